Context: an optimization exercise on an open-source flow, tuned for small area, a short achievable clock period and few clock cycles. The choices shown serve that exercise and are no tape-out recipe.
Only simulation tests tie the RTL to the original design; equivalence was not proved.
Order is by start time. A run may have started before the one above it ended, and the first run may already hold edits.
Some runs may be left out. An edit can pass the tests and still lose a function that they never use.
No activity file was given, so power comes from the tool's default toggle rates.

===== design/flow/design.v =====
package cpu_pkg;
    typedef enum logic [4:0] {
        OP_ADD  = 5'd0,  OP_SUB = 5'd1,  OP_CMP = 5'd5,  OP_AND = 5'd6,  OP_OR  = 5'd7,
        OP_NOT  = 5'd8,  OP_MOV = 5'd9,  OP_LSL = 5'd10, OP_LSR = 5'd11, OP_ASR = 5'd12,
        OP_NOP  = 5'd13, OP_LD  = 5'd14, OP_ST  = 5'd15, OP_BEQ = 5'd16, OP_BGT = 5'd17,
        OP_B    = 5'd18, OP_CALL = 5'd19, OP_RET = 5'd20
    } opcode_e;
    typedef enum logic [2:0] {S_FETCH, S_DECODE, S_EXEC, S_MEM, S_WB, S_HALT} state_e;
    typedef struct packed {
        logic e;
        logic gt;
    } flags_t;
    localparam int OP_LO  = 27;
    localparam int I_BIT  = 26;
    localparam int RD_LO  = 22;
    localparam int RS1_LO = 18;
    localparam int RS2_LO = 14;
    function automatic logic isLegal(input logic [4:0] op);
        isLegal = op <= 5'd20 && !(op >= 5'd2 && op <= 5'd4);
    endfunction
endpackage
module dp_alu #(
    parameter int DATA_W = 32
) (
    input  logic [DATA_W-1:0] A,
    input  logic [DATA_W-1:0] B,
    input  cpu_pkg::opcode_e           op,
    output logic [DATA_W-1:0] result,
    output logic              E,
    output logic              GT
);
    localparam int SH_W = $clog2(DATA_W);
    logic [SH_W-1:0]   sh;
    logic [DATA_W-1:0] asrRes;
    assign sh = B[SH_W-1:0];
    assign asrRes = $signed(A) >>> sh;
    assign E = A == B;
    assign GT = $signed(A) > $signed(B);
    always_comb
        result = op == cpu_pkg::OP_SUB || op == cpu_pkg::OP_CMP ? A - B :
                 op == cpu_pkg::OP_AND ? A & B :
                 op == cpu_pkg::OP_OR  ? A | B :
                 op == cpu_pkg::OP_NOT ? ~B :
                 op == cpu_pkg::OP_MOV ? B :
                 op == cpu_pkg::OP_LSL ? A << sh :
                 op == cpu_pkg::OP_LSR ? A >> sh :
                 op == cpu_pkg::OP_ASR ? asrRes :
                 A + B;
endmodule
module multicycle_datapath #(
    parameter int DATA_W  = 32,
    parameter int NREG    = 16,
    parameter int IADDR_W = 10,
    parameter int DADDR_W = 10
) (
    input  logic               clk,
    input  logic               rst,
    output logic               imem_req,
    output logic [IADDR_W-1:0] imem_addr,
    input  logic               imem_ack,
    input  logic [31:0]        imem_rdata,
    output logic               dmem_req,
    output logic               dmem_we,
    output logic [DADDR_W-1:0] dmem_addr,
    output logic [DATA_W-1:0]  dmem_wdata,
    input  logic               dmem_ack,
    input  logic [DATA_W-1:0]  dmem_rdata,
    output logic [31:0]        pc,
    output logic               halted,
    output logic               err
);
    localparam int RI_W = $clog2(NREG);
    localparam logic [RI_W-1:0] RA = RI_W'(NREG - 1);
    cpu_pkg::state_e            state, nextState;
    logic [31:0]       ir, pcPlus4, target;
    cpu_pkg::flags_t            flags;
    logic [DATA_W-1:0] regs [NREG];
    logic [DATA_W-1:0] opA, opB, immx, immNext, res, mdr, aluB, aluRes;
    logic [RI_W-1:0]   rs1Idx, rs2Idx, rdIdx;
    logic [15:0]       imm16;
    logic              fill, aluE, aluGt, taken;
    cpu_pkg::opcode_e           op;
    assign op = cpu_pkg::opcode_e'(ir[cpu_pkg::OP_LO +: 5]);
    assign rs1Idx = op == cpu_pkg::OP_RET ? RA : ir[cpu_pkg::RS1_LO +: RI_W];
    assign rs2Idx = op == cpu_pkg::OP_ST ? ir[cpu_pkg::RD_LO +: RI_W] : ir[cpu_pkg::RS2_LO +: RI_W];
    assign rdIdx = op == cpu_pkg::OP_CALL ? RA : ir[cpu_pkg::RD_LO +: RI_W];
    assign imm16 = ir[15:0];
    assign fill = ir[17:16] == 2'b00 ? imm16[15] : ir[17:16] == 2'b10;
    assign immNext = ir[17:16] == 2'b11 ? DATA_W'({imm16, 16'h0000}) : {{(DATA_W-16){fill}}, imm16};
    assign aluB = ir[cpu_pkg::I_BIT] ? immx : opB;
    assign pcPlus4 = pc + 32'd4;
    assign target = op == cpu_pkg::OP_RET ? opA[31:0] : pc + {{3{ir[26]}}, ir[26:0], 2'b00};
    assign taken = op == cpu_pkg::OP_B || op == cpu_pkg::OP_CALL || op == cpu_pkg::OP_RET || (op == cpu_pkg::OP_BEQ && flags.e) || (op == cpu_pkg::OP_BGT && flags.gt);
    dp_alu #(.DATA_W(DATA_W)) uAlu (
        .A      (opA),
        .B      (aluB),
        .op     (op),
        .result (aluRes),
        .E      (aluE),
        .GT     (aluGt)
    );
    assign imem_addr = pc[IADDR_W+1:2];
    assign dmem_addr = res[DADDR_W+1:2];
    assign dmem_wdata = opB;
    assign dmem_we = op == cpu_pkg::OP_ST;
    assign halted = state == cpu_pkg::S_HALT && !rst;
    assign err = state == cpu_pkg::S_HALT && !rst;
    always_ff @(posedge clk)
        state <= rst ? cpu_pkg::S_FETCH : nextState;
    always_comb begin
        nextState = state;
        imem_req = 1'b0;
        dmem_req = 1'b0;
        case (state)
            cpu_pkg::S_FETCH: begin
                imem_req = 1'b1;
                nextState = imem_ack ? cpu_pkg::S_DECODE : cpu_pkg::S_FETCH;
            end
            cpu_pkg::S_DECODE: nextState = cpu_pkg::isLegal(ir[cpu_pkg::OP_LO +: 5]) ? cpu_pkg::S_EXEC : cpu_pkg::S_HALT;
            cpu_pkg::S_EXEC: nextState = op == cpu_pkg::OP_LD || op == cpu_pkg::OP_ST ? cpu_pkg::S_MEM :
                                op == cpu_pkg::OP_CMP || op == cpu_pkg::OP_NOP || op == cpu_pkg::OP_B || op == cpu_pkg::OP_BEQ || op == cpu_pkg::OP_BGT || op == cpu_pkg::OP_RET ? cpu_pkg::S_FETCH : cpu_pkg::S_WB;
            cpu_pkg::S_MEM: begin
                dmem_req = 1'b1;
                nextState = !dmem_ack ? cpu_pkg::S_MEM : op == cpu_pkg::OP_LD ? cpu_pkg::S_WB : cpu_pkg::S_FETCH;
            end
            cpu_pkg::S_WB: nextState = cpu_pkg::S_FETCH;
            default: nextState = cpu_pkg::S_HALT;
        endcase
        if (rst) begin
            imem_req = 1'b0;
            dmem_req = 1'b0;
        end
    end
    always_ff @(posedge clk)
        if (rst) begin
            pc <= '0;
            ir <= '0;
            flags <= '0;
            opA <= '0;
            opB <= '0;
            immx <= '0;
            res <= '0;
            mdr <= '0;
            for (int i = 0; i < NREG; i++) regs[i] <= '0;
        end else
            case (state)
                cpu_pkg::S_FETCH: if (imem_ack) ir <= imem_rdata;
                cpu_pkg::S_DECODE: begin
                    opA <= regs[rs1Idx];
                    opB <= regs[rs2Idx];
                    immx <= immNext;
                end
                cpu_pkg::S_EXEC: begin
                    res <= op == cpu_pkg::OP_CALL ? DATA_W'(pcPlus4) : aluRes;
                    if (op == cpu_pkg::OP_CMP) flags <= {aluE, aluGt};
                    pc <= taken ? target : pcPlus4;
                end
                cpu_pkg::S_MEM: if (dmem_ack && op == cpu_pkg::OP_LD) mdr <= dmem_rdata;
                cpu_pkg::S_WB: regs[rdIdx] <= op == cpu_pkg::OP_LD ? mdr : res;
                default: ;
            endcase
endmodule

===== design/flow/run.sh =====
#!/bin/bash
# synth_recipe.tcl (not shown) runs the flow's synth.tcl, then flattens the netlist and writes it again
# the make line also repeats each setting of config.mk as NAME=value (left out here)
make -C /OpenROAD-flow-scripts/flow DESIGN_CONFIG=/design/flow/config.mk WORK_HOME=/design/flow/orfs CLKGATE_MAP_FILE= SYNTH_SCRIPT=/design/flow/synth_recipe.tcl finish

===== design/flow/config.mk =====
export PLATFORM = sky130hd
export DESIGN_NAME = multicycle_datapath
export DESIGN_NICKNAME = multicycle_datapath
export VERILOG_FILES = /design/flow/design.v
export SDC_FILE = /design/flow/constraint.sdc
export NUM_CORES = 4
export LEC_CHECK = 0
export CAP_MARGIN = 20
export CORE_MARGIN = 2
export CORE_UTILIZATION = 40
export SLEW_MARGIN = 20

===== design/flow/constraint.sdc =====
create_clock -name core_clock -period 10.0 [get_ports {clk}]
set_input_delay 2.0000 -clock core_clock [delete_from_list [all_inputs] [get_ports {clk}]]
set_output_delay 2.0000 -clock core_clock [all_outputs]
set_load 0.01 [all_outputs]

==> impl_results.md, run 1 <==
- Status: timing/DRC/antenna clean
- Top achievable clock speed: 172 MHz
- Final-layout fill cell count: around 11000
- Detailed Route Iter0 Violations: roughly 7100
- Setup CP Type: in2out
- Adder-Cell Fraction of Synth Area: approximately 3.5%
- Initial core utilization: about two fifths
- Worst Reg-to-Reg Cells: 15
- CTS Hold Bufs: 0
- I/O pins: between 150 and 200
- Maximum Capacitance Violations: 0
- Syn Std Cell Area: between 40000 and 50000 um^2
- Via count: between 40000 and 50000
- Length of routed met3 wiring: 27800 um
- Class of the worst hold path: reg2reg
- Multi-input combinational cell area: ~25000 um^2
- Height of the chip: 348 um
- Data arrival, critical path: ~3800 ps
- Drt wl/cell: ~32 um
- Yosys reg bits: approximately 740
- Leakage: around 18 nW
- Layout area overhead: 11.9%
- Simple logic cell fraction of the synthesized area: about 17%
- Crit. End Element: output port
- Final Hold Viols: 0
- Max-Slew Margin vs Limit: 22.6%
- Syn_area_per_cell: about 9.2 um^2
- Final std cell area, no fill: between 50000 and 60000 um^2
- Primary flip-flop cell chosen by synthesis mapping: sky130_fd_sc_hd__edfxtp_1
- Fin Clk Skew: 36.2 ps
- CTS buffer count: a little over 80
- Area after detailed placement: 50200 um^2
- Placement row count: about 130
- Final critical-path setup slack: around 4200 ps
- Final estimated routing congestion in global placement: around 1.1
- Time the worst path needs with I/O delays and setup: roughly 5800 ps
- Clock Root Buffer: sky130_fd_sc_hd__clkbuf_16
- Net count after synthesis: around 5300
- Detailed-route wire length on metal 1: approximately 82000 um
- Number of H-tree levels: 3
- Core Box Area: about 120000 um^2
- Overall die area: 121000 um^2
- TritonCTS clock tree: built
- Detailed Route WL: roughly 210000 um
- Total Neg Setup Slack: 0 ps
- Number of iterations in the first detailed-routing pass: 8
- Die span in x: roughly 350 um
- Data required time of the worst path: approximately 8000 ps
- Total of warnings raised by yosys: 2
- Final count of pins violating max slew: 0
- Clock transition at the registers of the reported paths: about 60 ps
- Grt total ovfl: 0
- Global-route usage over all layers: 34.0%
- Number of port buffers: roughly 160
- Compound-cell area share of the yosys netlist: between 10% and 20%
- Dominant combinational cell family by area after synthesis: compound AO/OA/AOI/OAI gates
- Uppermost layer routed: met5
- Number of sinks on the clock net: around 740
- Via count of the first global-routing pass: 40677
- Power per unit of standard cell area: approximately 180 nW/um^2
- Largest fanout on the critical path: 60
- DRC violation count after routing: 0
- Global-route wire length before repair: around 300000 um
- Met2 routed wirelength: a little under 90000 um
- HPWL after detailed placement: 149000 um
- Worst Setup Start Kind: input pin
- Worst hold path depth: 2
- RSZ-0062 raised after global routing: false
- Xor and xnor fraction of the mapped netlist area: roughly 2.3%
- Via/cell ratio: 6.59
- Final period util: 58.0%
- Post-synthesis cell type count: slightly above 100
- Setup violations, final: 0
- Maximum number of pins on one net before global-route repair: 187
- Place WS: between 3000 and 4000 ps
- Number of antenna violations at the first check in global routing: 10
- Number of synthesized flops with an enable pin: slightly above 500
- NumNets Final: approximately 5200
- Post-layout total power: around 9.3 mW
- Cell count after synthesis: a little over 5000
- Largest vdd supply drop: ~140 uV
- Sequential cell area fraction in the yosys report: 42.1%
- Slew at the pin with the worst max-slew slack: approximately 1200 ps
- Post_cts resized: 0
- CTS max path bufs: 3
- Area taken by flip-flops and latches: about 20000 um^2
- Setup bufs post-CTS: 0
- Mux cell area share after synthesis: around an eighth
- Async set-reset flop share out of synthesis: 0%
- Clock latency of the later-clocked register in the worst-skew pair: a little under 700 ps
- Proportion of layout cells with a drive suffix above 1: 11.0%
- Post-detailed-route count of antenna-violating nets: 0
## cell usage in the layout (no fill, tap or decap), types with 15 or more instances in the layout
cell | Yosys | layout
sky130_fd_sc_hd__nor2_1 | 734 | 725
sky130_fd_sc_hd__a21oi_1 | 378 | 378
sky130_fd_sc_hd__and3_1 | 17 | 16
sky130_fd_sc_hd__nand2b_1 | 16 | 15
sky130_fd_sc_hd__xnor2_1 | 91 | 91
sky130_fd_sc_hd__nand3_1 | 176 | 172
sky130_fd_sc_hd__o21bai_1 | 16 | 16
sky130_fd_sc_hd__nand2_1 | 744 | 715
sky130_fd_sc_hd__mux2i_1 | 146 | 136
sky130_fd_sc_hd__mux4_2 | 182 | 182
sky130_fd_sc_hd__a221oi_1 | 35 | 35
sky130_fd_sc_hd__and2_0 | 25 | 25
sky130_fd_sc_hd__o221ai_1 | 83 | 83
sky130_fd_sc_hd__o211ai_1 | 62 | 62
sky130_fd_sc_hd__nor2b_1 | 19 | 19
sky130_fd_sc_hd__inv_1 | 107 | 106
sky130_fd_sc_hd__clkdlybuf4s50_1 | 0 | 155
sky130_fd_sc_hd__dfxtp_1 | 229 | 226
sky130_fd_sc_hd__clkbuf_16 | 0 | 85
sky130_fd_sc_hd__nor3_1 | 52 | 50
sky130_fd_sc_hd__edfxtp_1 | 512 | 512
sky130_fd_sc_hd__a31oi_1 | 101 | 101
sky130_fd_sc_hd__and2_1 | 49 | 48
sky130_fd_sc_hd__ha_1 | 127 | 127
sky130_fd_sc_hd__o22ai_1 | 93 | 93
sky130_fd_sc_hd__nand2_2 | 0 | 28
sky130_fd_sc_hd__xor2_1 | 31 | 31
sky130_fd_sc_hd__o21ai_1 | 24 | 20
sky130_fd_sc_hd__buf_4 | 32 | 127
sky130_fd_sc_hd__o21ai_0 | 233 | 233
sky130_fd_sc_hd__a211oi_1 | 121 | 121
## metrics by stage
step	std cells	util, %	hold slack, ps
floorplan	5151	-	424
detailed placement	6500	42.6	448
CTS	6654	45.0	455
global placement	6500	42.6	441
finish	6659	45.0	453
global route	6656	45.0	472
## cell type report
cell class | instances | area share (%)
Sequential cell | 741 | 37.6
Timing Repair Buffer | 289 | 4.98
Clock inverter | 44 | 0.973
Tap cell | 1536 | 3.62
Multi-Input combinational cell | 3823 | 47.6
Inverter | 113 | 0.813
Clock buffer | 110 | 4.37
Antenna cell | 3 | 0.0141
## sequential cells by signal, indices dropped and copies added (netlist names)
signal / cells
res: 32
state: 3
flags: 2
opB: 32
immx: 32
mdr: 32
ir: 32
opA: 32
pc: 32
regs: 512
## power by group
part	internal [mW]	total, mW	leakage [nW]	switching (mW)
logic	0.862	2.47	9.55	1.61
clock network	1.83	3.21	1.37	1.38
registers	3.41	3.62	7.15	0.210
## per-layer routing
metal  GRT usage, %  vias up
met1           46.2    21554
met3           9.17      539
met5              0        -
met4           17.6        6
met2           49.4     3103
li1               -    18664
## synthesized netlist by cell type, types with 83 or more instances
cell type / instances / area share, %
sky130_fd_sc_hd__clkbuf_1: 321 / 2.5
sky130_fd_sc_hd__edfxtp_1: 512 / 32
sky130_fd_sc_hd__o21ai_0: 233 / 2.5
sky130_fd_sc_hd__xnor2_1: 91 / 1.7
sky130_fd_sc_hd__a31oi_1: 101 / 1.3
sky130_fd_sc_hd__inv_1: 107 / 0.85
sky130_fd_sc_hd__o22ai_1: 93 / 1.2
sky130_fd_sc_hd__nand3_1: 176 / 1.9
sky130_fd_sc_hd__dfxtp_1: 229 / 9.7
sky130_fd_sc_hd__nor2_1: 734 / 5.8
sky130_fd_sc_hd__a21oi_1: 378 / 4.0
sky130_fd_sc_hd__ha_1: 127 / 3.3
sky130_fd_sc_hd__o221ai_1: 83 / 1.5
sky130_fd_sc_hd__a211oi_1: 121 / 1.9
sky130_fd_sc_hd__mux4_2: 182 / 8.6
sky130_fd_sc_hd__nand2_1: 744 / 5.9
sky130_fd_sc_hd__mux2i_1: 146 / 3.1
## final timing paths
check | start | endpoint | slack (ps)
max | rst | dmem_req | 4200
min | immx[15] | immx[15] | 450
max reg2reg | ir[26] | res[30] | 4310
min reg2reg | immx[15] | immx[15] | 450
## kinds of logic after synthesis
| family | count (synthesis) |
|---|---|
| simple gates | 1909 |
| fa+ha+maj | 131 |
| mux | 347 |
| xor+xnor | 122 |
| flops | 741 |
| buf+inv | 587 |
| compound gates | 1314 |
## worst max-delay path, stage by stage
cell	delay, ps
sky130_fd_sc_hd__buf_6	210
sky130_fd_sc_hd__inv_2	370
sky130_fd_sc_hd__buf_4	400
sky130_fd_sc_hd__and2_1	200
sky130_fd_sc_hd__clkdlybuf4s50_1	540
Testbench counts, summed over its fixed seeds: cycles 60,343.
==> run 2, diff against run 1 <==
==> design/flow/design.v (replaced) <==
package cpu_pkg;
    typedef enum logic [4:0] {
        OP_ADD  = 5'd0,  OP_SUB = 5'd1,  OP_CMP = 5'd5,  OP_AND = 5'd6,  OP_OR  = 5'd7,
        OP_NOT  = 5'd8,  OP_MOV = 5'd9,  OP_LSL = 5'd10, OP_LSR = 5'd11, OP_ASR = 5'd12,
        OP_NOP  = 5'd13, OP_LD  = 5'd14, OP_ST  = 5'd15, OP_BEQ = 5'd16, OP_BGT = 5'd17,
        OP_B    = 5'd18, OP_CALL = 5'd19, OP_RET = 5'd20
    } opcode_e;
    localparam int OP_LO  = 27;
    localparam int I_BIT  = 26;
    localparam int RD_LO  = 22;
    localparam int RS1_LO = 18;
    localparam int RS2_LO = 14;
    function automatic logic isLegal(input logic [4:0] op);
        isLegal = op <= 5'd20 && !(op >= 5'd2 && op <= 5'd4);
    endfunction
endpackage
module dp_alu #(
    parameter int DATA_W = 32
) (
    input  logic [DATA_W-1:0] A,
    input  logic [DATA_W-1:0] B,
    input  logic              fSub,    
    input  logic              fArith,  
    input  logic              fAnd,
    input  logic              fOr,
    input  logic              fNot,
    input  logic              fMov,
    input  logic              fLsl,
    input  logic              fLsr,
    input  logic              fAsr,
    output logic [DATA_W-1:0] result
);
    localparam int SH_W = $clog2(DATA_W);
    logic [SH_W-1:0]   sh;
    logic [DATA_W-1:0] sum, asrRes;
    assign sh = B[SH_W-1:0];
    assign sum = fSub ? A - B : A + B;
    assign asrRes = $signed(A) >>> sh;
    always_comb
        result = ({DATA_W{fArith}} & sum)
               | ({DATA_W{fAnd}}   & (A & B))
               | ({DATA_W{fOr}}    & (A | B))
               | ({DATA_W{fNot}}   & ~B)
               | ({DATA_W{fMov}}   & B)
               | ({DATA_W{fLsl}}   & (A << sh))
               | ({DATA_W{fLsr}}   & (A >> sh))
               | ({DATA_W{fAsr}}   & asrRes);
endmodule
module multicycle_datapath #(
    parameter int DATA_W  = 32,
    parameter int NREG    = 16,
    parameter int IADDR_W = 10,
    parameter int DADDR_W = 10
) (
    input  logic               clk,
    input  logic               rst,
    output logic               imem_req,
    output logic [IADDR_W-1:0] imem_addr,
    input  logic               imem_ack,
    input  logic [31:0]        imem_rdata,
    output logic               dmem_req,
    output logic               dmem_we,
    output logic [DADDR_W-1:0] dmem_addr,
    output logic [DATA_W-1:0]  dmem_wdata,
    input  logic               dmem_ack,
    input  logic [DATA_W-1:0]  dmem_rdata,
    output logic [31:0]        pc,
    output logic               halted,
    output logic               err
);
    localparam int RI_W = $clog2(NREG);
    localparam logic [RI_W-1:0] RA = 4'd15;    
    logic [31:0]       fpc;                  
    logic              rstQ, stopF;
    logic              irV, irCall;
    logic [31:0]       ir;                   
    logic              xV, xWe, xLd, xSt, xCmp, xSub, xArith, xAnd, xOr, xNot, xMov, xLsl, xLsr, xAsr;
    logic [RI_W-1:0]   xRd;
    logic [DATA_W-1:0] xA, xB, xSD;
    logic              flagE, flagGt;
    logic [DATA_W-1:0] regs [NREG];
    logic [NREG-1:0]   rv;                   
    logic [DATA_W-1:0] aluRes, xRes;
    logic [11:0]       addrSum;
    logic              stallX, xE, xGt;
    dp_alu #(.DATA_W(DATA_W)) uAlu (
        .A(xA), .B(xB), .fSub(xSub), .fArith(xArith), .fAnd(xAnd), .fOr(xOr), .fNot(xNot),
        .fMov(xMov), .fLsl(xLsl), .fLsr(xLsr), .fAsr(xAsr), .result(aluRes)
    );
    assign addrSum = xA[11:0] + xB[11:0];
    assign xE = xA == xB;
    assign xGt = $signed(xA) > $signed(xB);
    assign xRes = xLd ? dmem_rdata : aluRes;
    assign stallX = xV && (xLd || xSt) && !dmem_ack;
    assign dmem_req = xV && (xLd || xSt);
    assign dmem_we = xSt;
    assign dmem_addr = addrSum[DADDR_W+1:2];
    assign dmem_wdata = xSD;
    always_ff @(posedge clk)
        if (xV && xWe) regs[xRd] <= xRes;
    always_ff @(posedge clk)
        if (rst) rv <= '0;
        else if (xV && xWe) rv[xRd] <= 1'b1;
    always_ff @(posedge clk)
        if (rst) begin
            flagE <= 1'b0;
            flagGt <= 1'b0;
        end else if (xV && xCmp) begin
            flagE <= xE;
            flagGt <= xGt;
        end
    logic [4:0]        dOp;
    logic [RI_W-1:0]   dRd, dRs1, dRbIdx;
    logic              dI, dSt, dLd, dCmp, dWe, dAdv;
    logic [DATA_W-1:0] rA, rB, opA, opBr, immx;
    logic [15:0]       imm16;
    logic              fill;
    assign dOp = ir[cpu_pkg::OP_LO +: 5];
    assign dI = ir[cpu_pkg::I_BIT];
    assign dRd = irCall ? RA : ir[cpu_pkg::RD_LO +: RI_W];
    assign dRs1 = ir[cpu_pkg::RS1_LO +: RI_W];
    assign dSt = !irCall && dOp == cpu_pkg::OP_ST;
    assign dLd = !irCall && dOp == cpu_pkg::OP_LD;
    assign dCmp = !irCall && dOp == cpu_pkg::OP_CMP;
    assign dWe = irCall || !(dOp == cpu_pkg::OP_CMP || dOp == cpu_pkg::OP_ST);
    assign dRbIdx = dSt ? ir[cpu_pkg::RD_LO +: RI_W] : ir[cpu_pkg::RS2_LO +: RI_W];
    assign rA = rv[dRs1] ? regs[dRs1] : '0;
    assign rB = rv[dRbIdx] ? regs[dRbIdx] : '0;
    assign opA = xV && xWe && xRd == dRs1 ? xRes : rA;
    assign opBr = xV && xWe && xRd == dRbIdx ? xRes : rB;
    assign imm16 = ir[15:0];
    assign fill = ir[17:16] == 2'b00 ? imm16[15] : ir[17:16] == 2'b10;
    assign immx = ir[17:16] == 2'b11 ? DATA_W'({imm16, 16'h0000}) : {{(DATA_W-16){fill}}, imm16};
    assign dAdv = !stallX;
    always_ff @(posedge clk)
        if (rst) xV <= 1'b0;
        else if (dAdv) xV <= irV;
    always_ff @(posedge clk)
        if (dAdv) begin
            xA <= opA;
            xB <= irCall ? ir : dI ? immx : opBr;
            xSD <= opBr;
            xRd <= dRd;
            xWe <= dWe;
            xLd <= dLd;
            xSt <= dSt;
            xCmp <= dCmp;
            xSub <= !irCall && (dOp == cpu_pkg::OP_SUB || dOp == cpu_pkg::OP_CMP);
            xArith <= !irCall && (dOp == cpu_pkg::OP_ADD || dOp == cpu_pkg::OP_SUB);
            xAnd <= !irCall && dOp == cpu_pkg::OP_AND;
            xOr <= !irCall && dOp == cpu_pkg::OP_OR;
            xNot <= !irCall && dOp == cpu_pkg::OP_NOT;
            xMov <= irCall || dOp == cpu_pkg::OP_MOV;
            xLsl <= !irCall && dOp == cpu_pkg::OP_LSL;
            xLsr <= !irCall && dOp == cpu_pkg::OP_LSR;
            xAsr <= !irCall && dOp == cpu_pkg::OP_ASR;
        end
    logic [4:0]  fOp;
    logic        fLegal, fB, fCond, fCall, fRet, fNop, fPush, fTaken, fBlock, fConsume, irFree;
    logic        effE, effGt, dWrRa, xWrRa;
    logic [31:0] fpc4, ftgt, ra;
    assign fOp = imem_rdata[cpu_pkg::OP_LO +: 5];
    assign fLegal = cpu_pkg::isLegal(fOp);
    assign fB = fOp == cpu_pkg::OP_B;
    assign fCond = fOp == cpu_pkg::OP_BEQ || fOp == cpu_pkg::OP_BGT;
    assign fCall = fOp == cpu_pkg::OP_CALL;
    assign fRet = fOp == cpu_pkg::OP_RET;
    assign fNop = fOp == cpu_pkg::OP_NOP;
    assign fPush = fLegal && !(fB || fCond || fRet || fNop);
    assign fpc4 = fpc + 32'd4;
    assign ftgt = fpc + {{3{imem_rdata[26]}}, imem_rdata[26:0], 2'b00};
    assign effE = xV && xCmp ? xE : flagE;
    assign effGt = xV && xCmp ? xGt : flagGt;
    assign fTaken = fB || fCall || (fOp == cpu_pkg::OP_BEQ && effE) || (fOp == cpu_pkg::OP_BGT && effGt);
    assign dWrRa = irV && dWe && dRd == RA;
    assign xWrRa = xV && xWe && xRd == RA;
    assign ra = rv[15] ? regs[15] : '0;
    assign irFree = !irV || dAdv;
    assign fBlock = (fPush && !irFree) || (fCond && irV && dCmp) || (fRet && (dWrRa || xWrRa));
    assign fConsume = imem_req && imem_ack && !fBlock;
    assign imem_req = !rstQ && !stopF;
    assign imem_addr = fpc[IADDR_W+1:2];
    always_ff @(posedge clk) rstQ <= rst;
    always_ff @(posedge clk)
        if (rst) begin
            fpc <= '0;
            stopF <= 1'b0;
        end else if (fConsume) begin
            if (!fLegal) stopF <= 1'b1;
            else fpc <= fRet ? ra : fTaken ? ftgt : fpc4;
        end
    always_ff @(posedge clk)
        if (rst) irV <= 1'b0;
        else if (irFree) irV <= fConsume && fPush;
    always_ff @(posedge clk)
        if (irFree) begin
            ir <= fCall ? fpc4 : imem_rdata;
            irCall <= fCall;
        end
    assign pc = fpc;
    assign halted = stopF && !irV && !xV;
    assign err = halted;
endmodule
==> run 2 against run 1 <==
Against the previous run: clock skew grew 1.3 ps; sequential share of layout area grew 3.8 points; largest cell class unchanged; register-to-register slack gained 130 ps; largest power group unchanged; setup slack lost 450 ps; global-route usage shrank 4.3 points; via count shrank 15%; hold slack gained 40 ps; synthesized cell count shrank 20%; synthesized area shrank 5.2%; sequential cell count shrank 25; first-iteration DRC count shrank 29%; die area shrank 5.2%.
==> impl_results.md, run 2 <==
- Status: timing/DRC/antenna clean
- Final std cell area, no fill: 50600 um^2 (-4.7%)
- Crit path cell chain: buf_4 -> clkinv_1 -> buf_4 -> ha_1 -> a21oi_1 -> o21ai_1 -> a21o_1 -> a21oi_1 -> xnor2_1 -> clkdlybuf4s50_1
- Top achievable clock speed: 160 MHz (-7.1%)
- Setup CP Type: reg2out
- Worst Setup Start Kind: register
- Cell with the largest stage delay on the worst path: sky130_fd_sc_hd__o21ai_1
- Largest register FFs: 512 (unchanged)
- Number of antenna violations at the first check in global routing: 6 (-4)
- Via count of the first global-routing pass: 35208 (-13%)
- Global-route usage over all layers: 29.7% (-4.3 points)
- Number of H-tree levels: 3 (unchanged)
- Class of the worst hold path: reg2reg
- Power per unit of standard cell area: 148 nW/um^2 (-15%)
- Cell internal power dissipation: 5.48 mW (-10%)
- Commonest non-fill, non-tap cell in the layout: sky130_fd_sc_hd__edfxtp_1
- Largest cells by area after synthesis: sky130_fd_sc_hd__edfxtp_1, sky130_fd_sc_hd__mux4_2, sky130_fd_sc_hd__nand2_1
- Initial core utilization: 40.5% (+0.22 points)
- Via/cell ratio: 6.57 (-0.29%)
- Fin Clk Skew: 37.5 ps (+1.33 ps)
- TritonCTS clock tree: built
- Proportion of power drawn by combinational gates: 14.8% (-12 points)
- Sw Ratio: 26.9% (-7.5 points)
- Final estimated routing congestion in global placement: 1.05 (-6.0%)
- Clock Root Buffer: sky130_fd_sc_hd__clkbuf_16
- Net Sw Power: 2.01 mW (-37%)
- Maximum Capacitance Violations: 0 (unchanged)
- Clock transition at the registers of the reported paths: 80 ps (+20 ps)
- Sequential cell area fraction in the yosys report: 46.5% (+4.5 points)
- Largest vdd supply drop: 111 uV (-22%)
- Via count: 37492 (-15%)
- Layout area overhead: 12.5%
- Grt total ovfl: 0 (unchanged)
- Total of warnings raised by yosys: 2 (unchanged)
- Cell count after synthesis: 4138 (-20%)
- Leading cell types in the layout, fill and taps excluded: sky130_fd_sc_hd__edfxtp_1, sky130_fd_sc_hd__nand2_1, sky130_fd_sc_hd__nor2_1
- Slew at the pin with the worst max-slew slack: 1210 ps (+49.7 ps)
- Syn Std Cell Area: 45000 um^2 (-5.2%)
- Clock Power Share: 39.8% (+5.3 points)
- Overall die area: 115000 um^2 (-5.2%)
- RSZ-0062 raised after global routing: false
- Primary flip-flop cell chosen by synthesis mapping: sky130_fd_sc_hd__edfxtp_1
- Placement row count: 122 (-3.2%)
- Syn_area_per_cell: 10.9 um^2 (+18%)
- Most repeated cell in the gate-level netlist after synthesis: sky130_fd_sc_hd__edfxtp_1
- Number of port buffers: 156 (unchanged)
- Max-Slew Margin vs Limit: 18.8% (-3.9 points)
- CTS buffer count: 78 (-6.0%)
- Setup bufs post-CTS: 0 (unchanged)
- Proportion of netlist area held by the largest area contributor: 43.9% (+12 points)
- Start point of the worst min-delay path: rv[13]
- Time the worst path needs with I/O delays and setup: 6240 ps (+445 ps)
- Critical path's top delay family: buffers and inverters
- Net count after synthesis: 4350 (-19%)
- Crit. End Element: output port
- CTS Hold Bufs: 0 (unchanged)
- Maximum number of pins on one net before global-route repair: 106 (-43%)
- Launch instance of the worst register-to-register path: xB[4]
- Leading post-synthesis cells by instance count: sky130_fd_sc_hd__edfxtp_1, sky130_fd_sc_hd__nand2_1, sky130_fd_sc_hd__nor2_1
- HPWL after detailed placement: 118000 um (-21%)
- Final count of pins violating max slew: 0 (unchanged)
- Largest register by flop count: regs
- Detailed Route WL: 175000 um (-18%)
- Number of sinks on the clock net: 716 (-3.4%)
- CTS max path bufs: 3 (unchanged)
- Post-detailed-route count of antenna-violating nets: 0 (unchanged)
- Die span in x: 339 um (-2.6%)
- Data required time of the worst path: 8000 ps (about the same)
- Global-route wire length before repair: 252000 um (-16%)
- Post-synthesis cell type count: 89 (-13%)
- Proportion of layout cells with a drive suffix above 1: 13.1% (+2.1 points)
- Setup violations, final: 0 (unchanged)
- Final period util: 62.4% (+4.5 points)
- Area after detailed placement: 48000 um^2 (-4.4%)
- Total Neg Setup Slack: 0 ps (unchanged)
- Number of synthesized flops with an enable pin: 658 (+29%)
- Final Hold Viols: 0 (unchanged)
- Data arrival, critical path: 4240 ps (+440 ps)
- Sequential group share of total power: 45.4% (+6.5 points)
- Largest fanout on the critical path: 26 (-57%)
- Post_cts resized: 0 (unchanged)
- Critical Path Source: xB[4]
- Async set-reset flop share out of synthesis: 0% (unchanged)
- I/O pins: 157 (unchanged)
- Post-layout total power: 7.49 mW (-19%)
- DRC violation count after routing: 0 (unchanged)
- Clock latency of the later-clocked register in the worst-skew pair: 650 ps (-40 ps)
- Core Box Area: 111000 um^2 (-5.8%)
- Biggest cell delay along the critical path: 710 ps (+170 ps)
- Detailed Route Iter0 Violations: 5023 (-29%)
- Largest area contributor in the synthesized netlist: sky130_fd_sc_hd__edfxtp_1
- Number of antenna cells inserted: 0 (-3)
- Drt wl/cell: 30.7 um (-4.0%)
- Height of the chip: 339 um (-2.6%)
- Number of iterations in the first detailed-routing pass: 5 (-3)
- Yosys reg bits: 716 (-3.4%)
- NumNets Final: 4371 (-17%)
- Leakage: 17.9 nW (-0.76%)
- Combined buffer and inverter count along the critical path: 4 (unchanged)
## run 2: cell count changes after synthesis, moves of 83 or more
| cell | delta |
|---|---|
| sky130_fd_sc_hd__a211oi_1 | -83 |
| sky130_fd_sc_hd__a21oi_1 | -168 |
| sky130_fd_sc_hd__clkbuf_1 | -141 |
| sky130_fd_sc_hd__dfxtp_1 | -171 |
| sky130_fd_sc_hd__edfxtp_1 | +146 |
| sky130_fd_sc_hd__nand2_1 | -127 |
| sky130_fd_sc_hd__nor2_1 | -425 |
## run 2: power by group through the flow
stage,Sequential [mW],Combinational [mW],Clock (mW)
finish,3.40,1.11,2.98
detailed placement,3.46,1.07,0
global placement,3.46,1.07,0
CTS,3.40,1.08,3.01
global route,3.40,1.17,3.13
floorplan,3.42,0.710,0
## run 2: layer usage
layer,up-vias,share of wire (%),GRT usage [%]
met1,18699,39,40.4
met5,-,0.021,0
li1,15865,-,-
met4,6,6.4,16.8
met3,441,12,6.65
met2,2481,43,43.8
## run 2: metrics by stage
stage	hold slack, ps	setup WS, ps	cells	util, %
floorplan	448	4320	4138	-
global placement	470	4180	5565	43.2
detailed placement	481	4240	5565	43.2
CTS	496	3800	5706	45.5
global route	536	3620	5708	45.5
finish	492	3760	5708	45.5
## run 2: logic make-up after synthesis
kind of cell               Yosys count  synth area share (%)
buffers and inverters              451                  4.22
AOI/OAI and AO/OA                  914                  13.9
DFF                                716                  46.5
and+or+nand+nor                   1456                  14.5
xor gates and xnor gates            89                  1.73
adders and majority gates          144                  4.06
muxes                              368                  15.2
## run 2: final timing paths
path                       end  slack [ps]  depth (start not counted)
setup reg to reg  regs[15][13]        4440                         14
hold / removal          rv[13]         490                          2
setup / recovery  dmem_addr[9]        3760                         10
hold reg to reg         rv[13]         490                          2
## run 2: layout make-up
type	count	area [um^2]
fill	10301	60500
multi-input combinational	2971	22400
sequential	716	20900
timing repair buffer	247	2250
clock buffer	96	2110
tap	1488	1860
inverter	145	547
clock inverter	45	489
## run 2: tightest hold or removal path, delay by kind of cell, from the launching register on
kind | cells | cell delay [ps]
AOI/OAI and AO/OA | 1 | 50
DFF | 1 | 340
and+or+nand+nor | 1 | 70
Testbench counts for the RTL of run 2, summed over its fixed seeds: cycles 17,924.
==> run 3, diff against run 2 <==
--- a/design/flow/design.v
+++ b/design/flow/design.v
@@ -159,6 +159,9 @@
     logic        fLegal, fB, fCond, fCall, fRet, fNop, fPush, fTaken, fBlock, fConsume, irFree;
     logic        effE, effGt, dWrRa, xWrRa;
     logic [31:0] fpc4, ftgt, ra;
+    logic        fPredict, fPredT, resolveNow, mispred, redirect;
+    logic        pend, pendBgt, pendPredT, kill;    
+    logic [31:0] altPc;                             
     assign fOp = imem_rdata[cpu_pkg::OP_LO +: 5];
     assign fLegal = cpu_pkg::isLegal(fOp);
     assign fB = fOp == cpu_pkg::OP_B;
@@ -175,8 +178,13 @@
     assign dWrRa = irV && dWe && dRd == RA;
     assign xWrRa = xV && xWe && xRd == RA;
     assign ra = rv[15] ? regs[15] : '0;
+    assign fPredict = fCond && irV && dCmp;
+    assign fPredT = imem_rdata[26];
+    assign resolveNow = pend && xV && xCmp;
+    assign mispred = resolveNow && ((pendBgt ? xGt : xE) != pendPredT);
+    assign redirect = (mispred || kill) && imem_ack;
     assign irFree = !irV || dAdv;
-    assign fBlock = (fPush && !irFree) || (fCond && irV && dCmp) || (fRet && (dWrRa || xWrRa));
+    assign fBlock = (fPush && !irFree) || (fRet && (dWrRa || xWrRa)) || (pend && !resolveNow) || mispred || kill;
     assign fConsume = imem_req && imem_ack && !fBlock;
     assign imem_req = !rstQ && !stopF;
     assign imem_addr = fpc[IADDR_W+1:2];
@@ -185,9 +193,27 @@
         if (rst) begin
             fpc <= '0;
             stopF <= 1'b0;
-        end else if (fConsume) begin
+        end else if (redirect)
+            fpc <= altPc;
+        else if (fConsume) begin
             if (!fLegal) stopF <= 1'b1;
-            else fpc <= fRet ? ra : fTaken ? ftgt : fpc4;
+            else fpc <= fRet ? ra : fPredict ? (fPredT ? ftgt : fpc4) : fTaken ? ftgt : fpc4;
+        end
+    always_ff @(posedge clk)
+        if (rst) begin
+            pend <= 1'b0;
+            kill <= 1'b0;
+        end else begin
+            if (resolveNow) pend <= 1'b0;
+            else if (fConsume && fPredict) pend <= 1'b1;
+            if (redirect) kill <= 1'b0;
+            else if (mispred) kill <= 1'b1;
+        end
+    always_ff @(posedge clk)
+        if (fConsume && fPredict) begin
+            pendBgt <= fOp == cpu_pkg::OP_BGT;
+            pendPredT <= fPredT;
+            altPc <= fPredT ? fpc4 : ftgt;
         end
     always_ff @(posedge clk)
         if (rst) irV <= 1'b0;
--- a/design/flow/config.mk
+++ b/design/flow/config.mk
@@ -7,5 +7,6 @@
 export LEC_CHECK = 0
 export CAP_MARGIN = 20
 export CORE_MARGIN = 2
-export CORE_UTILIZATION = 40
+export CORE_UTILIZATION = 50
+export SETUP_SLACK_MARGIN = 5
 export SLEW_MARGIN = 20
==> run 3 against run 2 <==
Against the previous run: global-route usage is 8.9 points higher; clock power is 13% higher; routed wire length is 4.7% higher; power is 11% higher; setup slack better by 1200 ps; critical path depth stayed put; sequential share of layout area is 0.36 points higher; synthesized cell count is 11% lower; sequential power is 6.2% higher; non-clock buffer count is 69 higher; highest routed layer unchanged.
==> impl_results.md, run 3 <==
- Critical path's top delay family: compound AO/OA/AOI/OAI gates
- Global-route usage over all layers: 38.6% (+8.9 points)
- DRC violation count after routing: 0 (unchanged)
- Clock Root Buffer: sky130_fd_sc_hd__clkbuf_16
- Async set-reset flop share out of synthesis: 0% (unchanged)
- Crit. End Element: output port
- Post-synthesis cell type count: 102 (+15%)
- Data required time of the worst path: 8000 ps (about the same)
- CTS max path bufs: 3 (unchanged)
- Power per unit of standard cell area: 157 nW/um^2 (+6.1%)
- Multi-input combinational cell area: 22600 um^2 (+0.63%)
- Setup violations, final: 0 (unchanged)
- Commonest non-fill, non-tap cell in the layout: sky130_fd_sc_hd__edfxtp_1
- Non-filler cells in the finished layout: 5091 (-11%)
- Cell count after synthesis: 3703 (-11%)
- Combined buffer and inverter count along the critical path: 2 (-2)
- Time the worst path needs with I/O delays and setup: 5090 ps (-1160 ps)
- Post-detailed-route count of antenna-violating nets: 0 (unchanged)
- Cell internal power dissipation: 6.02 mW (+9.9%)
- Sw Ratio: 27.3% (+0.41 points)
- Clock Power Share: 40.7% (+0.9 points)
- Net count after synthesis: 3915 (-10%)
- Largest register by flop count: regs
- NumNets Final: 4042 (-7.5%)
- Fin Clk Skew: 46.0 ps (+8.49 ps)
- Sequential group share of total power: 43.6% (-1.8 points)
- Yosys reg bits: 752 (+5.0%)
- Leading cell types in the layout, fill and taps excluded: sky130_fd_sc_hd__edfxtp_1, sky130_fd_sc_hd__mux4_2, sky130_fd_sc_hd__nand2_1
- I/O pins: 157 (unchanged)
- Global-route wire length before repair: 259000 um (+3.0%)
- Via count of the first global-routing pass: 35077 (-0.37%)
- Detailed Route Iter0 Violations: 4941 (-1.6%)
- Proportion of netlist area held by the largest area contributor: 45.2% (+1.3 points)
- CTS buffer count: 83 (+6.4%)
- Layout area overhead: 14.8%
- Cell mode on critical path: sky130_fd_sc_hd__a21oi_2
- Maximum Capacitance Violations: 0 (unchanged)
- Number of placed instances with taps included: 4882 (-12%)
- Primary flip-flop cell chosen by synthesis mapping: sky130_fd_sc_hd__edfxtp_1
- Syn Std Cell Area: 45900 um^2 (+2.1%)
- Via/cell ratio: 7.04 (+7.2%)
- Syn_area_per_cell: 12.4 um^2 (+14%)
- Largest area contributor in the synthesized netlist: sky130_fd_sc_hd__edfxtp_1
- Max-Slew Margin vs Limit: 19.5% (+0.71 points)
- Maximum number of pins on one net before global-route repair: 105 (-0.94%)
- Final count of pins violating max slew: 0 (unchanged)
- Initial core utilization: 50.3% (+9.8 points)
- Largest cells by area after synthesis: sky130_fd_sc_hd__edfxtp_1, sky130_fd_sc_hd__mux4_2, sky130_fd_sc_hd__ha_1
- Top achievable clock speed: 197 MHz (+23%)
- Cell with the largest stage delay on the worst path: sky130_fd_sc_hd__edfxtp_1
- TritonCTS clock tree: built
- Die span in x: 307 um (-9.5%)
- Setup CP Type: reg2out
- Largest fanout on the critical path: 9 (-65%)
- Largest register FFs: 512 (unchanged)
- Net Sw Power: 2.26 mW (+12%)
- Biggest cell delay along the critical path: 610 ps (-100 ps)
- Number of port buffers: 156 (unchanged)
- Drt wl/cell: 36.0 um (+17%)
- Sequential cell area fraction in the yosys report: 47.9% (+1.3 points)
- Core Box Area: 91400 um^2 (-18%)
- Final period util: 50.9% (-12 points)
- HPWL after detailed placement: 123000 um (+4.3%)
- Height of the chip: 307 um (-9.5%)
- Class of the worst hold path: reg2reg
- Number of iterations in the first detailed-routing pass: 6 (+1)
- Placement row count: 111 (-9.0%)
- Worst Setup Start Kind: register
- CTS Hold Bufs: 0 (unchanged)
- Clock transition at the registers of the reported paths: 60 ps (-20 ps)
- Proportion of power drawn by combinational gates: 15.6% (+0.8 points)
- Leakage: 19.0 nW (+5.7%)
- Final estimated routing congestion in global placement: 1.01 (-3.6%)
- Total Neg Setup Slack: 0 ps (unchanged)
- Overall die area: 94300 um^2 (-18%)
- Most repeated cell in the gate-level netlist after synthesis: sky130_fd_sc_hd__edfxtp_1
- Number of sinks on the clock net: 752 (+5.0%)
- Leading post-synthesis cells by instance count: sky130_fd_sc_hd__edfxtp_1, sky130_fd_sc_hd__mux4_2, sky130_fd_sc_hd__nor2_1
- Crit path cell chain: inv_1 -> ha_4 -> a21oi_2 -> o22ai_2 -> or2_2 -> a41oi_2 -> o21bai_2 -> a21oi_2 -> xnor2_1 -> buf_2
- Number of H-tree levels: 3 (unchanged)
- Number of synthesized flops with an enable pin: 692 (+5.2%)
- Detailed Route WL: 184000 um (+4.7%)
- Via count: 35857 (-4.4%)
- RSZ-0062 raised after global routing: true
- Status: timing/DRC/antenna clean
- Total of warnings raised by yosys: 2 (unchanged)
- Proportion of layout cells with a drive suffix above 1: 19.9% (+6.8 points)
- Slew at the pin with the worst max-slew slack: 1200 ps (-2.42 ps)
- Data arrival, critical path: 3090 ps (-1150 ps)
- Grt total ovfl: 0 (unchanged)
- Final Hold Viols: 0 (unchanged)
- Clock latency of the later-clocked register in the worst-skew pair: 690 ps (+40 ps)
- Number of antenna violations at the first check in global routing: 22 (+16)
- Area taken by flip-flops and latches: 22000 um^2 (+5.1%)
- Largest vdd supply drop: 166 uV (+49%)
- Final-layout fill cell count: 7425 (-28%)
-- run 3: cell types whose count changed after synthesis, moves of 31 or more --
cell,delta
sky130_fd_sc_hd__clkbuf_1,-37
sky130_fd_sc_hd__nor2b_1,+31
sky130_fd_sc_hd__nor2_1,-44
sky130_fd_sc_hd__nand3_1,-145
sky130_fd_sc_hd__a311oi_1,-53
sky130_fd_sc_hd__mux2i_1,+65
sky130_fd_sc_hd__edfxtp_1,+34
sky130_fd_sc_hd__mux4_2,+98
sky130_fd_sc_hd__and3_1,-36
sky130_fd_sc_hd__nand2_1,-356
-- run 3: area by class of cell --
cell class	instances	share of cell area, %
diodes	8	0.0380
clock buffers	97	4.19
clock inverters	55	1.49
inverters	157	1.18
multi-input cells	2520	42.8
flip-flops and latches	752	41.7
well taps	1186	2.82
repair buffers	316	5.78
-- run 3: through the flow --
stage               util (%)  cell area [um^2]  hold WS (ps)  worst slack [ps]  total power, mW
floorplan                  -             46000           445              5090             4.41
global placement        53.4             48800           471              4030             4.86
detailed placement      53.4             48800           478              4240             4.88
CTS                     57.3             52300           491              4780             8.26
global route            57.7             52700           528              4840             8.49
finish                  57.7             52700           497              4910             8.28
-- run 3: kinds of logic (layout without fill, tap and decap cells) --
| family | Yosys count | after routing | share of synthesized area (%) |
|---|---|---|---|
| multiplexers | 520 | 520 | 20.8 |
| AO/OA/AOI/OAI | 859 | 859 | 12.2 |
| XOR/XNOR | 94 | 94 | 1.84 |
| flip-flops | 752 | 752 | 47.9 |
| buffers and inverters | 431 | 625 | 4.03 |
| adder cells (fa/ha/maj) | 144 | 144 | 3.97 |
| other | 0 | 8 | 0 |
| AND/OR/NAND/NOR | 903 | 903 | 9.28 |
-- run 3: timing repair --
action	CTS	global route
pin swaps	9	5
cloned	4	1
setup buffers	25	18
resized for setup	71	37
setup endpoints to repair	191	62
-- run 3: final timing paths --
check / from / to / slack (ps) / depth (start not counted)
max: xA[3] / dmem_addr[9] / 4910 / 10
min: flagGt / flagGt / 500 / 2
max reg2reg: irCall / xB[1] / 5020 / 12
min reg2reg: flagGt / flagGt / 500 / 2
-- run 3: power by group through the flow --
stage          Clock [mW]  Sequential (mW)  Combinational, mW
4_1_cts              3.40             3.61               1.25
6_report             3.37             3.61               1.29
3_5_place_dp            0             3.68               1.20
2_1_floorplan           0             3.63              0.774
5_1_grt              3.52             3.61               1.36
3_3_place_gp            0             3.68               1.19
-- run 3: worst min-delay path, cell delays in order (launching register included) --
cell and delay (ps):
sky130_fd_sc_hd__dfxtp_1 300, sky130_fd_sc_hd__inv_1 70, sky130_fd_sc_hd__a221oi_1 70
-- run 3: metal layers --
| metal | global-route usage, % | routed length (um) | vias up |
|---|---|---|---|
| met2 | 60.7 | 85100 | 2292 |
| met5 | 0 | 165 | - |
| met4 | 21.8 | 12000 | 26 |
| met1 | 49.3 | 68500 | 18277 |
| li1 | - | - | 14784 |
| met3 | 9.01 | 17800 | 478 |
Testbench counts for the RTL of run 3, summed over its fixed seeds: cycles 16,908.
==> run 4, diff against run 3 <==
--- a/design/flow/design.v
+++ b/design/flow/design.v
@@ -26,25 +26,37 @@
     input  logic              fNot,
     input  logic              fMov,
     input  logic              fLsl,
-    input  logic              fLsr,
+    input  logic              fShr,    
     input  logic              fAsr,
-    output logic [DATA_W-1:0] result
+    output logic [DATA_W-1:0] result,
+    output logic              E,       
+    output logic              GT       
 );
     localparam int SH_W = $clog2(DATA_W);
     logic [SH_W-1:0]   sh;
-    logic [DATA_W-1:0] sum, asrRes;
+    logic [DATA_W-1:0] sum, shIn, shOut, shRev;
+    logic [DATA_W:0]   sumx;
+    logic              fillBit;
     assign sh = B[SH_W-1:0];
-    assign sum = fSub ? A - B : A + B;
-    assign asrRes = $signed(A) >>> sh;
+    assign sumx = {A, 1'b1} + {B ^ {DATA_W{fSub}}, fSub};
+    assign sum = sumx[DATA_W:1];
+    assign E = A == B;
+    assign GT = $signed(A) > $signed(B);
+    always_comb
+        for (int i = 0; i < DATA_W; i++) begin
+            shIn[i] = fLsl ? A[DATA_W-1-i] : A[i];
+            shRev[i] = shOut[DATA_W-1-i];
+        end
+    assign fillBit = fAsr & A[DATA_W-1];
+    assign shOut = DATA_W'($signed({fillBit, shIn}) >>> sh);
     always_comb
         result = ({DATA_W{fArith}} & sum)
                | ({DATA_W{fAnd}}   & (A & B))
                | ({DATA_W{fOr}}    & (A | B))
                | ({DATA_W{fNot}}   & ~B)
                | ({DATA_W{fMov}}   & B)
-               | ({DATA_W{fLsl}}   & (A << sh))
-               | ({DATA_W{fLsr}}   & (A >> sh))
-               | ({DATA_W{fAsr}}   & asrRes);
+               | ({DATA_W{fLsl}}   & shRev)
+               | ({DATA_W{fShr}}   & shOut);
 endmodule
 module multicycle_datapath #(
     parameter int DATA_W  = 32,
@@ -74,28 +86,25 @@
     logic              rstQ, stopF;
     logic              irV, irCall;
     logic [31:0]       ir;                   
-    logic              xV, xWe, xLd, xSt, xCmp, xSub, xArith, xAnd, xOr, xNot, xMov, xLsl, xLsr, xAsr;
+    logic              xV, xWe, xLd, xSt, xCmp, xSub, xArith, xAnd, xOr, xNot, xMov, xLsl, xShr, xAsr;
     logic [RI_W-1:0]   xRd;
-    logic [DATA_W-1:0] xA, xB, xSD;
+    logic [DATA_W-1:0] xA, xB;               
+    logic [DADDR_W-1:0] xAddr;             
     logic              flagE, flagGt;
     logic [DATA_W-1:0] regs [NREG];
     logic [NREG-1:0]   rv;                   
     logic [DATA_W-1:0] aluRes, xRes;
-    logic [11:0]       addrSum;
     logic              stallX, xE, xGt;
     dp_alu #(.DATA_W(DATA_W)) uAlu (
         .A(xA), .B(xB), .fSub(xSub), .fArith(xArith), .fAnd(xAnd), .fOr(xOr), .fNot(xNot),
-        .fMov(xMov), .fLsl(xLsl), .fLsr(xLsr), .fAsr(xAsr), .result(aluRes)
+        .fMov(xMov), .fLsl(xLsl), .fShr(xShr), .fAsr(xAsr), .result(aluRes), .E(xE), .GT(xGt)
     );
-    assign addrSum = xA[11:0] + xB[11:0];
-    assign xE = xA == xB;
-    assign xGt = $signed(xA) > $signed(xB);
     assign xRes = xLd ? dmem_rdata : aluRes;
     assign stallX = xV && (xLd || xSt) && !dmem_ack;
     assign dmem_req = xV && (xLd || xSt);
     assign dmem_we = xSt;
-    assign dmem_addr = addrSum[DADDR_W+1:2];
-    assign dmem_wdata = xSD;
+    assign dmem_addr = xAddr;
+    assign dmem_wdata = xB;
     always_ff @(posedge clk)
         if (xV && xWe) regs[xRd] <= xRes;
     always_ff @(posedge clk)
@@ -111,7 +120,8 @@
         end
     logic [4:0]        dOp;
     logic [RI_W-1:0]   dRd, dRs1, dRbIdx;
-    logic              dI, dSt, dLd, dCmp, dWe, dAdv;
+    logic              dI, dSt, dLd, dCmp, dWe, dAdv, dHaz, dGo;
+    logic [DADDR_W+1:0] dAddr;
     logic [DATA_W-1:0] rA, rB, opA, opBr, immx;
     logic [15:0]       imm16;
     logic              fill;
@@ -124,22 +134,34 @@
     assign dCmp = !irCall && dOp == cpu_pkg::OP_CMP;
     assign dWe = irCall || !(dOp == cpu_pkg::OP_CMP || dOp == cpu_pkg::OP_ST);
     assign dRbIdx = dSt ? ir[cpu_pkg::RD_LO +: RI_W] : ir[cpu_pkg::RS2_LO +: RI_W];
-    assign rA = rv[dRs1] ? regs[dRs1] : '0;
-    assign rB = rv[dRbIdx] ? regs[dRbIdx] : '0;
+    logic [NREG-1:0] selA, selB;
+    always_comb begin
+        rA = '0;
+        rB = '0;
+        for (int i = 0; i < NREG; i++) begin
+            selA[i] = rv[i] && dRs1 == RI_W'(i);
+            selB[i] = rv[i] && dRbIdx == RI_W'(i);
+            rA = rA | (regs[i] & {DATA_W{selA[i]}});
+            rB = rB | (regs[i] & {DATA_W{selB[i]}});
+        end
+    end
     assign opA = xV && xWe && xRd == dRs1 ? xRes : rA;
     assign opBr = xV && xWe && xRd == dRbIdx ? xRes : rB;
     assign imm16 = ir[15:0];
     assign fill = ir[17:16] == 2'b00 ? imm16[15] : ir[17:16] == 2'b10;
     assign immx = ir[17:16] == 2'b11 ? DATA_W'({imm16, 16'h0000}) : {{(DATA_W-16){fill}}, imm16};
+    assign dAddr = rA[DADDR_W+1:0] + (dI ? immx[DADDR_W+1:0] : rB[DADDR_W+1:0]);
+    assign dHaz = (dLd || dSt) && xV && xWe && (xRd == dRs1 || (!dI && xRd == dRbIdx));
     assign dAdv = !stallX;
+    assign dGo = dAdv && !dHaz;
     always_ff @(posedge clk)
         if (rst) xV <= 1'b0;
-        else if (dAdv) xV <= irV;
+        else if (dAdv) xV <= irV && !dHaz;
     always_ff @(posedge clk)
         if (dAdv) begin
             xA <= opA;
-            xB <= irCall ? ir : dI ? immx : opBr;
-            xSD <= opBr;
+            xB <= irCall ? ir : dI && !dSt ? immx : opBr;
+            xAddr <= dAddr[DADDR_W+1:2];
             xRd <= dRd;
             xWe <= dWe;
             xLd <= dLd;
@@ -152,7 +174,7 @@
             xNot <= !irCall && dOp == cpu_pkg::OP_NOT;
             xMov <= irCall || dOp == cpu_pkg::OP_MOV;
             xLsl <= !irCall && dOp == cpu_pkg::OP_LSL;
-            xLsr <= !irCall && dOp == cpu_pkg::OP_LSR;
+            xShr <= !irCall && (dOp == cpu_pkg::OP_LSR || dOp == cpu_pkg::OP_ASR);
             xAsr <= !irCall && dOp == cpu_pkg::OP_ASR;
         end
     logic [4:0]  fOp;
@@ -162,6 +184,8 @@
     logic        fPredict, fPredT, resolveNow, mispred, redirect;
     logic        pend, pendBgt, pendPredT, kill;    
     logic [31:0] altPc;                             
+    logic        farPend;                           
+    logic [16:0] farHi;
     assign fOp = imem_rdata[cpu_pkg::OP_LO +: 5];
     assign fLegal = cpu_pkg::isLegal(fOp);
     assign fB = fOp == cpu_pkg::OP_B;
@@ -170,21 +194,33 @@
     assign fRet = fOp == cpu_pkg::OP_RET;
     assign fNop = fOp == cpu_pkg::OP_NOP;
     assign fPush = fLegal && !(fB || fCond || fRet || fNop);
+    logic [IADDR_W:0] fLoSum;
+    logic [19:0]      fpcHi, hiP1, hiM1, tHi;
+    logic             offHiZ, offHiO, fFar;
     assign fpc4 = fpc + 32'd4;
-    assign ftgt = fpc + {{3{imem_rdata[26]}}, imem_rdata[26:0], 2'b00};
+    assign fLoSum = {1'b0, fpc[IADDR_W+1:2]} + {1'b0, imem_rdata[IADDR_W-1:0]};
+    assign fpcHi = fpc[31:12];
+    assign hiP1 = fpcHi + 20'd1;
+    assign hiM1 = fpcHi - 20'd1;
+    assign offHiZ = imem_rdata[26:10] == '0;
+    assign offHiO = imem_rdata[26:10] == '1;
+    assign fFar = !offHiZ && !offHiO;
+    assign tHi = offHiO ? (fLoSum[IADDR_W] ? fpcHi : hiM1) : (fLoSum[IADDR_W] ? hiP1 : fpcHi);
+    assign ftgt = {tHi, fLoSum[IADDR_W-1:0], fpc[1:0]};
     assign effE = xV && xCmp ? xE : flagE;
     assign effGt = xV && xCmp ? xGt : flagGt;
     assign fTaken = fB || fCall || (fOp == cpu_pkg::OP_BEQ && effE) || (fOp == cpu_pkg::OP_BGT && effGt);
     assign dWrRa = irV && dWe && dRd == RA;
     assign xWrRa = xV && xWe && xRd == RA;
     assign ra = rv[15] ? regs[15] : '0;
-    assign fPredict = fCond && irV && dCmp;
+    assign fPredict = fCond && irV && dCmp && !fFar;
     assign fPredT = imem_rdata[26];
     assign resolveNow = pend && xV && xCmp;
     assign mispred = resolveNow && ((pendBgt ? xGt : xE) != pendPredT);
     assign redirect = (mispred || kill) && imem_ack;
-    assign irFree = !irV || dAdv;
-    assign fBlock = (fPush && !irFree) || (fRet && (dWrRa || xWrRa)) || (pend && !resolveNow) || mispred || kill;
+    assign irFree = !irV || dGo;
+    assign fBlock = (fPush && !irFree) || (fRet && (dWrRa || xWrRa)) || (pend && !resolveNow) || mispred || kill
+                  || farPend || (fCond && irV && dCmp && fFar);
     assign fConsume = imem_req && imem_ack && !fBlock;
     assign imem_req = !rstQ && !stopF;
     assign imem_addr = fpc[IADDR_W+1:2];
@@ -195,10 +231,16 @@
             stopF <= 1'b0;
         end else if (redirect)
             fpc <= altPc;
+        else if (farPend)
+            fpc[31:12] <= fpcHi + {{3{farHi[16]}}, farHi};
         else if (fConsume) begin
             if (!fLegal) stopF <= 1'b1;
             else fpc <= fRet ? ra : fPredict ? (fPredT ? ftgt : fpc4) : fTaken ? ftgt : fpc4;
         end
+    always_ff @(posedge clk)
+        if (rst) farPend <= 1'b0;
+        else farPend <= fConsume && fLegal && !fRet && !fPredict && fTaken && fFar;
+    always_ff @(posedge clk) farHi <= imem_rdata[26:10];
     always_ff @(posedge clk)
         if (rst) begin
             pend <= 1'b0;
==> design/flow/flow/run.sh (new file) <==
#!/bin/bash
set -euo pipefail
cd "$(dirname "$0")/.."
bash standard.sh \
  "SETUP_SLACK_MARGIN=7" \
  "BUFFER_PORTS_ARGS=-buffer_cell sky130_fd_sc_hd__buf_4" \
  finish > flow.log 2>&1
==> design/flow/standard.sh (new file) <==
#!/bin/bash
# synth_recipe.tcl (not shown) runs the flow's synth.tcl, then flattens the netlist and writes it again
# the make line also repeats each setting of config.mk as NAME=value (left out here)
make -C /OpenROAD-flow-scripts/flow DESIGN_CONFIG=/design/flow/config.mk WORK_HOME=/design/flow/orfs CLKGATE_MAP_FILE= SYNTH_SCRIPT=/design/flow/synth_recipe.tcl "${@:-finish}"
--- a/design/flow/config.mk
+++ b/design/flow/config.mk
@@ -8,5 +8,4 @@
 export CAP_MARGIN = 20
 export CORE_MARGIN = 2
 export CORE_UTILIZATION = 50
-export SETUP_SLACK_MARGIN = 5
 export SLEW_MARGIN = 20
removed: design/flow/run.sh
==> run 4 against run 3 <==
Against the previous run: die area is 5.7% lower; fmax is 16% higher; power is 4.7% lower; largest power group unchanged; synthesized area is 5.8% lower; setup slack better by 710 ps; clock skew is 9.8 ps lower; synthesized cell count is 8.3% higher; sequential power is 3% lower; critical endpoint is now xAddr[7]; still clean on timing, DRC and antenna.
==> impl_results.md, run 4 <==
- Status: timing/DRC/antenna clean
- Number of sinks on the clock net: 744 (-1.1%)
- Overall die area: 88900 um^2 (-5.7%)
- Post-synthesis cell type count: 97 (-4.9%)
- Height of the chip: 298 um (-2.9%)
- Worst Setup Start Kind: register
- Maximum number of pins on one net before global-route repair: 70 (-33%)
- Data required time of the worst path: 10390 ps (+2390 ps)
- Placement row count: 107 (-3.6%)
- Simple logic cell fraction of the synthesized area: 12.1% (+2.8 points)
- Drt wl/cell: 36.3 um (+0.65%)
- Commonest non-fill, non-tap cell in the layout: sky130_fd_sc_hd__edfxtp_1
- Grt total ovfl: 0 (unchanged)
- Net count after synthesis: 4255 (+8.7%)
- Leading post-synthesis cells by instance count: sky130_fd_sc_hd__edfxtp_1, sky130_fd_sc_hd__nand2_1, sky130_fd_sc_hd__nor2_1
- Sequential cell area fraction in the yosys report: 49.9% (+2.1 points)
- Global-route usage over all layers: 46.0% (+7.5 points)
- Final Hold Viols: 0 (unchanged)
- Fin Clk Skew: 36.2 ps (-9.82 ps)
- Biggest cell delay along the critical path: 430 ps (-180 ps)
- Via count: 43345 (+21%)
- Final period util: 43.8% (-7.1 points)
- Yosys reg bits: 744 (-1.1%)
- Number of antenna violations at the first check in global routing: 23 (+4.5%)
- RSZ-0062 raised after global routing: true
- Largest vdd supply drop: 135 uV (-19%)
- Final std cell area, no fill: 60200 um^2 (+14%)
- Most repeated cell in the gate-level netlist after synthesis: sky130_fd_sc_hd__edfxtp_1
- Die span in x: 298 um (-2.9%)
- Time the worst path needs with I/O delays and setup: 4380 ps (-711 ps)
- Slew at the pin with the worst max-slew slack: 1010 ps (-193 ps)
- DRC violation count after routing: 0 (unchanged)
- Clock transition at the registers of the reported paths: 60 ps (about the same)
- Number of port buffers: 156 (unchanged)
- Largest register FFs: 512 (unchanged)
- Post-detailed-route count of antenna-violating nets: 0 (unchanged)
- Final count of pins violating max slew: 0 (unchanged)
- Leading cell types in the layout, fill and taps excluded: sky130_fd_sc_hd__edfxtp_1, sky130_fd_sc_hd__buf_4, sky130_fd_sc_hd__nand2_1
- Final-layout fill cell count: 6041 (-19%)
- Clock latency of the later-clocked register in the worst-skew pair: 670 ps (-20 ps)
- Layout area overhead: 39.1%
- Top achievable clock speed: 229 MHz (+16%)
- Largest fanout on the critical path: 7 (-2)
- Max-Slew Margin vs Limit: 32.6% (+13 points)
- Number of synthesized flops with an enable pin: 670 (-3.2%)
- Compound-cell area share of the yosys netlist: 21.6% (+9.4 points)
- CTS buffer count: 82 (-1.2%)
- Syn Std Cell Area: 43300 um^2 (-5.8%)
- Core Box Area: 85400 um^2 (-6.5%)
- CTS Hold Bufs: 0 (unchanged)
- Place WS: 4570 ps (+332 ps)
- Total of warnings raised by yosys: 2 (unchanged)
- Adder-Cell Fraction of Synth Area: 5.12% (+1.2 points)
- Number of iterations in the first detailed-routing pass: 7 (+1)
- Post-layout total power: 7.89 mW (-4.7%)
- TritonCTS clock tree: built
- Number of H-tree levels: 3 (unchanged)
- Dominant combinational cell family by area after synthesis: compound AO/OA/AOI/OAI gates
- NumNets Final: 4938 (+22%)
- Largest register by flop count: regs
- Initial core utilization: 50.7% (+0.41 points)
- Cell count after synthesis: 4011 (+8.3%)
- Largest area contributor in the synthesized netlist: sky130_fd_sc_hd__edfxtp_1
- Data arrival, critical path: 4770 ps (+1680 ps)
- Crit. End Element: register
- Proportion of layout cells with a drive suffix above 1: 35.8% (+16 points)
- Proportion of netlist area held by the largest area contributor: 46.5% (+1.2 points)
- Setup violations, final: 0 (unchanged)
- Critical path's top delay family: simple AND/OR/NAND/NOR gates
- Xor and xnor fraction of the mapped netlist area: 2.79% (+0.95 points)
- Detailed Route Iter0 Violations: 8335 (+69%)
- Mux cell area share after synthesis: 4.54% (-16 points)
- Total Neg Setup Slack: 0 ps (unchanged)
- CTS max path bufs: 3 (unchanged)
- Clock Root Buffer: sky130_fd_sc_hd__clkbuf_16
- Syn_area_per_cell: 10.8 um^2 (-13%)
- Detailed Route WL: 215000 um (+17%)
- I/O pins: 157 (unchanged)
- Largest cells by area after synthesis: sky130_fd_sc_hd__edfxtp_1, sky130_fd_sc_hd__ha_1, sky130_fd_sc_hd__a22oi_1
- Combined buffer and inverter count along the critical path: 5 (+3)
- HPWL after detailed placement: 122000 um (-0.76%)
- Area after detailed placement: 46300 um^2 (-5.1%)
- Leakage: 22.8 nW (+20%)
- Crit path cell chain: buf_12 -> nor4bb_4 -> buf_6 -> nand2_2 -> buf_4 -> nor2_1 -> o21a_2 -> buf_12 -> buf_4 -> a22oi_1 -> nand3_1 -> nor2_4 -> o21ai_1 -> ha_2 -> and3_1 -> a211oi_2 -> nor2b_1 -> a21o_1 -> a211oi_2 -> nor2_1
- Power per unit of standard cell area: 131 nW/um^2 (-17%)
- Via/cell ratio: 7.33 (+4.0%)
- Final estimated routing congestion in global placement: 1.02 (+1.1%)
- Cell with the largest stage delay on the worst path: sky130_fd_sc_hd__edfxtp_1
- Async set-reset flop share out of synthesis: 0% (unchanged)
- Global-route wire length before repair: 295000 um (+14%)
- Final critical-path setup slack: 5620 ps (+711 ps)
- Via count of the first global-routing pass: 40016 (+14%)
- Maximum Capacitance Violations: 0 (unchanged)
- Primary flip-flop cell chosen by synthesis mapping: sky130_fd_sc_hd__edfxtp_1
- Setup CP Type: reg2reg
- Class of the worst hold path: reg2reg
run 4: power by group:
part	switching, mW	internal (mW)
combinational	0.684	0.538
sequential	0.0635	3.45
clock	1.33	1.83
run 4: layout make-up:
type                    count  area (um^2)  share of cell area (%)
multi-input cells        2829        24100                    40.0
flip-flops and latches    744        21700                    36.1
repair buffers            877         9490                    15.8
clock buffers             105         2240                    3.72
well taps                1144         1430                    2.38
inverters                 156          684                    1.14
clock inverters            46          529                   0.879
repair inverters            4         28.8                  0.0478
diodes                     10         25.0                  0.0416
run 4: path summary, 6_finish.rpt:
check	startpoint	endpoint	slack [ps]	depth (start not counted)
max	irCall	xAddr[7]	5620	20
min	flagE	flagE	500	2
max reg2reg	irCall	xAddr[7]	5620	20
min reg2reg	flagE	flagE	500	2
run 4: per-layer routing:
layer  wire [um]  part of all wire, %  track usage [%]
met2       88400                   41             65.6
met1       73400                   34             59.2
met4       18900                  8.8             30.2
met3       33800                   16             16.1
met5         138                0.064                0
run 4: per-stage QoR:
step / hold WS [ps] / cells / utilization, %
6_report: 498 / 5915 / 70.5
5_1_grt: 537 / 5905 / 70.5
4_1_cts: 502 / 5753 / 67.2
3_5_place_dp: 453 / 5119 / 54.2
3_3_place_gp: 452 / 5119 / 54.2
2_1_floorplan: 452 / 4011 / -
run 4: logic make-up after synthesis:
logic type / after synthesis
xor+xnor: 138
mux: 146
buf+inv: 440
flops: 744
simple gates: 1078
fa+ha+maj: 176
compound gates: 1289
run 4: tightest hold or removal path: stages, from the launching register on:
cell                      delay (ps)
sky130_fd_sc_hd__dfxtp_1         330
sky130_fd_sc_hd__a21oi_1          60
sky130_fd_sc_hd__nor2_1           70
run 4: timing repair:
action,CTS,global route
endpoints found under the setup margin,844,774
setup buffers,435,148
pin swaps,221,200
gates resized for setup,863,315
cloned,48,4
Testbench counts for the RTL of run 4, summed over its fixed seeds: cycles 17,080.
==> run 5, diff against run 4 <==
--- a/design/flow/design.v
+++ b/design/flow/design.v
@@ -50,8 +50,8 @@
     assign fillBit = fAsr & A[DATA_W-1];
     assign shOut = DATA_W'($signed({fillBit, shIn}) >>> sh);
     always_comb
-        result = ({DATA_W{fArith}} & sum)
-               | ({DATA_W{fAnd}}   & (A & B))
+        result = fArith ? sum :
+                 ({DATA_W{fAnd}}   & (A & B))
                | ({DATA_W{fOr}}    & (A | B))
                | ({DATA_W{fNot}}   & ~B)
                | ({DATA_W{fMov}}   & B)
@@ -86,13 +86,13 @@
     logic              rstQ, stopF;
     logic              irV, irCall;
     logic [31:0]       ir;                   
+    logic [RI_W-1:0]   irRb;                 
     logic              xV, xWe, xLd, xSt, xCmp, xSub, xArith, xAnd, xOr, xNot, xMov, xLsl, xShr, xAsr;
     logic [RI_W-1:0]   xRd;
     logic [DATA_W-1:0] xA, xB;               
     logic [DADDR_W-1:0] xAddr;             
     logic              flagE, flagGt;
-    logic [DATA_W-1:0] regs [NREG];
-    logic [NREG-1:0]   rv;                   
+    logic [NREG-1:0][DATA_W-1:0] regs;
     logic [DATA_W-1:0] aluRes, xRes;
     logic              stallX, xE, xGt;
     dp_alu #(.DATA_W(DATA_W)) uAlu (
@@ -105,11 +105,14 @@
     assign dmem_we = xSt;
     assign dmem_addr = xAddr;
     assign dmem_wdata = xB;
-    always_ff @(posedge clk)
-        if (xV && xWe) regs[xRd] <= xRes;
-    always_ff @(posedge clk)
-        if (rst) rv <= '0;
-        else if (xV && xWe) rv[xRd] <= 1'b1;
+    logic [DATA_W-1:0] wData;
+    logic [NREG-1:0]   wEn;
+    assign wData = rst ? '0 : xRes;
+    always_comb
+        for (int i = 0; i < NREG; i++) wEn[i] = rst || (xV && xWe && xRd == RI_W'(i));
+    always_ff @(posedge clk)
+        for (int i = 0; i < NREG; i++)
+            if (wEn[i]) regs[i] <= wData;
     always_ff @(posedge clk)
         if (rst) begin
             flagE <= 1'b0;
@@ -133,14 +136,14 @@
     assign dLd = !irCall && dOp == cpu_pkg::OP_LD;
     assign dCmp = !irCall && dOp == cpu_pkg::OP_CMP;
     assign dWe = irCall || !(dOp == cpu_pkg::OP_CMP || dOp == cpu_pkg::OP_ST);
-    assign dRbIdx = dSt ? ir[cpu_pkg::RD_LO +: RI_W] : ir[cpu_pkg::RS2_LO +: RI_W];
+    assign dRbIdx = irRb;
     logic [NREG-1:0] selA, selB;
     always_comb begin
         rA = '0;
         rB = '0;
         for (int i = 0; i < NREG; i++) begin
-            selA[i] = rv[i] && dRs1 == RI_W'(i);
-            selB[i] = rv[i] && dRbIdx == RI_W'(i);
+            selA[i] = dRs1 == RI_W'(i);
+            selB[i] = dRbIdx == RI_W'(i);
             rA = rA | (regs[i] & {DATA_W{selA[i]}});
             rB = rB | (regs[i] & {DATA_W{selB[i]}});
         end
@@ -212,7 +215,7 @@
     assign fTaken = fB || fCall || (fOp == cpu_pkg::OP_BEQ && effE) || (fOp == cpu_pkg::OP_BGT && effGt);
     assign dWrRa = irV && dWe && dRd == RA;
     assign xWrRa = xV && xWe && xRd == RA;
-    assign ra = rv[15] ? regs[15] : '0;
+    assign ra = regs[15];
     assign fPredict = fCond && irV && dCmp && !fFar;
     assign fPredT = imem_rdata[26];
     assign resolveNow = pend && xV && xCmp;
@@ -263,6 +266,7 @@
     always_ff @(posedge clk)
         if (irFree) begin
             ir <= fCall ? fpc4 : imem_rdata;
+            irRb <= fOp == cpu_pkg::OP_ST ? imem_rdata[cpu_pkg::RD_LO +: RI_W] : imem_rdata[cpu_pkg::RS2_LO +: RI_W];
             irCall <= fCall;
         end
     assign pc = fpc;
==> design/flow/flow/run.sh (replaced) <==
#!/bin/bash
# Layout: the standard ORFS flow, with changes only to how the layout is optimised:
set -euo pipefail
cd "$(dirname "$0")/.."
bash standard.sh \
  "SETUP_SLACK_MARGIN=7" \
  "TNS_END_PERCENT=0" \
  "BUFFER_PORTS_ARGS=-buffer_cell sky130_fd_sc_hd__buf_4" \
  finish > flow.log 2>&1
==> run 5 against run 4 <==
Against the previous run: sequential power up 13%; hold slack worse by 22 ps; still clean; largest cell class is now sequential cells; combinational power up 71%; critical endpoint is now altPc[9].
==> impl_results.md, run 5 <==
- Status: timing/DRC/antenna clean
- Setup CP Type: reg2reg
- Top achievable clock speed: 231 MHz (+1.0%)
- Final period util: 43.3% (-0.44 points)
- Detailed Route Iter0 Violations: 5892 (-29%)
- CTS max path bufs: 3 (unchanged)
- Clock Root Buffer: sky130_fd_sc_hd__clkbuf_16
- Largest area contributor in the synthesized netlist: sky130_fd_sc_hd__edfxtp_1
- Die span in x: 295 um (-1.0%)
- Largest vdd supply drop: 173 uV (+28%)
- Cell count after synthesis: 3820 (-4.8%)
- Largest fanout on the critical path: 20 (+13)
- Drt wl/cell: 36.0 um (-0.88%)
- Clock latency of the later-clocked register in the worst-skew pair: 670 ps (about the same)
- Overall die area: 87100 um^2 (-2.0%)
- Net count after synthesis: 4059 (-4.6%)
- Number of H-tree levels: 3 (unchanged)
- Via count of the first global-routing pass: 35623 (-11%)
- Final estimated routing congestion in global placement: 0.978 (-4.1%)
- Layout area overhead: 16.3%
- Power per unit of standard cell area: 184 nW/um^2 (+41%)
- Most repeated cell in the gate-level netlist after synthesis: sky130_fd_sc_hd__edfxtp_1
- Leading cell types in the layout, fill and taps excluded: sky130_fd_sc_hd__edfxtp_1, sky130_fd_sc_hd__buf_4, sky130_fd_sc_hd__nand2_1
- Number of antenna violations at the first check in global routing: 12 (-48%)
- RSZ-0062 raised after global routing: true
- Largest register by flop count: regs
- Syn Std Cell Area: 42400 um^2 (-2.0%)
- Clock transition at the registers of the reported paths: 70 ps (about the same)
- Number of sinks on the clock net: 732 (-1.6%)
- Fin Clk Skew: 55.4 ps (+19.2 ps)
- CTS Hold Bufs: 0 (unchanged)
- Leakage: 18.3 nW (-20%)
- Class of the worst hold path: reg2reg
- Crit. End Element: register
- Sequential cell area fraction in the yosys report: 50.5% (+0.57 points)
- Primary flip-flop cell chosen by synthesis mapping: sky130_fd_sc_hd__edfxtp_1
- HPWL after detailed placement: 120000 um (-2.1%)
- Largest register FFs: 512 (unchanged)
- Time the worst path needs with I/O delays and setup: 4330 ps (-44.3 ps)
- Total of warnings raised by yosys: 2 (unchanged)
- Maximum Capacitance Violations: 0 (unchanged)
- Global-route usage over all layers: 41.8% (-4.2 points)
- Maximum number of pins on one net before global-route repair: 69 (-1.4%)
- Final std cell area, no fill: 49300 um^2 (-18%)
- Number of synthesized flops with an enable pin: 674 (+0.60%)
- Worst Setup Start Kind: register
- Largest cells by area after synthesis: sky130_fd_sc_hd__edfxtp_1, sky130_fd_sc_hd__ha_1, sky130_fd_sc_hd__a22oi_1
- Area after detailed placement: 44900 um^2 (-3.0%)
- I/O pins: 157 (unchanged)
- TritonCTS clock tree: built
- Final Hold Viols: 0 (unchanged)
- Data arrival, critical path: 4690 ps (-80 ps)
- Most crowded layer after global routing: met2
- Async set-reset flop share out of synthesis: 0% (unchanged)
- Syn_area_per_cell: 11.1 um^2 (+2.9%)
- Height of the chip: 295 um (-1.0%)
- Via count: 38037 (-12%)
- Proportion of layout cells with a drive suffix above 1: 18.5% (-17 points)
- NumNets Final: 4218 (-15%)
- Via/cell ratio: 7.33 (about the same)
- Met2 track demand over resource in global routing: 62.1% (-3.5 points)
- Setup violations, final: 0 (unchanged)
- Number of iterations in the first detailed-routing pass: 9 (+2)
- Grt total ovfl: 0 (unchanged)
- Initial core utilization: 50.6% (-0.089 points)
- Data required time of the worst path: 10350 ps (-40 ps)
- Proportion of netlist area held by the largest area contributor: 47.7% (+1.3 points)
- Post-synthesis cell type count: 102 (+5.2%)
- Final count of pins violating max slew: 0 (unchanged)
- Leading post-synthesis cells by instance count: sky130_fd_sc_hd__edfxtp_1, sky130_fd_sc_hd__nor2_1, sky130_fd_sc_hd__clkbuf_1
- Slew at the pin with the worst max-slew slack: 1300 ps (+285 ps)
- Detailed Route WL: 187000 um (-13%)
- Yosys reg bits: 732 (-1.6%)
- Met3 Use GR: 11.4% (-4.7 points)
- CTS buffer count: 79 (-3.7%)
- Fraction of met1 tracks used by global routing: 55.1% (-4.1 points)
- Placement row count: 106 (-0.93%)
- Global-route wire length before repair: 260000 um (-12%)
- Max-Slew Margin vs Limit: 13.6% (-19 points)
- Commonest non-fill, non-tap cell in the layout: sky130_fd_sc_hd__edfxtp_1
- Core Box Area: 83800 um^2 (-1.9%)
- Number of port buffers: 156 (unchanged)
- Post-detailed-route count of antenna-violating nets: 0 (unchanged)
- Total Neg Setup Slack: 0 ps (unchanged)
- DRC violation count after routing: 0 (unchanged)
-- run 5: final timing paths --
kind	from	end	slack, ps	depth (start not counted)
hold / removal	flagGt	flagGt	480	2
setup / recovery	xB[12]	altPc[9]	5670	13
hold reg to reg	flagGt	flagGt	480	2
setup reg to reg	xB[12]	altPc[9]	5670	13
-- run 5: power by group --
group | internal (mW) | leakage, nW | switching, mW | total [mW]
sequential | 3.65 | 7.48 | 0.298 | 3.95
clock | 1.74 | 1.31 | 1.30 | 3.04
combinational | 0.754 | 9.46 | 1.34 | 2.09
-- run 5: per-stage QoR --
| stage | setup slack, ps | util [%] | hold WS (ps) | std cells | power [mW] |
|---|---|---|---|---|---|
| final | 5670 | 58.8 | 476 | 5188 | 9.08 |
| after floorplan | 5190 | - | 433 | 3820 | 5.03 |
| after global routing | 5560 | 58.8 | 513 | 5180 | 9.33 |
| after detailed placement | 4080 | 53.6 | 465 | 4921 | 5.88 |
| after CTS | 5610 | 57.7 | 474 | 5117 | 8.92 |
| after global placement | 4120 | 53.6 | 447 | 4920 | 5.84 |
-- run 5: final cells by class --
type                            count  area, um^2
Tap cell                         1134        1420
Clock buffer                      100        2130
Sequential cell                   732       21400
Timing Repair Buffer              362        2920
Fill cell                        6989       34500
Inverter                          131         499
Multi-Input combinational cell   2673       20300
Antenna cell                        9        22.5
Clock inverter                     47         587
-- run 5: worst max-delay path, stage by stage, from the launching register on --
cell	delay [ps]
sky130_fd_sc_hd__edfxtp_1	510
sky130_fd_sc_hd__inv_1	130
sky130_fd_sc_hd__ha_1	330
sky130_fd_sc_hd__or4_1	640
sky130_fd_sc_hd__nor4_4	260
sky130_fd_sc_hd__buf_4	190
sky130_fd_sc_hd__nand4b_4	160
sky130_fd_sc_hd__and4b_1	290
sky130_fd_sc_hd__a311oi_4	460
sky130_fd_sc_hd__inv_2	200
sky130_fd_sc_hd__nor2_1	280
sky130_fd_sc_hd__nand2_1	180
sky130_fd_sc_hd__nor2_4	180
sky130_fd_sc_hd__buf_12	200
-- run 5: logic make-up (layout without fill, tap and decap cells) --
family                     Yosys count  in the layout  synth area share, %
AOI/OAI and AO/OA                 1248           1249                 21.5
and+or+nand+nor                    937            937                 10.8
DFF                                732            732                 50.5
buffers and inverters              416            640                 3.90
adders and majority gates          171            171                 5.08
muxes                              163            163                 5.04
xor gates and xnor gates           153            153                 3.16
other                                0              9                    0
-- run 5: what timing repair did --
action / in CTS / in global routing
endpoints found under the setup margin: 1397 / 1413
gates cloned: 1 / 0
resized for setup: 81 / 103
setup buffers: 48 / 62
pin swaps: 20 / 29
-- run 5: per-layer routing --
metal	up-vias	wire length (um)
met5	-	9
met4	2	12400
met3	719	25000
met2	3247	80600
met1	18620	68600
li1	15449	-
Testbench counts for the RTL of run 5, summed over its fixed seeds: cycles 17,080.
==> run 6, diff against run 5 <==
--- a/design/flow/design.v
+++ b/design/flow/design.v
@@ -36,12 +36,13 @@
     logic [SH_W-1:0]   sh;
     logic [DATA_W-1:0] sum, shIn, shOut, shRev;
     logic [DATA_W:0]   sumx;
-    logic              fillBit;
+    logic              fillBit, ovf;
     assign sh = B[SH_W-1:0];
     assign sumx = {A, 1'b1} + {B ^ {DATA_W{fSub}}, fSub};
     assign sum = sumx[DATA_W:1];
-    assign E = A == B;
-    assign GT = $signed(A) > $signed(B);
+    assign ovf = (A[DATA_W-1] != B[DATA_W-1]) && (sum[DATA_W-1] != A[DATA_W-1]);
+    assign E = sum == '0;
+    assign GT = !E && (sum[DATA_W-1] == ovf);
     always_comb
         for (int i = 0; i < DATA_W; i++) begin
             shIn[i] = fLsl ? A[DATA_W-1-i] : A[i];
@@ -85,6 +86,7 @@
     logic [31:0]       fpc;                  
     logic              rstQ, stopF;
     logic              irV, irCall;
+    logic              irSpec, resolveOk;    
     logic [31:0]       ir;                   
     logic [RI_W-1:0]   irRb;                 
     logic              xV, xWe, xLd, xSt, xCmp, xSub, xArith, xAnd, xOr, xNot, xMov, xLsl, xShr, xAsr;
@@ -156,10 +158,10 @@
     assign dAddr = rA[DADDR_W+1:0] + (dI ? immx[DADDR_W+1:0] : rB[DADDR_W+1:0]);
     assign dHaz = (dLd || dSt) && xV && xWe && (xRd == dRs1 || (!dI && xRd == dRbIdx));
     assign dAdv = !stallX;
-    assign dGo = dAdv && !dHaz;
+    assign dGo = dAdv && !dHaz && !(irSpec && !resolveOk);
     always_ff @(posedge clk)
         if (rst) xV <= 1'b0;
-        else if (dAdv) xV <= irV && !dHaz;
+        else if (dAdv) xV <= irV && !dHaz && !(irSpec && !resolveOk);
     always_ff @(posedge clk)
         if (dAdv) begin
             xA <= opA;
@@ -180,15 +182,18 @@
             xShr <= !irCall && (dOp == cpu_pkg::OP_LSR || dOp == cpu_pkg::OP_ASR);
             xAsr <= !irCall && dOp == cpu_pkg::OP_ASR;
         end
-    logic [4:0]  fOp;
-    logic        fLegal, fB, fCond, fCall, fRet, fNop, fPush, fTaken, fBlock, fConsume, irFree;
-    logic        effE, effGt, dWrRa, xWrRa;
-    logic [31:0] fpc4, ftgt, ra;
-    logic        fPredict, fPredT, resolveNow, mispred, redirect;
-    logic        pend, pendBgt, pendPredT, kill;    
-    logic [31:0] altPc;                             
-    logic        farPend;                           
-    logic [16:0] farHi;
+    logic [4:0]       fOp;
+    logic             fLegal, fB, fCond, fCall, fRet, fNop, fPush, fBr, fSpecOk, fBlock, fConsume, irFree;
+    logic             fUnres, fPredict, fPredT, fTaken, fJump, dWrRa, xWrRa;
+    logic [31:0]      fpc4, ftgt, ra;
+    logic [IADDR_W:0] fLoSum;
+    logic             fCross;
+    logic             pend, pendBgt, pendPredT, altFix, kill;
+    logic [1:0]       pStage;                     
+    logic             mispred, redirect;
+    logic [31:0]      altPc;                      
+    logic             fixPend, fixC;
+    logic [16:0]      fixHi;
     assign fOp = imem_rdata[cpu_pkg::OP_LO +: 5];
     assign fLegal = cpu_pkg::isLegal(fOp);
     assign fB = fOp == cpu_pkg::OP_B;
@@ -196,34 +201,28 @@
     assign fCall = fOp == cpu_pkg::OP_CALL;
     assign fRet = fOp == cpu_pkg::OP_RET;
     assign fNop = fOp == cpu_pkg::OP_NOP;
+    assign fBr = fB || fCond || fCall;
     assign fPush = fLegal && !(fB || fCond || fRet || fNop);
-    logic [IADDR_W:0] fLoSum;
-    logic [19:0]      fpcHi, hiP1, hiM1, tHi;
-    logic             offHiZ, offHiO, fFar;
+    assign fSpecOk = (fPush && !fCall) || fNop;   
     assign fpc4 = fpc + 32'd4;
     assign fLoSum = {1'b0, fpc[IADDR_W+1:2]} + {1'b0, imem_rdata[IADDR_W-1:0]};
-    assign fpcHi = fpc[31:12];
-    assign hiP1 = fpcHi + 20'd1;
-    assign hiM1 = fpcHi - 20'd1;
-    assign offHiZ = imem_rdata[26:10] == '0;
-    assign offHiO = imem_rdata[26:10] == '1;
-    assign fFar = !offHiZ && !offHiO;
-    assign tHi = offHiO ? (fLoSum[IADDR_W] ? fpcHi : hiM1) : (fLoSum[IADDR_W] ? hiP1 : fpcHi);
-    assign ftgt = {tHi, fLoSum[IADDR_W-1:0], fpc[1:0]};
-    assign effE = xV && xCmp ? xE : flagE;
-    assign effGt = xV && xCmp ? xGt : flagGt;
-    assign fTaken = fB || fCall || (fOp == cpu_pkg::OP_BEQ && effE) || (fOp == cpu_pkg::OP_BGT && effGt);
+    assign fCross = !((imem_rdata[26:10] == '0 && !fLoSum[IADDR_W]) || (imem_rdata[26:10] == '1 && fLoSum[IADDR_W]));
+    assign ftgt = {fpc[31:12], fLoSum[IADDR_W-1:0], fpc[1:0]};
+    assign fUnres = (irV && dCmp) || (xV && xCmp);
+    assign fPredict = fCond && fUnres;
+    assign fPredT = imem_rdata[26];
+    assign fTaken = fB || fCall || (fOp == cpu_pkg::OP_BEQ && flagE) || (fOp == cpu_pkg::OP_BGT && flagGt);
+    assign fJump = fPredict ? fPredT : fTaken;
     assign dWrRa = irV && dWe && dRd == RA;
     assign xWrRa = xV && xWe && xRd == RA;
     assign ra = regs[15];
-    assign fPredict = fCond && irV && dCmp && !fFar;
-    assign fPredT = imem_rdata[26];
-    assign resolveNow = pend && xV && xCmp;
-    assign mispred = resolveNow && ((pendBgt ? xGt : xE) != pendPredT);
+    assign mispred = pend && pStage == 2'd2 && ((pendBgt ? flagGt : flagE) != pendPredT);
+    assign resolveOk = pend && pStage == 2'd2 && !mispred;
     assign redirect = (mispred || kill) && imem_ack;
     assign irFree = !irV || dGo;
-    assign fBlock = (fPush && !irFree) || (fRet && (dWrRa || xWrRa)) || (pend && !resolveNow) || mispred || kill
-                  || farPend || (fCond && irV && dCmp && fFar);
+    assign fBlock = (fPush && !irFree) || (fRet && (dWrRa || xWrRa))
+                  || (pend && pStage == 2'd0) || (pend && pStage == 2'd1 && !fSpecOk)
+                  || mispred || kill || fixPend;
     assign fConsume = imem_req && imem_ack && !fBlock;
     assign imem_req = !rstQ && !stopF;
     assign imem_addr = fpc[IADDR_W+1:2];
@@ -234,35 +233,50 @@
             stopF <= 1'b0;
         end else if (redirect)
             fpc <= altPc;
-        else if (farPend)
-            fpc[31:12] <= fpcHi + {{3{farHi[16]}}, farHi};
+        else if (fixPend)
+            fpc[31:12] <= fpc[31:12] + {{3{fixHi[16]}}, fixHi} + 20'(fixC);
         else if (fConsume) begin
             if (!fLegal) stopF <= 1'b1;
-            else fpc <= fRet ? ra : fPredict ? (fPredT ? ftgt : fpc4) : fTaken ? ftgt : fpc4;
-        end
-    always_ff @(posedge clk)
-        if (rst) farPend <= 1'b0;
-        else farPend <= fConsume && fLegal && !fRet && !fPredict && fTaken && fFar;
-    always_ff @(posedge clk) farHi <= imem_rdata[26:10];
+            else if (fRet) fpc <= ra;
+            else if (fBr && fJump) fpc <= ftgt;
+            else fpc <= fpc4;
+        end
+    always_ff @(posedge clk)
+        if (rst) fixPend <= 1'b0;
+        else fixPend <= (fConsume && fBr && fJump && fCross) || (redirect && altFix);
+    always_ff @(posedge clk)
+        if (fConsume && fBr) begin
+            fixHi <= imem_rdata[26:10];
+            fixC <= fLoSum[IADDR_W];
+        end
     always_ff @(posedge clk)
         if (rst) begin
             pend <= 1'b0;
             kill <= 1'b0;
         end else begin
-            if (resolveNow) pend <= 1'b0;
-            else if (fConsume && fPredict) pend <= 1'b1;
-            if (redirect) kill <= 1'b0;
-            else if (mispred) kill <= 1'b1;
+            if (!pend || pStage == 2'd2) begin
+                pend <= fConsume && fPredict;
+                pStage <= irV && dCmp ? (dGo ? 2'd1 : 2'd0) : 2'd2;
+            end else if (pStage == 2'd1 || dGo)
+                pStage <= pStage + 2'd1;
+            kill <= (mispred || kill) && !imem_ack;
         end
     always_ff @(posedge clk)
         if (fConsume && fPredict) begin
             pendBgt <= fOp == cpu_pkg::OP_BGT;
             pendPredT <= fPredT;
             altPc <= fPredT ? fpc4 : ftgt;
-        end
-    always_ff @(posedge clk)
-        if (rst) irV <= 1'b0;
-        else if (irFree) irV <= fConsume && fPush;
+            altFix <= !fPredT && fCross;
+        end
+    always_ff @(posedge clk)
+        if (rst || (mispred && irSpec)) begin
+            irV <= 1'b0;
+            irSpec <= 1'b0;
+        end else if (irFree) begin
+            irV <= fConsume && fPush;
+            irSpec <= fConsume && fPush && pend && pStage == 2'd1;
+        end else if (resolveOk)
+            irSpec <= 1'b0;
     always_ff @(posedge clk)
         if (irFree) begin
             ir <= fCall ? fpc4 : imem_rdata;
==> design/flow/flow/run.sh (replaced) <==
#!/bin/bash
# Layout: the standard ORFS flow, with changes only to how the layout is optimised:
set -euo pipefail
cd "$(dirname "$0")/.."
bash standard.sh \
  "SETUP_SLACK_MARGIN=9" \
  "TNS_END_PERCENT=0" \
  "BUFFER_PORTS_ARGS=-buffer_cell sky130_fd_sc_hd__buf_2" \
  finish > flow.log 2>&1
==> run 6 against run 5 <==
Against the previous run: still clean; core utilization is 1.1 points lower; synthesized cell count is 6.3% lower; design area is 5.5% lower; via count is 5.6% lower; critical path type unchanged; largest cell class unchanged.
==> impl_results.md, run 6 <==
- RSZ-0062 raised after global routing: true
- Maximum number of pins on one net before global-route repair: 77 (+12%)
- Sw Ratio: 33.3% (+0.95 points)
- Global-route wire length before repair: 248000 um (-4.6%)
- Leakage: 16.9 nW (-7.4%)
- Xor and xnor fraction of the mapped netlist area: 3.11% (-0.054 points)
- Power per unit of standard cell area: 203 nW/um^2 (+10%)
- Total of warnings raised by yosys: 2 (unchanged)
- Final count of pins violating max slew: 0 (unchanged)
- Clock Root Buffer: sky130_fd_sc_hd__clkbuf_16
- Layout area overhead: 14.3%
- Proportion of netlist area held by the largest area contributor: 51.2% (+3.5 points)
- Clock latency of the later-clocked register in the worst-skew pair: 690 ps (+20 ps)
- Compound-cell area share of the yosys netlist: 21.5% (about the same)
- Leading post-synthesis cells by instance count: sky130_fd_sc_hd__edfxtp_1, sky130_fd_sc_hd__nand2_1, sky130_fd_sc_hd__nor2_1
- Setup CP Type: reg2reg
- Largest register by flop count: regs
- Cell internal power dissipation: 6.31 mW (+2.6%)
- Height of the chip: 290 um (-1.9%)
- Via/cell ratio: 7.49 (+2.1%)
- Syn_area_per_cell: 11.4 um^2 (+2.6%)
- Async set-reset flop share out of synthesis: 0% (unchanged)
- Via count: 35913 (-5.6%)
- Number of antenna violations at the first check in global routing: 12 (unchanged)
- Number of iterations in the first detailed-routing pass: 6 (-3)
- Most crowded layer after global routing: met2
- Setup violations, final: 0 (unchanged)
- Grt total ovfl: 0 (unchanged)
- Detailed Route Iter0 Violations: 6065 (+2.9%)
- Final estimated routing congestion in global placement: 0.998 (+2.0%)
- Worst Setup Start Kind: register
- TritonCTS clock tree: built
- Overall die area: 83800 um^2 (-3.8%)
- Data required time of the worst path: 10370 ps (+20 ps)
- DRC violation count after routing: 0 (unchanged)
- Leading cell types in the layout, fill and taps excluded: sky130_fd_sc_hd__edfxtp_1, sky130_fd_sc_hd__nand2_1, sky130_fd_sc_hd__a22oi_1
- CTS max path bufs: 3 (unchanged)
- Syn Std Cell Area: 40800 um^2 (-3.9%)
- Clock transition at the registers of the reported paths: 70 ps (about the same)
- HPWL after detailed placement: 117000 um (-2.7%)
- Post-synthesis cell type count: 96 (-5.9%)
- Total Neg Setup Slack: 0 ps (unchanged)
- Via count of the first global-routing pass: 33720 (-5.3%)
- Met3 Use GR: 13.0% (+1.6 points)
- Post-detailed-route count of antenna-violating nets: 0 (unchanged)
- Slew at the pin with the worst max-slew slack: 1180 ps (-120 ps)
- Met2 track demand over resource in global routing: 62.2% (+0.064 points)
- Sequential cell area fraction in the yosys report: 53.3% (+2.8 points)
- NumNets Final: 3819 (-9.5%)
- Cell count after synthesis: 3580 (-6.3%)
- Largest vdd supply drop: 195 uV (+13%)
- Final Hold Viols: 0 (unchanged)
- Proportion of power drawn by combinational gates: 23.6% (+0.6 points)
- CTS buffer count: 80 (+1.3%)
- Detailed Route WL: 179000 um (-4.1%)
- Most repeated cell in the gate-level netlist after synthesis: sky130_fd_sc_hd__edfxtp_1
- Core Box Area: 80700 um^2 (-3.7%)
- Fin Clk Skew: 69.7 ps (+14.3 ps)
- CTS Hold Bufs: 0 (unchanged)
- Maximum Capacitance Violations: 0 (unchanged)
- Number of sinks on the clock net: 737 (+0.68%)
- Fraction of met1 tracks used by global routing: 54.4% (-0.72 points)
- Commonest non-fill, non-tap cell in the layout: sky130_fd_sc_hd__edfxtp_1
- Number of synthesized flops with an enable pin: 695 (+3.1%)
- Data arrival, critical path: 4520 ps (-170 ps)
- Mux cell area share after synthesis: 4.99% (-0.043 points)
- Final period util: 41.6% (-1.8 points)
- Global-route usage over all layers: 41.9% (+0.080 points)
- Clock Power Share: 32.1% (-1.4 points)
- Top achievable clock speed: 241 MHz (+4.2%)
- Die span in x: 290 um (-1.9%)
- Primary flip-flop cell chosen by synthesis mapping: sky130_fd_sc_hd__edfxtp_1
- Time the worst path needs with I/O delays and setup: 4160 ps (-176 ps)
- Net Sw Power: 3.14 mW (+7.2%)
- Drt wl/cell: 37.3 um (+3.7%)
- Simple logic cell fraction of the synthesized area: 11.1% (+0.28 points)
- Yosys reg bits: 737 (+0.68%)
- Largest area contributor in the synthesized netlist: sky130_fd_sc_hd__edfxtp_1
- Proportion of layout cells with a drive suffix above 1: 17.8% (-0.71 points)
- Largest cells by area after synthesis: sky130_fd_sc_hd__edfxtp_1, sky130_fd_sc_hd__a22oi_1, sky130_fd_sc_hd__a221oi_1
- Adder-Cell Fraction of Synth Area: 2.45% (-2.6 points)
- Class of the worst hold path: reg2reg
- Placement row count: 104 (-1.9%)
- Sequential group share of total power: 44.2% (+0.7 points)
- Largest register FFs: 512 (unchanged)
- I/O pins: 157 (unchanged)
- Max-Slew Margin vs Limit: 21.6% (+8.0 points)
- Largest fanout on the critical path: 25 (+25%)
- Net count after synthesis: 3726 (-8.2%)
- Dominant combinational cell family by area after synthesis: compound AO/OA/AOI/OAI gates
- Number of port buffers: 156 (unchanged)
- Status: timing/DRC/antenna clean
- Crit. End Element: register
- Final std cell area, no fill: 46600 um^2 (-5.5%)
- Area after detailed placement: 42900 um^2 (-4.4%)
- Number of H-tree levels: 3 (unchanged)
- Initial core utilization: 50.5% (-0.063 points)
-- run 6: final timing paths --
path / startpoint / endpoint / slack [ps] / cells after the start
min: irSpec / irV / 490 / 1
min reg2reg: irSpec / irV / 490 / 1
max reg2reg: ir[21] / xAddr[8] / 5840 / 13
max: ir[21] / xAddr[8] / 5840 / 13
-- run 6: power groups by stage --
stage | Combinational (mW) | Sequential (mW) | Clock [mW]
detailed placement | 2.02 | 4.22 | 0
global placement | 2.01 | 4.22 | 0
finish | 2.23 | 4.18 | 3.04
global route | 2.33 | 4.19 | 3.17
floorplan | 1.26 | 4.03 | 0
CTS | 2.11 | 4.15 | 3.04
-- run 6: per-layer routing --
layer  wire, um  vias to the layer above
li1           -                    14534
met1      64200                    17551
met2      76900                     3086
met3      25300                      728
met4      12300                       14
met5        152                        -
-- run 6: final cells by class --
class | instances | area, um^2
Timing Repair inverter | 1 | 7.51
Clock inverter | 45 | 607
Sequential cell | 737 | 21700
Antenna cell | 2 | 5.00
Tap cell | 1060 | 1330
Timing Repair Buffer | 291 | 1930
Multi-Input combinational cell | 2488 | 18600
Inverter | 74 | 287
Clock buffer | 98 | 2090
Fill cell | 6740 | 34100
-- run 6: cell families (layout without fill, tap and decap cells) --
family                   count (synthesis)  after routing
AND/OR/NAND/NOR                        934            934
adder cells (fa/ha/maj)                 78             78
XOR/XNOR                               143            143
buffers and inverters                  355            509
AO/OA/AOI/OAI                         1203           1203
other                                    0              2
multiplexers                           130            130
flip-flops                             737            737
-- run 6: through the flow --
step	cells	total power, mW	utilization, %	setup WS (ps)	hold slack, ps
final	4796	9.46	57.7	5840	494
after floorplan	3580	5.29	-	5390	435
after detailed placement	4615	6.24	53.2	4830	475
after global placement	4614	6.22	53.2	4680	456
after global routing	4794	9.69	57.7	5790	504
after CTS	4789	9.31	57.4	5940	487
-- run 6: critical path, stage by stage (launching register included) --
cell	delay (ps)
sky130_fd_sc_hd__edfxtp_1	520
sky130_fd_sc_hd__buf_4	230
sky130_fd_sc_hd__nand2_2	130
sky130_fd_sc_hd__nor2_2	530
sky130_fd_sc_hd__buf_4	620
sky130_fd_sc_hd__a22o_1	240
sky130_fd_sc_hd__a221oi_1	50
sky130_fd_sc_hd__nand4_1	360
sky130_fd_sc_hd__ha_1	350
sky130_fd_sc_hd__and3_1	190
sky130_fd_sc_hd__a21oi_1	170
sky130_fd_sc_hd__nand3b_1	140
sky130_fd_sc_hd__a21oi_1	190
sky130_fd_sc_hd__xnor2_1	90
-- run 6: what timing repair did --
item	4_1_cts	5_1_grt
endpoints found under the setup margin	1519	1519
setup buffers	30	5
endpoints found under the hold margin	0	0
resized for setup	109	46
pin swaps	11	13
cloned	1	0
Testbench counts for the RTL of run 6, summed over its fixed seeds: cycles 17,542.
==> run 7, diff against run 6 <==
--- a/design/flow/design.v
+++ b/design/flow/design.v
@@ -19,6 +19,7 @@
 ) (
     input  logic [DATA_W-1:0] A,
     input  logic [DATA_W-1:0] B,
+    input  logic [$clog2(DATA_W)-1:0] Sh,   
     input  logic              fSub,    
     input  logic              fArith,  
     input  logic              fAnd,
@@ -37,7 +38,7 @@
     logic [DATA_W-1:0] sum, shIn, shOut, shRev;
     logic [DATA_W:0]   sumx;
     logic              fillBit, ovf;
-    assign sh = B[SH_W-1:0];
+    assign sh = Sh;
     assign sumx = {A, 1'b1} + {B ^ {DATA_W{fSub}}, fSub};
     assign sum = sumx[DATA_W:1];
     assign ovf = (A[DATA_W-1] != B[DATA_W-1]) && (sum[DATA_W-1] != A[DATA_W-1]);
@@ -84,7 +85,7 @@
     localparam int RI_W = $clog2(NREG);
     localparam logic [RI_W-1:0] RA = 4'd15;    
     logic [31:0]       fpc;                  
-    logic              rstQ, stopF;
+    logic              rstQ, stopF;         
     logic              irV, irCall;
     logic              irSpec, resolveOk;    
     logic [31:0]       ir;                   
@@ -92,13 +93,14 @@
     logic              xV, xWe, xLd, xSt, xCmp, xSub, xArith, xAnd, xOr, xNot, xMov, xLsl, xShr, xAsr;
     logic [RI_W-1:0]   xRd;
     logic [DATA_W-1:0] xA, xB;               
+    logic [4:0]        xSh;                  
     logic [DADDR_W-1:0] xAddr;             
     logic              flagE, flagGt;
     logic [NREG-1:0][DATA_W-1:0] regs;
     logic [DATA_W-1:0] aluRes, xRes;
     logic              stallX, xE, xGt;
     dp_alu #(.DATA_W(DATA_W)) uAlu (
-        .A(xA), .B(xB), .fSub(xSub), .fArith(xArith), .fAnd(xAnd), .fOr(xOr), .fNot(xNot),
+        .A(xA), .B(xB), .Sh(xSh), .fSub(xSub), .fArith(xArith), .fAnd(xAnd), .fOr(xOr), .fNot(xNot),
         .fMov(xMov), .fLsl(xLsl), .fShr(xShr), .fAsr(xAsr), .result(aluRes), .E(xE), .GT(xGt)
     );
     assign xRes = xLd ? dmem_rdata : aluRes;
@@ -109,9 +111,9 @@
     assign dmem_wdata = xB;
     logic [DATA_W-1:0] wData;
     logic [NREG-1:0]   wEn;
-    assign wData = rst ? '0 : xRes;
+    assign wData = rstQ ? '0 : xRes;
     always_comb
-        for (int i = 0; i < NREG; i++) wEn[i] = rst || (xV && xWe && xRd == RI_W'(i));
+        for (int i = 0; i < NREG; i++) wEn[i] = rstQ || (xV && xWe && xRd == RI_W'(i));
     always_ff @(posedge clk)
         for (int i = 0; i < NREG; i++)
             if (wEn[i]) regs[i] <= wData;
@@ -127,7 +129,7 @@
     logic [RI_W-1:0]   dRd, dRs1, dRbIdx;
     logic              dI, dSt, dLd, dCmp, dWe, dAdv, dHaz, dGo;
     logic [DADDR_W+1:0] dAddr;
-    logic [DATA_W-1:0] rA, rB, opA, opBr, immx;
+    logic [DATA_W-1:0] rA, rB, opA, opBr, immx, dB;
     logic [15:0]       imm16;
     logic              fill;
     assign dOp = ir[cpu_pkg::OP_LO +: 5];
@@ -162,10 +164,14 @@
     always_ff @(posedge clk)
         if (rst) xV <= 1'b0;
         else if (dAdv) xV <= irV && !dHaz && !(irSpec && !resolveOk);
+    assign dB = irCall ? ir : dI && !dSt ? immx : opBr;
+    always_ff @(posedge clk) begin
+        xA <= opA;
+        xSh <= dB[4:0];
+    end
     always_ff @(posedge clk)
         if (dAdv) begin
-            xA <= opA;
-            xB <= irCall ? ir : dI && !dSt ? immx : opBr;
+            xB <= dB;
             xAddr <= dAddr[DADDR_W+1:2];
             xRd <= dRd;
             xWe <= dWe;
==> run 7 against run 6 <==
Against the previous run: power grew 3.4%; setup slack gained 97 ps; sequential power rose by 1%; core utilization grew 1.5 points; still clean on timing, DRC and antenna; global-route usage up 3.1 points; clock skew decreased by 25 ps; non-clock buffer count grew 59; synthesized area decreased by 0.76%; largest cell class unchanged; design area grew 2.1%; combinational power grew 11%; critical path depth down 2.
==> impl_results.md, run 7 <==
- Compound-cell area share of the yosys netlist: 22.3% (+0.79 points)
- Cell mode on critical path: sky130_fd_sc_hd__a21oi_1
- Clock Power Share: 31.6% (-0.5 points)
- Number of synthesized flops with an enable pin: 663 (-4.6%)
- Adder-Cell Fraction of Synth Area: 2.47% (+0.019 points)
- Cell internal power dissipation: 6.39 mW (+1.2%)
- Number of placed instances with taps included: 4659 (+0.95%)
- Xor and xnor fraction of the mapped netlist area: 3.18% (+0.076 points)
- Data arrival, critical path: 4530 ps (about the same)
- Slew at the pin with the worst max-slew slack: 1250 ps (+74.0 ps)
- Net Sw Power: 3.39 mW (+7.8%)
- Status: timing/DRC/antenna clean
- Layout area overhead: 17.7%
- Detailed Route WL: 192000 um (+7.1%)
- Max-Slew Margin vs Limit: 16.7% (-4.9 points)
- Final Hold Viols: 0 (unchanged)
- Final count of pins violating max slew: 0 (unchanged)
- Number of sinks on the clock net: 742 (+0.68%)
- Leading cell types in the layout, fill and taps excluded: sky130_fd_sc_hd__edfxtp_1, sky130_fd_sc_hd__nand2_1, sky130_fd_sc_hd__nor2_1
- Largest vdd supply drop: 166 uV (-15%)
- Post-synthesis cell type count: 85 (-11%)
- Leading post-synthesis cells by instance count: sky130_fd_sc_hd__edfxtp_1, sky130_fd_sc_hd__nor2_1, sky130_fd_sc_hd__nand2_1
- Total of warnings raised by yosys: 2 (unchanged)
- Worst Setup Start Kind: register
- Via count: 37181 (+3.5%)
- HPWL after detailed placement: 121000 um (+3.7%)
- Mux cell area share after synthesis: 4.55% (-0.44 points)
- Syn_area_per_cell: 11.1 um^2 (-2.1%)
- DRC violation count after routing: 0 (unchanged)
- Largest cells by area after synthesis: sky130_fd_sc_hd__edfxtp_1, sky130_fd_sc_hd__dfxtp_1, sky130_fd_sc_hd__a221oi_1
- Cell with the largest stage delay on the worst path: sky130_fd_sc_hd__dfxtp_1
- Core utilization of the finished layout: 59.3% (+1.5 points)
- Final estimated routing congestion in global placement: 1.08 (+7.8%)
- Worst Reg-to-Reg Cells: 11 (-2)
- Leakage: 17.3 nW (+2.4%)
- Simple logic cell fraction of the synthesized area: 10.8% (-0.28 points)
- Via count of the first global-routing pass: 34910 (+3.5%)
- NumNets Final: 3931 (+2.9%)
- Post-detailed-route count of antenna-violating nets: 0 (unchanged)
- Global-route usage over all layers: 45.0% (+3.1 points)
- I/O pins: 157 (unchanged)
- Class of the worst hold path: reg2reg
- Placement row count: 104 (unchanged)
- Clock latency of the later-clocked register in the worst-skew pair: 660 ps (-30 ps)
- Dominant combinational cell family by area after synthesis: compound AO/OA/AOI/OAI gates
- TritonCTS clock tree: built
- Initial core utilization: 50.4% (-0.14 points)
- Setup slack, reg-to-reg: 5940 ps (+100 ps)
- Crit. End Element: register
- Number of iterations in the first detailed-routing pass: 9 (+3)
- Drt wl/cell: 39.0 um (+4.4%)
- Fin Clk Skew: 44.4 ps (-25.3 ps)
- Proportion of power drawn by combinational gates: 25.3% (+1.7 points)
- Largest register FFs: 512 (unchanged)
- Sw Ratio: 34.7% (+1.4 points)
- Syn Std Cell Area: 40400 um^2 (-0.76%)
- Commonest non-fill, non-tap cell in the layout: sky130_fd_sc_hd__edfxtp_1
- Setup CP Type: reg2reg
- Primary flip-flop cell chosen by synthesis mapping: sky130_fd_sc_hd__edfxtp_1
- Data required time of the worst path: 10470 ps (+100 ps)
- Largest area contributor in the synthesized netlist: sky130_fd_sc_hd__edfxtp_1
- Detailed Route Iter0 Violations: 6730 (+11%)
- Sequential cell area fraction in the yosys report: 53.1% (-0.14 points)
- Number of antenna violations at the first check in global routing: 12 (unchanged)
- Cell count after synthesis: 3628 (+1.3%)
- Maximum Capacitance Violations: 0 (unchanged)
- Crit path cell chain: mux4_2 -> mux2i_1 -> mux2_2 -> nor2b_1 -> a211oi_1 -> a21oi_1 -> o221ai_1 -> o211ai_1 -> buf_6 -> a21oi_1 -> a21o_1
- Clock transition at the registers of the reported paths: 70 ps (about the same)
- Proportion of layout cells with a drive suffix above 1: 20.8% (+2.9 points)
- Power per unit of standard cell area: 205 nW/um^2 (+1.2%)
- Global-route wire length before repair: 263000 um (+5.8%)
- Sequential group share of total power: 43.1% (-1.1 points)
- Top achievable clock speed: 246 MHz (+2.4%)
- Final period util: 40.6% (-0.97 points)
- Non-filler cells in the finished layout: 4919 (+2.6%)
- Net count after synthesis: 3774 (+1.3%)
- Post-layout total power: 9.78 mW (+3.4%)
- RSZ-0062 raised after global routing: true
- Largest fanout on the critical path: 8 (-68%)
- Time the worst path needs with I/O delays and setup: 4060 ps (-96.7 ps)
- CTS max path bufs: 3 (unchanged)
- Worst hold path depth: 0 (-1)
- Largest register by flop count: regs
- Async set-reset flop share out of synthesis: 0% (unchanged)
- Proportion of netlist area held by the largest area contributor: 49.2% (-2.0 points)
- Height of the chip: 288 um (-0.37%)
- Die span in x: 288 um (-0.37%)
- Via/cell ratio: 7.56 (+0.94%)
- Grt total ovfl: 0 (unchanged)
- Number of H-tree levels: 3 (unchanged)
- Most repeated cell in the gate-level netlist after synthesis: sky130_fd_sc_hd__edfxtp_1
- Total Neg Setup Slack: 0 ps (unchanged)
- Core Box Area: 80300 um^2 (-0.48%)
- Setup violations, final: 0 (unchanged)
- CTS buffer count: 80 (unchanged)
- Biggest cell delay along the critical path: 770 ps (+150 ps)
- Clock Root Buffer: sky130_fd_sc_hd__clkbuf_16
- Number of port buffers: 156 (unchanged)
- Yosys reg bits: 742 (+0.68%)
- Maximum number of pins on one net before global-route repair: 58 (-25%)
- Overall die area: 83200 um^2 (-0.75%)
-- run 7: area by class of cell --
cell class	count	area (um^2)
Antenna cell	6	15.0
Clock buffer	92	2050
Clock inverter	58	673
Fill cell	6536	32700
Inverter	78	297
Multi-Input combinational cell	2532	19000
Sequential cell	742	21500
Tap cell	1060	1330
Timing Repair Buffer	350	2690
Timing Repair inverter	1	7.51
-- run 7: final timing paths --
| kind | start | end |
|---|---|---|
| max | xA[12] | xB[14] |
| min | fpc[1] | altPc[1] |
| max reg2reg | xA[12] | xB[14] |
| min reg2reg | fpc[1] | altPc[1] |
-- run 7: cells by family after synthesis --
logic type	Yosys count
AOI/OAI and AO/OA	1239
and+or+nand+nor	940
DFF	742
buffers and inverters	358
xor gates and xnor gates	147
muxes	124
adders and majority gates	78
-- run 7: metrics by stage --
step / setup WS [ps] / cell area, um^2 / hold WS, ps
6_report: 5940 / 47600 / 514
5_1_grt: 5980 / 47600 / 547
4_1_cts: 6170 / 47000 / 512
3_5_place_dp: 4900 / 42600 / 494
3_3_place_gp: 4980 / 42500 / 495
2_1_floorplan: 5810 / 40500 / 455
-- run 7: routing by layer --
metal | GRT usage [%] | share of wire [%] | vias to the layer above
met5 | 0.625 | 0.084 | -
met3 | 16.2 | 14 | 906
met1 | 53.4 | 33 | 18036
li1 | - | - | 14779
met2 | 66.8 | 43 | 3448
met4 | 34.5 | 9.5 | 12
-- run 7: critical path, delay by kind of cell (launching register included) --
kind            cells  cell delay (ps)
compound gates      6             1940
mux                 3              820
flops               1              770
buf+inv             1              210
simple gates        1              130
-- run 7: power groups by stage --
| stage | combinational, mW | sequential [mW] | clock, mW |
|---|---|---|---|
| after floorplan | 1.21 | 4.02 | 0 |
| after global placement | 2.03 | 4.23 | 0 |
| after detailed placement | 2.03 | 4.24 | 0 |
| after CTS | 2.26 | 4.17 | 3.09 |
| after global routing | 2.54 | 4.21 | 3.22 |
| final | 2.47 | 4.22 | 3.09 |
-- run 7: repair_timing --
action	in CTS	in global routing
gates cloned	9	2
hold buffers	0	0
gates resized for setup	224	88
pin swaps	49	45
endpoints found under the setup margin	1492	1492
setup buffers	67	26
Testbench counts for the RTL of run 7, summed over its fixed seeds: cycles 17,542.
==> run 8, diff against run 7 <==
--- a/design/flow/design.v
+++ b/design/flow/design.v
@@ -178,16 +178,18 @@
             xLd <= dLd;
             xSt <= dSt;
             xCmp <= dCmp;
-            xSub <= !irCall && (dOp == cpu_pkg::OP_SUB || dOp == cpu_pkg::OP_CMP);
-            xArith <= !irCall && (dOp == cpu_pkg::OP_ADD || dOp == cpu_pkg::OP_SUB);
-            xAnd <= !irCall && dOp == cpu_pkg::OP_AND;
-            xOr <= !irCall && dOp == cpu_pkg::OP_OR;
-            xNot <= !irCall && dOp == cpu_pkg::OP_NOT;
-            xMov <= irCall || dOp == cpu_pkg::OP_MOV;
-            xLsl <= !irCall && dOp == cpu_pkg::OP_LSL;
-            xShr <= !irCall && (dOp == cpu_pkg::OP_LSR || dOp == cpu_pkg::OP_ASR);
-            xAsr <= !irCall && dOp == cpu_pkg::OP_ASR;
-        end
+        end
+    always_ff @(posedge clk) begin
+        xSub <= !irCall && (dOp == cpu_pkg::OP_SUB || dOp == cpu_pkg::OP_CMP);
+        xArith <= !irCall && (dOp == cpu_pkg::OP_ADD || dOp == cpu_pkg::OP_SUB);
+        xAnd <= !irCall && dOp == cpu_pkg::OP_AND;
+        xOr <= !irCall && dOp == cpu_pkg::OP_OR;
+        xNot <= !irCall && dOp == cpu_pkg::OP_NOT;
+        xMov <= irCall || dOp == cpu_pkg::OP_MOV;
+        xLsl <= !irCall && dOp == cpu_pkg::OP_LSL;
+        xShr <= !irCall && (dOp == cpu_pkg::OP_LSR || dOp == cpu_pkg::OP_ASR);
+        xAsr <= !irCall && dOp == cpu_pkg::OP_ASR;
+    end
     logic [4:0]       fOp;
     logic             fLegal, fB, fCond, fCall, fRet, fNop, fPush, fBr, fSpecOk, fBlock, fConsume, irFree;
     logic             fUnres, fPredict, fPredT, fTaken, fJump, dWrRa, xWrRa;
==> run 8 against run 7 <==
Against the previous run: synthesized cell count shrank 2.0%; clock power shrank 3%; combinational power shrank 11%; first-iteration DRC count shrank 1.4%; critical path depth grew 5; global-route usage shrank 3.0 points; critical endpoint is now flagGt; sequential share of layout area grew 0.63 points; design area shrank 1.8%; non-clock buffer count grew 24; highest routed layer unchanged.
==> impl_results.md, run 8 <==
- Status: timing/DRC/antenna clean
- Number of antenna violations at the first check in global routing: 15 (+3)
- Setup CP Type: reg2reg
- Leading post-synthesis cells by instance count: sky130_fd_sc_hd__edfxtp_1, sky130_fd_sc_hd__nor2_1, sky130_fd_sc_hd__nand2_1
- Fin Clk Skew: 58.8 ps (+14.5 ps)
- Die span in x: 286 um (-0.75%)
- Via count of the first global-routing pass: 33705 (-3.5%)
- Drt wl/cell: 36.5 um (-6.4%)
- Largest cells by area after synthesis: sky130_fd_sc_hd__edfxtp_1, sky130_fd_sc_hd__dfxtp_1, sky130_fd_sc_hd__a22oi_1
- CTS max path bufs: 3 (unchanged)
- Class of the worst hold path: reg2reg
- Detailed Route WL: 178000 um (-7.3%)
- Final critical-path setup slack: 5880 ps (-64.0 ps)
- Largest register by flop count: regs
- Xor and xnor fraction of the mapped netlist area: 3.25% (+0.068 points)
- Syn Std Cell Area: 39800 um^2 (-1.5%)
- RSZ-0062 raised after global routing: true
- Number of iterations in the first detailed-routing pass: 7 (-2)
- Detailed Route Iter0 Violations: 6634 (-1.4%)
- Global-route wire length before repair: 246000 um (-6.2%)
- CTS Hold Bufs: 0 (unchanged)
- Sequential cell area fraction in the yosys report: 53.7% (+0.60 points)
- Height of the chip: 286 um (-0.75%)
- Primary flip-flop cell chosen by synthesis mapping: sky130_fd_sc_hd__edfxtp_1
- Top achievable clock speed: 243 MHz (-1.6%)
- Cell count after synthesis: 3556 (-2.0%)
- Layout area overhead: 17.3%
- Mux cell area share after synthesis: 3.86% (-0.69 points)
- Final period util: 41.2% (+0.64 points)
- Net count after synthesis: 3702 (-1.9%)
- Total of warnings raised by yosys: 2 (unchanged)
- Commonest non-fill, non-tap cell in the layout: sky130_fd_sc_hd__edfxtp_1
- Largest vdd supply drop: 140 uV (-15%)
- Proportion of netlist area held by the largest area contributor: 49.3% (+0.082 points)
- Critical Path Source: xSub
- NumNets Final: 3900 (-0.79%)
- Clock latency of the later-clocked register in the worst-skew pair: 670 ps (about the same)
- TritonCTS clock tree: built
- Combined buffer and inverter count along the critical path: 3 (+2)
- Overall die area: 81900 um^2 (-1.5%)
- Post-synthesis cell type count: 95 (+12%)
- Maximum Capacitance Violations: 0 (unchanged)
- Number of H-tree levels: 3 (unchanged)
- Final Hold Viols: 0 (unchanged)
- Syn_area_per_cell: 11.2 um^2 (+0.47%)
- Largest area contributor in the synthesized netlist: sky130_fd_sc_hd__edfxtp_1
- Cell with the largest stage delay on the worst path: sky130_fd_sc_hd__dfxtp_4
- Crit. End Element: register
- Leakage: 17.1 nW (-1.3%)
- Grt total ovfl: 0 (unchanged)
- Launch instance of the worst register-to-register path: xSub
- Clock transition at the registers of the reported paths: 70 ps (about the same)
- Via count: 36002 (-3.2%)
- Core Box Area: 78900 um^2 (-1.8%)
- Global-route usage over all layers: 42.1% (-3.0 points)
- Start point of the worst min-delay path: altFix
- Max-Slew Margin vs Limit: 21.0% (+4.3 points)
- Async set-reset flop share out of synthesis: 0% (unchanged)
- HPWL after detailed placement: 111000 um (-7.9%)
- Data arrival, critical path: 4660 ps (+130 ps)
- Core utilization of the finished layout: 59.3% (about the same)
- I/O pins: 157 (unchanged)
- Initial core utilization: 50.5% (+0.12 points)
- Most repeated cell in the gate-level netlist after synthesis: sky130_fd_sc_hd__edfxtp_1
- Worst Setup Start Kind: register
- Number of port buffers: 156 (unchanged)
- Time the worst path needs with I/O delays and setup: 4120 ps (+64.0 ps)
- Number of synthesized flops with an enable pin: 654 (-1.4%)
- Yosys reg bits: 742 (unchanged)
- Leading cell types in the layout, fill and taps excluded: sky130_fd_sc_hd__edfxtp_1, sky130_fd_sc_hd__nand2_1, sky130_fd_sc_hd__nor2_1
- Clock Root Buffer: sky130_fd_sc_hd__clkbuf_16
- Dominant combinational cell family by area after synthesis: compound AO/OA/AOI/OAI gates
- Total Neg Setup Slack: 0 ps (unchanged)
- Setup violations, final: 0 (unchanged)
- Biggest cell delay along the critical path: 410 ps (-360 ps)
- Adder-Cell Fraction of Synth Area: 2.51% (+0.038 points)
- Crit path cell chain: buf_12 -> xor2_1 -> ha_1 -> a21o_1 -> a221oi_4 -> buf_6 -> buf_6 -> o21ai_4 -> xnor2_2 -> nand4_1 -> nand4b_1 -> a2111oi_4 -> o2111ai_2 -> nor4b_2 -> nand4b_1 -> a32o_1
- Compound-cell area share of the yosys netlist: 22.2% (-0.13 points)
- Placement row count: 103 (-0.96%)
- Number of sinks on the clock net: 742 (unchanged)
- CTS buffer count: 81 (+1.3%)
- Largest register FFs: 512 (unchanged)
- Final estimated routing congestion in global placement: 1.01 (-6.3%)
- Place WS: 4480 ps (-422 ps)
- Simple logic cell fraction of the synthesized area: 10.9% (+0.12 points)
- Post-detailed-route count of antenna-violating nets: 0 (unchanged)
- Largest fanout on the critical path: 5 (-3)
- Maximum number of pins on one net before global-route repair: 58 (unchanged)
- Final count of pins violating max slew: 0 (unchanged)
- Slew at the pin with the worst max-slew slack: 1180 ps (-74.0 ps)
- Via/cell ratio: 7.39 (-2.3%)
- Power per unit of standard cell area: 200 nW/um^2 (-2.5%)
- Proportion of layout cells with a drive suffix above 1: 20.5% (-0.25 points)
- Critical path's top delay family: compound AO/OA/AOI/OAI gates
- Data required time of the worst path: 10540 ps (+70 ps)
- DRC violation count after routing: 0 (unchanged)
## run 8: changes by cell type after synthesis, sizes merged, moves of 16 or more
| cell | delta |
|---|---|
| a22o | -22 |
| a22oi | +41 |
| mux2i | -21 |
| a211oi | +16 |
| a221oi | -30 |
| clkbuf | -19 |
## run 8: cells by family after synthesis
family,count (synthesis)
compound gates,1216
xor+xnor,147
fa+ha+maj,78
buf+inv,340
flops,742
mux,98
simple gates,935
## run 8: what timing repair did
item                                    4_1_cts  5_1_grt
endpoints found under the setup margin     1483     1483
setup buffers                               101       19
cloned                                        7        3
pin swaps                                    63       35
gates resized for setup                     186       58
## run 8: worst paths after layout
path	endpoint	slack, ps	depth (start not counted)
worst max-delay path	flagGt	5880	16
worst min-delay path	fixPend	480	2
worst max register to register	flagGt	5880	16
worst min register to register	fixPend	480	2
## run 8: worst reg2reg max path, cell delays in order (launching register included)
cell and delay (ps):
sky130_fd_sc_hd__dfxtp_4 410, sky130_fd_sc_hd__buf_12 170, sky130_fd_sc_hd__xor2_1 160, sky130_fd_sc_hd__ha_1 350, sky130_fd_sc_hd__a21o_1 220, sky130_fd_sc_hd__a221oi_4 270, sky130_fd_sc_hd__buf_6 160, sky130_fd_sc_hd__buf_6 120
sky130_fd_sc_hd__o21ai_4 50, sky130_fd_sc_hd__xnor2_2 230, sky130_fd_sc_hd__nand4_1 140, sky130_fd_sc_hd__nand4b_1 330, sky130_fd_sc_hd__a2111oi_4 410, sky130_fd_sc_hd__o2111ai_2 170, sky130_fd_sc_hd__nor4b_2 350, sky130_fd_sc_hd__nand4b_1 220
sky130_fd_sc_hd__a32o_1 250
## run 8: power breakdown
group          internal (mW)  leakage, nW  switching [mW]
Combinational          0.790         8.36            1.40
Clock                   1.70         1.28            1.31
Sequential              3.78         7.45           0.373
Total                   6.28         17.1            3.09
## run 8: area by class of cell
type | count | area [um^2]
Timing Repair inverter | 3 | 17.5
Inverter | 77 | 298
Tap cell | 1050 | 1310
Fill cell | 6497 | 32100
Timing Repair Buffer | 374 | 2830
Multi-Input combinational cell | 2475 | 18200
Clock inverter | 48 | 499
Clock buffer | 98 | 2140
Antenna cell | 7 | 17.5
Sequential cell | 742 | 21400
## run 8: stage by stage
step | area, um^2 | hold slack [ps] | total power [mW] | instances
after detailed placement | 41900 | 465 | 6.06 | 4591
after floorplan | 39900 | 447 | 5.19 | 3556
final | 46700 | 484 | 9.36 | 4874
after global routing | 46700 | 526 | 9.58 | 4868
after global placement | 41900 | 464 | 6.05 | 4591
after CTS | 46200 | 484 | 9.21 | 4845
## run 8: metal layers
metal | routed length, um | global-route usage (%) | vias up
met5 | 111 | 0.291 | -
met4 | 14500 | 27.6 | 16
met3 | 24100 | 11.9 | 764
met2 | 76300 | 62.5 | 3208
met1 | 62600 | 53.9 | 17500
li1 | - | - | 14514
Testbench counts for the RTL of run 8, summed over its fixed seeds: cycles 17,542.
==> run 9, diff against run 8 <==
--- a/design/flow/design.v
+++ b/design/flow/design.v
@@ -30,8 +30,9 @@
     input  logic              fShr,    
     input  logic              fAsr,
     output logic [DATA_W-1:0] result,
-    output logic              E,       
-    output logic              GT       
+    output logic [3:0]        Z,       
+    output logic              N,       
+    output logic              V        
 );
     localparam int SH_W = $clog2(DATA_W);
     logic [SH_W-1:0]   sh;
@@ -42,8 +43,10 @@
     assign sumx = {A, 1'b1} + {B ^ {DATA_W{fSub}}, fSub};
     assign sum = sumx[DATA_W:1];
     assign ovf = (A[DATA_W-1] != B[DATA_W-1]) && (sum[DATA_W-1] != A[DATA_W-1]);
-    assign E = sum == '0;
-    assign GT = !E && (sum[DATA_W-1] == ovf);
+    always_comb
+        for (int i = 0; i < 4; i++) Z[i] = sum[8*i +: 8] == 8'd0;
+    assign N = sum[DATA_W-1];
+    assign V = ovf;
     always_comb
         for (int i = 0; i < DATA_W; i++) begin
             shIn[i] = fLsl ? A[DATA_W-1-i] : A[i];
@@ -96,12 +99,15 @@
     logic [4:0]        xSh;                  
     logic [DADDR_W-1:0] xAddr;             
     logic              flagE, flagGt;
+    logic [3:0]        fz;                   
+    logic              fn, fv;
     logic [NREG-1:0][DATA_W-1:0] regs;
     logic [DATA_W-1:0] aluRes, xRes;
-    logic              stallX, xE, xGt;
+    logic              stallX, xN, xV2;
+    logic [3:0]        xZ;
     dp_alu #(.DATA_W(DATA_W)) uAlu (
         .A(xA), .B(xB), .Sh(xSh), .fSub(xSub), .fArith(xArith), .fAnd(xAnd), .fOr(xOr), .fNot(xNot),
-        .fMov(xMov), .fLsl(xLsl), .fShr(xShr), .fAsr(xAsr), .result(aluRes), .E(xE), .GT(xGt)
+        .fMov(xMov), .fLsl(xLsl), .fShr(xShr), .fAsr(xAsr), .result(aluRes), .Z(xZ), .N(xN), .V(xV2)
     );
     assign xRes = xLd ? dmem_rdata : aluRes;
     assign stallX = xV && (xLd || xSt) && !dmem_ack;
@@ -119,12 +125,16 @@
             if (wEn[i]) regs[i] <= wData;
     always_ff @(posedge clk)
         if (rst) begin
-            flagE <= 1'b0;
-            flagGt <= 1'b0;
+            fz <= '0;
+            fn <= 1'b1;
+            fv <= 1'b0;
         end else if (xV && xCmp) begin
-            flagE <= xE;
-            flagGt <= xGt;
+            fz <= xZ;
+            fn <= xN;
+            fv <= xV2;
         end
+    assign flagE = &fz;
+    assign flagGt = !flagE && fn == fv;
     logic [4:0]        dOp;
     logic [RI_W-1:0]   dRd, dRs1, dRbIdx;
     logic              dI, dSt, dLd, dCmp, dWe, dAdv, dHaz, dGo;
--- a/design/flow/config.mk
+++ b/design/flow/config.mk
@@ -7,5 +7,8 @@
 export LEC_CHECK = 0
 export CAP_MARGIN = 20
 export CORE_MARGIN = 2
-export CORE_UTILIZATION = 50
+export CORE_UTILIZATION = 65
+export CTS_BUF_LIST = sky130_fd_sc_hd__clkbuf_8
+export CTS_CLUSTER_DIAMETER = 100
+export CTS_CLUSTER_SIZE = 12
 export SLEW_MARGIN = 20
==> run 9 against run 8 <==
Against the previous run: design area fell by 0.78%; hold slack got worse by 6.9 ps; combinational power increased by 9.1%; setup slack improved by 300 ps; core utilization grew 15 points; synthesized cell count rose by 2.6%; largest cell class unchanged; die area decreased by 21%; synthesized area grew 2.9%; sequential share of layout area increased by 0.54 points; power down 11%; final cell count decreased by 3.6%.
==> impl_results.md, run 9 <==
- Number of H-tree levels: 3 (unchanged)
- RSZ-0062 raised after global routing: true
- Data required time of the worst path: 10540 ps (about the same)
- Status: timing/DRC/antenna clean
- Power per unit of standard cell area: 181 nW/um^2 (-9.9%)
- Syn Std Cell Area: 41000 um^2 (+2.9%)
- Area taken by flip-flops and latches: 21500 um^2 (+0.39%)
- Proportion of layout cells with a drive suffix above 1: 20.1% (-0.41 points)
- Clock latency of the later-clocked register in the worst-skew pair: 750 ps (+80 ps)
- Largest register by flop count: regs
- Via/cell ratio: 8.06 (+9.1%)
- Final-layout fill cell count: 4235 (-35%)
- Final estimated routing congestion in global placement: 1.05 (+4.5%)
- Slew at the pin with the worst max-slew slack: 1190 ps (+16.6 ps)
- Drt wl/cell: 36.2 um (-0.64%)
- Leading cell types in the layout, fill and taps excluded: sky130_fd_sc_hd__edfxtp_1, sky130_fd_sc_hd__a22oi_1, sky130_fd_sc_hd__nor2_1
- Number of port buffers: 156 (unchanged)
- Fin Clk Skew: 67.0 ps (+8.20 ps)
- Max-Slew Margin vs Limit: 19.7% (-1.3 points)
- Global-route wire length before repair: 239000 um (-3.2%)
- Post-synthesis cell type count: 94 (-1.1%)
- Final count of pins violating max slew: 0 (unchanged)
- Largest vdd supply drop: 153 uV (+9.1%)
- Most repeated cell in the gate-level netlist after synthesis: sky130_fd_sc_hd__edfxtp_1
- Total Neg Setup Slack: 0 ps (unchanged)
- CTS buffer count: 73 (-9.9%)
- TritonCTS clock tree: built
- Number of sinks on the clock net: 746 (+0.54%)
- Core utilization of the finished layout: 73.9% (+15 points)
- Detailed Route WL: 170000 um (-4.2%)
- Xor and xnor fraction of the mapped netlist area: 3.31% (+0.060 points)
- Via count: 37861 (+5.2%)
- Number of iterations in the first detailed-routing pass: 12 (+5)
- Die span in x: 255 um (-11%)
- Leading post-synthesis cells by instance count: sky130_fd_sc_hd__edfxtp_1, sky130_fd_sc_hd__nor2_1, sky130_fd_sc_hd__clkbuf_1
- Largest area contributor in the synthesized netlist: sky130_fd_sc_hd__edfxtp_1
- Placement row count: 92 (-11%)
- Height of the chip: 255 um (-11%)
- Proportion of netlist area held by the largest area contributor: 47.9% (-1.4 points)
- Post-layout total power: 8.37 mW (-11%)
- Number of synthesized flops with an enable pin: 654 (unchanged)
- Dominant combinational cell family by area after synthesis: compound AO/OA/AOI/OAI gates
- Setup CP Type: reg2reg
- Syn_area_per_cell: 11.2 um^2 (+0.37%)
- Sequential cell area fraction in the yosys report: 52.4% (-1.3 points)
- Total of warnings raised by yosys: 2 (unchanged)
- Compound-cell area share of the yosys netlist: 22.2% (+0.035 points)
- Data arrival, critical path: 4360 ps (-300 ps)
- Time the worst path needs with I/O delays and setup: 3830 ps (-297 ps)
- Mux cell area share after synthesis: 5.45% (+1.6 points)
- Layout area overhead: 13.1%
- Maximum Capacitance Violations: 0 (unchanged)
- Top achievable clock speed: 261 MHz (+7.8%)
- Multi-input combinational cell area: 19300 um^2 (+6.1%)
- Clock Root Buffer: sky130_fd_sc_hd__clkbuf_8
- Final period util: 38.3% (-3.0 points)
- Overall die area: 65100 um^2 (-21%)
- I/O pins: 157 (unchanged)
- Adder-Cell Fraction of Synth Area: 2.46% (-0.047 points)
- Class of the worst hold path: reg2reg
- CTS Hold Bufs: 0 (unchanged)
- Primary flip-flop cell chosen by synthesis mapping: sky130_fd_sc_hd__edfxtp_1
- Worst Setup Start Kind: register
- Setup violations, final: 0 (unchanged)
- Largest cells by area after synthesis: sky130_fd_sc_hd__edfxtp_1, sky130_fd_sc_hd__dfxtp_1, sky130_fd_sc_hd__a22oi_1
- NumNets Final: 3965 (+1.7%)
- Post-detailed-route count of antenna-violating nets: 0 (unchanged)
- Net count after synthesis: 3793 (+2.5%)
- CTS max path bufs: 3 (unchanged)
- Yosys reg bits: 746 (+0.54%)
- Detailed Route Iter0 Violations: 8370 (+26%)
- Core Box Area: 62700 um^2 (-20%)
- Number of antenna violations at the first check in global routing: 9 (-6)
- HPWL after detailed placement: 105000 um (-5.8%)
- Cell count after synthesis: 3647 (+2.6%)
- Crit. End Element: register
- Largest fanout on the critical path: 31 (+26)
- Global-route usage over all layers: 51.4% (+9.4 points)
- Via count of the first global-routing pass: 35653 (+5.8%)
- Leakage: 17.0 nW (-0.38%)
- Grt total ovfl: 0 (unchanged)
- Simple logic cell fraction of the synthesized area: 10.6% (-0.34 points)
- Commonest non-fill, non-tap cell in the layout: sky130_fd_sc_hd__edfxtp_1
- Final Hold Viols: 0 (unchanged)
- Initial core utilization: 65.4% (+15 points)
- DRC violation count after routing: 0 (unchanged)
- Largest register FFs: 512 (unchanged)
- Clock transition at the registers of the reported paths: 90 ps (+20 ps)
- Async set-reset flop share out of synthesis: 0% (unchanged)
- Maximum number of pins on one net before global-route repair: 62 (+6.9%)
run 9: cell types whose count changed in the layout (fill, tap and decap cells not counted), moves of 17 or more:
| cell | previous run | this run |
|---|---|---|
| sky130_fd_sc_hd__nand3_1 | 95 | 119 |
| sky130_fd_sc_hd__nor2_2 | 13 | 34 |
| sky130_fd_sc_hd__clkbuf_8 | 1 | 73 |
| sky130_fd_sc_hd__inv_1 | 68 | 85 |
| sky130_fd_sc_hd__a211oi_1 | 87 | 67 |
| sky130_fd_sc_hd__nand2_1 | 252 | 199 |
| sky130_fd_sc_hd__nor2_1 | 225 | 206 |
| sky130_fd_sc_hd__clkbuf_16 | 87 | 0 |
run 9: stage by stage:
step | cell area (um^2) | cells | hold slack (ps) | setup WS, ps
2_1_floorplan | 41100 | 3647 | 425 | 5680
3_3_place_gp | 42800 | 4465 | 450 | 4550
3_5_place_dp | 42800 | 4465 | 458 | 4470
4_1_cts | 45900 | 4665 | 473 | 6340
5_1_grt | 46400 | 4693 | 512 | 6120
6_report | 46400 | 4700 | 477 | 6170
run 9: path summary, 6_finish.rpt:
| check | startpoint | end | slack [ps] | cells past startpoint |
|---|---|---|---|---|
| worst max-delay path | irCall | xB[4] | 6170 | 9 |
| worst min-delay path | fz[3] | fz[3] | 480 | 2 |
| worst max register to register | irCall | xB[4] | 6170 | 9 |
| worst min register to register | fz[3] | fz[3] | 480 | 2 |
run 9: layer usage:
metal	part of all wire [%]	wire length, um	vias to the layer above	GRT usage (%)
li1	-	-	14916	-
met1	32	53900	17742	63.1
met2	40	68700	4040	71.5
met3	19	32000	1153	24.1
met4	9.1	15500	10	36.3
met5	0.078	132	-	1.13
run 9: cell type report:
class	instances	share of cell area (%)
Sequential cell	746	46.3
Multi-Input combinational cell	2547	41.7
Timing Repair Buffer	376	6.37
Tap cell	846	2.28
Clock buffer	73	2.17
Inverter	74	0.615
Clock inverter	29	0.467
Antenna cell	8	0.0432
Timing Repair inverter	1	0.0162
run 9: what timing repair did:
action                                  4_1_cts  5_1_grt
setup buffers                                86       25
pin swaps                                    55       37
endpoints found under the setup margin     1487     1487
cloned                                       12        2
gates resized for setup                     223       61
run 9: logic make-up (layout without fill, tap and decap cells):
| logic type | count (synthesis) | after routing |
|---|---|---|
| fa+ha+maj | 79 | 79 |
| simple gates | 914 | 919 |
| other cells | 0 | 8 |
| flops | 746 | 746 |
| compound gates | 1254 | 1254 |
| xor+xnor | 155 | 155 |
| buf+inv | 359 | 553 |
| mux | 140 | 140 |
run 9: critical path, stage by stage (launching register included):
cell and delay [ps]:
sky130_fd_sc_hd__edfxtp_1 360, sky130_fd_sc_hd__buf_4 250, sky130_fd_sc_hd__nand2b_1 250, sky130_fd_sc_hd__nor3_1 330, sky130_fd_sc_hd__nand2_1 180, sky130_fd_sc_hd__and2_1 290, sky130_fd_sc_hd__nor2_1 880, sky130_fd_sc_hd__nand2_1 610
sky130_fd_sc_hd__a21oi_1 270, sky130_fd_sc_hd__a211o_1 200
run 9: where the power goes:
part	switching, mW	internal, mW	total (mW)
Sequential	0.397	3.79	4.19
Combinational	1.51	0.882	2.39
Clock	1.08	0.714	1.80
Total	2.99	5.39	8.37
Testbench counts for the RTL of run 9, summed over its fixed seeds: cycles 17,542.
==> run 10, diff against run 9 <==
--- a/design/flow/design.v
+++ b/design/flow/design.v
@@ -262,8 +262,10 @@
     always_ff @(posedge clk)
         if (rst) fixPend <= 1'b0;
         else fixPend <= (fConsume && fBr && fJump && fCross) || (redirect && altFix);
+    logic capEn;
+    assign capEn = (!pend && !kill) || resolveOk;
     always_ff @(posedge clk)
-        if (fConsume && fBr) begin
+        if (capEn) begin
             fixHi <= imem_rdata[26:10];
             fixC <= fLoSum[IADDR_W];
         end
@@ -280,7 +282,7 @@
             kill <= (mispred || kill) && !imem_ack;
         end
     always_ff @(posedge clk)
-        if (fConsume && fPredict) begin
+        if (capEn) begin
             pendBgt <= fOp == cpu_pkg::OP_BGT;
             pendPredT <= fPredT;
             altPc <= fPredT ? fpc4 : ftgt;
--- a/design/flow/config.mk
+++ b/design/flow/config.mk
@@ -7,7 +7,7 @@
 export LEC_CHECK = 0
 export CAP_MARGIN = 20
 export CORE_MARGIN = 2
-export CORE_UTILIZATION = 65
+export CORE_UTILIZATION = 58
 export CTS_BUF_LIST = sky130_fd_sc_hd__clkbuf_8
 export CTS_CLUSTER_DIAMETER = 100
 export CTS_CLUSTER_SIZE = 12
==> run 10 against run 9 <==
Against the previous run: power down 1.2%; synthesized area increased by 0.75%; core utilization is 7.9 points lower; die area grew 13%; count of clock-buffer cells in the layout unchanged; sequential share of layout area down 0.085 points; design area hardly changed; first-iteration DRC count decreased by 2.4%; critical endpoint is now xAddr[9]; routed wire length increased by 5.8%; largest cell class unchanged; final cell count is 3.0% higher; still clean on timing, DRC and antenna.
==> impl_results.md, run 10 <==
- Status: timing/DRC/antenna clean
- Data arrival, critical path: 4500 ps (+140 ps)
- Overall die area: 73400 um^2 (+13%)
- Height of the chip: 271 um (+6.2%)
- Critical path's top delay family: compound AO/OA/AOI/OAI gates
- Net count after synthesis: 3862 (+1.8%)
- RSZ-0062 raised after global routing: true
- Proportion of power drawn by combinational gates: 27.8% (-0.7 points)
- Clock latency of the later-clocked register in the worst-skew pair: 750 ps (about the same)
- Final count of pins violating max slew: 0 (unchanged)
- Setup CP Type: reg2reg
- Data required time of the worst path: 10480 ps (-60 ps)
- CTS buffer count: 73 (unchanged)
- DRC violation count after routing: 0 (unchanged)
- Biggest cell delay along the critical path: 550 ps (-330 ps)
- Core Box Area: 70300 um^2 (+12%)
- Proportion of layout cells with a drive suffix above 1: 19.0% (-1.1 points)
- Crit. End Element: register
- Final period util: 40.3% (+2.0 points)
- HPWL after detailed placement: 114000 um (+8.7%)
- Maximum Capacitance Violations: 0 (unchanged)
- Total of warnings raised by yosys: 2 (unchanged)
- Global-route wire length before repair: 252000 um (+5.5%)
- Commonest non-fill, non-tap cell in the layout: sky130_fd_sc_hd__edfxtp_1
- Final estimated routing congestion in global placement: 1.04 (-1.0%)
- Post-synthesis cell type count: 100 (+6.4%)
- Number of placed instances with taps included: 4627 (+3.6%)
- I/O pins: 157 (unchanged)
- Crit path cell chain: buf_6 -> nor4bb_4 -> buf_4 -> a22o_1 -> a221oi_2 -> nand3_1 -> nor2_4 -> o21ai_2 -> ha_1 -> nor2_2 -> a41oi_4 -> o211ai_1 -> a21oi_2 -> nor2_2 -> a211o_1 -> xnor2_1
- Leading cell types in the layout, fill and taps excluded: sky130_fd_sc_hd__edfxtp_1, sky130_fd_sc_hd__nand2_1, sky130_fd_sc_hd__a22oi_1
- Largest fanout on the critical path: 6 (-81%)
- Sequential cell area fraction in the yosys report: 51.9% (-0.46 points)
- Number of antenna violations at the first check in global routing: 9 (unchanged)
- CTS Hold Bufs: 0 (unchanged)
- Setup violations, final: 0 (unchanged)
- Layout area overhead: 12.3%
- Clock transition at the registers of the reported paths: 100 ps (about the same)
- Number of H-tree levels: 3 (unchanged)
- Initial core utilization: 58.8% (-6.6 points)
- Final Hold Viols: 0 (unchanged)
- Number of sinks on the clock net: 745 (-0.13%)
- Syn_area_per_cell: 11.1 um^2 (-1.1%)
- Via/cell ratio: 7.95 (-1.4%)
- Largest register FFs: 512 (unchanged)
- Max-Slew Margin vs Limit: 22.5% (+2.9 points)
- Yosys reg bits: 745 (-0.13%)
- Class of the worst hold path: reg2reg
- Time the worst path needs with I/O delays and setup: 4030 ps (+199 ps)
- Placement row count: 97 (+5.4%)
- Number of synthesized flops with an enable pin: 653 (-0.15%)
- Leading post-synthesis cells by instance count: sky130_fd_sc_hd__edfxtp_1, sky130_fd_sc_hd__nor2_1, sky130_fd_sc_hd__nand2_1
- Proportion of netlist area held by the largest area contributor: 47.5% (-0.43 points)
- Detailed Route Iter0 Violations: 8173 (-2.4%)
- Sequential group share of total power: 50.8% (+0.8 points)
- Maximum number of pins on one net before global-route repair: 52 (-16%)
- Net Sw Power: 2.98 mW (-0.36%)
- Detailed Route WL: 180000 um (+5.8%)
- Most repeated cell in the gate-level netlist after synthesis: sky130_fd_sc_hd__edfxtp_1
- Via count: 38448 (+1.6%)
- Clock Root Buffer: sky130_fd_sc_hd__clkbuf_8
- Largest register by flop count: regs
- CTS max path bufs: 3 (unchanged)
- Post-layout total power: 8.27 mW (-1.2%)
- Drt wl/cell: 37.2 um (+2.7%)
- Sw Ratio: 36.0% (+0.29 points)
- Worst hold slack after final layout: 467 ps (-9.69 ps)
- Non-filler cells in the finished layout: 4839 (+3.0%)
- Cell with the largest stage delay on the worst path: sky130_fd_sc_hd__edfxtp_1
- Total Neg Setup Slack: 0 ps (unchanged)
- Top achievable clock speed: 248 MHz (-5.0%)
- Slew at the pin with the worst max-slew slack: 1160 ps (-30.2 ps)
- Post-detailed-route count of antenna-violating nets: 0 (unchanged)
- NumNets Final: 4006 (+1.0%)
- Cell count after synthesis: 3716 (+1.9%)
- TritonCTS clock tree: built
- Final-layout fill cell count: 5307 (+25%)
- Power per unit of standard cell area: 178 nW/um^2 (-1.2%)
- Cell mode on critical path: sky130_fd_sc_hd__nor2_2
- Async set-reset flop share out of synthesis: 0% (unchanged)
- Via count of the first global-routing pass: 35705 (+0.15%)
- Leakage: 17.1 nW (+0.62%)
- Cell internal power dissipation: 5.30 mW (-1.6%)
- Fin Clk Skew: 69.0 ps (+1.93 ps)
- Primary flip-flop cell chosen by synthesis mapping: sky130_fd_sc_hd__edfxtp_1
- Syn Std Cell Area: 41300 um^2 (+0.75%)
- Largest vdd supply drop: 183 uV (+20%)
- Largest cells by area after synthesis: sky130_fd_sc_hd__edfxtp_1, sky130_fd_sc_hd__dfxtp_1, sky130_fd_sc_hd__a22oi_1
- Largest area contributor in the synthesized netlist: sky130_fd_sc_hd__edfxtp_1
- Combined buffer and inverter count along the critical path: 2 (+1)
- Number of iterations in the first detailed-routing pass: 12 (unchanged)
- Global-route usage over all layers: 47.5% (-3.9 points)
- Die span in x: 271 um (+6.2%)
- Grt total ovfl: 0 (unchanged)
- Number of port buffers: 156 (unchanged)
- Clock Power Share: 21.4% (about the same)
- Worst Setup Start Kind: register
[run 10: what timing repair did]
item | 4_1_cts | 5_1_grt
gates resized for setup | 246 | 3
endpoints found under the setup margin | 1485 | 1485
pin swaps | 62 | 11
hold endpoints to repair | 0 | 0
gates cloned | 7 | 0
setup buffers | 87 | 4
[run 10: worst register-to-register path, cell delays in order (launching register included)]
cell and delay (ps):
sky130_fd_sc_hd__edfxtp_1 550, sky130_fd_sc_hd__buf_6 200, sky130_fd_sc_hd__nor4bb_4 150, sky130_fd_sc_hd__buf_4 170, sky130_fd_sc_hd__a22o_1 250, sky130_fd_sc_hd__a221oi_2 180, sky130_fd_sc_hd__nand3_1 170, sky130_fd_sc_hd__nor2_4 320
sky130_fd_sc_hd__o21ai_2 100, sky130_fd_sc_hd__ha_1 330, sky130_fd_sc_hd__nor2_2 60, sky130_fd_sc_hd__a41oi_4 290, sky130_fd_sc_hd__o211ai_1 240, sky130_fd_sc_hd__a21oi_2 260, sky130_fd_sc_hd__nor2_2 70, sky130_fd_sc_hd__a211o_1 300
sky130_fd_sc_hd__xnor2_1 130
[run 10: area by class of cell]
class | instances | area (um^2) | share of cell area [%]
sequential | 745 | 21500 | 46.3
clock buffer | 73 | 1000 | 2.17
tap | 940 | 1180 | 2.54
timing repair buffer | 353 | 2760 | 5.95
inverter | 85 | 333 | 0.717
multi-input combinational | 2602 | 19400 | 41.9
antenna | 10 | 25.0 | 0.0539
clock inverter | 31 | 186 | 0.402
[run 10: kinds of logic after synthesis]
group	after synthesis	synth area share (%)
compound gates	1278	22.5
xor+xnor	139	2.97
fa+ha+maj	79	2.44
buf+inv	370	3.83
flops	745	51.9
mux	138	5.10
simple gates	967	11.2
[run 10: final timing paths]
kind | from | endpoint | slack (ps) | depth (start not counted)
min reg2reg | fz[1] | fz[1] | 470 | 2
max | irRb[3] | xAddr[9] | 5970 | 16
min | fz[1] | fz[1] | 470 | 2
max reg2reg | irRb[3] | xAddr[9] | 5970 | 16
[run 10: metal layers]
layer / part of all wire, % / wire, um / global-route usage, % / vias to the layer above
met5: 0.017 / 31 / 0.0658 / -
met4: 9.3 / 16700 / 33.9 / 6
met3: 17 / 30100 / 16.9 / 1050
met2: 41 / 73200 / 66.5 / 4190
met1: 33 / 60000 / 61.1 / 18132
li1: - / - / - / 15070
[run 10: through the flow]
stage                     cell area [um^2]  util [%]  setup WS (ps)
final                                46400      66.0           5970
after global routing                 46400      66.0           5950
after CTS                            46300      65.9           6290
after detailed placement             43200      61.5           4840
after global placement               43200      61.5           4940
after floorplan                      41400         -           5980
[run 10: power groups by stage]
stage	clock (mW)	sequential (mW)	combinational [mW]
after floorplan	0	4.05	1.28
after global placement	0	4.22	1.97
after detailed placement	0	4.23	2.00
after CTS	1.76	4.16	2.18
after global routing	1.87	4.20	2.38
final	1.77	4.20	2.30
Testbench counts for the RTL of run 10, summed over its fixed seeds: cycles 17,542.

[separate check: timing with driven ports]
How much do the figures lean on ideal ports? The routed layouts below were timed once more, with nothing changed but the port constraints. Step 1 (the two cells are an assumption about what drives the block):
set clk [get_ports {clk}]
set_driving_cell -lib_cell sky130_fd_sc_hd__clkbuf_16 $clk
set_driving_cell -lib_cell sky130_fd_sc_hd__buf_2 [delete_from_list [all_inputs] $clk]
Step 2 also shifts input and output timing later by t, the mid clock arrival at the registers, as if the neighbouring blocks saw the same clock. Three values: ideal ports, drivers, drivers and shift; two values: the first two.
| run | t (ns) | setup WS [ns] | pins driven straight from the clock port |
|---|---|---|---|
| run 1 | 0.738 | 4.202 / 4.158 / 3.824 | 1 |
| run 2 | 0.705 | 3.757 / 3.683 / 4.132 | 1 |
| run 3 | 0.736 | 4.914 / 4.846 / 4.476 | 1 |
| run 4 | 0.731 | 5.625 / 5.625 / 4.957 | 1 |
| run 5 | 0.718 | 5.669 / 5.669 / 5.006 | 1 |
| run 6 | 0.728 | 5.845 / 5.845 / 5.204 | 1 |
| run 7 | 0.703 | 5.942 / 5.942 / 5.528 | 1 |
| run 8 | 0.709 | 5.878 / 5.878 / 5.369 | 1 |
| run 9 | 0.777 | 6.174 / 6.174 / 5.513 | 1 |
| run 10 | 0.777 | 5.975 / 5.975 / 5.543 | 1 |
After both steps setup and hold are still met in every run listed. For run 4, which loses most, drivers alone change the setup slack by 0.000 ns; drivers and shift together by -0.668 ns.
